This design comes from an exercise in tuning for small area, a short achievable clock period and few clock cycles on the open sky130 flow, not from production work. Where RTL was checked, it was by simulation tests only, not by an equivalence proof against the original. Runs are listed by start time; runs that overlapped did not see each other's results, and the first one shown may already differ from the original design. The series may have gaps, and a smaller design here may also do less where the tests do not look. The RTL of runs 4 to 8, 17, 21 and 24 to 26 was laid out without a check of its function. Power figures rest on the tool's default switching activity, not on a simulated workload.

$ cat flow/run.sh
#!/bin/bash
# synth_recipe.tcl (not shown) runs the flow's synth.tcl, then flattens the netlist and writes it again
# the make line also repeats each setting of config.mk as NAME=value (left out here)
make -C /OpenROAD-flow-scripts/flow DESIGN_CONFIG=/design/flow/config.mk WORK_HOME=/design/flow/orfs CLKGATE_MAP_FILE= SYNTH_SCRIPT=/design/flow/synth_recipe.tcl finish
$ cat flow/config.mk
export PLATFORM = sky130hd
export DESIGN_NAME = codma_top
export DESIGN_NICKNAME = codma_top
export VERILOG_FILES = /design/flow/design.v
export SDC_FILE = /design/flow/constraint.sdc
export NUM_CORES = 4
export LEC_CHECK = 0
export CAP_MARGIN = 20
export CORE_MARGIN = 2
export CORE_UTILIZATION = 40
export SLEW_MARGIN = 20
$ cat flow/constraint.sdc
create_clock -name core_clock -period 6.0 [get_ports {clk_i}]
set_input_delay 1.2000 -clock core_clock [delete_from_list [all_inputs] [get_ports {clk_i}]]
set_output_delay 1.2000 -clock core_clock [all_outputs]
set_load 0.01 [all_outputs]
$ cat flow/design.v
`timescale 1ns/1ps
package codma_pkg;
    localparam int ADDR_W         = 32;
    localparam int DATA_W         = 32;
    localparam int BYTES_PER_WORD = 4;
    localparam int PKT_WORDS      = 8;
    localparam int BUF_IDX_W      = 3;
    localparam int DESC_WORDS     = 4;
    typedef enum logic [DATA_W-1:0] {
        TASK_SINGLE = 32'd0,
        TASK_BURST  = 32'd1
    } task_type_e;
    typedef enum logic [DATA_W-1:0] {
        STATUS_DONE    = 32'd0,
        STATUS_PENDING = 32'd1,
        STATUS_ERROR   = 32'd2
    } status_e;
    typedef struct packed {
        logic [DATA_W-1:0] kind;
        logic [ADDR_W-1:0] src;
        logic [ADDR_W-1:0] dst;
        logic [DATA_W-1:0] len;
    } task_desc_t;
    typedef enum logic [2:0] {
        CTRL_IDLE,
        CTRL_FETCH,
        CTRL_COPY,
        CTRL_FINISH,
        CTRL_ERROR,
        CTRL_WAIT_STATUS
    } ctrl_state_e;
    typedef enum logic [1:0] {
        COPY_IDLE,
        COPY_READ,
        COPY_WRITE
    } copy_state_e;
endpackage
`timescale 1ns/1ps
module codma_top(
    input  logic                         clk_i,
    input  logic                         reset_n_i,
    input  logic                         start_i,
    input  logic [codma_pkg::ADDR_W-1:0] task_pointer_i,
    input  logic [codma_pkg::ADDR_W-1:0] status_pointer_i,
    output logic                         busy_o,
    output logic                         irq_o,
    output logic                         bus_req_o,
    output logic                         bus_we_o,
    output logic [codma_pkg::ADDR_W-1:0] bus_addr_o,
    output logic [codma_pkg::DATA_W-1:0] bus_wdata_o,
    input  logic [codma_pkg::DATA_W-1:0] bus_rdata_i,
    input  logic                         bus_ack_i,
    input  logic                         bus_error_i
);
    logic fetch_r;      
    logic pend_r;       
    logic read_r;       
    logic write_r;      
    logic fin_r;        
    logic busy_r;
    logic we_r;
    logic irq_r;
    logic pend_err_r;   
    logic burst_r;      
    logic [2:0]  cnt_r;
    logic [31:0] addr_r;    
    logic [31:0] next_r;    
    logic [29:0] words_r;   
    logic [31:0] buf_r [8];  
    logic resp;
    logic [31:0] addr_inc;
    logic desc_ok;
    logic rd_last, wr_last, task_last;
    logic copy_fail, fin_end, fin_retry;
    assign resp      = bus_ack_i | bus_error_i;
    assign addr_inc  = addr_r + 32'd4;
    assign desc_ok   = (bus_rdata_i != 32'd0) &&
                       (buf_r[5][31:1] == 31'd0) &&
                       (buf_r[5][0] ? (bus_rdata_i[4:0] == 5'd0) : (bus_rdata_i[1:0] == 2'd0));
    assign rd_last   = !burst_r || (cnt_r == 3'd7);
    assign wr_last   = rd_last;
    assign task_last = (words_r == 30'd1);
    assign fin_end   = fin_r && (bus_ack_i || (bus_error_i && buf_r[0][1]));
    assign fin_retry = fin_r && bus_error_i && !buf_r[0][1];
    assign busy_o      = busy_r;
    assign irq_o       = irq_r;
    assign bus_req_o   = busy_r;
    assign bus_we_o    = we_r;
    assign bus_addr_o  = addr_r;
    assign bus_wdata_o = buf_r[0];
    always_ff @(posedge clk_i or negedge reset_n_i) begin
        if (!reset_n_i) begin
            fetch_r <= 1'b0;
            pend_r  <= 1'b0;
            read_r  <= 1'b0;
            write_r <= 1'b0;
            fin_r   <= 1'b0;
            busy_r  <= 1'b0;
            we_r    <= 1'b0;
            irq_r   <= 1'b0;
        end else begin
            irq_r <= fin_end;
            if (!busy_r) begin
                if (start_i) begin
                    busy_r  <= 1'b1;
                    fetch_r <= 1'b1;
                end
            end else if (fetch_r) begin
                if (bus_error_i) begin
                    fetch_r <= 1'b0;
                    fin_r   <= 1'b1;
                    we_r    <= 1'b1;
                end else if (bus_ack_i && cnt_r[1:0] == 2'd3) begin
                    fetch_r <= 1'b0;
                    pend_r  <= desc_ok;
                    fin_r   <= !desc_ok;
                    we_r    <= 1'b1;
                end
            end else if (pend_r) begin
                if (resp) begin
                    pend_r <= 1'b0;
                    read_r <= 1'b1;
                    we_r   <= 1'b0;
                end
            end else if (read_r) begin
                if (bus_error_i) begin
                    read_r <= 1'b0;
                    fin_r  <= 1'b1;
                    we_r   <= 1'b1;
                end else if (bus_ack_i && rd_last) begin
                    read_r  <= 1'b0;
                    write_r <= 1'b1;
                    we_r    <= 1'b1;
                end
            end else if (write_r) begin
                if (bus_error_i || (bus_ack_i && task_last)) begin
                    write_r <= 1'b0;
                    fin_r   <= 1'b1;
                end else if (bus_ack_i && wr_last) begin
                    write_r <= 1'b0;
                    read_r  <= 1'b1;
                    we_r    <= 1'b0;
                end
            end else if (fin_end) begin
                fin_r  <= 1'b0;
                busy_r <= 1'b0;
                we_r   <= 1'b0;
            end
        end
    end
    always_ff @(posedge clk_i) begin
        if (!busy_r) begin
            cnt_r      <= 3'd0;
            pend_err_r <= 1'b0;
            addr_r     <= task_pointer_i;
        end else if (fetch_r) begin
            if (bus_error_i) begin
                addr_r <= status_pointer_i;
            end else if (bus_ack_i) begin
                cnt_r <= cnt_r + 3'd1;
                if (cnt_r[1:0] == 2'd3) begin
                    addr_r  <= status_pointer_i;
                    next_r  <= buf_r[6];    
                    burst_r <= buf_r[5][0];
                    words_r <= bus_rdata_i[31:2];
                end else begin
                    addr_r <= addr_inc;
                end
            end
        end else if (pend_r) begin
            if (resp) begin
                cnt_r      <= 3'd0;
                pend_err_r <= bus_error_i;
                addr_r     <= next_r;       
                next_r     <= buf_r[6];     
            end
        end else if (read_r || write_r) begin
            if (bus_error_i) begin
                addr_r <= status_pointer_i;
            end else if (bus_ack_i) begin
                cnt_r <= cnt_r + 3'd1;
                if (write_r) begin
                    words_r <= words_r - 30'd1;
                end
                if (write_r && task_last) begin
                    addr_r <= status_pointer_i;
                end else if (rd_last) begin
                    addr_r <= next_r;
                    next_r <= addr_inc;
                end else begin
                    addr_r <= addr_inc;
                end
            end
        end
    end
    always_ff @(posedge clk_i) begin
        if (resp) begin
            for (int i = 0; i < 7; i++) begin
                buf_r[i] <= buf_r[i + 1];
            end
            buf_r[7] <= bus_rdata_i;
        end
        if (fetch_r && bus_error_i) begin
            buf_r[0] <= codma_pkg::STATUS_ERROR;
        end else if (fetch_r && bus_ack_i && cnt_r[1:0] == 2'd3) begin
            buf_r[0] <= desc_ok ? codma_pkg::STATUS_PENDING : codma_pkg::STATUS_ERROR;
        end else if (read_r && bus_error_i) begin
            buf_r[0] <= codma_pkg::STATUS_ERROR;
        end else if (read_r && bus_ack_i && !burst_r) begin
            buf_r[0] <= bus_rdata_i;
        end else if (write_r && (bus_error_i || (bus_ack_i && task_last))) begin
            buf_r[0] <= (bus_error_i || pend_err_r) ? codma_pkg::STATUS_ERROR : codma_pkg::STATUS_DONE;
        end else if (fin_retry) begin
            buf_r[0] <= codma_pkg::STATUS_ERROR;
        end
    end
endmodule
==> flow_summary.json, run 1 <==
{
  "cts_tree": "built",
  "startpoint_type": "input port",
  "final_max_slew_viol_count": 0,
  "yosysMostFrequentCell": "edfxtp_1",
  "core_um2": 37670,
  "min_to": "buf_r[1][9]",
  "dr.first_iter.drc_count": 1230,
  "synthDistinctLibCells": 63,
  "cp.arrival_ps": 4120,
  "yosysTopAreaCell": "edfxtp_1",
  "hold_viol_final": 0,
  "dr.pass1.iters": 5,
  "clk_pin_slew_worst_paths_ps": 60,
  "die_y_um": 199.7,
  "numCtsBuffers": 39,
  "synth_seq_cells": 363,
  "fin_nets": 1486,
  "seq_area_frac_synth": 0.6854,
  "critPathKind": "in -> reg",
  "status": "finished clean",
  "root_buffer": "clkbuf_16",
  "dp_hpwl_mm": 29.04,
  "fin_util": 0.5041,
  "synthTopCellsByArea": "edfxtp_1 (63%), dfxtp_1 (4.7%), nand2_1 (3.3%)",
  "post_cts_buffers": 0,
  "tightest_slew_ps": 1109,
  "fin_crit_sh": 0.6123,
  "grt_overflow": 0,
  "cts_sinks": 363,
  "swShare": 0.3097,
  "rows": 71,
  "regToRegEndpoint": "addr_r[25]",
  "clock.fmax_mhz": 272.2,
  "post-route-drc-count": 0,
  "grt_pass1_vias": 10630,
  "critPathRequiredTime_ps": 6440,
  "wl_mm": 42.49,
  "portBuffers": 168,
  "clock_path_buffers": 3,
  "grt_pass1_wl_mm": 63.14,
  "ys_top_cells_by_count": "edfxtp_1 (319), nand2_1 (133), nor2_1 (88)",
  "hp-start": "buf_r[2][9]",
  "cts_resized": 0,
  "peakVddDrop_uv": 279.5,
  "vias": 10870,
  "grt_use_total": 0.2121,
  "routabilityCongestion": 0.8758,
  "slowest_stage": "clkdlybuf4s50_1",
  "maxCapViolCount": 0,
  "finalPower_mw": 8.681,
  "diodes": 0,
  "rsz0062_at_grt": "false",
  "viasPerCell": 5.657,
  "syn_to_final_growth_pct": 23.94,
  "initial_core_util": 0.4067,
  "syn_nets": 1321,
  "setup_violations": 0,
  "min_path_cells": 0,
  "htree_levels": 2,
  "ctsHoldBuffers": 0,
  "grt_max_degree": 129,
  "p_per_area_nw_per_um2": 457.2,
  "pwr-share-clk": 0.294,
  "clock-skew-final_ps": 17.69,
  "clock_latency_ps": 530,
  "drive_gt1_frac": 0.08227,
  "rr_startpoint": "words_r[18]",
  "ff2ff_path_depth": 6,
  "relSlewSlack": 0.2548,
  "syn_area_per_cell_um2": 12.61,
  "slowest_delay_ps": 830,
  "layout_min_cycle_time_ps": 3674,
  "crit_path_end_kind": "register",
  "p_leak_nw": 6.348,
  "crit_buf_inv": 3,
  "intPower_mw": 5.993,
  "antenna_found_initial": 0,
  "crit_family": "buffers and inverters",
  "synth_area_um2": 15320,
  "hp-class": "reg -> reg",
  "path_cells": "clkdlybuf4s50_1 -> inv_1 -> nand2_1 -> a21oi_1 -> nor2b_2 -> buf_4 -> a22oi_1 -> a21oi_1",
  "r2r_slack_ps": 2580,
  "post_drt_wl_per_cell_um": 22.12,
  "synth_edf_count": 319,
  "worstPathMaxFanout": 18,
  "antenna_left": 0,
  "fp.dieArea_um2": 39880,
  "power_frac_comb": 0.254,
  "synth_top_area_share": 0.6253,
  "p_sw_mw": 2.688,
  "ys_warn_count": 2,
  "crit_top_cell": "a21oi_1",
  "die_w_um": 199.7,
  "ys.flop_type": "edfxtp_1",
  "synthArstFlopShare": 0.02204,
  "syn_inst": 1215,
  "ios": 169,
  "p_seq_frac": 0.452
}
cells by family after synthesis:
kind of cell | Yosys count | synth area share
AOI/OAI and AO/OA | 319 | 0.1311
xor gates and xnor gates | 54 | 0.03087
adders and majority gates | 5 | 0.004084
buffers and inverters | 90 | 0.02336
DFF | 363 | 0.6854
muxes | 4 | 0.002777
and+or+nand+nor | 380 | 0.1224
cells in the final DEF (no fill, tap or decap), types with 5 or more instances in the layout:
master and count:
o22ai_1 12, a22oi_1 33, clkdlybuf4s50_1 168, inv_1 19, clkbuf_1 9, a31oi_1 12
nor4_1 24, nand2_1 133, bufinv_16 7, and2_1 8, clkbuf_16 41, edfxtp_1 319
nand4_1 16, a21oi_1 82, a211oi_1 20, or3_1 7, dfxtp_1 36, nand3_1 19
and3_1 9, a41oi_1 5, clkinv_2 6, xor2_1 26, ha_1 5, nor2_1 84
a2111oi_0 5, dfrtp_1 6, nor3_1 18, o21ai_0 85, o211ai_1 22, nand3b_1 30
a221oi_1 6, buf_4 25, xnor2_1 28, o32a_1 12
worst max path at each step:
stage                 from      endpoint  slack, ps  depth (start not counted)
6_report       bus_error_i  buf_r[0][19]       2330                          8
4_1_cts        bus_error_i     next_r[1]       2370                          7
3_3_place_gp   bus_error_i    next_r[27]       1880                          7
3_5_place_dp   bus_error_i  buf_r[0][19]       1830                          8
5_1_grt        bus_error_i  buf_r[0][19]       2000                          8
2_1_floorplan    bus_ack_i     next_r[0]         -3                          4
layer usage:
layer	vias to the layer above	routed length [um]	GRT usage
li1	4971	-	-
met1	5382	18050	0.2989
met2	454	20240	0.3367
met3	60	3122	0.03527
met4	0	1082	0.06722
met5	-	0	0
power groups by stage:
stage / Sequential (mW) / Clock (mW) / Combinational (mW)
6_report: 3.93 / 2.55 / 2.20
5_1_grt: 3.98 / 2.67 / 2.42
4_1_cts: 3.93 / 2.59 / 2.20
3_5_place_dp: 3.97 / 0 / 2.19
3_3_place_gp: 3.96 / 0 / 2.15
2_1_floorplan: 3.90 / 0 / 1.21
worst register-to-register path: cells and delay by family, from the launching register on:
family	cells	cell delay, ps
AOI/OAI and AO/OA	2	930
and+or+nand+nor	4	1810
DFF	1	450
area by class of cell:
type                       count  area (um^2)
fill                        3352        18680
tap                          511        639.4
multi-input combinational    762         4524
sequential                   363        10500
clock buffer                  51         1074
inverter                      20        78.83
clock inverter                20        279.0
timing repair buffer         194         1889
through the flow:
stage          instances  TNS, ps  area [um^2]  hold WS, ps  setup WS (ps)
2_1_floorplan       1215   -109.7        15320        400.3         -3.427
3_3_place_gp        1850        0        17630        400.5           1881
3_5_place_dp        1850        0        17630        404.5           1833
4_1_cts             1921        0        18990        413.7           2374
5_1_grt             1921        0        18990        421.1           2004
6_report            1921        0        18990        411.7           2326
registers in the layout (all words and copies together), names as in the netlist, 3 cells and up:
| signal | flops |
|---|---|
| cnt_r | 3 |
| buf_r | 256 |
| addr_r | 32 |
| next_r | 32 |
| words_r | 30 |
Testbench counts, summed over its fixed seeds: cycles 33,685.
==> run 2: changes to the inputs <==
--- a/flow/config.mk
+++ b/flow/config.mk
@@ -8,4 +8,5 @@
 export CAP_MARGIN = 20
 export CORE_MARGIN = 2
 export CORE_UTILIZATION = 40
+export SETUP_SLACK_MARGIN = 3.0
 export SLEW_MARGIN = 20
==> run 2 against run 1 <==
Against the previous run: die area is the same; combinational power grew 5%; power grew 1.5%; worst hold slack is essentially flat; critical path depth shrank 2; clock power grew 2%; utilization grew 0.77 points; clock skew grew 3.0 ps.
==> flow_summary.json, run 2 <==
{
  "reg_top3": "buf_r: 256 flops, addr_r: 32 flops, next_r: 32 flops",
  "ctsHoldBuffers": 0,
  "slowest_delay_ps": 570,
  "p_per_area_nw_per_um2": 457.0,
  "viasPerCell": 5.595,
  "critPathKind": "reg -> reg",
  "peakVddDrop_uv": 261.9,
  "numCtsBuffers": 40,
  "final_common_cell": "edfxtp_1",
  "tightest_slew_ps": 1127,
  "setup_violations": 0,
  "hold_viol_final": 0,
  "setup_tns_ps": 0,
  "cp.arrival_ps": 3230,
  "crit_family": "simple AND/OR/NAND/NOR gates",
  "wl_mm": 42.70,
  "dr.first_iter.drc_count": 958,
  "htree_levels": 2,
  "fin_nets": 1494,
  "cts_sinks": 363,
  "cts_tree": "built",
  "power_frac_comb": 0.262,
  "drive_gt1_frac": 0.09873,
  "critPathRequiredTime_ps": 6270,
  "pwr-share-clk": 0.296,
  "worstPathMaxFanout": 7,
  "grt_max_degree": 96,
  "hp-class": "reg -> reg",
  "syn_nets": 1321,
  "yosysTopAreaCell": "edfxtp_1",
  "postPlaceCellArea_um2": 17620,
  "syn_area_per_cell_um2": 12.61,
  "dr.pass1.iters": 5,
  "largest_reg_flops": 256,
  "die_w_um": 199.7,
  "fillers": 3277,
  "path_cells": "or4_4 -> or4_4 -> or3_4 -> and2_4 -> and3_4 -> o32a_1",
  "synth_area_um2": 15320,
  "root_buffer": "clkbuf_16",
  "final_max_slew_viol_count": 0,
  "ios": 169,
  "maxCapViolCount": 0,
  "swShare": 0.3078,
  "synth_edf_count": 319,
  "grt_use_total": 0.2131,
  "clock-skew-final_ps": 20.65,
  "synthDistinctLibCells": 63,
  "rows": 71,
  "clock.fmax_mhz": 338.6,
  "syn_to_final_growth_pct": 25.82,
  "vias": 10800,
  "final_cell_mix": "edfxtp_1 (319), clkdlybuf4s50_1 (166), nand2_1 (131), o21ai_0 (84), a21oi_1 (82)",
  "fin_crit_sh": 0.4922,
  "slowest_stage": "or4_4",
  "fp.dieArea_um2": 39880,
  "grt_pass1_wl_mm": 63.14,
  "seqCellArea_um2": 10500,
  "stdcell_count": 1930,
  "dp_hpwl_mm": 28.31,
  "post_drt_wl_per_cell_um": 22.12,
  "postLayoutCellArea_um2": 19280,
  "crit_top_cell": "or4_4",
  "clk_pin_slew_worst_paths_ps": 60,
  "syn_inst": 1215,
  "crit_buf_inv": 0,
  "synth_seq_cells": 363,
  "status": "finished clean",
  "p_sw_mw": 2.712,
  "core_um2": 37670,
  "multi_input_area_um2": 4671,
  "startpoint_type": "register",
  "place_inst": 1844,
  "p_seq_frac": 0.443,
  "post-route-drc-count": 0,
  "relSlewSlack": 0.2486,
  "synth_top_area_share": 0.6253,
  "grt_pass1_vias": 10360,
  "rsz0062_at_grt": "false",
  "grt_overflow": 0,
  "seq_area_frac_synth": 0.6854,
  "layout_min_cycle_time_ps": 2953,
  "ys_warn_count": 2,
  "yosysMostFrequentCell": "edfxtp_1",
  "antenna_left": 0,
  "p_leak_nw": 6.468,
  "crit_path_end_kind": "register",
  "ys_top_cells_by_count": "edfxtp_1 (319), nand2_1 (133), nor2_1 (88)",
  "clock_latency_ps": 540,
  "intPower_mw": 6.098,
  "largest_register": "buf_r",
  "die_y_um": 199.7,
  "routabilityCongestion": 0.8703,
  "synthArstFlopShare": 0.02204,
  "clock_path_buffers": 3,
  "antenna_found_initial": 1,
  "portBuffers": 168,
  "ys.flop_type": "edfxtp_1",
  "synthTopCellsByArea": "edfxtp_1 (63%), dfxtp_1 (4.7%), nand2_1 (3.3%)",
  "initial_core_util": 0.4067
}
-- run 2: cell counts after synthesis --
Identical to the previous run, type by type.
-- run 2: metal layers --
| layer | up-vias | global-route usage | share of wire |
|---|---|---|---|
| met4 | 0 | 0.06091 | 0.020 |
| met5 | - | 0 | 0 |
| li1 | 5005 | - | - |
| met1 | 5341 | 0.3021 | 0.44 |
| met3 | 51 | 0.03392 | 0.060 |
| met2 | 402 | 0.3401 | 0.48 |
-- run 2: power by group through the flow --
stage | logic, mW | clock network [mW] | registers, mW
3_5_place_dp | 2.23 | 0 | 3.94
3_3_place_gp | 2.18 | 0 | 3.94
5_1_grt | 2.52 | 2.76 | 3.96
6_report | 2.30 | 2.61 | 3.90
2_1_floorplan | 1.24 | 0 | 3.88
4_1_cts | 2.27 | 2.65 | 3.90
-- run 2: final timing paths --
path / cells past startpoint / slack [ps] / endpoint / startpoint
worst max-delay path: 6 / 3050 / addr_r[25] / words_r[22]
worst min-delay path: 0 / 410 / buf_r[1][5] / buf_r[2][5]
worst max register to register: 6 / 3050 / addr_r[25] / words_r[22]
worst min register to register: 0 / 410 / buf_r[1][5] / buf_r[2][5]
max in group asynchronous: 1 / 4640 / busy_r / reset_n_i
min in group asynchronous: 1 / 1000 / write_r / reset_n_i
-- run 2: logic make-up (layout without fill, tap and decap cells) --
| logic type | count (synthesis) | count (layout) | share of synthesized area |
|---|---|---|---|
| AND/OR/NAND/NOR | 380 | 380 | 0.1224 |
| flip-flops | 363 | 363 | 0.6854 |
| buffers and inverters | 90 | 292 | 0.02336 |
| other | 0 | 1 | 0 |
| adder cells (fa/ha/maj) | 5 | 5 | 0.004084 |
| XOR/XNOR | 54 | 54 | 0.03087 |
| AO/OA/AOI/OAI | 319 | 320 | 0.1311 |
| multiplexers | 4 | 4 | 0.002777 |
-- run 2: final cells by class --
type | instances | area share
sequential | 363 | 0.5449
multi-input combinational | 763 | 0.2423
timing repair buffer | 200 | 0.1025
clock buffer | 57 | 0.05946
tap | 511 | 0.03317
clock inverter | 15 | 0.01350
inverter | 20 | 0.004089
antenna | 1 | 0.0001298
-- run 2: what timing repair did --
item	in CTS	in global routing
pin swaps	0	6
cloned	2	0
setup endpoints to repair	387	97
resized for setup	19	14
setup buffers	0	11
endpoints found under the hold margin	0	0
-- run 2: through the flow --
stage          power, mW    util  worst slack, ps  hold slack (ps)
4_1_cts            8.822  0.5077             2946            403.6
6_report           8.810  0.5118             3047            412.2
3_5_place_dp       6.171  0.4678             1669            404.5
3_3_place_gp       6.117  0.4678             1782            400.8
5_1_grt            9.243  0.5117             3003            412.6
2_1_floorplan      5.118       -            672.6            400.3
==> run 3: changes to the inputs <==
--- a/flow/config.mk
+++ b/flow/config.mk
@@ -8,5 +8,5 @@
 export CAP_MARGIN = 20
 export CORE_MARGIN = 2
 export CORE_UTILIZATION = 40
-export SETUP_SLACK_MARGIN = 3.0
+export SETUP_SLACK_MARGIN = 3.6
 export SLEW_MARGIN = 20
==> run 3 against run 2 <==
Against the previous run: critical endpoint unchanged; largest cell class unchanged; still clean on timing, DRC and antenna; design area increased by 5.9%; worst hold slack better by 1.1 ps; largest power group unchanged; combinational power grew 21%; wire length is 6.0% higher.
==> flow_summary.json, run 3 <==
{
  "status": "finished clean",
  "clk_pin_slew_worst_paths_ps": 60,
  "fillers": 3223,
  "critPathRequiredTime_ps": 6280,
  "grt_use_total": 0.2231,
  "antenna_found_initial": 0,
  "largest_reg_flops": 256,
  "rows": 71,
  "core_um2": 37670,
  "wl_mm": 45.24,
  "relSlewSlack": 0.2731,
  "fp.dieArea_um2": 39880,
  "synthArstFlopShare": 0.02204,
  "slowest_stage": "or4_4",
  "viasPerCell": 5.625,
  "cp.arrival_ps": 3170,
  "routabilityCongestion": 0.8710,
  "ios": 169,
  "ys_top_cells_by_count": "edfxtp_1 (319), nand2_1 (133), nor2_1 (88)",
  "ys_warn_count": 2,
  "final_max_slew_viol_count": 0,
  "dr.first_iter.drc_count": 1090,
  "peakVddDrop_uv": 241.1,
  "p_leak_nw": 7.208,
  "initial_core_util": 0.4067,
  "maxCapViolCount": 0,
  "syn_area_per_cell_um2": 12.61,
  "grt_pass1_vias": 10740,
  "vias": 11380,
  "largest_register": "buf_r",
  "syn_to_final_growth_pct": 33.28,
  "path_cells": "or4_4 -> or4_4 -> or3_4 -> buf_4 -> a31oi_4 -> nor2_1 -> o32a_1",
  "synth_edf_count": 319,
  "dp_hpwl_mm": 28.69,
  "reg_top3": "buf_r: 256 flops, addr_r: 32 flops, next_r: 32 flops",
  "yosysTopAreaCell": "edfxtp_1",
  "ys.flop_type": "edfxtp_1",
  "synth_comb_area_leader": "compound AO/OA/AOI/OAI gates",
  "synth_area_um2": 15320,
  "die_y_um": 199.7,
  "die_w_um": 199.7,
  "synthTopCellsByArea": "edfxtp_1 (63%), dfxtp_1 (4.7%), nand2_1 (3.3%)",
  "synthDistinctLibCells": 63,
  "slowest_delay_ps": 560,
  "synth_seq_cells": 363,
  "antenna_left": 0,
  "crit_path_end_kind": "register",
  "final_common_cell": "edfxtp_1",
  "synthAdderAreaFrac": 0.004084,
  "p_per_area_nw_per_um2": 445.9,
  "tightest_slew_ps": 1085,
  "grt_overflow": 0,
  "numCtsBuffers": 39,
  "synth-compound-area-share": 0.1311,
  "grt_max_degree": 133,
  "clock.fmax_mhz": 345.9,
  "synth_xor_area_frac": 0.03087,
  "clock-skew-final_ps": 14.43,
  "setup_tns_ps": 0,
  "portBuffers": 168,
  "syn_inst": 1215,
  "root_buffer": "clkbuf_16",
  "diodes": 0,
  "startpoint_type": "register",
  "synth-simple-area-share": 0.1224,
  "clock_path_buffers": 3,
  "postLayoutCellArea_um2": 20420,
  "syn_nets": 1321,
  "dr.pass1.iters": 7,
  "rsz0062_at_grt": "true",
  "layout_min_cycle_time_ps": 2891,
  "clock_latency_ps": 530,
  "yosysMostFrequentCell": "edfxtp_1",
  "worstPathMaxFanout": 7,
  "post-route-drc-count": 0,
  "crit_top_cell": "or4_4",
  "critPathKind": "reg -> reg",
  "hold_viol_final": 0,
  "fin_nets": 1588,
  "synth_mux_area_frac": 0.002777,
  "setup_violations": 0,
  "final_cell_mix": "edfxtp_1 (319), nand2_1 (130), buf_4 (85), a21oi_1 (80), nor2_1 (77)",
  "htree_levels": 2,
  "drive_gt1_frac": 0.2269,
  "seq_area_frac_synth": 0.6854,
  "grt_pass1_wl_mm": 65.78,
  "post_drt_wl_per_cell_um": 22.36,
  "synth_top_area_share": 0.6253,
  "hp-class": "reg -> reg",
  "cts_sinks": 363,
  "postPlaceCellArea_um2": 17820,
  "cts_tree": "built",
  "fin_crit_sh": 0.4818
}
==> run 3: changes by cell type in the layout (fill, tap and decap cells not counted), moves of 8 or more <==
cell / change
clkdlybuf4s50_1: -100
buf_4: +58
dlygate4sd2_1: +50
buf_2: +21
buf_6: +18
clkbuf_2: +14
buf_12: +12
a211oi_1: -11
a211oi_2: +11
o21ai_0: -9
clkdlybuf4s15_2: +8
o21ai_1: +8
==> run 3: path summary, 6_finish.rpt <==
| kind | depth (start not counted) | start | slack, ps | end |
|---|---|---|---|---|
| min in group asynchronous | 1 | reset_n_i | 990 | write_r |
| worst max-delay path | 7 | words_r[25] | 3110 | addr_r[25] |
| worst min register to register | 0 | buf_r[7][28] | 410 | buf_r[6][28] |
| worst min-delay path | 0 | buf_r[7][28] | 410 | buf_r[6][28] |
| worst max register to register | 7 | words_r[25] | 3110 | addr_r[25] |
| max in group asynchronous | 1 | reset_n_i | 4670 | fetch_r |
==> run 3: final cells by class <==
class | count | area, um^2 | share of cell area
timing repair buffer | 291 | 2733 | 0.1338
clock inverter | 20 | 231.5 | 0.01134
clock buffer | 51 | 1094 | 0.05356
sequential | 363 | 10520 | 0.5151
inverter | 20 | 93.84 | 0.004596
tap | 511 | 639.4 | 0.03131
multi-input combinational | 767 | 5110 | 0.2503
==> run 3: through the flow <==
stage	std cells	utilization	setup WS, ps	power (mW)	hold WS (ps)
after floorplan	1215	-	672.6	5.191	400.3
after global placement	1842	0.4730	1972	6.177	400.6
after detailed placement	1842	0.4731	2049	6.225	404.5
after CTS	1997	0.5340	3102	9.042	414.1
after global routing	2023	0.5421	3074	9.550	416.8
final	2023	0.5421	3109	9.105	413.3
==> run 3: where the power goes <==
group | total [mW] | leakage (nW) | internal, mW | switching, mW
logic | 2.78 | 2.99 | 1.21 | 1.57
clock network | 2.47 | 0.644 | 1.50 | 0.971
registers | 3.85 | 3.57 | 3.49 | 0.361
total | 9.10 | 7.21 | 6.20 | 2.91
==> run 3: kinds of logic (layout without fill, tap and decap cells) <==
logic type               Yosys count  after routing
multiplexers                       4              4
buffers and inverters             90            382
flip-flops                       363            363
XOR/XNOR                          54             54
AND/OR/NAND/NOR                  380            384
AO/OA/AOI/OAI                    319            320
adder cells (fa/ha/maj)            5              5
==> run 3: layer usage <==
layer | share of wire | GRT usage | vias up
met1 | 0.43 | 0.3139 | 5601
li1 | - | - | 5204
met4 | 0.046 | 0.1018 | 0
met3 | 0.078 | 0.04287 | 92
met5 | 0 | 0 | -
met2 | 0.45 | 0.3355 | 483
==> run 3: what timing repair did <==
item,CTS,global route
cloned,8,2
resized for setup,287,72
pin swaps,21,31
setup buffers,76,24
endpoints found under the setup margin,474,195
hold buffers,0,0
==> run 3: critical path, delay by kind of cell (launching register included) <==
family | cells | cell delay [ps]
compound gates | 2 | 520
buf+inv | 1 | 170
flops | 1 | 410
simple gates | 4 | 1550
==> run 4: changes to the inputs <==
--- a/flow/design.v
+++ b/flow/design.v
@@ -66,6 +66,7 @@
     logic [31:0] addr_r;    
     logic [31:0] next_r;    
     logic [29:0] words_r;   
+    logic        last_r;    
     logic [31:0] buf_r [8];  
     logic resp;
     logic [31:0] addr_inc;
@@ -79,7 +80,7 @@
                        (buf_r[5][0] ? (bus_rdata_i[4:0] == 5'd0) : (bus_rdata_i[1:0] == 2'd0));
     assign rd_last   = !burst_r || (cnt_r == 3'd7);
     assign wr_last   = rd_last;
-    assign task_last = (words_r == 30'd1);
+    assign task_last = last_r;
     assign fin_end   = fin_r && (bus_ack_i || (bus_error_i && buf_r[0][1]));
     assign fin_retry = fin_r && bus_error_i && !buf_r[0][1];
     assign busy_o      = busy_r;
@@ -163,6 +164,7 @@
                     next_r  <= buf_r[6];    
                     burst_r <= buf_r[5][0];
                     words_r <= bus_rdata_i[31:2];
+                    last_r  <= (bus_rdata_i[31:2] == 30'd1);
                 end else begin
                     addr_r <= addr_inc;
                 end
@@ -181,6 +183,7 @@
                 cnt_r <= cnt_r + 3'd1;
                 if (write_r) begin
                     words_r <= words_r - 30'd1;
+                    last_r  <= (words_r == 30'd2);
                 end
                 if (write_r && task_last) begin
                     addr_r <= status_pointer_i;
==> run 4 against run 3 <==
Against the previous run: cell count down 7.8%; largest cell class unchanged; global-route usage decreased by 0.43 points; die area shrank 2.8%; non-clock buffer count shrank 19; maximum frequency up 16%; synthesized area down 2.8%; highest routed layer unchanged; first-iteration DRC count rose by 30%; sequential share of layout area is 2.2 points higher; critical endpoint is now busy_o; via count fell by 6.5%.
==> flow_summary.json, run 4 <==
{
  "finalPower_mw": 8.897,
  "slowest_stage": "dfrtp_4",
  "diodes": 0,
  "hold_viol_final": 0,
  "cts_tree": "built",
  "final_max_slew_viol_count": 0,
  "die_y_um": 196.9,
  "syn_nets": 1220,
  "synthDistinctLibCells": 70,
  "clock_path_buffers": 3,
  "reg_top3": "buf_r: 256 flops, addr_r: 32 flops, next_r: 32 flops",
  "clock-skew-final_ps": 11.83,
  "crit_buf_inv": 2,
  "dp_hpwl_mm": 26.51,
  "largest_register": "buf_r",
  "largest_reg_flops": 256,
  "grt_overflow": 0,
  "setup_ws_ps": 3512,
  "hold-worst-slack_ps": 414.7,
  "dp_worst_setup_slack_ps": 1654,
  "synth_area_um2": 14890,
  "postLayoutCellArea_um2": 19640,
  "synth_edf_count": 320,
  "grt_use_total": 0.2188,
  "fin_nets": 1473,
  "slowest_delay_ps": 500,
  "antenna_left": 0,
  "rsz0062_at_grt": "true",
  "peakVddDrop_uv": 245.0,
  "ys_warn_count": 2,
  "clock_latency_ps": 530,
  "relSlewSlack": 0.5612,
  "synthTopCellsByArea": "edfxtp_1 (65%), dfxtp_1 (4.8%), nand2_1 (2.8%)",
  "postPlaceCellArea_um2": 17230,
  "routabilityCongestion": 0.8632,
  "status": "finished clean",
  "p_leak_nw": 7.173,
  "vias": 10640,
  "dr.first_iter.drc_count": 1412,
  "dr.pass1.iters": 6,
  "syn_area_per_cell_um2": 13.36,
  "layout_min_cycle_time_ps": 2488,
  "path_cells": "buf_12 -> buf_6",
  "hp-class": "reg -> reg",
  "post-route-drc-count": 0,
  "grt_pass1_wl_mm": 63.54,
  "wl_mm": 43.14,
  "maxCapViolCount": 0,
  "ys_top_cells_by_count": "edfxtp_1 (320), nand2_1 (111), nor2_1 (110)",
  "grt_pass1_vias": 10090,
  "core_um2": 36610,
  "synth_top_area_share": 0.6455,
  "fin_crit_sh": 0.4146,
  "tightest_slew_ps": 652.2,
  "drive_gt1_frac": 0.2369,
  "clk_pin_slew_worst_paths_ps": 60,
  "grt_max_degree": 90,
  "final_common_cell": "edfxtp_1",
  "setup_tns_ps": 0,
  "setup_violations": 0,
  "ys.flop_type": "edfxtp_1",
  "fillers": 3087,
  "htree_levels": 2,
  "cts_sinks": 364,
  "fp.dieArea_um2": 38770,
  "root_buffer": "clkbuf_16",
  "final_cell_mix": "edfxtp_1 (320), nand2_1 (110), nor2_1 (105), buf_4 (79), clkdlybuf4s50_1 (67)",
  "numCtsBuffers": 39,
  "yosysTopAreaCell": "edfxtp_1",
  "worstPathMaxFanout": 4,
  "ctsHoldBuffers": 0,
  "p_per_area_nw_per_um2": 453.0,
  "syn_to_final_growth_pct": 31.95,
  "crit_path_end_kind": "primary output",
  "ios": 169,
  "startpoint_type": "register",
  "portBuffers": 168,
  "clock.fmax_mhz": 401.9,
  "critPathRequiredTime_ps": 4800,
  "synth_seq_cells": 364,
  "crit_family": "flip-flops",
  "critPathKind": "reg -> out",
  "seqCellArea_um2": 10550,
  "seq_area_frac_synth": 0.7074,
  "multi_input_area_um2": 4593,
  "initial_core_util": 0.4066,
  "antenna_found_initial": 1,
  "syn_inst": 1114,
  "cp.arrival_ps": 1290,
  "die_w_um": 196.9,
  "viasPerCell": 5.707,
  "synthArstFlopShare": 0.02198,
  "post_drt_wl_per_cell_um": 23.13,
  "yosysMostFrequentCell": "edfxtp_1",
  "rows": 70
}
==> run 4: cell families after synthesis <==
logic type / share of synthesized area
and+or+nand+nor: 0.1200
muxes: 0.004203
AOI/OAI and AO/OA: 0.1147
buffers and inverters: 0.02303
DFF: 0.7074
adders and majority gates: 0.004203
xor gates and xnor gates: 0.02648
==> run 4: repair_timing <==
item / in CTS / in global routing
cloned: 9 / 0
setup endpoints to repair: 483 / 184
pin swaps: 23 / 22
resized for setup: 269 / 85
setup buffers: 69 / 15
==> run 4: worst paths after layout <==
path | slack [ps] | depth (start not counted) | start | endpoint
max | 3510 | 2 | busy_r | busy_o
min | 410 | 0 | buf_r[7][22] | buf_r[6][22]
max reg2reg | 3540 | 7 | words_r[0] | words_r[13]
min reg2reg | 410 | 0 | buf_r[7][22] | buf_r[6][22]
max in group asynchronous | 4620 | 1 | reset_n_i | busy_r
min in group asynchronous | 1010 | 1 | reset_n_i | write_r
==> run 4: metal layers <==
metal  vias up  part of all wire  track usage
met3        64             0.082      0.03422
met4         0             0.021      0.05514
li1       4813                 -            -
met5         -                 0            0
met1      5269              0.44       0.3271
met2       498              0.46       0.3348
==> run 4: area by class of cell <==
| cell class | instances | share of cell area |
|---|---|---|
| Clock buffer | 49 | 0.05421 |
| Clock inverter | 22 | 0.01287 |
| Inverter | 18 | 0.003758 |
| Multi-Input combinational cell | 671 | 0.2339 |
| Sequential cell | 364 | 0.5372 |
| Tap cell | 468 | 0.02981 |
| Timing Repair Buffer | 272 | 0.1280 |
| Timing Repair inverter | 1 | 0.0002548 |
==> run 4: power breakdown <==
| part | switching (mW) | internal, mW |
|---|---|---|
| Sequential | 0.309 | 3.45 |
| Clock | 0.990 | 1.48 |
| Combinational | 1.50 | 1.17 |
==> run 4: metrics by stage <==
step | util | instances
floorplan | - | 1114
global placement | 0.4706 | 1701
detailed placement | 0.4706 | 1701
CTS | 0.5328 | 1850
global route | 0.5365 | 1865
finish | 0.5365 | 1865
==> run 5: changes to the inputs <==
--- a/flow/config.mk
+++ b/flow/config.mk
@@ -8,5 +8,5 @@
 export CAP_MARGIN = 20
 export CORE_MARGIN = 2
 export CORE_UTILIZATION = 40
-export SETUP_SLACK_MARGIN = 3.6
+export SETUP_SLACK_MARGIN = 3.0
 export SLEW_MARGIN = 20
==> run 5 against run 4 <==
Against the previous run: register-to-register slack got worse by 460 ps; clock skew rose by 13 ps; critical path depth rose by 4; first-iteration DRC count fell by 24%; via count fell by 4.2%; non-clock buffer count fell by 78; global-route usage fell by 0.87 points; design area fell by 4.6%; synthesized area did not move; maximum frequency fell by 15%; critical endpoint is now addr_r[26].
==> flow_summary.json, run 5 <==
{
  "grt_use_total": 0.2101,
  "post-route-drc-count": 0,
  "synth_area_um2": 14890,
  "routabilityCongestion": 0.8888,
  "grt_overflow": 0,
  "clock_latency_ps": 530,
  "critPathRequiredTime_ps": 6260,
  "worstPathMaxFanout": 8,
  "fp.dieArea_um2": 38770,
  "post_drt_wl_per_cell_um": 23.00,
  "wl_met2_mm": 18.58,
  "layout_min_cycle_time_ps": 2916,
  "wl_mm": 41.08,
  "htree_levels": 2,
  "p_leak_nw": 6.500,
  "largest_register": "buf_r",
  "fin_nets": 1393,
  "highest_layer": "met4",
  "maxCapViolCount": 0,
  "setup_violations": 0,
  "crit_path_end_kind": "register",
  "die_w_um": 196.9,
  "cts_tree": "built",
  "antenna_found_initial": 1,
  "synth_edf_count": 320,
  "slowest_stage": "or4_1",
  "final_cell_mix": "edfxtp_1 (320), clkdlybuf4s50_1 (167), nand2_1 (111), nor2_1 (107), o21ai_0 (52)",
  "stdcell_count": 1786,
  "drive_gt1_frac": 0.1185,
  "dr_wl_met3_mm": 3.169,
  "dp_hpwl_mm": 26.80,
  "clock-skew-final_ps": 25.31,
  "cp.arrival_ps": 3180,
  "relSlewSlack": 0.3947,
  "syn_to_final_growth_pct": 25.82,
  "largest_reg_flops": 256,
  "clk_pin_slew_worst_paths_ps": 60,
  "hold_viol_final": 0,
  "critPathKind": "reg -> reg",
  "reg_top3": "buf_r: 256 flops, addr_r: 32 flops, next_r: 32 flops",
  "dr.first_iter.drc_count": 1072,
  "fin_crit_sh": 0.4860,
  "synth_top_area_share": 0.6455,
  "syn_inst": 1114,
  "crit_family": "simple AND/OR/NAND/NOR gates",
  "grt_pass1_wl_mm": 60.73,
  "tightest_slew_ps": 899.7,
  "ios": 169,
  "synthDistinctLibCells": 70,
  "rows": 70,
  "clock_path_buffers": 3,
  "syn_area_per_cell_um2": 13.36,
  "viasPerCell": 5.710,
  "place_inst": 1700,
  "crit_buf_inv": 0,
  "vias": 10200,
  "die_y_um": 196.9,
  "cts_sinks": 364,
  "setup_tns_ps": 0,
  "grt_pass1_vias": 9665,
  "peakVddDrop_uv": 211.8,
  "synth_seq_cells": 364,
  "grt_max_degree": 88,
  "root_buffer": "clkbuf_16",
  "slowest_delay_ps": 700,
  "syn_nets": 1220,
  "rsz0062_at_grt": "false",
  "synthTopCellsByArea": "edfxtp_1 (65%), dfxtp_1 (4.8%), nand2_1 (2.8%)",
  "portBuffers": 168,
  "startpoint_type": "register",
  "numCtsBuffers": 39,
  "ctsHoldBuffers": 0,
  "clock.fmax_mhz": 342.9,
  "p_per_area_nw_per_um2": 453.9,
  "wl_met1_mm": 18.17,
  "core_um2": 36610,
  "hp-class": "reg -> reg",
  "final_common_cell": "edfxtp_1",
  "initial_core_util": 0.4066,
  "antenna_left": 0,
  "final_max_slew_viol_count": 0,
  "dr.pass1.iters": 7,
  "yosysTopAreaCell": "edfxtp_1",
  "seq_area_frac_synth": 0.7074,
  "ys_top_cells_by_count": "edfxtp_1 (320), nand2_1 (111), nor2_1 (110)",
  "status": "finished clean",
  "yosysMostFrequentCell": "edfxtp_1",
  "synthArstFlopShare": 0.02198,
  "ys_warn_count": 2,
  "ys.flop_type": "edfxtp_1",
  "path_cells": "ha_1 -> nand2_1 -> or4_1 -> o31ai_1 -> a32oi_1 -> a211o_1"
}
[run 5: cell counts after synthesis]
No cell type changed its count.
[run 5: final cells by class]
| cell class | count | area [um^2] |
|---|---|---|
| fill | 3158 | 17880 |
| tap | 468 | 585.6 |
| timing repair buffer | 194 | 1978 |
| clock buffer | 50 | 1047 |
| sequential | 364 | 10540 |
| clock inverter | 21 | 220.2 |
| multi-input combinational | 670 | 4289 |
| inverter | 18 | 71.32 |
| antenna | 1 | 2.502 |
[run 5: final timing paths]
kind | from | endpoint | slack (ps) | depth (start not counted)
min | buf_r[3][15] | buf_r[2][15] | 400 | 0
max in group asynchronous | reset_n_i | busy_r | 4510 | 1
min reg2reg | buf_r[3][15] | buf_r[2][15] | 400 | 0
max reg2reg | addr_r[2] | addr_r[26] | 3080 | 6
min in group asynchronous | reset_n_i | pend_r | 1050 | 1
max | addr_r[2] | addr_r[26] | 3080 | 6
[run 5: power breakdown]
group	switching, mW	internal [mW]
clock network	0.967	1.41
logic	1.22	1.01
registers	0.438	3.45
[run 5: routing by layer]
layer | GRT usage | up-vias
met3 | 0.04004 | 60
met2 | 0.3180 | 427
li1 | - | 4649
met1 | 0.3061 | 5062
met5 | 0 | -
met4 | 0.06906 | 0
[run 5: metrics by stage]
| step | power [mW] | worst slack, ps | utilization | hold slack [ps] | cell area, um^2 |
|---|---|---|---|---|---|
| 6_report | 8.501 | 3084 | 0.5116 | 401.5 | 18730 |
| 5_1_grt | 8.924 | 3011 | 0.5116 | 404.9 | 18730 |
| 4_1_cts | 8.515 | 3035 | 0.5086 | 402.0 | 18620 |
| 3_5_place_dp | 6.046 | 1600 | 0.4701 | 404.5 | 17210 |
| 3_3_place_gp | 6.006 | 1641 | 0.4701 | 400.1 | 17210 |
| 2_1_floorplan | 5.048 | 271.5 | - | 400.3 | 15110 |
[run 5: cells by family (layout without fill, tap and decap cells)]
family | Yosys count | in the layout | share of synthesized area
other | 0 | 1 | 0
adder cells (fa/ha/maj) | 5 | 5 | 0.004203
AND/OR/NAND/NOR | 368 | 370 | 0.1200
flip-flops | 364 | 364 | 0.7074
AO/OA/AOI/OAI | 243 | 244 | 0.1147
multiplexers | 6 | 6 | 0.004203
XOR/XNOR | 45 | 45 | 0.02648
buffers and inverters | 83 | 283 | 0.02303
[run 5: what timing repair did]
action	4_1_cts	5_1_grt
pin swaps	4	2
resized for setup	12	5
cloned	4	0
endpoints found under the setup margin	189	44
setup buffers	5	5
==> run 6: changes to the inputs <==
==> flow/design.v (replaced) <==
`timescale 1ns/1ps
package codma_pkg;
    localparam int ADDR_W         = 32;
    localparam int DATA_W         = 32;
    localparam int BYTES_PER_WORD = 4;
    localparam int PKT_WORDS      = 8;
    localparam int BUF_IDX_W      = 3;
    localparam int DESC_WORDS     = 4;
    typedef enum logic [DATA_W-1:0] {
        TASK_SINGLE = 32'd0,
        TASK_BURST  = 32'd1
    } task_type_e;
    typedef enum logic [DATA_W-1:0] {
        STATUS_DONE    = 32'd0,
        STATUS_PENDING = 32'd1,
        STATUS_ERROR   = 32'd2
    } status_e;
    typedef struct packed {
        logic [DATA_W-1:0] kind;
        logic [ADDR_W-1:0] src;
        logic [ADDR_W-1:0] dst;
        logic [DATA_W-1:0] len;
    } task_desc_t;
    typedef enum logic [2:0] {
        CTRL_IDLE,
        CTRL_FETCH,
        CTRL_COPY,
        CTRL_FINISH,
        CTRL_ERROR,
        CTRL_WAIT_STATUS
    } ctrl_state_e;
    typedef enum logic [1:0] {
        COPY_IDLE,
        COPY_READ,
        COPY_WRITE
    } copy_state_e;
endpackage
`timescale 1ns/1ps
module codma_top(
    input  logic                         clk_i,
    input  logic                         reset_n_i,
    input  logic                         start_i,
    input  logic [codma_pkg::ADDR_W-1:0] task_pointer_i,
    input  logic [codma_pkg::ADDR_W-1:0] status_pointer_i,
    output logic                         busy_o,
    output logic                         irq_o,
    output logic                         bus_req_o,
    output logic                         bus_we_o,
    output logic [codma_pkg::ADDR_W-1:0] bus_addr_o,
    output logic [codma_pkg::DATA_W-1:0] bus_wdata_o,
    input  logic [codma_pkg::DATA_W-1:0] bus_rdata_i,
    input  logic                         bus_ack_i,
    input  logic                         bus_error_i
);
    logic fetch_r;      
    logic pend_r;       
    logic read_r;       
    logic write_r;      
    logic fin_r;        
    logic busy_r;       
    logic we_r;
    logic irq_r;
    logic pend_err_r;   
    logic burst_r;      
    logic [2:0]  cnt_r;
    logic [31:0] addr_r;     
    logic [31:0] next_r;     
    logic [29:0] words_r;    
    logic        last_r;     
    logic [31:0] buf_r [8];  
    logic resp;
    logic desc_last;
    logic desc_ok;
    logic pkt_last;
    logic copy;
    logic copy_end;
    logic fin_end, fin_retry;
    logic sel_sp, sel_next, step;
    assign resp      = bus_ack_i | bus_error_i;
    assign desc_last = fetch_r && (cnt_r[1:0] == 2'd3);
    assign desc_ok   = (bus_rdata_i != 32'd0) &&
                       (buf_r[5][31:1] == 31'd0) &&
                       (buf_r[5][0] ? (bus_rdata_i[4:0] == 5'd0) : (bus_rdata_i[1:0] == 2'd0));
    assign pkt_last  = !burst_r || (cnt_r == 3'd7);
    assign copy      = read_r || write_r;
    assign copy_end  = (write_r && bus_ack_i && last_r) || (copy && bus_error_i);
    assign fin_end   = fin_r && (bus_ack_i || (bus_error_i && buf_r[0][1]));
    assign fin_retry = fin_r && bus_error_i && !buf_r[0][1];
    assign busy_o      = busy_r;
    assign irq_o       = irq_r;
    assign bus_req_o   = busy_r;
    assign bus_we_o    = we_r;
    assign bus_addr_o  = addr_r;
    assign bus_wdata_o = buf_r[0];
    always_ff @(posedge clk_i or negedge reset_n_i) begin
        if (!reset_n_i) begin
            fetch_r <= 1'b0;
            pend_r  <= 1'b0;
            read_r  <= 1'b0;
            write_r <= 1'b0;
            fin_r   <= 1'b0;
            busy_r  <= 1'b0;
            we_r    <= 1'b0;
            irq_r   <= 1'b0;
        end else begin
            irq_r <= fin_end;
            if (!busy_r) begin
                if (start_i) begin
                    busy_r  <= 1'b1;
                    fetch_r <= 1'b1;
                end
            end else if (fetch_r) begin
                if (bus_error_i) begin
                    fetch_r <= 1'b0;
                    fin_r   <= 1'b1;
                    we_r    <= 1'b1;
                end else if (bus_ack_i && desc_last) begin
                    fetch_r <= 1'b0;
                    pend_r  <= desc_ok;
                    fin_r   <= !desc_ok;
                    we_r    <= 1'b1;
                end
            end else if (pend_r) begin
                if (resp) begin
                    pend_r <= 1'b0;
                    read_r <= 1'b1;
                    we_r   <= 1'b0;
                end
            end else if (copy) begin
                if (copy_end) begin
                    read_r  <= 1'b0;
                    write_r <= 1'b0;
                    fin_r   <= 1'b1;
                    we_r    <= 1'b1;
                end else if (bus_ack_i && pkt_last) begin
                    read_r  <= write_r;
                    write_r <= read_r;
                    we_r    <= read_r;
                end
            end else if (fin_end) begin
                fin_r  <= 1'b0;
                busy_r <= 1'b0;
                we_r   <= 1'b0;
            end
        end
    end
    assign sel_sp   = (fetch_r && (bus_error_i || (bus_ack_i && desc_last))) ||
                      copy_end || pend_r || fin_r;
    assign sel_next = copy && bus_ack_i && pkt_last;
    assign step     = bus_ack_i;
    always_ff @(posedge clk_i) begin
        if (!busy_r) begin
            addr_r <= task_pointer_i;
        end else if (pend_r && resp) begin
            addr_r <= next_r;
        end else if (sel_sp) begin
            addr_r <= status_pointer_i;
        end else if (sel_next) begin
            addr_r <= next_r;
        end else begin
            addr_r <= addr_r + {27'd0, step, 2'b00};
        end
    end
    always_ff @(posedge clk_i) begin
        if (desc_last || (pend_r && resp)) begin
            next_r <= buf_r[6];
        end else if (sel_next) begin
            next_r <= addr_r + 32'd4;
        end
    end
    always_ff @(posedge clk_i) begin
        if (!busy_r || pend_r) begin
            cnt_r <= 3'd0;
        end else begin
            cnt_r <= cnt_r + {2'd0, bus_ack_i};
        end
    end
    always_ff @(posedge clk_i) begin
        if (!busy_r) begin
            pend_err_r <= 1'b0;
        end else if (pend_r && bus_error_i) begin
            pend_err_r <= 1'b1;
        end
    end
    always_ff @(posedge clk_i) begin
        if (desc_last) begin
            words_r <= bus_rdata_i[31:2];
            last_r  <= (bus_rdata_i[31:2] == 30'd1);
            burst_r <= buf_r[5][0];
        end else begin
            words_r <= words_r - {29'd0, write_r && bus_ack_i};
            if (write_r && bus_ack_i) begin
                last_r <= (words_r == 30'd2);
            end
        end
    end
    always_ff @(posedge clk_i) begin
        if (resp) begin
            for (int i = 0; i < 7; i++) begin
                buf_r[i] <= buf_r[i + 1];
            end
            buf_r[7] <= bus_rdata_i;
        end
        if (fetch_r && bus_error_i) begin
            buf_r[0] <= codma_pkg::STATUS_ERROR;
        end else if (desc_last && bus_ack_i) begin
            buf_r[0] <= desc_ok ? codma_pkg::STATUS_PENDING : codma_pkg::STATUS_ERROR;
        end else if (copy_end) begin
            buf_r[0] <= (bus_error_i || pend_err_r) ? codma_pkg::STATUS_ERROR : codma_pkg::STATUS_DONE;
        end else if (read_r && bus_ack_i && !burst_r) begin
            buf_r[0] <= bus_rdata_i;
        end else if (fin_retry) begin
            buf_r[0] <= codma_pkg::STATUS_ERROR;
        end
    end
endmodule
--- a/flow/config.mk
+++ b/flow/config.mk
@@ -8,5 +8,5 @@
 export CAP_MARGIN = 20
 export CORE_MARGIN = 2
 export CORE_UTILIZATION = 40
-export SETUP_SLACK_MARGIN = 3.0
+export SETUP_SLACK_MARGIN = 3.6
 export SLEW_MARGIN = 20
==> run 6 against run 5 <==
Against the previous run: still clean; sequential cell count unchanged; global-route usage decreased by 0.58 points; synthesized area decreased by 2.1%; combinational power about the same; critical endpoint is now addr_r[30]; largest power group unchanged.
==> flow_summary.json, run 6 <==
{
  "portBuffers": 168,
  "clock_path_buffers": 3,
  "startpoint_type": "input port",
  "grt_pass1_wl_mm": 59.75,
  "min_path_cells": 0,
  "synth_seq_cells": 364,
  "syn_area_per_cell_um2": 12.62,
  "seq_area_frac_synth": 0.6814,
  "rows": 69,
  "wl_mm": 39.12,
  "tightest_slew_ps": 847.5,
  "root_buffer": "clkbuf_16",
  "ctsHoldBuffers": 0,
  "synthDistinctLibCells": 67,
  "grt_pass1_vias": 9845,
  "antenna_left": 0,
  "rr_startpoint": "write_r",
  "crit_top_cell": "ha_4",
  "die_w_um": 194.9,
  "grt_use_total": 0.2043,
  "numCtsBuffers": 38,
  "final_common_cell": "edfxtp_1",
  "cts_sinks": 364,
  "vias": 10080,
  "setup_tns_ps": 0,
  "clk_pin_slew_worst_paths_ps": 60,
  "critPathRequiredTime_ps": 6360,
  "routabilityCongestion": 0.8488,
  "min_to": "buf_r[6][0]",
  "ys_top_cells_by_count": "edfxtp_1 (260), nand2_1 (111), nor2_1 (103)",
  "die_y_um": 194.9,
  "yosysMostFrequentCell": "edfxtp_1",
  "clock-skew-final_ps": 16.34,
  "crit_buf_inv": 1,
  "synthTopCellsByArea": "edfxtp_1 (54%), dfxtp_1 (13%), xnor2_1 (2.9%)",
  "fin_crit_sh": 0.4318,
  "slowest_stage": "or4_4",
  "setup_violations": 0,
  "critPathLaunch": "bus_ack_i",
  "post_drt_wl_per_cell_um": 21.24,
  "htree_levels": 2,
  "postPlaceCellArea_um2": 17000,
  "ff2ff_path_depth": 8,
  "p_per_area_nw_per_um2": 442.2,
  "fillers": 3048,
  "syn_inst": 1155,
  "cts_tree": "built",
  "largest_register": "buf_r",
  "largest_reg_flops": 256,
  "hp-start": "buf_r[7][0]",
  "viasPerCell": 5.473,
  "status": "finished clean",
  "clock_latency_ps": 520,
  "antenna_found_initial": 0,
  "dp_hpwl_mm": 26.18,
  "relSlewSlack": 0.4350,
  "drive_gt1_frac": 0.2317,
  "fin_nets": 1460,
  "cp.arrival_ps": 2950,
  "synth_top_area_share": 0.5358,
  "hold_viol_final": 0,
  "critPathKind": "in -> reg",
  "rsz0062_at_grt": "true",
  "crit_family": "simple AND/OR/NAND/NOR gates",
  "postLayoutCellArea_um2": 19140,
  "post-route-drc-count": 0,
  "core_um2": 35740,
  "regToRegEndpoint": "words_r[21]",
  "place_inst": 1726,
  "layout_min_cycle_time_ps": 2591,
  "initial_core_util": 0.4077,
  "synthArstFlopShare": 0.02198,
  "synth_edf_count": 260,
  "grt_overflow": 0,
  "grt_max_degree": 86,
  "final_cell_mix": "edfxtp_1 (260), nand2_1 (107), nor2_1 (91), o21ai_0 (68), clkdlybuf4s50_1 (66)",
  "crit_path_end_kind": "register",
  "peakVddDrop_uv": 199.4,
  "yosysTopAreaCell": "edfxtp_1",
  "maxCapViolCount": 0,
  "ios": 169,
  "hp-class": "reg -> reg",
  "dr.first_iter.drc_count": 971,
  "slowest_delay_ps": 620,
  "syn_to_final_growth_pct": 31.31,
  "dr.pass1.iters": 6,
  "reg_top3": "buf_r: 256 flops, addr_r: 32 flops, next_r: 32 flops",
  "clock.fmax_mhz": 386.0,
  "final_max_slew_viol_count": 0,
  "p_leak_nw": 6.944,
  "syn_nets": 1263,
  "stdcell_count": 1842,
  "fp.dieArea_um2": 37970,
  "synth_area_um2": 14570,
  "diodes": 0,
  "path_cells": "buf_12 -> ha_4 -> ha_4 -> nand4_1 -> or4_4 -> nor4_4 -> xor2_1 -> a221oi_2 -> a211oi_1",
  "ys_warn_count": 2,
  "ys.flop_type": "edfxtp_1",
  "r2r_slack_ps": 3680,
  "worstPathMaxFanout": 7
}
[run 6: per-layer routing]
| metal | GRT usage | share of wire | vias to the layer above |
|---|---|---|---|
| li1 | - | - | 4709 |
| met1 | 0.3062 | 0.48 | 4916 |
| met2 | 0.3061 | 0.43 | 394 |
| met3 | 0.04078 | 0.069 | 62 |
| met4 | 0.04637 | 0.022 | 0 |
| met5 | 0 | 0 | - |
[run 6: report_power, final]
part / total, mW / switching [mW] / internal, mW
clock network: 2.34 / 0.954 / 1.39
logic: 2.24 / 1.18 / 1.06
registers: 3.88 / 0.527 / 3.35
[run 6: worst max path at each step]
| stage | to | slack [ps] | cells past startpoint |
|---|---|---|---|
| floorplan | addr_r[0] | -320 | 8 |
| CTS | addr_r[30] | 3420 | 9 |
| global route | addr_r[30] | 3400 | 9 |
| global placement | pend_r | 1800 | 7 |
| finish | addr_r[30] | 3410 | 9 |
| detailed placement | addr_r[30] | 1710 | 9 |
[run 6: logic make-up (layout without fill, tap and decap cells)]
group	count (synthesis)	after routing	share of synthesized area
and+or+nand+nor	376	377	0.1266
adders and majority gates	7	7	0.006010
DFF	364	364	0.6814
muxes	4	4	0.003005
xor gates and xnor gates	83	83	0.04988
buffers and inverters	82	307	0.02241
AOI/OAI and AO/OA	239	239	0.1108
[run 6: layout make-up]
type | instances | area, um^2 | area share
clock buffer | 51 | 1074 | 0.05610
multi-input combinational | 710 | 5075 | 0.2652
clock inverter | 18 | 168.9 | 0.008827
inverter | 14 | 61.31 | 0.003204
sequential | 364 | 10030 | 0.5244
tap | 461 | 576.8 | 0.03014
timing repair inverter | 1 | 6.256 | 0.0003269
timing repair buffer | 223 | 2140 | 0.1118
[run 6: through the flow]
| step | hold slack [ps] | power (mW) | worst slack, ps | utilization |
|---|---|---|---|---|
| 2_1_floorplan | 400.3 | 5.036 | -320.3 | - |
| 4_1_cts | 410.2 | 8.385 | 3424 | 0.5282 |
| 3_3_place_gp | 400.3 | 5.874 | 1803 | 0.4755 |
| 3_5_place_dp | 404.5 | 5.905 | 1714 | 0.4755 |
| 6_report | 407.5 | 8.462 | 3409 | 0.5354 |
| 5_1_grt | 421.7 | 8.897 | 3397 | 0.5354 |
[run 6: timing repair]
action | CTS | global route
endpoints found under the setup margin | 455 | 125
pin swaps | 24 | 28
gates resized for setup | 307 | 79
cloned | 4 | 0
setup buffers | 21 | 22
==> run 7: changes to the inputs <==
--- a/flow/config.mk
+++ b/flow/config.mk
@@ -7,6 +7,7 @@
 export LEC_CHECK = 0
 export CAP_MARGIN = 20
 export CORE_MARGIN = 2
-export CORE_UTILIZATION = 40
+export CORE_UTILIZATION = 55
+export CTS_BUF_LIST = sky130_fd_sc_hd__clkbuf_8
 export SETUP_SLACK_MARGIN = 3.6
 export SLEW_MARGIN = 20
==> run 7 against run 6 <==
Against the previous run: sequential share of layout area rose by 0.76 points; critical endpoint is now addr_r[18]; first-iteration DRC count fell by 6.3%; largest power group unchanged; critical path type unchanged; sequential power fell by 4%; maximum frequency rose by 4.7%; synthesized cell count did not move; critical path depth did not move; design area fell by 1.1%; wire length fell by 1.5%.
==> flow_summary.json, run 7 <==
{
  "fin_nets": 1498,
  "clock_latency_ps": 590,
  "fin_util": 0.7262,
  "initial_core_util": 0.5592,
  "wl_mm": 38.55,
  "status": "finished clean",
  "syn_area_per_cell_um2": 12.62,
  "final_cell_mix": "edfxtp_1 (260), nand2_1 (108), nor2_1 (92), clkdlybuf4s50_1 (69), o21ai_0 (68)",
  "vias": 10350,
  "setup_tns_ps": 0,
  "synthAdderAreaFrac": 0.006010,
  "worstPathMaxFanout": 5,
  "relSlewSlack": 0.4266,
  "power_frac_comb": 0.303,
  "synth-compound-area-share": 0.1108,
  "critPathRequiredTime_ps": 6450,
  "core_um2": 26060,
  "root_buffer": "clkbuf_8",
  "dr.pass1.iters": 5,
  "post-route-drc-count": 0,
  "synth_mux_area_frac": 0.003005,
  "swShare": 0.3247,
  "place_inst": 1600,
  "clk_pin_slew_worst_paths_ps": 60,
  "grt_max_degree": 85,
  "clock_path_buffers": 3,
  "die_w_um": 166.8,
  "hold-worst-slack_ps": 411.1,
  "drive_gt1_frac": 0.2768,
  "slowest_delay_ps": 620,
  "startpoint_type": "input port",
  "stdcell_count": 1773,
  "post_drt_wl_per_cell_um": 21.74,
  "peakVddDrop_uv": 300.6,
  "hold_viol_final": 0,
  "p_per_area_nw_per_um2": 432.6,
  "pwr-share-clk": 0.244,
  "hp-class": "reg -> reg",
  "cts_sinks": 364,
  "ys_warn_count": 2,
  "synthDistinctLibCells": 67,
  "postPlaceCellArea_um2": 16840,
  "synthTopCellsByArea": "edfxtp_1 (54%), dfxtp_1 (13%), xnor2_1 (2.9%)",
  "cp.arrival_ps": 2930,
  "clock-skew-final_ps": 16.84,
  "p_leak_nw": 7.058,
  "antenna_left": 0,
  "synthArstFlopShare": 0.02198,
  "synth_comb_area_leader": "simple AND/OR/NAND/NOR gates",
  "viasPerCell": 5.838,
  "critPathKind": "in -> reg",
  "dp_worst_setup_slack_ps": 1764,
  "tightest_slew_ps": 860.1,
  "routabilityCongestion": 0.9011,
  "ys.flop_type": "edfxtp_1",
  "synth-simple-area-share": 0.1266,
  "dr.first_iter.drc_count": 910,
  "fp.dieArea_um2": 27810,
  "antenna_found_initial": 0,
  "synth_edf_count": 260,
  "rsz0062_at_grt": "true",
  "crit_top_cell": "ha_4",
  "syn_to_final_growth_pct": 29.86,
  "seq_area_frac_synth": 0.6814,
  "numCtsBuffers": 57,
  "die_y_um": 166.8,
  "ios": 169,
  "largest_reg_flops": 256,
  "setup_ws_ps": 3526,
  "portBuffers": 168,
  "p_sw_mw": 2.659,
  "diodes": 0,
  "crit_family": "simple AND/OR/NAND/NOR gates",
  "synth_xor_area_frac": 0.04988,
  "dp_hpwl_mm": 24.62,
  "synth_seq_cells": 364,
  "yosysMostFrequentCell": "edfxtp_1",
  "intPower_mw": 5.529,
  "slowest_stage": "or4_4",
  "ctsHoldBuffers": 0,
  "reg_top3": "buf_r: 256 flops, addr_r: 32 flops, next_r: 32 flops",
  "clock.fmax_mhz": 404.1,
  "crit_buf_inv": 1,
  "htree_levels": 2,
  "path_cells": "buf_12 -> ha_4 -> ha_4 -> nand4_1 -> or4_4 -> xnor2_2 -> a22o_1 -> a22oi_1 -> a21oi_1",
  "p_seq_frac": 0.453,
  "fin_crit_sh": 0.4124,
  "syn_nets": 1263,
  "yosysTopAreaCell": "edfxtp_1",
  "layout_min_cycle_time_ps": 2474,
  "ys_top_cells_by_count": "edfxtp_1 (260), nand2_1 (111), nor2_1 (103)",
  "grt_pass1_vias": 10030,
  "final_max_slew_viol_count": 0,
  "synth_top_area_share": 0.5358,
  "grt_use_total": 0.2744,
  "crit_path_end_kind": "register",
  "finalPower_mw": 8.187,
  "grt_pass1_wl_mm": 58.73,
  "synth_area_um2": 14570,
  "final_common_cell": "edfxtp_1",
  "maxCapViolCount": 0,
  "cts_tree": "built",
  "largest_register": "buf_r",
  "grt_overflow": 0,
  "postLayoutCellArea_um2": 18920,
  "setup_violations": 0,
  "rows": 59,
  "syn_inst": 1155
}
## run 7: cell counts after synthesis
Identical to the previous run, type by type.
## run 7: cell families (layout without fill, tap and decap cells)
kind of cell	count (synthesis)	count (layout)
flip-flops	364	364
AND/OR/NAND/NOR	376	378
AO/OA/AOI/OAI	239	239
XOR/XNOR	83	83
multiplexers	4	4
buffers and inverters	82	363
adder cells (fa/ha/maj)	7	7
## run 7: final timing paths
| kind | start | to | slack, ps | depth (start not counted) |
|---|---|---|---|---|
| worst min register to register | buf_r[4][4] | buf_r[3][4] | 410 | 0 |
| min in group asynchronous | reset_n_i | read_r | 900 | 1 |
| worst max register to register | addr_r[10] | addr_r[24] | 3620 | 7 |
| worst max-delay path | bus_ack_i | addr_r[18] | 3530 | 9 |
| max in group asynchronous | reset_n_i | busy_r | 4790 | 1 |
| worst min-delay path | buf_r[4][4] | buf_r[3][4] | 410 | 0 |
## run 7: layout make-up
type                    instances  area, um^2
repair buffers                242        2280
clock buffers                  61       839.6
fillers                      1830        7134
inverters                      14       61.31
multi-input cells             711        4996
flip-flops and latches        364       10070
well taps                     335       419.2
clock inverters                46       260.3
## run 7: power groups by stage
stage	clock network, mW	logic, mW	registers, mW
floorplan	0	1.31	3.72
global placement	0	1.97	3.86
detailed placement	0	2.01	3.87
CTS	2.03	2.42	3.70
global route	2.14	2.68	3.77
finish	2.00	2.48	3.71
## run 7: what timing repair did
item | 4_1_cts | 5_1_grt
gates cloned | 4 | 0
setup endpoints to repair | 454 | 79
pin swaps | 23 | 23
setup buffers | 54 | 8
resized for setup | 381 | 53
hold endpoints to repair | 0 | 0
## run 7: metal layers
metal	wire (um)	vias up	global-route usage
met3	2563	72	0.04254
met5	0	-	0
met1	17490	5013	0.4091
li1	-	4807	-
met2	17630	458	0.4238
met4	857	0	0.07646
==> run 8: changes to the inputs <==
--- a/flow/design.v
+++ b/flow/design.v
@@ -57,7 +57,8 @@
     logic read_r;       
     logic write_r;      
     logic fin_r;        
-    logic busy_r;       
+    logic busy_r;
+    logic req_r;        
     logic we_r;
     logic irq_r;
     logic pend_err_r;   
@@ -76,6 +77,9 @@
     logic copy_end;
     logic fin_end, fin_retry;
     logic sel_sp, sel_next, step;
+    logic [31:0] addr_carry;   
+    logic [29:0] words_zero;   
+    logic        dec;
     assign resp      = bus_ack_i | bus_error_i;
     assign desc_last = fetch_r && (cnt_r[1:0] == 2'd3);
     assign desc_ok   = (bus_rdata_i != 32'd0) &&
@@ -88,7 +92,7 @@
     assign fin_retry = fin_r && bus_error_i && !buf_r[0][1];
     assign busy_o      = busy_r;
     assign irq_o       = irq_r;
-    assign bus_req_o   = busy_r;
+    assign bus_req_o   = req_r;
     assign bus_we_o    = we_r;
     assign bus_addr_o  = addr_r;
     assign bus_wdata_o = buf_r[0];
@@ -100,6 +104,7 @@
             write_r <= 1'b0;
             fin_r   <= 1'b0;
             busy_r  <= 1'b0;
+            req_r   <= 1'b0;
             we_r    <= 1'b0;
             irq_r   <= 1'b0;
         end else begin
@@ -107,6 +112,7 @@
             if (!busy_r) begin
                 if (start_i) begin
                     busy_r  <= 1'b1;
+                    req_r   <= 1'b1;
                     fetch_r <= 1'b1;
                 end
             end else if (fetch_r) begin
@@ -140,6 +146,7 @@
             end else if (fin_end) begin
                 fin_r  <= 1'b0;
                 busy_r <= 1'b0;
+                req_r  <= 1'b0;
                 we_r   <= 1'b0;
             end
         end
@@ -148,6 +155,17 @@
                       copy_end || pend_r || fin_r;
     assign sel_next = copy && bus_ack_i && pkt_last;
     assign step     = bus_ack_i;
+    always_comb begin
+        addr_carry = '0;
+        addr_carry[2] = 1'b1;
+        for (int i = 3; i < 32; i++) begin
+            addr_carry[i] = addr_carry[i - 1] & addr_r[i - 1];
+        end
+        words_zero[0] = 1'b1;
+        for (int i = 1; i < 30; i++) begin
+            words_zero[i] = words_zero[i - 1] & !words_r[i - 1];
+        end
+    end
     always_ff @(posedge clk_i) begin
         if (!busy_r) begin
             addr_r <= task_pointer_i;
@@ -158,14 +176,14 @@
         end else if (sel_next) begin
             addr_r <= next_r;
         end else begin
-            addr_r <= addr_r + {27'd0, step, 2'b00};
+            addr_r <= addr_r ^ ({32{step}} & addr_carry);
         end
     end
     always_ff @(posedge clk_i) begin
         if (desc_last || (pend_r && resp)) begin
             next_r <= buf_r[6];
         end else if (sel_next) begin
-            next_r <= addr_r + 32'd4;
+            next_r <= addr_r ^ addr_carry;
         end
     end
     always_ff @(posedge clk_i) begin
@@ -182,13 +200,14 @@
             pend_err_r <= 1'b1;
         end
     end
+    assign dec = write_r && bus_ack_i;
     always_ff @(posedge clk_i) begin
         if (desc_last) begin
             words_r <= bus_rdata_i[31:2];
             last_r  <= (bus_rdata_i[31:2] == 30'd1);
             burst_r <= buf_r[5][0];
         end else begin
-            words_r <= words_r - {29'd0, write_r && bus_ack_i};
+            words_r <= words_r ^ ({30{dec}} & words_zero);
             if (write_r && bus_ack_i) begin
                 last_r <= (words_r == 30'd2);
             end
--- a/flow/config.mk
+++ b/flow/config.mk
@@ -8,6 +8,5 @@
 export CAP_MARGIN = 20
 export CORE_MARGIN = 2
 export CORE_UTILIZATION = 55
-export CTS_BUF_LIST = sky130_fd_sc_hd__clkbuf_8
 export SETUP_SLACK_MARGIN = 3.6
 export SLEW_MARGIN = 20
==> run 8 against run 7 <==
Against the previous run: synthesized cell count decreased by 11%; via count down 8.9%; clock skew decreased by 3.1 ps; combinational power shrank 27%; die area is 2.7% lower; utilization increased by 1.8 points; clock power is 14% higher; worst hold slack got worse by 3.8 ps; power down 5.0%; global-route usage shrank 1.3 points; sequential share of layout area hardly changed; critical path type is now reg -> reg; critical endpoint is now next_r[30]; largest power group unchanged; highest routed layer unchanged.
==> flow_summary.json, run 8 <==
{
  "status": "finished clean",
  "synthArstFlopShare": 0.02466,
  "dr.first_iter.drc_count": 796,
  "hp-class": "reg -> reg",
  "die_w_um": 164.5,
  "clock_path_buffers": 3,
  "setup_tns_ps": 0,
  "ys_top_cells_by_count": "edfxtp_1 (260), dfxtp_1 (96), nand2_1 (75)",
  "post_drt_wl_per_cell_um": 22.47,
  "p_leak_nw": 7.188,
  "dp_hpwl_mm": 22.60,
  "ctsHoldBuffers": 0,
  "seq_area_frac_synth": 0.7024,
  "dp_worst_setup_slack_ps": 488.2,
  "synth_top_area_share": 0.5509,
  "final_common_cell": "edfxtp_1",
  "crit_family": "adder cells",
  "fin_util": 0.7446,
  "setup_violations": 0,
  "rows": 58,
  "yosysTopAreaCell": "edfxtp_1",
  "synth_seq_cells": 365,
  "grt_overflow": 0,
  "r2r_slack_ps": 530,
  "root_buffer": "clkbuf_16",
  "slowest_stage": "dfxtp_4",
  "synth_edf_count": 260,
  "syn_to_final_growth_pct": 32.68,
  "grt_pass1_wl_mm": 52.65,
  "vias": 9434,
  "clock_latency_ps": 530,
  "clock-skew-final_ps": 13.70,
  "ios": 169,
  "critPathKind": "reg -> reg",
  "syn_area_per_cell_um2": 13.85,
  "cts_sinks": 365,
  "critPathRequiredTime_ps": 6280,
  "numCtsBuffers": 38,
  "clk_pin_slew_worst_paths_ps": 60,
  "synth_area_um2": 14170,
  "die_y_um": 164.5,
  "seqCellArea_um2": 10000,
  "post-route-drc-count": 0,
  "critPathLaunch": "addr_r[2]",
  "synthDistinctLibCells": 58,
  "fp.dieArea_um2": 27070,
  "grt_max_degree": 83,
  "peakVddDrop_uv": 280.7,
  "path_depth": 29,
  "finalPower_mw": 7.778,
  "ff2ff_path_depth": 29,
  "reg_top3": "buf_r: 256 flops, addr_r: 32 flops, next_r: 32 flops",
  "tightest_slew_ps": 683.9,
  "maxCapViolCount": 0,
  "antenna_left": 0,
  "syn_nets": 1156,
  "drive_gt1_frac": 0.2547,
  "viasPerCell": 5.871,
  "clock.fmax_mhz": 182.7,
  "ys.flop_type": "edfxtp_1",
  "core_um2": 25250,
  "relSlewSlack": 0.5398,
  "cp.arrival_ps": 5750,
  "multi_input_area_um2": 4832,
  "crit_path_end_kind": "register",
  "routabilityCongestion": 0.8243,
  "rr_startpoint": "addr_r[2]",
  "initial_core_util": 0.5612,
  "worstPathMaxFanout": 2,
  "portBuffers": 168,
  "cts_tree": "built",
  "synthTopCellsByArea": "edfxtp_1 (55%), dfxtp_1 (14%), xnor2_1 (3.0%)",
  "ys_warn_count": 2,
  "regToRegEndpoint": "next_r[30]",
  "crit_buf_inv": 0,
  "hold_viol_final": 0,
  "layout_min_cycle_time_ps": 5474,
  "largest_register": "buf_r",
  "setup_ws_ps": 525.7,
  "yosysMostFrequentCell": "edfxtp_1",
  "final_cell_mix": "edfxtp_1 (260), clkdlybuf4s50_1 (72), dfxtp_1 (64), nor2_1 (58), dlygate4sd2_1 (54)",
  "fin_nets": 1380,
  "startpoint_type": "register",
  "slowest_delay_ps": 350,
  "wl_mm": 36.11,
  "grt_pass1_vias": 9005,
  "crit_top_cell": "ha_4",
  "fin_crit_sh": 0.9124,
  "final_max_slew_viol_count": 0,
  "largest_reg_flops": 256,
  "antenna_found_initial": 1,
  "dr.pass1.iters": 5,
  "p_per_area_nw_per_um2": 413.6,
  "fillers": 1658,
  "grt_use_total": 0.2616,
  "syn_inst": 1023,
  "endpoint": "next_r[30]",
  "rsz0062_at_grt": "true",
  "htree_levels": 2
}
[run 8: cell types whose count changed in the layout (fill, tap and decap cells not counted), moves of 32 or more]
cell and delta:
dlygate4sd2_1 +32, o22ai_1 +41, clkbuf_16 +40, nor2_1 -34
clkdlybuf4s15_2 -37, o21ai_0 -33, clkbuf_8 -61, nand2_1 -55
[run 8: worst min path at each step]
stage | from | depth (start not counted) | end | slack [ps]
2_1_floorplan | buf_r[2][0] | 0 | buf_r[1][0] | 400
3_3_place_gp | buf_r[7][12] | 0 | buf_r[6][12] | 400
3_5_place_dp | buf_r[2][21] | 0 | buf_r[1][21] | 400
4_1_cts | buf_r[7][21] | 0 | buf_r[6][21] | 410
5_1_grt | buf_r[7][16] | 0 | buf_r[6][16] | 420
6_report | buf_r[7][31] | 0 | buf_r[6][31] | 410
[run 8: layout make-up]
class,instances,share of cell area
Sequential cell,365,0.5320
Inverter,11,0.002395
Multi-Input combinational cell,593,0.2570
Timing Repair Buffer,238,0.1224
Tap cell,330,0.02196
Antenna cell,1,0.0001331
Clock buffer,49,0.05390
Clock inverter,20,0.01025
[run 8: what timing repair did]
item / CTS / global route
resized for setup: 237 / 83
gates cloned: 2 / 2
pin swaps: 22 / 39
setup buffers: 32 / 20
setup endpoints to repair: 436 / 288
[run 8: routing by layer]
layer | wire length, um | share of wire | global-route usage | up-vias
li1 | - | - | - | 4370
met1 | 15530 | 0.43 | 0.3785 | 4641
met2 | 17100 | 0.47 | 0.4083 | 353
met3 | 2260 | 0.063 | 0.03792 | 70
met4 | 1214 | 0.034 | 0.09407 | 0
met5 | 0 | 0 | 0 | -
[run 8: cells by family after synthesis]
kind of cell               share of synthesized area
DFF                                           0.7024
and+or+nand+nor                              0.08202
AOI/OAI and AO/OA                             0.1078
buffers and inverters                        0.01757
xor gates and xnor gates                     0.03337
muxes                                        0.02860
adders and majority gates                    0.02825
[run 8: stage by stage]
| stage | area [um^2] | hold WS (ps) | std cells |
|---|---|---|---|
| after CTS | 18380 | 414.5 | 1584 |
| final | 18800 | 407.3 | 1607 |
| after global routing | 18800 | 421.1 | 1607 |
| after floorplan | 14650 | 400.3 | 1023 |
| after detailed placement | 16630 | 404.5 | 1481 |
| after global placement | 16630 | 400.4 | 1481 |
[run 8: power breakdown]
| group | leakage [nW] | switching, mW | internal [mW] | total (mW) |
|---|---|---|---|---|
| clock network | 0.591 | 0.953 | 1.33 | 2.29 |
| logic | 3.07 | 0.858 | 0.946 | 1.80 |
| registers | 3.53 | 0.404 | 3.28 | 3.69 |
| total | 7.19 | 2.22 | 5.56 | 7.78 |
==> run 9: changes to the inputs <==
--- a/flow/design.v
+++ b/flow/design.v
@@ -156,14 +156,24 @@
     assign sel_next = copy && bus_ack_i && pkt_last;
     assign step     = bus_ack_i;
     always_comb begin
+        logic grp;
         addr_carry = '0;
-        addr_carry[2] = 1'b1;
-        for (int i = 3; i < 32; i++) begin
-            addr_carry[i] = addr_carry[i - 1] & addr_r[i - 1];
-        end
-        words_zero[0] = 1'b1;
-        for (int i = 1; i < 30; i++) begin
-            words_zero[i] = words_zero[i - 1] & !words_r[i - 1];
+        grp = 1'b1;
+        for (int g = 2; g < 32; g += 4) begin
+            addr_carry[g] = grp;
+            for (int i = g + 1; i < g + 4 && i < 32; i++) begin
+                addr_carry[i] = addr_carry[i - 1] & addr_r[i - 1];
+            end
+            grp = grp & (&addr_r[g +: 4]);
+        end
+        words_zero = '0;
+        grp = 1'b1;
+        for (int g = 0; g < 30; g += 4) begin
+            words_zero[g] = grp;
+            for (int i = g + 1; i < g + 4 && i < 30; i++) begin
+                words_zero[i] = words_zero[i - 1] & !words_r[i - 1];
+            end
+            grp = grp & ~(|words_r[g +: 4]);
         end
     end
     always_ff @(posedge clk_i) begin
--- a/flow/config.mk
+++ b/flow/config.mk
@@ -8,5 +8,5 @@
 export CAP_MARGIN = 20
 export CORE_MARGIN = 2
 export CORE_UTILIZATION = 55
-export SETUP_SLACK_MARGIN = 3.6
+export SETUP_SLACK_MARGIN = 3.3
 export SLEW_MARGIN = 20
==> run 9 against run 8 <==
Against the previous run: via count is 1.6% higher; combinational power is 32% higher; critical path type is now in -> reg; largest cell class unchanged; critical path depth is 22 lower; power is 10% higher; clock-buffer cell count is 3 higher; worst setup slack better by 2800 ps; die area is 1.9% higher.
==> flow_summary.json, run 9 <==
{
  "ys_top_cells_by_count": "edfxtp_1 (260), nand2_1 (98), dfxtp_1 (96)",
  "post-route-drc-count": 0,
  "critPathLaunch": "bus_ack_i",
  "grt_max_degree": 82,
  "seq_area_frac_synth": 0.6890,
  "hp-class": "reg -> reg",
  "stdcell_count": 1595,
  "final_cell_mix": "edfxtp_1 (260), clkdlybuf4s50_1 (148), nand2_1 (95), a21oi_1 (70), dfxtp_1 (70)",
  "fp.dieArea_um2": 27580,
  "syn_area_per_cell_um2": 13.63,
  "antenna_left": 0,
  "ys_warn_count": 4,
  "vias": 9583,
  "crit_path_end_kind": "register",
  "clk_pin_slew_worst_paths_ps": 70,
  "grt_pass1_vias": 9196,
  "synthDistinctLibCells": 65,
  "cts_tree": "built",
  "synth_edf_count": 260,
  "setup_violations": 0,
  "grt_overflow": 0,
  "p_leak_nw": 6.622,
  "rsz0062_at_grt": "true",
  "startpoint_type": "input port",
  "grt_use_total": 0.2637,
  "final_max_slew_viol_count": 0,
  "final_common_cell": "edfxtp_1",
  "worstPathMaxFanout": 28,
  "postPlaceCellArea_um2": 16430,
  "root_buffer": "clkbuf_16",
  "place_inst": 1517,
  "dr.pass1.iters": 7,
  "clock-skew-final_ps": 14.33,
  "drive_gt1_frac": 0.1485,
  "cts_sinks": 365,
  "routabilityCongestion": 0.8627,
  "numCtsBuffers": 38,
  "relSlewSlack": 0.5053,
  "synth_top_area_share": 0.5404,
  "yosysMostFrequentCell": "edfxtp_1",
  "synthArstFlopShare": 0.02466,
  "hold_viol_final": 0,
  "critPathRequiredTime_ps": 6390,
  "p_per_area_nw_per_um2": 474.0,
  "rr_startpoint": "fetch_r",
  "antenna_found_initial": 1,
  "syn_inst": 1060,
  "clock_path_buffers": 3,
  "synth_area_um2": 14450,
  "dr.first_iter.drc_count": 1083,
  "rows": 59,
  "synth_seq_cells": 365,
  "layout_min_cycle_time_ps": 2673,
  "die_y_um": 166.1,
  "syn_to_final_growth_pct": 25.28,
  "tightest_slew_ps": 735.3,
  "die_w_um": 166.1,
  "clock_latency_ps": 520,
  "status": "finished clean",
  "clock.fmax_mhz": 374.0,
  "critPathKind": "in -> reg",
  "core_um2": 25910,
  "wl_mm": 37.38,
  "dp_hpwl_mm": 23.98,
  "post_drt_wl_per_cell_um": 23.43,
  "setup_tns_ps": 0,
  "hp-start": "buf_r[3][28]",
  "viasPerCell": 6.008,
  "ios": 169,
  "reg_top3": "buf_r: 256 flops, addr_r: 32 flops, next_r: 32 flops",
  "peakVddDrop_uv": 314.1,
  "htree_levels": 2,
  "cp.arrival_ps": 3070,
  "portBuffers": 168,
  "syn_nets": 1186,
  "grt_pass1_wl_mm": 55.78,
  "postLayoutCellArea_um2": 18100,
  "fin_crit_sh": 0.4456,
  "ys.flop_type": "edfxtp_1",
  "largest_reg_flops": 256,
  "maxCapViolCount": 0,
  "fin_nets": 1356,
  "initial_core_util": 0.5576,
  "synthTopCellsByArea": "edfxtp_1 (54%), dfxtp_1 (13%), xnor2_1 (3.2%)",
  "largest_register": "buf_r",
  "yosysTopAreaCell": "edfxtp_1"
}
## run 9: layout make-up
type                    instances  area (um^2)
clock inverters                17        156.4
inverters                      15        63.81
well taps                     335        419.2
flip-flops and latches        365         9998
diodes                          1        2.502
clock buffers                  52         1085
multi-input cells             621         4383
repair buffers                189         1993
fillers                      1830         7810
## run 9: routing by layer
layer,vias up,track usage,routed length (um),share of wire
li1,4405,-,-,-
met1,4750,0.3945,16670,0.45
met2,362,0.4016,17220,0.46
met3,66,0.03765,2357,0.063
met4,0,0.08809,1124,0.030
met5,-,0,0,0
## run 9: final timing paths
| path | cells after the start | slack, ps | endpoint |
|---|---|---|---|
| worst max-delay path | 7 | 3330 | addr_r[30] |
| worst min-delay path | 0 | 400 | buf_r[2][28] |
| worst max register to register | 7 | 3390 | addr_r[21] |
| worst min register to register | 0 | 400 | buf_r[2][28] |
| max in group asynchronous | 1 | 4650 | fetch_r |
| min in group asynchronous | 1 | 1010 | irq_r |
## run 9: logic make-up (layout without fill, tap and decap cells)
logic type	after synthesis	after routing	synth area share
DFF	365	365	0.6890
other	0	1	0
xor gates and xnor gates	62	62	0.03758
adders and majority gates	25	25	0.02165
muxes	24	24	0.01862
buffers and inverters	76	273	0.02269
and+or+nand+nor	260	261	0.09344
AOI/OAI and AO/OA	248	249	0.1171
## run 9: worst max-delay path, cell delays in order
cell and delay, ps:
buf_4 180, buf_12 190, o21ai_1 260, buf_4 270
nand2_2 380, a221o_1 410, o2bb2ai_1 130
## run 9: timing repair
| action | 4_1_cts | 5_1_grt |
|---|---|---|
| pin swaps | 3 | 6 |
| setup endpoints to repair | 413 | 174 |
| cloned | 1 | 3 |
| setup buffers | 2 | 2 |
| resized for setup | 65 | 48 |
| hold buffers | 0 | 0 |
## run 9: metrics by stage
| step | power (mW) | worst slack [ps] | util | hold WS [ps] |
|---|---|---|---|---|
| finish | 8.580 | 3327 | 0.6986 | 403.0 |
| detailed placement | 6.142 | 1289 | 0.6340 | 404.5 |
| floorplan | 5.145 | 574.0 | - | 400.3 |
| CTS | 8.532 | 3256 | 0.6900 | 400.1 |
| global placement | 6.100 | 1440 | 0.6340 | 400.7 |
| global route | 8.988 | 3213 | 0.6986 | 415.7 |
## run 9: power breakdown
| part | switching (mW) | internal, mW |
|---|---|---|
| clock network | 0.967 | 1.36 |
| logic | 1.18 | 1.19 |
| registers | 0.490 | 3.39 |
Testbench counts for the RTL of run 9, summed over its fixed seeds: cycles 33,685.
==> run 10: changes to the inputs <==
--- a/flow/config.mk
+++ b/flow/config.mk
@@ -8,5 +8,5 @@
 export CAP_MARGIN = 20
 export CORE_MARGIN = 2
 export CORE_UTILIZATION = 55
-export SETUP_SLACK_MARGIN = 3.3
+export SETUP_SLACK_MARGIN = 3.6
 export SLEW_MARGIN = 20
==> run 10 against run 9 <==
Against the previous run: still clean; largest power group unchanged; sequential power about the same; clock power about the same; critical path type is now reg -> out; non-clock buffer count rose by 23; clock-buffer cell count increased by 2; utilization grew 1.3 points.
==> flow_summary.json, run 10 <==
{
  "wl_mm": 37.89,
  "initial_core_util": 0.5576,
  "power_frac_comb": 0.280,
  "cts_sinks": 365,
  "seq_area_frac_synth": 0.6890,
  "min_path_cells": 0,
  "rr_startpoint": "addr_r[16]",
  "yosysMostFrequentCell": "edfxtp_1",
  "finalPower_mw": 8.616,
  "synth_edf_count": 260,
  "worstPathMaxFanout": 4,
  "clock_latency_ps": 530,
  "synthArstFlopShare": 0.02466,
  "min_to": "buf_r[6][17]",
  "viasPerCell": 6.068,
  "post-route-drc-count": 0,
  "r2r_slack_ps": 3610,
  "grt_pass1_vias": 9468,
  "reg_top3": "buf_r: 256 flops, addr_r: 32 flops, next_r: 32 flops",
  "syn_to_final_growth_pct": 27.59,
  "final_common_cell": "edfxtp_1",
  "p_leak_nw": 6.834,
  "busiest_layer": "met2",
  "fin_nets": 1384,
  "regToRegEndpoint": "addr_r[29]",
  "synthDistinctLibCells": 65,
  "setup_ws_ps": 3608,
  "clk_pin_slew_worst_paths_ps": 60,
  "ios": 169,
  "core_um2": 25910,
  "p_sw_mw": 2.700,
  "rsz0062_at_grt": "true",
  "use_met1": 0.3837,
  "peakVddDrop_uv": 359.7,
  "synth_top_area_share": 0.5404,
  "portBuffers": 168,
  "ys_warn_count": 4,
  "largest_register": "buf_r",
  "crit_buf_inv": 1,
  "slowest_stage": "dfxtp_2",
  "p_seq_frac": 0.452,
  "post_drt_wl_per_cell_um": 23.37,
  "synth_seq_cells": 365,
  "htree_levels": 2,
  "critPathKind": "reg -> out",
  "clock_path_buffers": 3,
  "hold-worst-slack_ps": 411.3,
  "layout_min_cycle_time_ps": 2392,
  "fin_crit_sh": 0.3986,
  "hold_viol_final": 0,
  "swShare": 0.3134,
  "ys.flop_type": "edfxtp_1",
  "dr.pass1.iters": 5,
  "crit_path_end_kind": "primary output",
  "cts_tree": "built",
  "synthTopCellsByArea": "edfxtp_1 (54%), dfxtp_1 (13%), xnor2_1 (3.2%)",
  "grtUsageMet2": 0.4126,
  "dp_hpwl_mm": 23.66,
  "path_cells": "dlygate4sd2_1",
  "antenna_left": 0,
  "slowest_delay_ps": 390,
  "tightest_slew_ps": 765.5,
  "fillers": 1793,
  "grt_util_met3": 0.03932,
  "antenna_found_initial": 0,
  "diodes": 0,
  "setup_violations": 0,
  "dr.first_iter.drc_count": 984,
  "dp_worst_setup_slack_ps": 1327,
  "ys_top_cells_by_count": "edfxtp_1 (260), nand2_1 (98), dfxtp_1 (96)",
  "startpoint_type": "register",
  "hp-class": "reg -> reg",
  "grt_max_degree": 144,
  "root_buffer": "clkbuf_16",
  "routabilityCongestion": 0.8772,
  "largest_reg_flops": 256,
  "syn_area_per_cell_um2": 13.63,
  "vias": 9836,
  "rows": 59,
  "final_max_slew_viol_count": 0,
  "grt_use_total": 0.2660,
  "p_per_area_nw_per_um2": 467.4,
  "intPower_mw": 5.916,
  "ctsHoldBuffers": 0,
  "numCtsBuffers": 38,
  "place_inst": 1518,
  "die_w_um": 166.1,
  "clock-skew-final_ps": 16.78,
  "crit_family": "flip-flops",
  "final_cell_mix": "edfxtp_1 (260), nand2_1 (94), a21oi_1 (69), clkdlybuf4s50_1 (68), dfxtp_1 (65)",
  "syn_inst": 1060,
  "syn_nets": 1186,
  "pwr-share-clk": 0.269,
  "fp.dieArea_um2": 27580,
  "drive_gt1_frac": 0.1998,
  "ff2ff_path_depth": 13,
  "status": "finished clean",
  "cp.arrival_ps": 1190,
  "hp-start": "buf_r[7][17]",
  "die_y_um": 166.1,
  "maxCapViolCount": 0,
  "yosysTopAreaCell": "edfxtp_1",
  "grt_overflow": 0,
  "stdcell_count": 1621,
  "grt_pass1_wl_mm": 56.06,
  "relSlewSlack": 0.4869,
  "critPathRequiredTime_ps": 4800,
  "synth_area_um2": 14450,
  "setup_tns_ps": 0,
  "clock.fmax_mhz": 418.1
}
==> run 10: final cells by class <==
class                   count  area, um^2  area share
flip-flops and latches    365       10020      0.5436
multi-input cells         625        4687      0.2542
repair buffers            212        1999      0.1085
clock buffers              54        1094     0.05932
well taps                 335       419.2     0.02274
clock inverters            14       148.9    0.008077
inverters                  15       60.06    0.003258
repair inverters            1       5.005   0.0002715
==> run 10: worst max path at each step <==
stage,from,cells past startpoint,slack (ps),endpoint
floorplan,bus_ack_i,4,570,buf_r[0][0]
CTS,addr_r[3],14,3460,addr_r[29]
finish,addr_r[15],1,3610,bus_addr_o[15]
global placement,bus_ack_i,7,1410,buf_r[0][13]
global route,addr_r[16],13,3470,addr_r[29]
detailed placement,bus_ack_i,7,1330,buf_r[0][12]
==> run 10: repair_timing <==
item,4_1_cts,5_1_grt
endpoints found under the setup margin,465,232
gates cloned,4,4
hold endpoints to repair,0,0
setup buffers,18,9
resized for setup,212,99
pin swaps,11,20
==> run 10: cell families after synthesis <==
kind of cell,Yosys count,synth area share
flops,365,0.6890
simple gates,260,0.09344
compound gates,248,0.1171
buf+inv,76,0.02269
xor+xnor,62,0.03758
fa+ha+maj,25,0.02165
mux,24,0.01862
==> run 10: power groups by stage <==
stage                     clock [mW]  sequential [mW]  combinational, mW
after floorplan                    0             3.82               1.35
after global placement             0             3.86               2.25
after detailed placement           0             3.86               2.29
after CTS                       2.35             3.86               2.30
after global routing            2.44             3.96               2.63
final                           2.31             3.89               2.41
==> run 10: per-stage QoR <==
step	util	instance area, um^2
after detailed placement	0.6361	16480
after floorplan	-	14570
after CTS	0.6993	18120
after global placement	0.6361	16480
final	0.7115	18440
after global routing	0.7115	18440
==> run 10: layer usage <==
layer / share of wire / wire, um / vias up
li1: - / - / 4461
met1: 0.43 / 16290 / 4866
met2: 0.47 / 17680 / 441
met3: 0.073 / 2750 / 68
met4: 0.031 / 1178 / 0
met5: 0 / 0 / -
==> run 11: changes to the inputs <==
==> flow/flow/run.sh (new file) <==
#!/bin/bash
# The standard layout (standard.sh) with two changes: every port is buffered with
# sky130_fd_sc_hd__buf_1 instead of the cell buffer_ports picks by itself, and clock tree
# synthesis inserts no dummy loads. The make output goes to standard.log in this folder.
set -euo pipefail
cat >> config.mk <<'EOC'
export BUFFER_PORTS_ARGS = -buffer_cell sky130_fd_sc_hd__buf_1
export CTS_ARGS = -sink_clustering_enable -repair_clock_nets -dont_use_dummy_load
EOC
bash standard.sh > standard.log 2>&1
==> flow/standard.sh (new file) <==
#!/bin/bash
# synth_recipe.tcl (not shown) runs the flow's synth.tcl, then flattens the netlist and writes it again
# the make line also repeats each setting of config.mk as NAME=value (left out here)
make -C /OpenROAD-flow-scripts/flow DESIGN_CONFIG=/design/flow/config.mk WORK_HOME=/design/flow/orfs CLKGATE_MAP_FILE= SYNTH_SCRIPT=/design/flow/synth_recipe.tcl "${@:-finish}"
--- a/flow/config.mk
+++ b/flow/config.mk
@@ -10,3 +10,5 @@
 export CORE_UTILIZATION = 55
 export SETUP_SLACK_MARGIN = 3.6
 export SLEW_MARGIN = 20
+export BUFFER_PORTS_ARGS = -buffer_cell sky130_fd_sc_hd__buf_1
+export CTS_ARGS = -sink_clustering_enable -repair_clock_nets -dont_use_dummy_load
removed: flow/run.sh
==> run 11 against run 10 <==
Against the previous run: still clean; worst setup slack worse by 77 ps; worst hold slack better by 0.72 ps; sequential power hardly changed; die area did not move; wire length is 1.9% higher; power fell by 4.9%; sequential cell count unchanged; critical path depth grew 12; combinational power is 5% lower; utilization shrank 4.0 points; critical path type is now reg -> reg.
==> flow_summary.json, run 11 <==
{
  "core_um2": 25910,
  "ys.flop_type": "edfxtp_1",
  "syn_nets": 1186,
  "grt_overflow": 0,
  "cp.arrival_ps": 2820,
  "layout_min_cycle_time_ps": 2469,
  "grt_pass1_wl_mm": 55.50,
  "grt_max_degree": 72,
  "synthDistinctLibCells": 65,
  "clock.fmax_mhz": 405.0,
  "synthArstFlopShare": 0.02466,
  "wl_mm": 38.61,
  "worstPathMaxFanout": 4,
  "drive_gt1_frac": 0.1719,
  "yosysTopAreaCell": "edfxtp_1",
  "vias": 9717,
  "rows": 59,
  "p_leak_nw": 6.243,
  "synth_edf_count": 260,
  "htree_levels": 2,
  "largest_reg_flops": 256,
  "clock_latency_ps": 520,
  "portBuffers": 168,
  "cts_sinks": 365,
  "p_per_area_nw_per_um2": 470.4,
  "setup_tns_ps": 0,
  "seq_area_frac_synth": 0.6890,
  "postLayoutCellArea_um2": 17410,
  "tightest_slew_ps": 666.4,
  "critPathRequiredTime_ps": 6360,
  "syn_to_final_growth_pct": 20.51,
  "yosysMostFrequentCell": "edfxtp_1",
  "critPathKind": "reg -> reg",
  "rsz0062_at_grt": "true",
  "syn_inst": 1060,
  "fin_nets": 1402,
  "synthTopCellsByArea": "edfxtp_1 (54%), dfxtp_1 (13%), xnor2_1 (3.2%)",
  "hold-worst-slack_ps": 412.0,
  "clock_path_buffers": 3,
  "status": "finished clean",
  "setup_violations": 0,
  "dp_hpwl_mm": 23.27,
  "numCtsBuffers": 39,
  "post-route-drc-count": 0,
  "fin_crit_sh": 0.4115,
  "finalPower_mw": 8.191,
  "synth_seq_cells": 365,
  "dr.pass1.iters": 5,
  "fillers": 1910,
  "grt_pass1_vias": 9116,
  "ys_top_cells_by_count": "edfxtp_1 (260), nand2_1 (98), dfxtp_1 (96)",
  "startpoint_type": "register",
  "routabilityCongestion": 0.8546,
  "viasPerCell": 6.039,
  "ctsHoldBuffers": 0,
  "postPlaceCellArea_um2": 15450,
  "relSlewSlack": 0.5558,
  "initial_core_util": 0.5576,
  "peakVddDrop_uv": 386.1,
  "clock-skew-final_ps": 52.16,
  "ios": 169,
  "largest_register": "buf_r",
  "die_w_um": 166.1,
  "root_buffer": "clkbuf_16",
  "hold_viol_final": 0,
  "diodes": 0,
  "hp-class": "reg -> reg",
  "antenna_found_initial": 0,
  "maxCapViolCount": 0,
  "fp.dieArea_um2": 27580,
  "final_cell_mix": "edfxtp_1 (260), buf_1 (163), nand2_1 (93), dfxtp_1 (80), a21oi_1 (69)",
  "die_y_um": 166.1,
  "clk_pin_slew_worst_paths_ps": 60,
  "synth_top_area_share": 0.5404,
  "cts_tree": "built",
  "crit_path_end_kind": "register",
  "antenna_left": 0,
  "dr.first_iter.drc_count": 953,
  "final_max_slew_viol_count": 0,
  "post_drt_wl_per_cell_um": 24.00,
  "grt_use_total": 0.2650,
  "synth_area_um2": 14450,
  "syn_area_per_cell_um2": 13.63,
  "final_common_cell": "edfxtp_1",
  "reg_top3": "buf_r: 256 flops, addr_r: 32 flops, next_r: 32 flops",
  "ys_warn_count": 4
}
## run 11: cell counts after synthesis
Identical to the previous run, type by type.
## run 11: kinds of logic (layout without fill, tap and decap cells)
group | Yosys count | after routing | share of synthesized area
AO/OA/AOI/OAI | 248 | 250 | 0.1171
adder cells (fa/ha/maj) | 25 | 25 | 0.02165
buffers and inverters | 76 | 284 | 0.02269
AND/OR/NAND/NOR | 260 | 264 | 0.09344
flip-flops | 365 | 365 | 0.6890
XOR/XNOR | 62 | 62 | 0.03758
multiplexers | 24 | 24 | 0.01862
## run 11: routing by layer
| layer | global-route usage | up-vias | share of wire | wire (um) |
|---|---|---|---|---|
| li1 | - | 4466 | - | - |
| met1 | 0.3890 | 4776 | 0.44 | 16960 |
| met2 | 0.4097 | 409 | 0.46 | 17850 |
| met3 | 0.04385 | 66 | 0.070 | 2692 |
| met4 | 0.08242 | 0 | 0.029 | 1102 |
| met5 | 0 | - | 0 | 0 |
## run 11: what timing repair did
| item | 4_1_cts | 5_1_grt |
|---|---|---|
| setup buffers | 12 | 23 |
| resized for setup | 61 | 53 |
| setup endpoints to repair | 389 | 154 |
| pin swaps | 6 | 22 |
| gates cloned | 7 | 7 |
## run 11: path summary, 6_finish.rpt
path	from	end	slack (ps)	depth (start not counted)
setup / recovery	addr_r[17]	addr_r[29]	3530	13
hold reg to reg	buf_r[7][21]	buf_r[6][21]	410	0
setup reg to reg	addr_r[17]	addr_r[29]	3530	13
min in group asynchronous	reset_n_i	req_r	640	1
max in group asynchronous	reset_n_i	busy_r	4940	1
hold / removal	buf_r[7][21]	buf_r[6][21]	410	0
## run 11: metrics by stage
step / util / setup slack (ps) / std cells
floorplan: - / 574.0 / 1060
global placement: 0.5963 / 1937 / 1521
CTS: 0.6533 / 3451 / 1579
global route: 0.6720 / 3409 / 1609
detailed placement: 0.5963 / 1796 / 1521
finish: 0.6720 / 3531 / 1609
## run 11: worst max-delay path, stage by stage (launching register included)
cell,delay (ps)
dfxtp_2,380
nand4_1,200
nor4_4,430
and2_4,210
nand2_2,50
inv_2,60
ha_4,140
ha_4,140
ha_4,140
nand2_2,60
xnor2_1,130
nand3_1,100
a21oi_2,60
a221o_1,260
## run 11: cell type report
cell class / count / area (um^2) / area share
sequential: 365 / 9995 / 0.5740
inverter: 15 / 60.06 / 0.003449
multi-input combinational: 625 / 4608 / 0.2647
clock buffer: 39 / 975.9 / 0.05605
timing repair buffer: 229 / 1349 / 0.07746
tap: 335 / 419.2 / 0.02407
timing repair inverter: 1 / 5.005 / 0.0002874
## run 11: report_power, final
part           internal [mW]  switching (mW)  total (mW)
Clock                   1.14           0.861        2.00
Combinational           1.04            1.25        2.29
Sequential              3.39           0.512        3.90
Total                   5.57            2.62        8.19
==> run 12: changes to the inputs <==
--- a/flow/design.v
+++ b/flow/design.v
@@ -77,6 +77,7 @@
     logic copy_end;
     logic fin_end, fin_retry;
     logic sel_sp, sel_next, step;
+    logic s_tp, s_sp, s_nx, s_inc;
     logic [31:0] addr_carry;   
     logic [29:0] words_zero;   
     logic        dec;
@@ -176,24 +177,21 @@
             grp = grp & ~(|words_r[g +: 4]);
         end
     end
-    always_ff @(posedge clk_i) begin
-        if (!busy_r) begin
-            addr_r <= task_pointer_i;
-        end else if (pend_r && resp) begin
-            addr_r <= next_r;
-        end else if (sel_sp) begin
-            addr_r <= status_pointer_i;
-        end else if (sel_next) begin
-            addr_r <= next_r;
-        end else begin
-            addr_r <= addr_r ^ ({32{step}} & addr_carry);
-        end
+    assign s_tp  = !busy_r;
+    assign s_nx  = busy_r && ((pend_r && resp) || (sel_next && !copy_end));
+    assign s_sp  = busy_r && !(pend_r && resp) && sel_sp;
+    assign s_inc = busy_r && !s_nx && !s_sp;
+    always_ff @(posedge clk_i) begin
+        addr_r <= ({32{s_tp}}  & task_pointer_i) |
+                  ({32{s_sp}}  & status_pointer_i) |
+                  ({32{s_nx}}  & next_r) |
+                  ({32{s_inc}} & (addr_r ^ ({32{step}} & addr_carry)));
     end
     always_ff @(posedge clk_i) begin
         if (desc_last || (pend_r && resp)) begin
             next_r <= buf_r[6];
         end else if (sel_next) begin
-            next_r <= addr_r ^ addr_carry;
+            next_r <= addr_r ^ ({32{step}} & addr_carry);   
         end
     end
     always_ff @(posedge clk_i) begin
@@ -223,23 +221,26 @@
             end
         end
     end
+    logic        b0_code, b0_rd, b0_sh, b0_hold;
+    logic        code_pend, code_done;
+    logic [31:0] code;
+    assign b0_code   = (fetch_r && bus_error_i) || (desc_last && bus_ack_i) || copy_end || fin_retry;
+    assign code_pend = desc_last && bus_ack_i && desc_ok;
+    assign code_done = copy_end && !bus_error_i && !pend_err_r;
+    assign code      = {30'd0, !code_pend && !code_done, code_pend};
+    assign b0_rd     = !b0_code && read_r && bus_ack_i && !burst_r;
+    assign b0_sh     = !b0_code && !b0_rd && resp;
+    assign b0_hold   = !b0_code && !resp;
     always_ff @(posedge clk_i) begin
         if (resp) begin
-            for (int i = 0; i < 7; i++) begin
+            for (int i = 1; i < 7; i++) begin
                 buf_r[i] <= buf_r[i + 1];
             end
             buf_r[7] <= bus_rdata_i;
         end
-        if (fetch_r && bus_error_i) begin
-            buf_r[0] <= codma_pkg::STATUS_ERROR;
-        end else if (desc_last && bus_ack_i) begin
-            buf_r[0] <= desc_ok ? codma_pkg::STATUS_PENDING : codma_pkg::STATUS_ERROR;
-        end else if (copy_end) begin
-            buf_r[0] <= (bus_error_i || pend_err_r) ? codma_pkg::STATUS_ERROR : codma_pkg::STATUS_DONE;
-        end else if (read_r && bus_ack_i && !burst_r) begin
-            buf_r[0] <= bus_rdata_i;
-        end else if (fin_retry) begin
-            buf_r[0] <= codma_pkg::STATUS_ERROR;
-        end
+        buf_r[0] <= ({32{b0_code}} & code) |
+                    ({32{b0_rd}}   & bus_rdata_i) |
+                    ({32{b0_sh}}   & buf_r[1]) |
+                    ({32{b0_hold}} & buf_r[0]);
     end
 endmodule
==> flow/flow/run.sh (replaced) <==
#!/bin/bash
# The standard layout (standard.sh) with two changes: every port is buffered with
# sky130_fd_sc_hd__buf_1 instead of the cell buffer_ports picks by itself, and clock tree
# synthesis inserts no dummy loads and uses the clustering below. The make output goes to
# standard.log in this folder.
set -euo pipefail
cat >> config.mk <<'EOC'
export BUFFER_PORTS_ARGS = -buffer_cell sky130_fd_sc_hd__buf_1
export CTS_ARGS = -sink_clustering_enable -repair_clock_nets -dont_use_dummy_load 
EOC
bash standard.sh > standard.log 2>&1
--- a/flow/config.mk
+++ b/flow/config.mk
@@ -11,4 +11,4 @@
 export SETUP_SLACK_MARGIN = 3.6
 export SLEW_MARGIN = 20
 export BUFFER_PORTS_ARGS = -buffer_cell sky130_fd_sc_hd__buf_1
-export CTS_ARGS = -sink_clustering_enable -repair_clock_nets -dont_use_dummy_load
+export CTS_ARGS = -sink_clustering_enable -repair_clock_nets -dont_use_dummy_load 
==> run 12 against run 11 <==
Against the previous run: clock-buffer cell count shrank 1; non-clock buffer count down 9; power is 9.8% lower; die area fell by 5.9%; via count is 8.3% lower; maximum frequency up 1.6%; sequential power fell by 3%; critical path type is now in -> reg; first-iteration DRC count down 8.7%; register-to-register slack better by 120 ps; still clean; sequential share of layout area rose by 3.0 points; synthesized cell count decreased by 8.4%; highest routed layer unchanged.
==> flow_summary.json, run 12 <==
{
  "slowest_stage": "nor4_4",
  "path_cells": "buf_1 -> buf_6 -> buf_6 -> buf_6 -> nand4_4 -> nor4_4 -> buf_12 -> nand4_1 -> xor2_2 -> a21oi_2",
  "synthArstFlopShare": 0.02466,
  "place_inst": 1428,
  "tightest_slew_ps": 720.3,
  "peakVddDrop_uv": 267.5,
  "clk_pin_slew_worst_paths_ps": 60,
  "post-route-drc-count": 0,
  "hp-start": "buf_r[7][4]",
  "grt_pass1_wl_mm": 48.65,
  "numCtsBuffers": 38,
  "ctsHoldBuffers": 0,
  "clock-skew-final_ps": 30.35,
  "largest_register": "buf_r",
  "wl_met2_mm": 15.64,
  "grt_use_total": 0.2499,
  "synthTopCellsByArea": "edfxtp_1 (57%), dfxtp_1 (14%), o21ai_0 (3.0%)",
  "critPathRequiredTime_ps": 6240,
  "synth_top_area_share": 0.5708,
  "die_y_um": 161.1,
  "synthDistinctLibCells": 62,
  "largest_reg_flops": 256,
  "root_buffer": "clkbuf_16",
  "layout_min_cycle_time_ps": 2430,
  "finalPower_mw": 7.389,
  "stdcell_count": 1512,
  "yosysTopAreaCell": "edfxtp_1",
  "grt_overflow": 0,
  "wl_mm": 33.52,
  "relSlewSlack": 0.5154,
  "rr_startpoint": "addr_r[12]",
  "hold_viol_final": 0,
  "slowest_delay_ps": 240,
  "vias": 8907,
  "startpoint_type": "input port",
  "syn_area_per_cell_um2": 13.98,
  "setup_violations": 0,
  "highest_layer": "met4",
  "cts_sinks": 365,
  "synth_seq_cells": 365,
  "syn_nets": 1076,
  "maxCapViolCount": 0,
  "ios": 169,
  "regToRegEndpoint": "next_r[29]",
  "wl_met1_mm": 14.52,
  "crit_top_cell": "buf_6",
  "clock.fmax_mhz": 411.6,
  "synth_area_um2": 13570,
  "syn_to_final_growth_pct": 21.19,
  "final_common_cell": "edfxtp_1",
  "routabilityCongestion": 0.8551,
  "fp.dieArea_um2": 25950,
  "setup_ws_ps": 3570,
  "crit_path_end_kind": "register",
  "status": "finished clean",
  "p_per_area_nw_per_um2": 449.2,
  "min_to": "buf_r[6][4]",
  "seq_area_frac_synth": 0.7319,
  "yosysMostFrequentCell": "edfxtp_1",
  "viasPerCell": 5.891,
  "antenna_found_initial": 0,
  "fin_nets": 1295,
  "worstPathMaxFanout": 13,
  "synth_edf_count": 258,
  "clock_latency_ps": 520,
  "reg_top3": "buf_r: 256 flops, addr_r: 32 flops, next_r: 32 flops",
  "rsz0062_at_grt": "true",
  "cts_tree": "built",
  "portBuffers": 168,
  "grt_pass1_vias": 8190,
  "final_max_slew_viol_count": 0,
  "drive_gt1_frac": 0.1414,
  "grt_max_degree": 226,
  "r2r_slack_ps": 3650,
  "critPathLaunch": "bus_ack_i",
  "ys_top_cells_by_count": "edfxtp_1 (258), dfxtp_1 (98), nand2_1 (96)",
  "diodes": 0,
  "dr_wl_met3_mm": 2.715,
  "p_leak_nw": 5.709,
  "htree_levels": 2,
  "hp-class": "reg -> reg",
  "dp_hpwl_mm": 20.54,
  "fin_crit_sh": 0.4049,
  "dp_worst_setup_slack_ps": 2675,
  "ys_warn_count": 4,
  "initial_core_util": 0.5598,
  "dr.pass1.iters": 7,
  "fillers": 1807,
  "post_drt_wl_per_cell_um": 22.17,
  "min_path_cells": 0,
  "rows": 57,
  "antenna_left": 0,
  "final_cell_mix": "edfxtp_1 (258), buf_1 (164), dfxtp_1 (97), nand2_1 (94), o21ai_0 (61)",
  "critPathKind": "in -> reg",
  "die_w_um": 161.1,
  "core_um2": 24250,
  "clock_path_buffers": 3,
  "cp.arrival_ps": 2670,
  "syn_inst": 971,
  "ff2ff_path_depth": 5,
  "dr.first_iter.drc_count": 870,
  "ys.flop_type": "edfxtp_1"
}
## run 12: cell count changes in the layout (fill, tap and decap cells not counted), sizes merged, moves of 5 or more
| cell | before | now |
|---|---|---|
| buf | 219 | 211 |
| a221o | 24 | 0 |
| nor2 | 37 | 61 |
| o21ai | 57 | 91 |
| a222oi | 0 | 27 |
| a2bb2oi | 30 | 0 |
| xnor2 | 52 | 25 |
| nand3 | 34 | 19 |
| mux2 | 23 | 3 |
| xor2 | 10 | 28 |
| a21oi | 70 | 42 |
| ha | 25 | 4 |
| inv | 14 | 9 |
## run 12: how the worst max path moves through the flow
stage / slack, ps / end
after floorplan: -50 / next_r[0]
after global placement: 2510 / next_r[23]
after detailed placement: 2680 / next_r[27]
after CTS: 3450 / next_r[23]
after global routing: 3480 / next_r[15]
final: 3570 / next_r[15]
## run 12: final cells by class
cell class	instances	area (um^2)	share of cell area
Sequential cell	365	9937	0.6041
Tap cell	324	405.4	0.02464
Clock buffer	38	950.9	0.05781
Timing Repair Buffer	220	1329	0.08078
Multi-Input combinational cell	555	3779	0.2297
Inverter	10	48.80	0.002966
## run 12: metal layers
metal / track usage / vias to the layer above
met1: 0.3728 / 4375
met2: 0.3859 / 365
met5: 0 / -
met3: 0.04828 / 51
met4: 0.05885 / 0
li1: - / 4116
## run 12: worst max-delay path, delay by kind of cell
family / cells / cell delay (ps)
simple gates: 3 / 550
xor+xnor: 1 / 230
buf+inv: 5 / 620
compound gates: 1 / 70
## run 12: logic make-up after synthesis
group	after synthesis	synth area share
flip-flops	365	0.7319
AND/OR/NAND/NOR	265	0.1011
AO/OA/AOI/OAI	227	0.1094
buffers and inverters	54	0.01715
XOR/XNOR	53	0.03420
adder cells (fa/ha/maj)	4	0.003687
multiplexers	3	0.002489
## run 12: where the power goes
group          internal [mW]  leakage (nW)  switching, mW
clock                   1.11         0.468          0.850
sequential              3.31          3.53          0.470
combinational          0.698          1.71          0.948
## run 12: repair_timing
action,CTS,global route
gates resized for setup,22,47
pin swaps,7,12
endpoints found under the setup margin,359,252
gates cloned,4,8
setup buffers,13,20
## run 12: per-stage QoR
stage / TNS [ps] / instance area (um^2) / hold slack (ps) / util
finish: 0 / 16450 / 399.1 / 0.6784
global route: 0 / 16450 / 408.3 / 0.6784
CTS: 0 / 15840 / 394.9 / 0.6532
detailed placement: 0 / 14620 / 404.5 / 0.6031
global placement: 0 / 14600 / 400.3 / 0.6020
floorplan: -1565 / 13710 / 400.3 / -
Testbench counts for the RTL of run 12, summed over its fixed seeds: cycles 33,685.
==> run 13: changes to the inputs <==
==> flow/run.sh (new file) <==
#!/bin/bash
# synth_recipe.tcl (not shown) runs the flow's synth.tcl, then flattens the netlist and writes it again
# the make line also repeats each setting of config.mk as NAME=value (left out here)
make -C /OpenROAD-flow-scripts/flow DESIGN_CONFIG=/design/flow/config.mk WORK_HOME=/design/flow/orfs CLKGATE_MAP_FILE= SYNTH_SCRIPT=/design/flow/synth_recipe.tcl finish
--- a/flow/config.mk
+++ b/flow/config.mk
@@ -10,5 +10,3 @@
 export CORE_UTILIZATION = 55
 export SETUP_SLACK_MARGIN = 3.6
 export SLEW_MARGIN = 20
-export BUFFER_PORTS_ARGS = -buffer_cell sky130_fd_sc_hd__buf_1
-export CTS_ARGS = -sink_clustering_enable -repair_clock_nets -dont_use_dummy_load 
removed: flow/flow/run.sh
removed: flow/standard.sh
==> run 13 against run 12 <==
Against the previous run: still clean on timing, DRC and antenna; worst setup slack improved by 30 ps; non-clock buffer count down 19; maximum frequency rose by 1.3%; synthesized cell count unchanged; register-to-register slack gained 100 ps; via count grew 1.8%; clock-buffer cell count grew 20; synthesized area unchanged; largest cell class unchanged.
==> flow_summary.json, run 13 <==
{
  "ys_warn_count": 4,
  "dp_worst_setup_slack_ps": 1872,
  "routabilityCongestion": 0.8965,
  "ys_top_cells_by_count": "edfxtp_1 (258), dfxtp_1 (98), nand2_1 (96)",
  "cp.arrival_ps": 1200,
  "yosysMostFrequentCell": "edfxtp_1",
  "grt_pass1_vias": 8703,
  "p_leak_nw": 6.230,
  "root_buffer": "clkbuf_16",
  "finalPower_mw": 7.767,
  "place_inst": 1426,
  "drive_gt1_frac": 0.1657,
  "portBuffers": 168,
  "clock_path_buffers": 3,
  "startpoint_type": "register",
  "p_per_area_nw_per_um2": 450.2,
  "postPlaceCellArea_um2": 15670,
  "setup_tns_ps": 0,
  "syn_to_final_growth_pct": 27.11,
  "crit_buf_inv": 1,
  "syn_nets": 1076,
  "initial_core_util": 0.5598,
  "syn_area_per_cell_um2": 13.98,
  "core_um2": 24250,
  "fin_util": 0.7115,
  "peakVddDrop_uv": 285.7,
  "critPathKind": "reg -> out",
  "post_drt_wl_per_cell_um": 21.96,
  "diodes": 0,
  "synth_edf_count": 258,
  "rsz0062_at_grt": "true",
  "stdcell_count": 1525,
  "dp_hpwl_mm": 20.89,
  "worstPathMaxFanout": 3,
  "layout_min_cycle_time_ps": 2399,
  "clock-skew-final_ps": 17.24,
  "hold-worst-slack_ps": 407.9,
  "clk_pin_slew_worst_paths_ps": 60,
  "maxCapViolCount": 0,
  "ios": 169,
  "ys.flop_type": "edfxtp_1",
  "largest_reg_flops": 256,
  "yosysTopAreaCell": "edfxtp_1",
  "synthTopCellsByArea": "edfxtp_1 (57%), dfxtp_1 (14%), o21ai_0 (3.0%)",
  "synth_top_area_share": 0.5708,
  "die_w_um": 161.1,
  "final_cell_mix": "edfxtp_1 (258), nand2_1 (95), dfxtp_1 (73), clkdlybuf4s50_1 (66), o21ai_0 (61)",
  "antenna_left": 0,
  "setup_violations": 0,
  "path_cells": "clkdlybuf4s15_1",
  "seqCellArea_um2": 9976,
  "dr.first_iter.drc_count": 1068,
  "htree_levels": 2,
  "die_y_um": 161.1,
  "seq_area_frac_synth": 0.7319,
  "hold_viol_final": 0,
  "tightest_slew_ps": 763.7,
  "relSlewSlack": 0.4901,
  "cts_sinks": 365,
  "slowest_stage": "dfxtp_1",
  "vias": 9068,
  "wl_mm": 33.49,
  "synthArstFlopShare": 0.02466,
  "multi_input_area_um2": 3656,
  "largest_register": "buf_r",
  "crit_family": "flip-flops",
  "clock_latency_ps": 520,
  "critPathRequiredTime_ps": 4800,
  "postLayoutCellArea_um2": 17250,
  "slowest_delay_ps": 420,
  "cts_tree": "built",
  "rows": 57,
  "crit_path_end_kind": "primary output",
  "reg_top3": "buf_r: 256 flops, addr_r: 32 flops, next_r: 32 flops",
  "fillers": 1715,
  "setup_ws_ps": 3601,
  "fp.dieArea_um2": 25950,
  "final_max_slew_viol_count": 0,
  "status": "finished clean",
  "grt_overflow": 0,
  "numCtsBuffers": 38,
  "clock.fmax_mhz": 416.8,
  "fin_nets": 1276,
  "synthDistinctLibCells": 62,
  "grt_use_total": 0.2587,
  "ctsHoldBuffers": 0,
  "synth_seq_cells": 365,
  "antenna_found_initial": 0,
  "grt_max_degree": 114,
  "post-route-drc-count": 0,
  "synth_area_um2": 13570,
  "viasPerCell": 5.946,
  "final_common_cell": "edfxtp_1",
  "hp-class": "reg -> reg",
  "syn_inst": 971,
  "fin_crit_sh": 0.3999,
  "dr.pass1.iters": 7,
  "grt_pass1_wl_mm": 51.02
}
## run 13: worst paths after layout
path                                  to  slack [ps]  depth (start not counted)   startpoint
setup / recovery           bus_addr_o[4]        3600                          1    addr_r[4]
hold / removal               buf_r[6][3]         410                          0  buf_r[7][3]
setup reg to reg              addr_r[30]        3750                          6       pend_r
hold reg to reg              buf_r[6][3]         410                          0  buf_r[7][3]
max in group asynchronous         busy_r        4680                          1    reset_n_i
min in group asynchronous         pend_r         990                          1    reset_n_i
## run 13: cell type report
| class | count | area share |
|---|---|---|
| clock buffers | 58 | 0.06244 |
| clock inverters | 12 | 0.007180 |
| inverters | 10 | 0.002828 |
| multi-input cells | 555 | 0.2119 |
| flip-flops and latches | 365 | 0.5782 |
| well taps | 324 | 0.02350 |
| repair buffers | 201 | 0.1139 |
## run 13: per-layer routing
metal  GRT usage  share of wire
met5           0              0
met4     0.05641          0.016
met3     0.05393          0.083
met2      0.4095           0.47
met1      0.3755           0.43
## run 13: power by group
part	switching (mW)	total, mW	internal, mW
Clock	0.926	2.26	1.33
Combinational	0.942	1.72	0.780
Sequential	0.450	3.79	3.34
Total	2.32	7.77	5.45
## run 13: logic make-up (layout without fill, tap and decap cells)
family,after synthesis,in the layout,synth area share
AND/OR/NAND/NOR,265,266,0.1011
multiplexers,3,3,0.002489
XOR/XNOR,53,53,0.03420
flip-flops,365,365,0.7319
AO/OA/AOI/OAI,227,229,0.1094
adder cells (fa/ha/maj),4,4,0.003687
buffers and inverters,54,281,0.01715
## run 13: what timing repair did
item                                   CTS  global route
pin swaps                               14            13
setup endpoints to repair              457           129
setup buffers                           16             8
endpoints found under the hold margin    0             0
cloned                                   4             1
gates resized for setup                198            52
==> run 14: changes to the inputs <==
==> flow/flow/run.sh (new file) <==
#!/bin/bash
# The standard layout (standard.sh) with two changes: every port is buffered with
# sky130_fd_sc_hd__buf_1 instead of the cell buffer_ports picks by itself, and clock tree
# synthesis inserts no dummy loads and uses the clustering below. The make output goes to
# standard.log in this folder.
set -euo pipefail
cat >> config.mk <<'EOC'
export BUFFER_PORTS_ARGS = -buffer_cell sky130_fd_sc_hd__buf_1
export CTS_ARGS = -sink_clustering_enable -repair_clock_nets -dont_use_dummy_load -sink_clustering_size 20 -sink_clustering_max_diameter 80
EOC
bash standard.sh > standard.log 2>&1
==> flow/standard.sh (new file) <==
#!/bin/bash
# synth_recipe.tcl (not shown) runs the flow's synth.tcl, then flattens the netlist and writes it again
# the make line also repeats each setting of config.mk as NAME=value (left out here)
make -C /OpenROAD-flow-scripts/flow DESIGN_CONFIG=/design/flow/config.mk WORK_HOME=/design/flow/orfs CLKGATE_MAP_FILE= SYNTH_SCRIPT=/design/flow/synth_recipe.tcl "${@:-finish}"
--- a/flow/config.mk
+++ b/flow/config.mk
@@ -8,5 +8,7 @@
 export CAP_MARGIN = 20
 export CORE_MARGIN = 2
 export CORE_UTILIZATION = 55
-export SETUP_SLACK_MARGIN = 3.6
+export SETUP_SLACK_MARGIN = 3.9
 export SLEW_MARGIN = 20
+export BUFFER_PORTS_ARGS = -buffer_cell sky130_fd_sc_hd__buf_1
+export CTS_ARGS = -sink_clustering_enable -repair_clock_nets -dont_use_dummy_load -sink_clustering_size 20 -sink_clustering_max_diameter 80
removed: flow/run.sh
==> run 14 against run 13 <==
Against the previous run: still clean; combinational power grew 51%; global-route usage increased by 0.15 points; clock-buffer cell count is 36 lower; first-iteration DRC count down 9.2%; clock power shrank 38%; maximum frequency is 0.53% higher; die area unchanged; worst hold slack about the same; clock skew is 28 ps higher; sequential cell count stayed put; utilization increased by 2.0 points; sequential power hardly changed; highest routed layer unchanged.
==> flow_summary.json, run 14 <==
{
  "reg_top3": "buf_r: 256 flops, addr_r: 32 flops, next_r: 32 flops",
  "grt_overflow": 0,
  "synthTopCellsByArea": "edfxtp_1 (57%), dfxtp_1 (14%), o21ai_0 (3.0%)",
  "largest_register": "buf_r",
  "routabilityCongestion": 0.8784,
  "wl_mm": 36.37,
  "final_cell_mix": "edfxtp_1 (258), nand2_1 (89), buf_4 (87), buf_6 (86), buf_1 (79)",
  "relSlewSlack": 0.6077,
  "cts_tree": "built",
  "initial_core_util": 0.5598,
  "worstPathMaxFanout": 16,
  "ys_warn_count": 4,
  "critPathLaunch": "bus_error_i",
  "yosysTopAreaCell": "edfxtp_1",
  "postPlaceCellArea_um2": 14770,
  "htree_levels": 1,
  "slowest_stage": "a222oi_1",
  "tightest_slew_ps": 588.5,
  "ios": 169,
  "path_depth": 8,
  "numCtsBuffers": 22,
  "vias": 9378,
  "seq_area_frac_synth": 0.7319,
  "crit_buf_inv": 3,
  "die_y_um": 161.1,
  "antenna_found_initial": 0,
  "clock_latency_ps": 530,
  "rows": 57,
  "fin_nets": 1343,
  "setup_violations": 0,
  "syn_inst": 971,
  "layout_min_cycle_time_ps": 2387,
  "cts_sinks": 365,
  "endpoint": "addr_r[20]",
  "root_buffer": "clkbuf_16",
  "crit_path_end_kind": "register",
  "critPathKind": "in -> reg",
  "critPathRequiredTime_ps": 6390,
  "ys_top_cells_by_count": "edfxtp_1 (258), dfxtp_1 (98), nand2_1 (96)",
  "diodes": 0,
  "synthArstFlopShare": 0.02466,
  "regToRegEndpoint": "next_r[30]",
  "largest_reg_flops": 256,
  "grt_use_total": 0.2602,
  "clk_pin_slew_worst_paths_ps": 90,
  "dr.pass1.iters": 5,
  "antenna_left": 0,
  "syn_nets": 1076,
  "path_cells": "buf_12 -> a21o_1 -> a221oi_4 -> buf_4 -> a21oi_4 -> buf_12 -> a222oi_1 -> o21ai_1",
  "dr.first_iter.drc_count": 970,
  "synth_seq_cells": 365,
  "syn_to_final_growth_pct": 30.71,
  "ctsHoldBuffers": 0,
  "viasPerCell": 6.012,
  "r2r_slack_ps": 3750,
  "p_leak_nw": 6.452,
  "ff2ff_path_depth": 6,
  "synth_edf_count": 258,
  "status": "finished clean",
  "cp.arrival_ps": 2780,
  "crit_family": "compound AO/OA/AOI/OAI gates",
  "syn_area_per_cell_um2": 13.98,
  "slowest_delay_ps": 360,
  "rr_startpoint": "addr_r[18]",
  "fp.dieArea_um2": 25950,
  "drive_gt1_frac": 0.3430,
  "synth_top_area_share": 0.5708,
  "fin_crit_sh": 0.3978,
  "post_drt_wl_per_cell_um": 23.32,
  "hold-worst-slack_ps": 407.7,
  "grt_pass1_wl_mm": 51.04,
  "clock_path_buffers": 3,
  "synthDistinctLibCells": 62,
  "synth_area_um2": 13570,
  "final_max_slew_viol_count": 0,
  "peakVddDrop_uv": 289.3,
  "post-route-drc-count": 0,
  "clock.fmax_mhz": 419.0,
  "die_w_um": 161.1,
  "clock-skew-final_ps": 45.63,
  "dp_hpwl_mm": 21.32,
  "maxCapViolCount": 0,
  "p_per_area_nw_per_um2": 439.0,
  "postLayoutCellArea_um2": 17740,
  "startpoint_type": "input port",
  "rsz0062_at_grt": "true",
  "hold_viol_final": 0,
  "crit_top_cell": "buf_12",
  "grt_max_degree": 114,
  "grt_pass1_vias": 8711,
  "final_common_cell": "edfxtp_1",
  "yosysMostFrequentCell": "edfxtp_1",
  "ys.flop_type": "edfxtp_1",
  "hp-class": "reg -> reg",
  "portBuffers": 168,
  "core_um2": 24250
}
## run 14: cell counts after synthesis
Identical to the previous run, type by type.
## run 14: cells by family (layout without fill, tap and decap cells)
family          count (synthesis)  in the layout  synth area share
flops                         365            365            0.7319
simple gates                  265            265            0.1011
buf+inv                        54            318           0.01715
compound gates                227            228            0.1094
fa+ha+maj                       4              4          0.003687
xor+xnor                       53             53           0.03420
mux                             3              3          0.002489
## run 14: worst min path at each step
| stage | endpoint | from | cells past startpoint | slack [ps] |
|---|---|---|---|---|
| 6_report | buf_r[3][26] | buf_r[4][26] | 0 | 410 |
| 2_1_floorplan | buf_r[1][0] | buf_r[2][0] | 0 | 400 |
| 4_1_cts | buf_r[3][26] | buf_r[4][26] | 0 | 410 |
| 3_3_place_gp | buf_r[6][11] | buf_r[7][11] | 0 | 400 |
| 5_1_grt | buf_r[3][26] | buf_r[4][26] | 0 | 420 |
| 3_5_place_dp | buf_r[1][12] | buf_r[2][12] | 0 | 400 |
## run 14: area by class of cell
| class | count | area [um^2] |
|---|---|---|
| Clock buffer | 22 | 550.5 |
| Fill cell | 1625 | 6507 |
| Timing Repair Buffer | 286 | 2439 |
| Sequential cell | 365 | 10070 |
| Inverter | 10 | 56.30 |
| Multi-Input combinational cell | 553 | 4224 |
| Tap cell | 324 | 405.4 |
## run 14: report_power, final
part	internal, mW	total [mW]	switching, mW
clock network	0.652	1.41	0.759
registers	3.37	3.78	0.409
logic	1.30	2.60	1.29
## run 14: worst reg2reg max path, delay by kind of cell (launching register included)
family          cells  cell delay [ps]
flops               1              360
compound gates      1              100
buf+inv             1              140
xor+xnor            1              220
simple gates        3             1190
## run 14: through the flow
step                setup TNS [ps]  cells  worst slack [ps]  total power, mW    util
floorplan                    -1565    971            -47.68            4.768       -
global placement                 0   1427              2129            5.253  0.6088
detailed placement               0   1428              2047            5.294  0.6091
CTS                              0   1521              3702            7.491  0.6975
global route                     0   1560              3589            8.111  0.7316
finish                           0   1560              3613            7.788  0.7316
## run 14: timing repair
action                                  4_1_cts  5_1_grt
endpoints found under the setup margin      457      189
setup buffers                                67       34
pin swaps                                    29       60
resized for setup                           305      127
gates cloned                                  4        5
hold endpoints to repair                      0        0
## run 14: routing by layer
layer  wire [um]  global-route usage  vias up
met5           0                   0        -
met4        1065             0.06575        0
met3        2523             0.03621       74
met2       17570              0.4294      388
met1       15210              0.3701     4715
li1            -                   -     4201
==> run 15: changes to the inputs <==
--- a/flow/config.mk
+++ b/flow/config.mk
@@ -8,7 +8,7 @@
 export CAP_MARGIN = 20
 export CORE_MARGIN = 2
 export CORE_UTILIZATION = 55
-export SETUP_SLACK_MARGIN = 3.9
+export SETUP_SLACK_MARGIN = 3.6
 export SLEW_MARGIN = 20
 export BUFFER_PORTS_ARGS = -buffer_cell sky130_fd_sc_hd__buf_1
 export CTS_ARGS = -sink_clustering_enable -repair_clock_nets -dont_use_dummy_load -sink_clustering_size 20 -sink_clustering_max_diameter 80
==> run 15 against run 14 <==
Against the previous run: largest cell class unchanged; worst setup slack better by 4.2 ps; critical path type unchanged; clock power about the same; highest routed layer unchanged; still clean on timing, DRC and antenna; global-route usage is 1.3 points lower.
==> flow_summary.json, run 15 <==
{
  "status": "finished clean",
  "drive_gt1_frac": 0.1073,
  "startpoint_type": "input port",
  "yosysMostFrequentCell": "edfxtp_1",
  "root_buffer": "clkbuf_16",
  "rows": 57,
  "grt_use_total": 0.2473,
  "syn_area_per_cell_um2": 13.98,
  "p_leak_nw": 5.363,
  "grt_pass1_wl_mm": 48.38,
  "largest_reg_flops": 256,
  "finalPower_mw": 6.754,
  "synth_area_um2": 13570,
  "wl_mm": 32.60,
  "worstPathMaxFanout": 4,
  "dp_worst_setup_slack_ps": 2675,
  "cts_sinks": 365,
  "hold-worst-slack_ps": 370.6,
  "final_cell_mix": "edfxtp_1 (258), buf_1 (166), nand2_1 (95), dfxtp_1 (93), o21ai_0 (61)",
  "clock-skew-final_ps": 46.93,
  "fin_crit_sh": 0.3971,
  "grt_overflow": 0,
  "synth_edf_count": 258,
  "ios": 169,
  "setup_violations": 0,
  "clock.fmax_mhz": 419.8,
  "critPathRequiredTime_ps": 6420,
  "numCtsBuffers": 22,
  "dp_hpwl_mm": 20.54,
  "critPathKind": "in -> reg",
  "rsz0062_at_grt": "true",
  "dr.pass1.iters": 6,
  "tightest_slew_ps": 736.3,
  "ys_warn_count": 4,
  "final_max_slew_viol_count": 0,
  "routabilityCongestion": 0.8551,
  "hold_viol_final": 0,
  "syn_nets": 1076,
  "setup_ws_ps": 3618,
  "synthDistinctLibCells": 62,
  "clk_pin_slew_worst_paths_ps": 80,
  "antenna_found_initial": 0,
  "initial_core_util": 0.5598,
  "dr.first_iter.drc_count": 748,
  "final_common_cell": "edfxtp_1",
  "synth_seq_cells": 365,
  "ctsHoldBuffers": 0,
  "clock_path_buffers": 3,
  "regToRegEndpoint": "next_r[29]",
  "postLayoutCellArea_um2": 15710,
  "die_y_um": 161.1,
  "yosysTopAreaCell": "edfxtp_1",
  "min_path_cells": 0,
  "rr_startpoint": "fetch_r",
  "cts_tree": "built",
  "min_to": "buf_r[6][22]",
  "portBuffers": 168,
  "post_drt_wl_per_cell_um": 22.03,
  "place_inst": 1428,
  "diodes": 0,
  "peakVddDrop_uv": 241.5,
  "layout_min_cycle_time_ps": 2382,
  "ys_top_cells_by_count": "edfxtp_1 (258), dfxtp_1 (98), nand2_1 (96)",
  "synth_top_area_share": 0.5708,
  "post-route-drc-count": 0,
  "die_w_um": 161.1,
  "r2r_slack_ps": 3790,
  "clock_latency_ps": 520,
  "hp-class": "reg -> reg",
  "reg_top3": "buf_r: 256 flops, addr_r: 32 flops, next_r: 32 flops",
  "seq_area_frac_synth": 0.7319,
  "htree_levels": 1,
  "cp.arrival_ps": 2800,
  "grt_pass1_vias": 8022,
  "p_per_area_nw_per_um2": 430.0,
  "viasPerCell": 5.861,
  "vias": 8675,
  "antenna_left": 0,
  "synthArstFlopShare": 0.02466,
  "largest_register": "buf_r",
  "core_um2": 24250,
  "crit_path_end_kind": "register",
  "postPlaceCellArea_um2": 14620,
  "hp-start": "buf_r[7][22]",
  "synthTopCellsByArea": "edfxtp_1 (57%), dfxtp_1 (14%), o21ai_0 (3.0%)",
  "grt_max_degree": 114,
  "syn_to_final_growth_pct": 15.73,
  "stdcell_count": 1480,
  "ff2ff_path_depth": 7,
  "fin_nets": 1263,
  "syn_inst": 971,
  "ys.flop_type": "edfxtp_1",
  "relSlewSlack": 0.5084,
  "fp.dieArea_um2": 25950,
  "maxCapViolCount": 0
}
-- run 15: where the power goes --
group | total [mW] | internal, mW | leakage (nW) | switching, mW
Sequential | 3.77 | 3.31 | 3.53 | 0.457
Combinational | 1.58 | 0.645 | 1.56 | 0.936
Clock | 1.41 | 0.652 | 0.271 | 0.754
Total | 6.75 | 4.61 | 5.36 | 2.15
-- run 15: cells by family (layout without fill, tap and decap cells) --
kind of cell,after synthesis,count (layout),share of synthesized area
DFF,365,365,0.7319
and+or+nand+nor,265,266,0.1011
AOI/OAI and AO/OA,227,229,0.1094
buffers and inverters,54,236,0.01715
xor gates and xnor gates,53,53,0.03420
adders and majority gates,4,4,0.003687
muxes,3,3,0.002489
-- run 15: routing by layer --
layer,global-route usage,part of all wire,wire length (um)
met2,0.3855,0.47,15250
met5,0,0,0
met4,0.05317,0.019,609
met1,0.3719,0.44,14330
met3,0.04160,0.074,2407
-- run 15: how the worst max path moves through the flow --
| stage | from | endpoint | slack, ps | depth (start not counted) |
|---|---|---|---|---|
| 4_1_cts | bus_ack_i | next_r[23] | 3440 | 9 |
| 5_1_grt | bus_ack_i | addr_r[14] | 3540 | 8 |
| 6_report | bus_rdata_i[28] | buf_r[0][0] | 3620 | 6 |
| 3_3_place_gp | bus_error_i | next_r[23] | 2510 | 6 |
| 2_1_floorplan | bus_error_i | next_r[0] | -50 | 6 |
| 3_5_place_dp | bus_ack_i | next_r[27] | 2680 | 7 |
-- run 15: worst max-delay path, stage by stage --
cell     delay, ps
buf_1          200
nor4_1         340
nand4_1        290
nor4b_4        360
nor3_1         140
a211o_1        270
-- run 15: what timing repair did --
action,4_1_cts,5_1_grt
endpoints found under the setup margin,359,110
gates cloned,5,2
resized for setup,21,28
pin swaps,7,11
setup buffers,13,10
-- run 15: layout make-up --
cell class | count | area, um^2
inverters | 10 | 48.80
fillers | 1909 | 8541
repair buffers | 204 | 1094
flip-flops and latches | 365 | 9942
multi-input cells | 555 | 3667
clock buffers | 22 | 550.5
well taps | 324 | 405.4
-- run 15: metrics by stage --
| stage | setup TNS (ps) | utilization |
|---|---|---|
| 2_1_floorplan | -1565 | - |
| 6_report | 0 | 0.6478 |
| 5_1_grt | 0 | 0.6478 |
| 4_1_cts | 0 | 0.6378 |
| 3_3_place_gp | 0 | 0.6020 |
| 3_5_place_dp | 0 | 0.6031 |
==> run 16: changes to the inputs <==
--- a/flow/flow/run.sh
+++ b/flow/flow/run.sh
@@ -6,6 +6,6 @@
 set -euo pipefail
 cat >> config.mk <<'EOC'
 export BUFFER_PORTS_ARGS = -buffer_cell sky130_fd_sc_hd__buf_1
-export CTS_ARGS = -sink_clustering_enable -repair_clock_nets -dont_use_dummy_load -sink_clustering_size 20 -sink_clustering_max_diameter 80
+export CTS_ARGS = -sink_clustering_enable -repair_clock_nets -dont_use_dummy_load -sink_clustering_size 16 -sink_clustering_max_diameter 80 -buf_list sky130_fd_sc_hd__clkbuf_8
 EOC
 bash standard.sh > standard.log 2>&1
--- a/flow/config.mk
+++ b/flow/config.mk
@@ -11,4 +11,4 @@
 export SETUP_SLACK_MARGIN = 3.6
 export SLEW_MARGIN = 20
 export BUFFER_PORTS_ARGS = -buffer_cell sky130_fd_sc_hd__buf_1
-export CTS_ARGS = -sink_clustering_enable -repair_clock_nets -dont_use_dummy_load -sink_clustering_size 20 -sink_clustering_max_diameter 80
+export CTS_ARGS = -sink_clustering_enable -repair_clock_nets -dont_use_dummy_load -sink_clustering_size 16 -sink_clustering_max_diameter 80 -buf_list sky130_fd_sc_hd__clkbuf_8
==> run 16 against run 15 <==
Against the previous run: power shrank 4.4%; maximum frequency shrank 0.68%; clock power shrank 21%; worst setup slack lost 16 ps; utilization shrank 1.5 points; worst hold slack gained 35 ps; combinational power is essentially flat; clock-buffer cell count grew 4; synthesized cell count is the same; non-clock buffer count shrank 14; die area is the same; clock skew shrank 22 ps; critical path type unchanged; critical endpoint is now addr_r[8]; largest power group unchanged.
==> flow_summary.json, run 16 <==
{
  "portBuffers": 168,
  "place_inst": 1428,
  "ys_top_cells_by_count": "edfxtp_1 (258), dfxtp_1 (98), nand2_1 (96)",
  "dr.first_iter.drc_count": 842,
  "postPlaceCellArea_um2": 14620,
  "drive_gt1_frac": 0.1142,
  "synthDistinctLibCells": 62,
  "maxCapViolCount": 0,
  "grt_pass1_vias": 7923,
  "post_drt_wl_per_cell_um": 21.87,
  "viasPerCell": 5.897,
  "crit_path_end_kind": "register",
  "p_leak_nw": 5.188,
  "tightest_slew_ps": 744.3,
  "final_cell_mix": "edfxtp_1 (258), buf_1 (160), nand2_1 (95), dfxtp_1 (76), o21ai_0 (61)",
  "synth_mux_area_frac": 0.002489,
  "syn_area_per_cell_um2": 13.98,
  "grt_overflow": 0,
  "htree_levels": 1,
  "synth_seq_cells": 365,
  "setup_violations": 0,
  "relSlewSlack": 0.5031,
  "fp.dieArea_um2": 25950,
  "largest_register": "buf_r",
  "synth_top_area_share": 0.5708,
  "cts_tree": "built",
  "fin_crit_sh": 0.3998,
  "syn_to_final_growth_pct": 13.02,
  "largest_reg_flops": 256,
  "seq_area_frac_synth": 0.7319,
  "yosysMostFrequentCell": "edfxtp_1",
  "final_common_cell": "edfxtp_1",
  "synthArstFlopShare": 0.02466,
  "diodes": 0,
  "layout_min_cycle_time_ps": 2399,
  "critPathKind": "in -> reg",
  "rows": 57,
  "synth_area_um2": 13570,
  "clk_pin_slew_worst_paths_ps": 100,
  "cp.arrival_ps": 2900,
  "antenna_found_initial": 0,
  "finalPower_mw": 6.454,
  "synth-simple-area-share": 0.1011,
  "antenna_left": 0,
  "die_y_um": 161.1,
  "numCtsBuffers": 26,
  "ys_warn_count": 4,
  "stdcell_count": 1471,
  "yosysTopAreaCell": "edfxtp_1",
  "ys.flop_type": "edfxtp_1",
  "hold-worst-slack_ps": 406.1,
  "synth-compound-area-share": 0.1094,
  "worstPathMaxFanout": 8,
  "synth_edf_count": 258,
  "grt_pass1_wl_mm": 47.71,
  "wl_mm": 32.18,
  "synthAdderAreaFrac": 0.003687,
  "clock_latency_ps": 560,
  "syn_nets": 1076,
  "core_um2": 24250,
  "synth_xor_area_frac": 0.03420,
  "ios": 169,
  "syn_inst": 971,
  "root_buffer": "clkbuf_8",
  "critPathRequiredTime_ps": 6500,
  "clock.fmax_mhz": 416.9,
  "cts_sinks": 365,
  "grt_max_degree": 226,
  "status": "finished clean",
  "vias": 8674,
  "postLayoutCellArea_um2": 15340,
  "startpoint_type": "input port",
  "routabilityCongestion": 0.8551,
  "synth_comb_area_leader": "compound AO/OA/AOI/OAI gates",
  "dr.pass1.iters": 7,
  "hold_viol_final": 0,
  "die_w_um": 161.1,
  "grt_use_total": 0.2421,
  "peakVddDrop_uv": 289.9,
  "dp_hpwl_mm": 20.54,
  "final_max_slew_viol_count": 0,
  "p_per_area_nw_per_um2": 420.7,
  "clock-skew-final_ps": 25.14,
  "setup_tns_ps": 0,
  "rsz0062_at_grt": "true",
  "hp-class": "reg -> reg",
  "post-route-drc-count": 0,
  "clock_path_buffers": 3,
  "ctsHoldBuffers": 0,
  "reg_top3": "buf_r: 256 flops, addr_r: 32 flops, next_r: 32 flops",
  "initial_core_util": 0.5598,
  "fin_nets": 1254,
  "synthTopCellsByArea": "edfxtp_1 (57%), dfxtp_1 (14%), o21ai_0 (3.0%)"
}
-- run 16: cell counts after synthesis --
No cell type changed its count.
-- run 16: what timing repair did --
action,CTS,global route
cloned,3,3
endpoints found under the setup margin,365,271
resized for setup,22,37
setup buffers,6,5
pin swaps,7,6
-- run 16: final cells by class --
class	instances	area, um^2
fill	1939	8909
timing repair buffer	190	932.1
inverter	10	48.80
multi-input combinational	556	3620
sequential	365	9976
tap	324	405.4
clock buffer	26	357.8
-- run 16: worst max-delay path: stages --
cell	delay (ps)
buf_6	100
buf_8	130
o21ai_0	320
nand2_1	310
a21oi_2	520
a222oi_1	180
o21ai_1	130
-- run 16: report_power, final --
group | switching (mW) | internal [mW]
clock | 0.727 | 0.389
sequential | 0.450 | 3.33
combinational | 0.922 | 0.637
-- run 16: kinds of logic (layout without fill, tap and decap cells) --
| logic type | Yosys count | in the layout |
|---|---|---|
| simple gates | 265 | 267 |
| compound gates | 227 | 229 |
| flops | 365 | 365 |
| buf+inv | 54 | 226 |
| mux | 3 | 3 |
| xor+xnor | 53 | 53 |
| fa+ha+maj | 4 | 4 |
-- run 16: final timing paths --
check | startpoint | cells after the start | slack [ps] | end
setup reg to reg | busy_r | 6 | 3780 | addr_r[28]
max in group asynchronous | reset_n_i | 1 | 5080 | busy_r
min in group asynchronous | reset_n_i | 1 | 560 | req_r
hold / removal | buf_r[7][21] | 0 | 410 | buf_r[6][21]
hold reg to reg | buf_r[7][21] | 0 | 410 | buf_r[6][21]
setup / recovery | bus_ack_i | 7 | 3600 | addr_r[8]
-- run 16: per-stage QoR --
step | setup WS (ps) | util
after floorplan | -47.68 | -
after global placement | 2515 | 0.6020
after detailed placement | 2675 | 0.6031
after CTS | 3543 | 0.6246
after global routing | 3571 | 0.6326
final | 3601 | 0.6326
-- run 16: per-layer routing --
layer | GRT usage | wire, um | vias to the layer above
met2 | 0.3794 | 15060 | 313
met5 | 0 | 0 | -
met4 | 0.03247 | 291 | 0
met3 | 0.03698 | 2412 | 25
met1 | 0.3734 | 14410 | 4294
li1 | - | - | 4042
==> run 17: changes to the inputs <==
--- a/flow/design.v
+++ b/flow/design.v
@@ -77,7 +77,8 @@
     logic copy_end;
     logic fin_end, fin_retry;
     logic sel_sp, sel_next, step;
-    logic s_tp, s_sp, s_nx, s_inc;
+    logic s_tp, s_sp, s_nx, s_inc, s_hld;
+    logic [31:0] addr_inc;
     logic [31:0] addr_carry;   
     logic [29:0] words_zero;   
     logic        dec;
@@ -180,18 +181,21 @@
     assign s_tp  = !busy_r;
     assign s_nx  = busy_r && ((pend_r && resp) || (sel_next && !copy_end));
     assign s_sp  = busy_r && !(pend_r && resp) && sel_sp;
-    assign s_inc = busy_r && !s_nx && !s_sp;
+    assign s_inc = busy_r && !s_nx && !s_sp && step;
+    assign s_hld = busy_r && !s_nx && !s_sp && !step;
+    assign addr_inc = addr_r ^ addr_carry;
     always_ff @(posedge clk_i) begin
         addr_r <= ({32{s_tp}}  & task_pointer_i) |
                   ({32{s_sp}}  & status_pointer_i) |
                   ({32{s_nx}}  & next_r) |
-                  ({32{s_inc}} & (addr_r ^ ({32{step}} & addr_carry)));
+                  ({32{s_inc}} & addr_inc) |
+                  ({32{s_hld}} & addr_r);
     end
     always_ff @(posedge clk_i) begin
         if (desc_last || (pend_r && resp)) begin
             next_r <= buf_r[6];
         end else if (sel_next) begin
-            next_r <= addr_r ^ ({32{step}} & addr_carry);   
+            next_r <= addr_inc;
         end
     end
     always_ff @(posedge clk_i) begin
==> run 17 against run 16 <==
Against the previous run: critical path depth grew 4; synthesized cell count is 0.10% lower; still clean; worst hold slack improved by 0.74 ps; non-clock buffer count grew 20; register-to-register slack got worse by 240 ps; sequential cell count unchanged; via count is 0.17% lower; critical endpoint is now addr_r[31]; power rose by 5.1%; combinational power increased by 17%; maximum frequency down 2.6%; design area increased by 3.6%; wire length fell by 0.72%.
==> flow_summary.json, run 17 <==
{
  "p_leak_nw": 5.558,
  "grt_util_met3": 0.02674,
  "maxCapViolCount": 0,
  "hp-class": "reg -> reg",
  "relSlewSlack": 0.4500,
  "dp_hpwl_mm": 20.55,
  "fin_util": 0.6365,
  "use_met1": 0.3560,
  "hold_viol_final": 0,
  "critPathRequiredTime_ps": 6470,
  "seq_area_frac_synth": 0.7179,
  "grt_pass1_wl_mm": 47.54,
  "synth_top_area_share": 0.5599,
  "clock.fmax_mhz": 406.2,
  "post-route-drc-count": 0,
  "yosysMostFrequentCell": "edfxtp_1",
  "hold-worst-slack_ps": 406.8,
  "synth_area_um2": 13840,
  "synth_edf_count": 258,
  "place_inst": 1433,
  "worstPathMaxFanout": 4,
  "syn_inst": 970,
  "crit_top_cell": "ha_4",
  "vias": 8659,
  "grt_use_total": 0.2398,
  "critPathKind": "reg -> reg",
  "ys_top_cells_by_count": "edfxtp_1 (258), dfxtp_1 (98), nand2_1 (90)",
  "ctsHoldBuffers": 0,
  "final_common_cell": "edfxtp_1",
  "die_y_um": 162.6,
  "synth_seq_cells": 365,
  "drive_gt1_frac": 0.1513,
  "dr.pass1.iters": 5,
  "setup_tns_ps": 0,
  "yosysTopAreaCell": "edfxtp_1",
  "htree_levels": 1,
  "grtUsageMet2": 0.3787,
  "ys_warn_count": 4,
  "p_per_area_nw_per_um2": 426.8,
  "grt_pass1_vias": 8060,
  "tightest_slew_ps": 818.8,
  "fp.dieArea_um2": 26450,
  "root_buffer": "clkbuf_8",
  "synthDistinctLibCells": 60,
  "reg_top3": "buf_r: 256 flops, addr_r: 32 flops, next_r: 32 flops",
  "clk_pin_slew_worst_paths_ps": 110,
  "layout_min_cycle_time_ps": 2462,
  "viasPerCell": 5.823,
  "syn_to_final_growth_pct": 14.83,
  "final_max_slew_viol_count": 0,
  "core_um2": 24960,
  "slowest_delay_ps": 400,
  "clock_latency_ps": 590,
  "syn_area_per_cell_um2": 14.27,
  "fin_crit_sh": 0.4103,
  "dr.first_iter.drc_count": 794,
  "fin_nets": 1279,
  "post_drt_wl_per_cell_um": 21.48,
  "diodes": 0,
  "numCtsBuffers": 26,
  "clock-skew-final_ps": 27.55,
  "cts_tree": "built",
  "busiest_layer": "met2",
  "stdcell_count": 1487,
  "largest_reg_flops": 256,
  "slowest_stage": "nor4_4",
  "finalPower_mw": 6.782,
  "status": "finished clean",
  "cp.arrival_ps": 2930,
  "die_w_um": 162.6,
  "routabilityCongestion": 0.8365,
  "clock_path_buffers": 3,
  "crit_family": "simple AND/OR/NAND/NOR gates",
  "antenna_found_initial": 0,
  "syn_nets": 1090,
  "portBuffers": 168,
  "startpoint_type": "register",
  "synthArstFlopShare": 0.02466,
  "initial_core_util": 0.5543,
  "ios": 169,
  "fillers": 1911,
  "peakVddDrop_uv": 226.0,
  "grt_max_degree": 173,
  "setup_violations": 0,
  "path_cells": "ha_4 -> nand3_4 -> nor4_4 -> and3_4 -> and2_4 -> and4_4 -> ha_4 -> nand2_2 -> xor2_1 -> o2bb2ai_1 -> a221o_1",
  "grt_overflow": 0,
  "rsz0062_at_grt": "true",
  "final_cell_mix": "edfxtp_1 (258), buf_1 (150), nand2_1 (87), dfxtp_1 (72), o21ai_0 (69)",
  "ys.flop_type": "edfxtp_1",
  "antenna_left": 0,
  "rows": 58,
  "largest_register": "buf_r",
  "wl_mm": 31.94,
  "crit_buf_inv": 0,
  "cts_sinks": 365,
  "crit_path_end_kind": "register",
  "synthTopCellsByArea": "edfxtp_1 (56%), dfxtp_1 (14%), o21ai_0 (2.6%)"
}
-- run 17: cell types whose count changed in the layout (fill, tap and decap cells not counted), sizes merged, moves of 15 or more --
cell	before	now
a221o	0	26
o2bb2ai	1	27
buf	183	198
mux2i	0	17
o21ai	91	73
a21oi	42	13
nor2	62	38
ha	4	19
a222oi	27	4
-- run 17: layout make-up --
class / instances / area, um^2 / area share
Sequential cell: 365 / 9983 / 0.6283
Tap cell: 330 / 412.9 / 0.02598
Timing Repair Buffer: 210 / 1136 / 0.07150
Clock buffer: 26 / 357.8 / 0.02252
Inverter: 13 / 53.80 / 0.003386
Multi-Input combinational cell: 543 / 3946 / 0.2483
-- run 17: path summary, 6_finish.rpt --
path | start | to | slack [ps] | cells after the start
worst max-delay path | addr_r[2] | addr_r[31] | 3540 | 11
max in group asynchronous | reset_n_i | busy_r | 5060 | 1
worst min-delay path | buf_r[2][15] | buf_r[1][15] | 410 | 0
min in group asynchronous | reset_n_i | irq_r | 570 | 1
worst min register to register | buf_r[2][15] | buf_r[1][15] | 410 | 0
worst max register to register | addr_r[2] | addr_r[31] | 3540 | 11
-- run 17: report_power, final --
part	internal, mW	leakage (nW)	switching (mW)
combinational	0.830	1.84	0.999
sequential	3.40	3.53	0.446
clock	0.389	0.187	0.723
total	4.61	5.56	2.17
-- run 17: cells by family after synthesis --
| logic type | Yosys count | synth area share |
|---|---|---|
| simple gates | 232 | 0.08490 |
| buf+inv | 62 | 0.01718 |
| mux | 33 | 0.02532 |
| fa+ha+maj | 19 | 0.01718 |
| flops | 365 | 0.7179 |
| xor+xnor | 48 | 0.03038 |
| compound gates | 211 | 0.1071 |
-- run 17: metrics by stage --
step	setup WS, ps	instance area (um^2)
after floorplan	-410.3	13950
after global placement	2294	14880
after detailed placement	2191	14880
after CTS	3537	15560
after global routing	3415	15890
final	3538	15890
-- run 17: what timing repair did --
action                     CTS  global route
cloned                       1             1
setup endpoints to repair  332           228
pin swaps                    4            11
setup buffers               16            10
resized for setup           51            68
-- run 17: layer usage --
layer / wire length [um] / up-vias
met5: 0 / -
met4: 931 / 0
met3: 1531 / 54
met2: 15120 / 256
met1: 14360 / 4270
li1: - / 4079
==> run 18: changes to the inputs <==
--- a/flow/design.v
+++ b/flow/design.v
@@ -77,8 +77,7 @@
     logic copy_end;
     logic fin_end, fin_retry;
     logic sel_sp, sel_next, step;
-    logic s_tp, s_sp, s_nx, s_inc, s_hld;
-    logic [31:0] addr_inc;
+    logic s_tp, s_sp, s_nx, s_inc;
     logic [31:0] addr_carry;   
     logic [29:0] words_zero;   
     logic        dec;
@@ -181,21 +180,18 @@
     assign s_tp  = !busy_r;
     assign s_nx  = busy_r && ((pend_r && resp) || (sel_next && !copy_end));
     assign s_sp  = busy_r && !(pend_r && resp) && sel_sp;
-    assign s_inc = busy_r && !s_nx && !s_sp && step;
-    assign s_hld = busy_r && !s_nx && !s_sp && !step;
-    assign addr_inc = addr_r ^ addr_carry;
+    assign s_inc = busy_r && !s_nx && !s_sp;
     always_ff @(posedge clk_i) begin
         addr_r <= ({32{s_tp}}  & task_pointer_i) |
                   ({32{s_sp}}  & status_pointer_i) |
                   ({32{s_nx}}  & next_r) |
-                  ({32{s_inc}} & addr_inc) |
-                  ({32{s_hld}} & addr_r);
+                  ({32{s_inc}} & (addr_r ^ ({32{step}} & addr_carry)));
     end
     always_ff @(posedge clk_i) begin
         if (desc_last || (pend_r && resp)) begin
             next_r <= buf_r[6];
         end else if (sel_next) begin
-            next_r <= addr_inc;
+            next_r <= addr_r ^ ({32{step}} & addr_carry);   
         end
     end
     always_ff @(posedge clk_i) begin
--- a/flow/config.mk
+++ b/flow/config.mk
@@ -7,7 +7,7 @@
 export LEC_CHECK = 0
 export CAP_MARGIN = 20
 export CORE_MARGIN = 2
-export CORE_UTILIZATION = 55
+export CORE_UTILIZATION = 70
 export SETUP_SLACK_MARGIN = 3.6
 export SLEW_MARGIN = 20
 export BUFFER_PORTS_ARGS = -buffer_cell sky130_fd_sc_hd__buf_1
==> run 18 against run 17 <==
Against the previous run: still clean on timing, DRC and antenna; first-iteration DRC count increased by 7.1%; cell count decreased by 5.2%; wire length decreased by 4.1%; via count increased by 1.7%; worst hold slack got worse by 15 ps; critical path depth decreased by 5; critical path type is now in -> reg; critical endpoint is now buf_r[0][0]; largest cell class unchanged; largest power group unchanged.
==> flow_summary.json, run 18 <==
{
  "status": "finished clean",
  "cts_sinks": 365,
  "die_y_um": 143.3,
  "synth_top_area_share": 0.5708,
  "antenna_found_initial": 0,
  "dp_hpwl_mm": 20.38,
  "cp.arrival_ps": 2830,
  "p_per_area_nw_per_um2": 423.9,
  "path_cells": "buf_1 -> nor4_4 -> nand4_1 -> nor4b_4 -> nor3_1 -> a211o_1",
  "peakVddDrop_uv": 318.6,
  "p_leak_nw": 5.207,
  "initial_core_util": 0.7184,
  "root_buffer": "clkbuf_8",
  "fin_crit_sh": 0.3969,
  "hp-class": "reg -> reg",
  "setup_tns_ps": 0,
  "wl_mm": 30.64,
  "antenna_left": 0,
  "clock.fmax_mhz": 419.9,
  "clock_latency_ps": 580,
  "rsz0062_at_grt": "true",
  "critPathRequiredTime_ps": 6450,
  "clk_pin_slew_worst_paths_ps": 100,
  "viasPerCell": 6.248,
  "synth_edf_count": 258,
  "setup_violations": 0,
  "dr.pass1.iters": 8,
  "ys_top_cells_by_count": "edfxtp_1 (258), dfxtp_1 (98), nand2_1 (96)",
  "slowest_stage": "nor4b_4",
  "fin_util": 0.8077,
  "die_w_um": 143.3,
  "clock_path_buffers": 3,
  "ys_warn_count": 4,
  "vias": 8809,
  "ctsHoldBuffers": 0,
  "synth_area_um2": 13570,
  "ios": 169,
  "critPathKind": "in -> reg",
  "maxCapViolCount": 0,
  "yosysTopAreaCell": "edfxtp_1",
  "seq_area_frac_synth": 0.7319,
  "finalPower_mw": 6.469,
  "final_cell_mix": "edfxtp_1 (258), buf_1 (164), nand2_1 (95), dfxtp_1 (83), o21ai_0 (61)",
  "core_um2": 18890,
  "largest_register": "buf_r",
  "post_drt_wl_per_cell_um": 21.73,
  "synthTopCellsByArea": "edfxtp_1 (57%), dfxtp_1 (14%), o21ai_0 (3.0%)",
  "syn_nets": 1076,
  "dp_worst_setup_slack_ps": 1851,
  "relSlewSlack": 0.4012,
  "htree_levels": 1,
  "largest_reg_flops": 256,
  "clock-skew-final_ps": 43.19,
  "final_common_cell": "edfxtp_1",
  "grt_max_degree": 226,
  "hold_viol_final": 0,
  "layout_min_cycle_time_ps": 2381,
  "rows": 50,
  "synthArstFlopShare": 0.02466,
  "setup_ws_ps": 3619,
  "dr.first_iter.drc_count": 850,
  "grt_pass1_vias": 8084,
  "fin_nets": 1257,
  "worstPathMaxFanout": 4,
  "crit_path_end_kind": "register",
  "syn_area_per_cell_um2": 13.98,
  "tightest_slew_ps": 897.2,
  "portBuffers": 168,
  "slowest_delay_ps": 390,
  "reg_top3": "buf_r: 256 flops, addr_r: 32 flops, next_r: 32 flops",
  "cts_tree": "built",
  "final_max_slew_viol_count": 0,
  "grt_overflow": 0,
  "grt_pass1_wl_mm": 44.75,
  "post-route-drc-count": 0,
  "syn_to_final_growth_pct": 12.44,
  "syn_inst": 971,
  "grt_use_total": 0.2948,
  "diodes": 0,
  "fp.dieArea_um2": 20520,
  "routabilityCongestion": 0.8717,
  "yosysMostFrequentCell": "edfxtp_1",
  "ys.flop_type": "edfxtp_1",
  "drive_gt1_frac": 0.1070,
  "numCtsBuffers": 26,
  "synth_seq_cells": 365,
  "startpoint_type": "input port",
  "synthDistinctLibCells": 62
}
## run 18: final timing paths
| path | from | endpoint | slack (ps) | cells after the start |
|---|---|---|---|---|
| max in group asynchronous | reset_n_i | busy_r | 5100 | 1 |
| min reg2reg | buf_r[2][13] | buf_r[1][13] | 390 | 0 |
| max reg2reg | buf_r[5][8] | pend_r | 3680 | 5 |
| min in group asynchronous | reset_n_i | write_r | 550 | 1 |
| min | buf_r[2][13] | buf_r[1][13] | 390 | 0 |
| max | bus_rdata_i[24] | buf_r[0][0] | 3620 | 6 |
## run 18: logic make-up (layout without fill, tap and decap cells)
family	Yosys count	count (layout)	synth area share
flip-flops	365	365	0.7319
XOR/XNOR	53	53	0.03420
multiplexers	3	3	0.002489
adder cells (fa/ha/maj)	4	4	0.003687
AND/OR/NAND/NOR	265	266	0.1011
AO/OA/AOI/OAI	227	228	0.1094
buffers and inverters	54	231	0.01715
## run 18: power by group
group	internal (mW)	switching [mW]	total [mW]
sequential	3.32	0.445	3.76
clock	0.388	0.701	1.09
combinational	0.672	0.945	1.62
total	4.38	2.09	6.47
## run 18: timing repair
item,4_1_cts,5_1_grt
gates resized for setup,24,22
setup buffers,11,7
gates cloned,2,2
setup endpoints to repair,373,138
pin swaps,7,6
## run 18: layer usage
layer,GRT usage,part of all wire,up-vias
li1,-,-,4041
met1,0.4174,0.40,4323
met5,0,0,-
met3,0.03789,0.080,68
met2,0.4853,0.49,377
met4,0.09494,0.032,0
## run 18: final cells by class
cell class / count / area, um^2
Sequential cell: 365 / 9955
Fill cell: 1106 / 3632
Multi-Input combinational cell: 554 / 3601
Timing Repair Buffer: 195 / 978.4
Clock buffer: 26 / 357.8
Tap cell: 260 / 325.3
Inverter: 10 / 43.79
## run 18: critical path, delay by kind of cell
kind,cells,cell delay [ps]
AO/OA/AOI/OAI,1,270
buffers and inverters,1,200
AND/OR/NAND/NOR,4,1160
## run 18: stage by stage
step	hold WS [ps]	instance area, um^2	instances
detailed placement	404.5	14510	1362
global placement	400.1	14500	1361
CTS	386.7	15090	1401
finish	392.2	15260	1410
floorplan	400.3	13710	971
global route	391.9	15260	1410
Testbench counts for the RTL of run 18, summed over its fixed seeds: cycles 33,685.
==> run 19: changes to the inputs <==
--- a/flow/config.mk
+++ b/flow/config.mk
@@ -8,7 +8,7 @@
 export CAP_MARGIN = 20
 export CORE_MARGIN = 2
 export CORE_UTILIZATION = 70
-export SETUP_SLACK_MARGIN = 3.6
+export SETUP_SLACK_MARGIN = 3.7
 export SLEW_MARGIN = 20
 export BUFFER_PORTS_ARGS = -buffer_cell sky130_fd_sc_hd__buf_1
 export CTS_ARGS = -sink_clustering_enable -repair_clock_nets -dont_use_dummy_load -sink_clustering_size 16 -sink_clustering_max_diameter 80 -buf_list sky130_fd_sc_hd__clkbuf_8
==> run 19 against run 18 <==
Against the previous run: critical endpoint is now pend_r; sequential share of layout area is 1.6 points lower; cell count up 2.1%; design area increased by 3.2%; highest routed layer unchanged; largest cell class unchanged; critical path depth fell by 1; utilization grew 2.6 points; first-iteration DRC count increased by 32%; synthesized area is the same.
==> flow_summary.json, run 19 <==
{
  "wl_met1_mm": 12.17,
  "synth_edf_count": 258,
  "final_common_cell": "edfxtp_1",
  "dp_hpwl_mm": 20.21,
  "slowest_stage": "nor4_1",
  "critPathRequiredTime_ps": 6450,
  "hold_viol_final": 0,
  "dr.first_iter.drc_count": 1122,
  "clock_latency_ps": 580,
  "cts_sinks": 365,
  "final_cell_mix": "edfxtp_1 (258), buf_1 (107), nand2_1 (94), o21ai_0 (60), nor2_1 (58)",
  "grt_max_degree": 88,
  "synthTopCellsByArea": "edfxtp_1 (57%), dfxtp_1 (14%), o21ai_0 (3.0%)",
  "viasPerCell": 6.213,
  "peakVddDrop_uv": 331.6,
  "numCtsBuffers": 26,
  "post-route-drc-count": 0,
  "fillers": 1021,
  "htree_levels": 1,
  "yosysMostFrequentCell": "edfxtp_1",
  "cp.arrival_ps": 2750,
  "antenna_left": 0,
  "wl_met2_mm": 15.30,
  "startpoint_type": "register",
  "p_per_area_nw_per_um2": 423.8,
  "seq_area_frac_synth": 0.7319,
  "routabilityCongestion": 0.8776,
  "fin_util": 0.8338,
  "wl_mm": 30.81,
  "rsz0062_at_grt": "true",
  "fin_nets": 1287,
  "maxCapViolCount": 0,
  "syn_area_per_cell_um2": 13.98,
  "final_max_slew_viol_count": 0,
  "layout_min_cycle_time_ps": 2308,
  "largest_reg_flops": 256,
  "diodes": 0,
  "ys.flop_type": "edfxtp_1",
  "ctsHoldBuffers": 0,
  "reg_top3": "buf_r: 256 flops, addr_r: 32 flops, next_r: 32 flops",
  "synth_top_area_share": 0.5708,
  "crit_buf_inv": 0,
  "die_w_um": 143.3,
  "worstPathMaxFanout": 3,
  "root_buffer": "clkbuf_8",
  "hp-class": "reg -> reg",
  "fin_crit_sh": 0.3846,
  "grt_pass1_wl_mm": 45.01,
  "grt_pass1_vias": 8117,
  "synthDistinctLibCells": 62,
  "clock.fmax_mhz": 433.4,
  "ios": 169,
  "ys_warn_count": 4,
  "post_drt_wl_per_cell_um": 21.39,
  "status": "finished clean",
  "portBuffers": 168,
  "synthArstFlopShare": 0.02466,
  "p_leak_nw": 5.570,
  "tightest_slew_ps": 752.3,
  "core_um2": 18890,
  "clock-skew-final_ps": 48.88,
  "path_cells": "nor4_1 -> nand4_1 -> or3_4 -> or2_2 -> o31ai_1",
  "syn_to_final_growth_pct": 16.06,
  "highest_layer": "met4",
  "crit_family": "simple AND/OR/NAND/NOR gates",
  "crit_path_end_kind": "register",
  "ys_top_cells_by_count": "edfxtp_1 (258), dfxtp_1 (98), nand2_1 (96)",
  "relSlewSlack": 0.4977,
  "synth_area_um2": 13570,
  "die_y_um": 143.3,
  "clk_pin_slew_worst_paths_ps": 100,
  "setup_violations": 0,
  "drive_gt1_frac": 0.2068,
  "antenna_found_initial": 0,
  "largest_register": "buf_r",
  "critPathKind": "reg -> reg",
  "vias": 8946,
  "dr.pass1.iters": 6,
  "clock_path_buffers": 3,
  "slowest_delay_ps": 590,
  "finalPower_mw": 6.676,
  "initial_core_util": 0.7184,
  "synth_seq_cells": 365,
  "syn_inst": 971,
  "yosysTopAreaCell": "edfxtp_1",
  "grt_overflow": 0,
  "dr_wl_met3_mm": 2.634,
  "rows": 50,
  "grt_use_total": 0.2946,
  "syn_nets": 1076,
  "fp.dieArea_um2": 20520,
  "cts_tree": "built"
}
## run 19: cells by family after synthesis
group / after synthesis / share of synthesized area
xor+xnor: 53 / 0.03420
compound gates: 227 / 0.1094
flops: 365 / 0.7319
buf+inv: 54 / 0.01715
simple gates: 265 / 0.1011
mux: 3 / 0.002489
fa+ha+maj: 4 / 0.003687
## run 19: metrics by stage
stage | area (um^2) | setup TNS [ps] | instances | hold slack [ps] | worst slack [ps]
CTS | 15510 | 0 | 1430 | 404.3 | 3696
detailed placement | 14630 | 0 | 1367 | 404.5 | 2266
floorplan | 13810 | -1565 | 971 | 400.3 | -47.68
finish | 15750 | 0 | 1440 | 403.8 | 3692
global route | 15750 | 0 | 1440 | 416.6 | 3628
global placement | 14610 | 0 | 1366 | 400.4 | 2333
## run 19: timing repair
| item | CTS | global route |
|---|---|---|
| cloned | 1 | 0 |
| setup buffers | 36 | 10 |
| resized for setup | 115 | 45 |
| setup endpoints to repair | 361 | 197 |
| pin swaps | 9 | 8 |
## run 19: path summary, 6_finish.rpt
check	from	to	slack, ps	cells past startpoint
max	buf_r[5][5]	pend_r	3690	5
min	buf_r[7][11]	buf_r[6][11]	400	0
max reg2reg	buf_r[5][5]	pend_r	3690	5
min reg2reg	buf_r[7][11]	buf_r[6][11]	400	0
max in group asynchronous	reset_n_i	busy_r	5090	1
min in group asynchronous	reset_n_i	fetch_r	570	1
## run 19: area by class of cell
| cell class | count | area, um^2 | area share |
|---|---|---|---|
| Tap cell | 260 | 325.3 | 0.02065 |
| Timing Repair Buffer | 226 | 1313 | 0.08332 |
| Inverter | 10 | 46.29 | 0.002939 |
| Sequential cell | 365 | 10030 | 0.6365 |
| Multi-Input combinational cell | 553 | 3684 | 0.2338 |
| Clock buffer | 26 | 357.8 | 0.02272 |
## run 19: power by group
group / total, mW / switching (mW) / internal [mW]
registers: 3.74 / 0.390 / 3.35
logic: 1.84 / 1.03 / 0.814
clock network: 1.09 / 0.703 / 0.389
## run 19: layer usage
metal  global-route usage  up-vias
met5                    0        -
met4              0.07276        0
met3              0.03622       45
met2               0.4898      429
met1               0.4238     4360
li1                     -     4112
==> run 20: changes to the inputs <==
--- a/flow/config.mk
+++ b/flow/config.mk
@@ -7,8 +7,9 @@
 export LEC_CHECK = 0
 export CAP_MARGIN = 20
 export CORE_MARGIN = 2
-export CORE_UTILIZATION = 70
-export SETUP_SLACK_MARGIN = 3.7
+export CORE_UTILIZATION = 55
+export PLACE_DENSITY = 0.75
+export SETUP_SLACK_MARGIN = 3.6
 export SLEW_MARGIN = 20
 export BUFFER_PORTS_ARGS = -buffer_cell sky130_fd_sc_hd__buf_1
 export CTS_ARGS = -sink_clustering_enable -repair_clock_nets -dont_use_dummy_load -sink_clustering_size 16 -sink_clustering_max_diameter 80 -buf_list sky130_fd_sc_hd__clkbuf_8
==> run 20 against run 19 <==
Against the previous run: clock-buffer cell count unchanged; synthesized area unchanged; synthesized cell count unchanged; maximum frequency down 2.2%; design area down 2.7%; sequential share of layout area up 1.4 points; critical path type is now reg -> out; largest power group unchanged; highest routed layer unchanged.
==> flow_summary.json, run 20 <==
{
  "status": "finished clean",
  "fp.dieArea_um2": 25950,
  "intPower_mw": 4.345,
  "place_inst": 1429,
  "grt_pass1_wl_mm": 47.00,
  "dr.first_iter.drc_count": 1048,
  "fin_nets": 1252,
  "final_cell_mix": "edfxtp_1 (258), buf_1 (161), nand2_1 (95), dfxtp_1 (74), o21ai_0 (61)",
  "synth_top_area_share": 0.5708,
  "syn_area_per_cell_um2": 13.98,
  "crit_buf_inv": 1,
  "rsz0062_at_grt": "false",
  "relSlewSlack": 0.5164,
  "grt_max_degree": 69,
  "antenna_left": 0,
  "critPathRequiredTime_ps": 4800,
  "swShare": 0.3242,
  "final_max_slew_viol_count": 0,
  "ff2ff_path_depth": 6,
  "reg_top3": "buf_r: 256 flops, addr_r: 32 flops, next_r: 32 flops",
  "cts_sinks": 365,
  "syn_nets": 1076,
  "rr_startpoint": "write_r",
  "largest_reg_flops": 256,
  "finalPower_mw": 6.430,
  "stdcell_count": 1469,
  "grt_pass1_vias": 8314,
  "tightest_slew_ps": 724.3,
  "setup_ws_ps": 3640,
  "synth_seq_cells": 365,
  "routabilityCongestion": 0.8488,
  "seq_area_frac_synth": 0.7319,
  "p_per_area_nw_per_um2": 419.7,
  "postPlaceCellArea_um2": 14610,
  "postLayoutCellArea_um2": 15320,
  "hold_viol_final": 0,
  "ios": 169,
  "post-route-drc-count": 0,
  "yosysMostFrequentCell": "edfxtp_1",
  "maxCapViolCount": 0,
  "hp-class": "reg -> reg",
  "fin_crit_sh": 0.3934,
  "layout_min_cycle_time_ps": 2360,
  "endpoint": "bus_addr_o[26]",
  "drive_gt1_frac": 0.1162,
  "startpoint_type": "register",
  "worstPathMaxFanout": 4,
  "path_depth": 1,
  "ys.flop_type": "edfxtp_1",
  "initial_core_util": 0.5598,
  "ys_warn_count": 4,
  "synthTopCellsByArea": "edfxtp_1 (57%), dfxtp_1 (14%), o21ai_0 (3.0%)",
  "clock_path_buffers": 3,
  "cp.arrival_ps": 1160,
  "grt_use_total": 0.2354,
  "viasPerCell": 5.965,
  "root_buffer": "clkbuf_8",
  "r2r_slack_ps": 3730,
  "synthArstFlopShare": 0.02466,
  "ys_top_cells_by_count": "edfxtp_1 (258), dfxtp_1 (98), nand2_1 (96)",
  "wl_mm": 30.96,
  "critPathLaunch": "addr_r[26]",
  "yosysTopAreaCell": "edfxtp_1",
  "grt_overflow": 0,
  "htree_levels": 1,
  "synth_area_um2": 13570,
  "largest_register": "buf_r",
  "p_leak_nw": 5.183,
  "path_cells": "buf_1",
  "synth_edf_count": 258,
  "antenna_found_initial": 0,
  "core_um2": 24250,
  "post_drt_wl_per_cell_um": 21.07,
  "numCtsBuffers": 26,
  "peakVddDrop_uv": 232.7,
  "final_common_cell": "edfxtp_1",
  "ctsHoldBuffers": 0,
  "slowest_delay_ps": 430,
  "crit_path_end_kind": "primary output",
  "die_w_um": 161.1,
  "clock.fmax_mhz": 423.7,
  "syn_to_final_growth_pct": 12.88,
  "vias": 8762,
  "pwr-share-clk": 0.172,
  "critPathKind": "reg -> out",
  "p_sw_mw": 2.084,
  "cts_tree": "built",
  "power_frac_comb": 0.241,
  "slowest_stage": "dfxtp_1",
  "setup_violations": 0,
  "regToRegEndpoint": "addr_r[17]",
  "rows": 57,
  "dr.pass1.iters": 10,
  "clock_latency_ps": 580,
  "clock-skew-final_ps": 31.32,
  "hold-worst-slack_ps": 410.8,
  "synthDistinctLibCells": 62,
  "die_y_um": 161.1,
  "dp_worst_setup_slack_ps": 2261,
  "syn_inst": 971,
  "p_seq_frac": 0.587,
  "dp_hpwl_mm": 20.76,
  "clk_pin_slew_worst_paths_ps": 90,
  "portBuffers": 168,
  "diodes": 0,
  "crit_family": "flip-flops"
}
-- run 20: worst min-delay path by stage --
stage / slack [ps] / cells past startpoint / endpoint / startpoint
after floorplan: 400 / 0 / buf_r[1][0] / buf_r[2][0]
after global placement: 400 / 0 / buf_r[2][14] / buf_r[3][14]
after detailed placement: 400 / 0 / buf_r[1][1] / buf_r[2][1]
after CTS: 420 / 0 / buf_r[2][27] / buf_r[3][27]
after global routing: 420 / 0 / buf_r[3][15] / buf_r[4][15]
final: 410 / 0 / buf_r[2][27] / buf_r[3][27]
-- run 20: cell families after synthesis --
logic type / count (synthesis) / share of synthesized area
multiplexers: 3 / 0.002489
AO/OA/AOI/OAI: 227 / 0.1094
adder cells (fa/ha/maj): 4 / 0.003687
XOR/XNOR: 53 / 0.03420
flip-flops: 365 / 0.7319
buffers and inverters: 54 / 0.01715
AND/OR/NAND/NOR: 265 / 0.1011
-- run 20: what timing repair did --
action / 4_1_cts / 5_1_grt
gates cloned: 3 / 0
pin swaps: 5 / 6
setup buffers: 5 / 6
gates resized for setup: 30 / 29
endpoints found under the setup margin: 343 / 172
-- run 20: metrics by stage --
step	setup TNS, ps	utilization
after floorplan	-1565	-
after global placement	0	0.6024
after detailed placement	0	0.6026
after CTS	0	0.6257
after global routing	0	0.6318
final	0	0.6318
-- run 20: layout make-up --
| class | count | area (um^2) |
|---|---|---|
| sequential | 365 | 9966 |
| fill | 1850 | 8927 |
| multi-input combinational | 554 | 3630 |
| timing repair buffer | 190 | 915.9 |
| tap | 324 | 405.4 |
| clock buffer | 26 | 357.8 |
| inverter | 10 | 46.29 |
-- run 20: per-layer routing --
metal,wire (um),global-route usage,part of all wire
met4,934,0.07427,0.030
met2,14990,0.3861,0.48
met5,0,0,0
met1,12600,0.3289,0.41
met3,2432,0.03493,0.079
-- run 20: power by group through the flow --
stage,Clock (mW),Combinational [mW],Sequential [mW]
after CTS,1.12,1.48,3.76
after global routing,1.20,1.70,3.84
after detailed placement,0,1.41,3.81
after global placement,0,1.36,3.79
after floorplan,0,0.961,3.76
final,1.10,1.55,3.78
==> run 21: changes to the inputs <==
--- a/flow/design.v
+++ b/flow/design.v
@@ -77,7 +77,8 @@
     logic copy_end;
     logic fin_end, fin_retry;
     logic sel_sp, sel_next, step;
-    logic s_tp, s_sp, s_nx, s_inc;
+    logic s_tp, s_sp, s_nx, s_inc, s_hld;
+    logic [31:0] addr_inc;
     logic [31:0] addr_carry;   
     logic [29:0] words_zero;   
     logic        dec;
@@ -177,21 +178,34 @@
             grp = grp & ~(|words_r[g +: 4]);
         end
     end
+    logic none;
+    logic sp_a, sp_e, sp_n, nx_a, nx_e, in_a, in_n;
+    assign none  = !bus_ack_i && !bus_error_i;
+    assign sp_a  = desc_last || (write_r && last_r) || fin_r;
+    assign sp_e  = fetch_r || copy || fin_r;
+    assign sp_n  = pend_r || fin_r;
+    assign nx_a  = pend_r || (copy && pkt_last && !(write_r && last_r));
+    assign nx_e  = pend_r;
+    assign in_a  = (fetch_r && !desc_last) || (copy && !pkt_last);
+    assign in_n  = fetch_r || copy;
     assign s_tp  = !busy_r;
-    assign s_nx  = busy_r && ((pend_r && resp) || (sel_next && !copy_end));
-    assign s_sp  = busy_r && !(pend_r && resp) && sel_sp;
-    assign s_inc = busy_r && !s_nx && !s_sp;
+    assign s_sp  = (bus_ack_i && sp_a) || (bus_error_i && sp_e) || (none && sp_n);
+    assign s_nx  = (bus_ack_i && nx_a) || (bus_error_i && nx_e);
+    assign s_inc = (bus_ack_i && in_a);
+    assign s_hld = (none && in_n);
+    assign addr_inc = addr_r ^ addr_carry;
     always_ff @(posedge clk_i) begin
         addr_r <= ({32{s_tp}}  & task_pointer_i) |
                   ({32{s_sp}}  & status_pointer_i) |
                   ({32{s_nx}}  & next_r) |
-                  ({32{s_inc}} & (addr_r ^ ({32{step}} & addr_carry)));
+                  ({32{s_inc}} & addr_inc) |
+                  ({32{s_hld}} & addr_r);
     end
     always_ff @(posedge clk_i) begin
         if (desc_last || (pend_r && resp)) begin
             next_r <= buf_r[6];
         end else if (sel_next) begin
-            next_r <= addr_r ^ ({32{step}} & addr_carry);   
+            next_r <= addr_inc;
         end
     end
     always_ff @(posedge clk_i) begin
@@ -229,10 +243,10 @@
     assign code_done = copy_end && !bus_error_i && !pend_err_r;
     assign code      = {30'd0, !code_pend && !code_done, code_pend};
     assign b0_rd     = !b0_code && read_r && bus_ack_i && !burst_r;
-    assign b0_sh     = !b0_code && !b0_rd && resp;
-    assign b0_hold   = !b0_code && !resp;
-    always_ff @(posedge clk_i) begin
-        if (resp) begin
+    assign b0_sh     = !b0_code && !b0_rd && bus_ack_i;
+    assign b0_hold   = !b0_code && !bus_ack_i;
+    always_ff @(posedge clk_i) begin
+        if (bus_ack_i) begin
             for (int i = 1; i < 7; i++) begin
                 buf_r[i] <= buf_r[i + 1];
             end
==> run 21 against run 20 <==
Against the previous run: still clean; sequential cell count did not move; via count grew 2.9%; cell count is 0.20% higher; clock-buffer cell count is the same; design area is 1.2% higher; maximum frequency is 0.85% lower; worst hold slack got worse by 3.3 ps; wire length rose by 3.4%; worst setup slack lost 20 ps; clock skew up 7.7 ps; largest power group unchanged.
==> flow_summary.json, run 21 <==
{
  "startpoint_type": "register",
  "ios": 169,
  "rows": 57,
  "clock_path_buffers": 3,
  "p_leak_nw": 5.505,
  "grt_max_degree": 76,
  "synth_area_um2": 13760,
  "p_sw_mw": 2.208,
  "routabilityCongestion": 0.8721,
  "dr.first_iter.drc_count": 1236,
  "fin_nets": 1270,
  "hold-worst-slack_ps": 407.5,
  "status": "finished clean",
  "portBuffers": 168,
  "intPower_mw": 4.398,
  "vias": 9012,
  "clock_latency_ps": 590,
  "synthTopCellsByArea": "edfxtp_1 (56%), dfxtp_1 (14%), a222oi_1 (4.1%)",
  "initial_core_util": 0.5624,
  "syn_nets": 1092,
  "postLayoutCellArea_um2": 15500,
  "final_cell_mix": "edfxtp_1 (258), buf_1 (164), nand2_1 (79), dfxtp_1 (76), a222oi_1 (56)",
  "ff2ff_path_depth": 8,
  "final_common_cell": "edfxtp_1",
  "postPlaceCellArea_um2": 14780,
  "yosysMostFrequentCell": "edfxtp_1",
  "fillers": 1830,
  "clock-skew-final_ps": 39.04,
  "grt_pass1_vias": 8537,
  "syn_inst": 972,
  "syn_to_final_growth_pct": 12.71,
  "min_path_cells": 0,
  "slowest_stage": "dfxtp_1",
  "worstPathMaxFanout": 4,
  "power_frac_comb": 0.270,
  "setup_violations": 0,
  "layout_min_cycle_time_ps": 2381,
  "setup_tns_ps": 0,
  "reg_top3": "buf_r: 256 flops, addr_r: 32 flops, next_r: 32 flops",
  "post_drt_wl_per_cell_um": 21.74,
  "tightest_slew_ps": 722.9,
  "diodes": 0,
  "antenna_found_initial": 0,
  "fin_crit_sh": 0.3968,
  "clock.fmax_mhz": 420.1,
  "critPathRequiredTime_ps": 4800,
  "p_seq_frac": 0.563,
  "swShare": 0.3343,
  "crit_buf_inv": 1,
  "drive_gt1_frac": 0.1228,
  "peakVddDrop_uv": 268.6,
  "ys.flop_type": "edfxtp_1",
  "largest_register": "buf_r",
  "critPathKind": "reg -> out",
  "path_cells": "buf_1",
  "grt_pass1_wl_mm": 47.51,
  "syn_area_per_cell_um2": 14.15,
  "synth_edf_count": 258,
  "viasPerCell": 6.122,
  "ys_warn_count": 4,
  "relSlewSlack": 0.5181,
  "cts_tree": "built",
  "synthDistinctLibCells": 59,
  "clk_pin_slew_worst_paths_ps": 100,
  "root_buffer": "clkbuf_8",
  "crit_family": "flip-flops",
  "crit_path_end_kind": "primary output",
  "grt_use_total": 0.2359,
  "fp.dieArea_um2": 26290,
  "largest_reg_flops": 256,
  "grt_overflow": 0,
  "synthArstFlopShare": 0.02466,
  "path_depth": 1,
  "dp_hpwl_mm": 21.08,
  "wl_mm": 32.00,
  "maxCapViolCount": 0,
  "slowest_delay_ps": 440,
  "yosysTopAreaCell": "edfxtp_1",
  "rsz0062_at_grt": "true",
  "final_max_slew_viol_count": 0,
  "pwr-share-clk": 0.167,
  "die_y_um": 162.2,
  "cts_sinks": 365,
  "hold_viol_final": 0,
  "seq_area_frac_synth": 0.7221,
  "dr.pass1.iters": 8,
  "die_w_um": 162.2,
  "numCtsBuffers": 26,
  "synth_top_area_share": 0.5632,
  "ys_top_cells_by_count": "edfxtp_1 (258), dfxtp_1 (98), nand2_1 (80)",
  "core_um2": 24460,
  "synth_seq_cells": 365,
  "htree_levels": 1,
  "post-route-drc-count": 0,
  "cp.arrival_ps": 1180,
  "ctsHoldBuffers": 0,
  "antenna_left": 0,
  "hp-class": "reg -> reg",
  "p_per_area_nw_per_um2": 426.1
}
[run 21: timing repair]
item | 4_1_cts | 5_1_grt
hold endpoints to repair | 0 | 0
resized for setup | 31 | 33
pin swaps | 2 | 7
setup endpoints to repair | 220 | 122
cloned | 1 | 2
setup buffers | 5 | 12
[run 21: per-stage QoR]
| stage | setup WS [ps] | total power [mW] | std cells | utilization |
|---|---|---|---|---|
| after floorplan | 3375 | 4.783 | 972 | - |
| after global placement | 2268 | 5.323 | 1426 | 0.6041 |
| after detailed placement | 2135 | 5.402 | 1426 | 0.6041 |
| after CTS | 3566 | 6.530 | 1458 | 0.6252 |
| after global routing | 3517 | 6.954 | 1472 | 0.6338 |
| final | 3619 | 6.606 | 1472 | 0.6338 |
[run 21: per-layer routing]
| layer | part of all wire | global-route usage |
|---|---|---|
| met3 | 0.078 | 0.03652 |
| met2 | 0.47 | 0.3809 |
| met4 | 0.035 | 0.08286 |
| met1 | 0.41 | 0.3300 |
| met5 | 0 | 0 |
[run 21: final cells by class]
cell class | count | area (um^2) | area share
timing repair buffer | 197 | 910.9 | 0.05875
multi-input combinational | 513 | 3686 | 0.2377
sequential | 365 | 9968 | 0.6429
tap | 324 | 405.4 | 0.02615
inverter | 47 | 176.4 | 0.01138
clock buffer | 26 | 357.8 | 0.02308
[run 21: path summary, 6_finish.rpt]
kind	end	startpoint	slack [ps]
worst max-delay path	bus_addr_o[28]	addr_r[28]	3620
worst min-delay path	buf_r[6][11]	buf_r[7][11]	410
worst max register to register	next_r[30]	addr_r[2]	3620
worst min register to register	buf_r[6][11]	buf_r[7][11]	410
max in group asynchronous	busy_r	reset_n_i	5060
min in group asynchronous	pend_r	reset_n_i	560
[run 21: power groups by stage]
stage | registers, mW | clock network [mW] | logic [mW]
floorplan | 3.68 | 0 | 1.10
global placement | 3.70 | 0 | 1.62
detailed placement | 3.72 | 0 | 1.68
CTS | 3.68 | 1.13 | 1.72
global route | 3.77 | 1.21 | 1.98
finish | 3.72 | 1.10 | 1.79
[run 21: kinds of logic (layout without fill, tap and decap cells)]
| family | Yosys count | count (layout) | share of synthesized area |
|---|---|---|---|
| AOI/OAI and AO/OA | 197 | 199 | 0.1080 |
| xor gates and xnor gates | 25 | 25 | 0.01592 |
| adders and majority gates | 19 | 19 | 0.01728 |
| buffers and inverters | 96 | 270 | 0.02656 |
| DFF | 365 | 365 | 0.7221 |
| muxes | 25 | 25 | 0.01992 |
| and+or+nand+nor | 245 | 245 | 0.09022 |
==> run 22: changes to the inputs <==
==> flow/design.v: back to that of run 12 <==
--- a/flow/config.mk
+++ b/flow/config.mk
@@ -7,7 +7,7 @@
 export LEC_CHECK = 0
 export CAP_MARGIN = 20
 export CORE_MARGIN = 2
-export CORE_UTILIZATION = 55
+export CORE_UTILIZATION = 65
 export PLACE_DENSITY = 0.75
 export SETUP_SLACK_MARGIN = 3.6
 export SLEW_MARGIN = 20
==> run 22 against run 21 <==
Against the previous run: still clean; die area fell by 16%; clock-buffer cell count did not move; worst hold slack improved by 2.7 ps; cell count shrank 3.5%; maximum frequency fell by 0.48%; synthesized area shrank 1.3%; clock skew shrank 12 ps; critical path depth is 5 higher; via count down 1.8%; global-route usage up 3.9 points; sequential share of layout area rose by 0.53 points; largest cell class unchanged; highest routed layer unchanged.
==> flow_summary.json, run 22 <==
{
  "status": "finished clean",
  "cp.arrival_ps": 2850,
  "synthAdderAreaFrac": 0.003687,
  "critPathKind": "in -> reg",
  "drive_gt1_frac": 0.1104,
  "critPathRequiredTime_ps": 6460,
  "maxCapViolCount": 0,
  "grt_pass1_wl_mm": 45.74,
  "postPlaceCellArea_um2": 14540,
  "setup_ws_ps": 3608,
  "htree_levels": 1,
  "synthArstFlopShare": 0.02466,
  "synth_edf_count": 258,
  "cts_tree": "built",
  "dr.first_iter.drc_count": 1020,
  "syn_to_final_growth_pct": 13.19,
  "viasPerCell": 6.235,
  "clock-skew-final_ps": 27.24,
  "wl_mm": 30.52,
  "ys_top_cells_by_count": "edfxtp_1 (258), dfxtp_1 (98), nand2_1 (96)",
  "vias": 8854,
  "ys_warn_count": 4,
  "yosysMostFrequentCell": "edfxtp_1",
  "post-route-drc-count": 0,
  "hp-class": "reg -> reg",
  "min_path_cells": 0,
  "dp_worst_setup_slack_ps": 2214,
  "dp_hpwl_mm": 19.72,
  "seq_area_frac_synth": 0.7319,
  "die_w_um": 148.5,
  "power_frac_comb": 0.246,
  "relSlewSlack": 0.5322,
  "synth-simple-area-share": 0.1011,
  "final_max_slew_viol_count": 0,
  "p_leak_nw": 5.270,
  "p_per_area_nw_per_um2": 418.4,
  "yosysTopAreaCell": "edfxtp_1",
  "antenna_left": 0,
  "final_cell_mix": "edfxtp_1 (258), buf_1 (164), nand2_1 (95), dfxtp_1 (80), o21ai_0 (61)",
  "grt_overflow": 0,
  "synth_xor_area_frac": 0.03420,
  "synthTopCellsByArea": "edfxtp_1 (57%), dfxtp_1 (14%), o21ai_0 (3.0%)",
  "ios": 169,
  "startpoint_type": "input port",
  "postLayoutCellArea_um2": 15360,
  "p_seq_frac": 0.585,
  "root_buffer": "clkbuf_8",
  "cts_sinks": 365,
  "synth-compound-area-share": 0.1094,
  "setup_violations": 0,
  "initial_core_util": 0.6665,
  "hold_viol_final": 0,
  "grt_use_total": 0.2746,
  "syn_area_per_cell_um2": 13.98,
  "rsz0062_at_grt": "false",
  "synthDistinctLibCells": 62,
  "place_inst": 1375,
  "synth_area_um2": 13570,
  "antenna_found_initial": 0,
  "syn_inst": 971,
  "fin_crit_sh": 0.3987,
  "synth_comb_area_leader": "compound AO/OA/AOI/OAI gates",
  "numCtsBuffers": 26,
  "crit_path_end_kind": "register",
  "finalPower_mw": 6.428,
  "clk_pin_slew_worst_paths_ps": 100,
  "rows": 52,
  "clock_latency_ps": 570,
  "final_common_cell": "edfxtp_1",
  "clock.fmax_mhz": 418.0,
  "synth_seq_cells": 365,
  "largest_reg_flops": 256,
  "diodes": 0,
  "stdcell_count": 1420,
  "fin_nets": 1257,
  "routabilityCongestion": 0.8657,
  "swShare": 0.3206,
  "die_y_um": 148.5,
  "largest_register": "buf_r",
  "dr.pass1.iters": 6,
  "peakVddDrop_uv": 273.0,
  "worstPathMaxFanout": 4,
  "layout_min_cycle_time_ps": 2392,
  "reg_top3": "buf_r: 256 flops, addr_r: 32 flops, next_r: 32 flops",
  "grt_pass1_vias": 8331,
  "intPower_mw": 4.367,
  "grt_max_degree": 113,
  "ys.flop_type": "edfxtp_1",
  "tightest_slew_ps": 700.6,
  "ctsHoldBuffers": 0,
  "synth_top_area_share": 0.5708,
  "ff2ff_path_depth": 6,
  "p_sw_mw": 2.061,
  "pwr-share-clk": 0.169,
  "synth_mux_area_frac": 0.002489,
  "syn_nets": 1076,
  "clock_path_buffers": 3,
  "core_um2": 20360,
  "fp.dieArea_um2": 22050,
  "post_drt_wl_per_cell_um": 21.49,
  "portBuffers": 168
}
## run 22: cell types whose count changed after synthesis, sizes merged, moves of 18 or more
| cell | before | now |
|---|---|---|
| a21oi | 14 | 40 |
| a222oi | 56 | 27 |
| a22oi | 18 | 37 |
| clkbuf | 43 | 25 |
| inv | 47 | 10 |
| o21ai | 50 | 91 |
| xor2 | 5 | 28 |
## run 22: critical path, stage by stage
cell	delay, ps
buf_1	220
nor4_1	370
nand4_1	210
nor4b_4	410
nor3_1	150
a211o_1	280
## run 22: worst paths after layout
| kind | to | slack, ps | start |
|---|---|---|---|
| worst max-delay path | buf_r[0][0] | 3610 | bus_rdata_i[14] |
| min in group asynchronous | irq_r | 580 | reset_n_i |
| worst min register to register | buf_r[2][24] | 410 | buf_r[3][24] |
| worst min-delay path | buf_r[2][24] | 410 | buf_r[3][24] |
| max in group asynchronous | busy_r | 5050 | reset_n_i |
| worst max register to register | addr_r[30] | 3720 | busy_r |
## run 22: kinds of logic (layout without fill, tap and decap cells)
kind of cell,after synthesis,in the layout
adders and majority gates,4,4
xor gates and xnor gates,53,53
and+or+nand+nor,265,266
muxes,3,3
buffers and inverters,54,231
DFF,365,365
AOI/OAI and AO/OA,227,228
## run 22: final cells by class
cell class,count,area (um^2)
clock buffers,26,357.8
fillers,1332,5001
inverters,10,41.29
multi-input cells,554,3598
flip-flops and latches,365,9958
well taps,270,337.8
repair buffers,195,1070
## run 22: through the flow
stage,util,setup TNS [ps],hold WS (ps)
2_1_floorplan,-,-1565,400.3
3_3_place_gp,0.7136,0,400.3
3_5_place_dp,0.7141,0,404.5
4_1_cts,0.7497,0,412.6
5_1_grt,0.7544,0,409.2
6_report,0.7544,0,410.2
## run 22: timing repair
action,CTS,global route
cloned,6,0
pin swaps,4,5
endpoints found under the setup margin,377,101
setup buffers,11,2
resized for setup,24,25
## run 22: power by group through the flow
stage / logic [mW] / registers (mW) / clock network [mW]
floorplan: 0.961 / 3.76 / 0
finish: 1.58 / 3.76 / 1.09
CTS: 1.54 / 3.74 / 1.11
detailed placement: 1.42 / 3.80 / 0
global route: 1.74 / 3.81 / 1.19
global placement: 1.37 / 3.78 / 0
## run 22: per-layer routing
layer | global-route usage | share of wire
met1 | 0.3884 | 0.40
met2 | 0.4502 | 0.48
met3 | 0.03160 | 0.084
met4 | 0.09762 | 0.037
met5 | 0 | 0
Testbench counts for the RTL of run 22, summed over its fixed seeds: cycles 33,685.
==> run 23: changes to the inputs <==
--- a/flow/config.mk
+++ b/flow/config.mk
@@ -7,8 +7,8 @@
 export LEC_CHECK = 0
 export CAP_MARGIN = 20
 export CORE_MARGIN = 2
-export CORE_UTILIZATION = 65
-export PLACE_DENSITY = 0.75
+export CORE_UTILIZATION = 55
+export PLACE_DENSITY = 0.85
 export SETUP_SLACK_MARGIN = 3.6
 export SLEW_MARGIN = 20
 export BUFFER_PORTS_ARGS = -buffer_cell sky130_fd_sc_hd__buf_1
==> run 23 against run 22 <==
Against the previous run: die area rose by 18%; worst hold slack improved by 2.8 ps; sequential power hardly changed; cell count rose by 3.5%; largest cell class unchanged; synthesized area unchanged; clock power about the same; clock-buffer cell count unchanged; combinational power barely moved; wire length increased by 5.2%; sequential share of layout area is 0.61 points higher; design area is 0.86% lower.
==> flow_summary.json, run 23 <==
{
  "slowest_stage": "buf_16",
  "critPathRequiredTime_ps": 6170,
  "crit_buf_inv": 3,
  "cp.arrival_ps": 2590,
  "critPathKind": "in -> reg",
  "rsz0062_at_grt": "true",
  "ys_top_cells_by_count": "edfxtp_1 (258), dfxtp_1 (98), nand2_1 (96)",
  "synth_top_area_share": 0.5708,
  "fin_crit_sh": 0.4032,
  "dr.first_iter.drc_count": 1700,
  "synth_xor_area_frac": 0.03420,
  "syn_area_per_cell_um2": 13.98,
  "maxCapViolCount": 0,
  "grt_pass1_vias": 8431,
  "p_per_area_nw_per_um2": 424.5,
  "peakVddDrop_uv": 245.9,
  "grt_pass1_wl_mm": 47.28,
  "post_drt_wl_per_cell_um": 21.85,
  "synth_seq_cells": 365,
  "synthAdderAreaFrac": 0.003687,
  "worstPathMaxFanout": 225,
  "numCtsBuffers": 26,
  "path_cells": "buf_2 -> nor2_4 -> clkinvlp_4 -> buf_16",
  "yosysTopAreaCell": "edfxtp_1",
  "final_cell_mix": "edfxtp_1 (258), buf_1 (165), nand2_1 (95), dfxtp_1 (77), o21ai_0 (61)",
  "clock.fmax_mhz": 413.3,
  "syn_to_final_growth_pct": 12.21,
  "cts_tree": "built",
  "reg_top3": "buf_r: 256 flops, addr_r: 32 flops, next_r: 32 flops",
  "clock_path_buffers": 3,
  "ctsHoldBuffers": 0,
  "synth_mux_area_frac": 0.002489,
  "startpoint_type": "input port",
  "synth-compound-area-share": 0.1094,
  "portBuffers": 168,
  "vias": 9004,
  "core_um2": 24250,
  "fp.dieArea_um2": 25950,
  "status": "finished clean",
  "drive_gt1_frac": 0.1076,
  "place_inst": 1428,
  "layout_min_cycle_time_ps": 2419,
  "rows": 57,
  "antenna_found_initial": 0,
  "die_w_um": 161.1,
  "setup_violations": 0,
  "synth_edf_count": 258,
  "root_buffer": "clkbuf_8",
  "final_common_cell": "edfxtp_1",
  "syn_inst": 971,
  "synth_comb_area_leader": "compound AO/OA/AOI/OAI gates",
  "die_y_um": 161.1,
  "ys_warn_count": 4,
  "ys.flop_type": "edfxtp_1",
  "fin_nets": 1250,
  "dp_hpwl_mm": 21.38,
  "routabilityCongestion": 0.9175,
  "synth_area_um2": 13570,
  "p_leak_nw": 5.141,
  "crit_path_end_kind": "register",
  "fin_util": 0.6281,
  "stdcell_count": 1469,
  "syn_nets": 1076,
  "cts_sinks": 365,
  "seq_area_frac_synth": 0.7319,
  "grt_max_degree": 226,
  "ios": 169,
  "antenna_left": 0,
  "tightest_slew_ps": 1100,
  "largest_reg_flops": 256,
  "yosysMostFrequentCell": "edfxtp_1",
  "largest_register": "buf_r",
  "viasPerCell": 6.129,
  "final_max_slew_viol_count": 0,
  "initial_core_util": 0.5598,
  "slowest_delay_ps": 680,
  "clock_latency_ps": 570,
  "synthArstFlopShare": 0.02466,
  "wl_mm": 32.09,
  "grt_overflow": 0,
  "htree_levels": 1,
  "post-route-drc-count": 0,
  "synthTopCellsByArea": "edfxtp_1 (57%), dfxtp_1 (14%), o21ai_0 (3.0%)",
  "relSlewSlack": 0.2664,
  "hold_viol_final": 0,
  "synth-simple-area-share": 0.1011,
  "synthDistinctLibCells": 62,
  "hp-class": "reg -> reg",
  "dr.pass1.iters": 9,
  "clk_pin_slew_worst_paths_ps": 100,
  "grt_use_total": 0.2377,
  "crit_family": "buffers and inverters",
  "clock-skew-final_ps": 24.67
}
-- run 23: cell type report --
| type | count | area [um^2] |
|---|---|---|
| flip-flops and latches | 365 | 9965 |
| fillers | 1779 | 9017 |
| multi-input cells | 554 | 3601 |
| repair buffers | 188 | 855.8 |
| well taps | 324 | 405.4 |
| clock buffers | 26 | 357.8 |
| inverters | 10 | 41.29 |
| diodes | 2 | 5.005 |
-- run 23: power breakdown --
group | switching, mW | internal (mW)
Sequential | 0.466 | 3.32
Combinational | 0.950 | 0.622
Clock | 0.712 | 0.389
Total | 2.13 | 4.34
-- run 23: worst paths after layout --
kind,slack [ps],cells past startpoint,to,startpoint
worst min register to register,410,0,buf_r[6][29],buf_r[7][29]
worst max-delay path,3580,4,buf_r[3][30],bus_error_i
min in group asynchronous,540,1,irq_r,reset_n_i
max in group asynchronous,5100,1,busy_r,reset_n_i
worst min-delay path,410,0,buf_r[6][29],buf_r[7][29]
worst max register to register,3750,6,addr_r[1],busy_r
-- run 23: logic make-up (layout without fill, tap and decap cells) --
kind of cell	count (synthesis)	after routing
flip-flops	365	365
AND/OR/NAND/NOR	265	265
AO/OA/AOI/OAI	227	229
buffers and inverters	54	224
XOR/XNOR	53	53
adder cells (fa/ha/maj)	4	4
multiplexers	3	3
other	0	2
-- run 23: routing by layer --
layer,track usage,share of wire,routed length [um],vias up
li1,-,-,-,4027
met1,0.3323,0.39,12540,4387
met2,0.3892,0.47,15220,510
met3,0.03133,0.098,3138,80
met4,0.08279,0.037,1187,0
met5,0,0,0,-
-- run 23: repair_timing --
item,4_1_cts,5_1_grt
resized for setup,25,24
gates cloned,1,1
pin swaps,1,7
setup endpoints to repair,383,316
setup buffers,5,6
-- run 23: per-stage QoR --
step	setup slack (ps)	TNS, ps	area [um^2]	hold WS [ps]	total power, mW
2_1_floorplan	-47.68	-1565	13710	400.3	4.721
3_3_place_gp	2308	0	14600	400.5	5.142
3_5_place_dp	2163	0	14600	404.5	5.244
4_1_cts	3573	0	15100	413.8	6.379
5_1_grt	3560	0	15230	419.2	6.750
6_report	3581	0	15230	413.0	6.465
==> run 24: changes to the inputs <==
--- a/flow/design.v
+++ b/flow/design.v
@@ -67,7 +67,7 @@
     logic [31:0] addr_r;     
     logic [31:0] next_r;     
     logic [29:0] words_r;    
-    logic        last_r;     
+    logic        last_w;     
     logic [31:0] buf_r [8];  
     logic resp;
     logic desc_last;
@@ -88,7 +88,7 @@
                        (buf_r[5][0] ? (bus_rdata_i[4:0] == 5'd0) : (bus_rdata_i[1:0] == 2'd0));
     assign pkt_last  = !burst_r || (cnt_r == 3'd7);
     assign copy      = read_r || write_r;
-    assign copy_end  = (write_r && bus_ack_i && last_r) || (copy && bus_error_i);
+    assign copy_end  = (write_r && bus_ack_i && last_w) || (copy && bus_error_i);
     assign fin_end   = fin_r && (bus_ack_i || (bus_error_i && buf_r[0][1]));
     assign fin_retry = fin_r && bus_error_i && !buf_r[0][1];
     assign busy_o      = busy_r;
@@ -208,17 +208,14 @@
             pend_err_r <= 1'b1;
         end
     end
-    assign dec = write_r && bus_ack_i;
+    assign dec    = write_r && bus_ack_i;
+    assign last_w = (words_r == 30'd1);
     always_ff @(posedge clk_i) begin
         if (desc_last) begin
             words_r <= bus_rdata_i[31:2];
-            last_r  <= (bus_rdata_i[31:2] == 30'd1);
             burst_r <= buf_r[5][0];
         end else begin
             words_r <= words_r ^ ({30{dec}} & words_zero);
-            if (write_r && bus_ack_i) begin
-                last_r <= (words_r == 30'd2);
-            end
         end
     end
     logic        b0_code, b0_rd, b0_sh, b0_hold;
@@ -229,10 +226,10 @@
     assign code_done = copy_end && !bus_error_i && !pend_err_r;
     assign code      = {30'd0, !code_pend && !code_done, code_pend};
     assign b0_rd     = !b0_code && read_r && bus_ack_i && !burst_r;
-    assign b0_sh     = !b0_code && !b0_rd && resp;
-    assign b0_hold   = !b0_code && !resp;
-    always_ff @(posedge clk_i) begin
-        if (resp) begin
+    assign b0_sh     = !b0_code && !b0_rd && bus_ack_i;
+    assign b0_hold   = !b0_code && !bus_ack_i;
+    always_ff @(posedge clk_i) begin
+        if (bus_ack_i) begin
             for (int i = 1; i < 7; i++) begin
                 buf_r[i] <= buf_r[i + 1];
             end
--- a/flow/config.mk
+++ b/flow/config.mk
@@ -8,7 +8,7 @@
 export CAP_MARGIN = 20
 export CORE_MARGIN = 2
 export CORE_UTILIZATION = 55
-export PLACE_DENSITY = 0.85
+export PLACE_DENSITY = 0.75
 export SETUP_SLACK_MARGIN = 3.6
 export SLEW_MARGIN = 20
 export BUFFER_PORTS_ARGS = -buffer_cell sky130_fd_sc_hd__buf_1
==> run 24 against run 23 <==
Against the previous run: maximum frequency down 0.72%; register-to-register slack worse by 100 ps; combinational power about the same; die area up 0.53%; worst setup slack worse by 17 ps; wire length up 0.46%; sequential cell count down 1; design area up 1.6%; critical path depth up 3; synthesized cell count up 1.2%; clock-buffer cell count unchanged; critical path type unchanged; highest routed layer unchanged.
==> flow_summary.json, run 24 <==
{
  "setup_tns_ps": 0,
  "synthTopCellsByArea": "edfxtp_1 (57%), dfxtp_1 (14%), a21oi_1 (2.4%)",
  "postPlaceCellArea_um2": 14690,
  "diodes": 0,
  "antenna_left": 0,
  "tightest_slew_ps": 673.6,
  "grt_pass1_wl_mm": 47.36,
  "slowest_stage": "nor4_4",
  "synth_mux_area_frac": 0.003301,
  "rsz0062_at_grt": "true",
  "path_cells": "clkbuf_16 -> nand4bb_2 -> nor4_4 -> nand2_2 -> o41a_1 -> o21ai_0 -> nand2_1",
  "fin_nets": 1270,
  "setup_violations": 0,
  "postLayoutCellArea_um2": 15470,
  "synth_seq_cells": 364,
  "synth_edf_count": 257,
  "p_leak_nw": 5.167,
  "syn_area_per_cell_um2": 13.88,
  "grt_pass1_vias": 8317,
  "htree_levels": 1,
  "die_w_um": 161.5,
  "seq_area_frac_synth": 0.7258,
  "crit_buf_inv": 1,
  "clock_latency_ps": 580,
  "antenna_found_initial": 0,
  "worstPathMaxFanout": 17,
  "post-route-drc-count": 0,
  "fp.dieArea_um2": 26090,
  "drive_gt1_frac": 0.1187,
  "clock_path_buffers": 3,
  "hold_viol_final": 0,
  "layout_min_cycle_time_ps": 2437,
  "final_cell_mix": "edfxtp_1 (257), buf_1 (160), nand2_1 (78), dfxtp_1 (78), a21oi_1 (65)",
  "peakVddDrop_uv": 305.6,
  "fin_crit_sh": 0.4061,
  "startpoint_type": "input port",
  "grt_use_total": 0.2408,
  "initial_core_util": 0.5611,
  "rows": 57,
  "cp.arrival_ps": 2890,
  "ys_warn_count": 4,
  "status": "finished clean",
  "synth-simple-area-share": 0.1050,
  "largest_reg_flops": 256,
  "synthArstFlopShare": 0.02473,
  "maxCapViolCount": 0,
  "grtUsageMet2": 0.3667,
  "synthDistinctLibCells": 65,
  "yosysTopAreaCell": "edfxtp_1",
  "slowest_delay_ps": 380,
  "synthAdderAreaFrac": 0.003667,
  "ys_top_cells_by_count": "edfxtp_1 (257), dfxtp_1 (98), nand2_1 (79)",
  "final_common_cell": "edfxtp_1",
  "synth_top_area_share": 0.5655,
  "critPathKind": "in -> reg",
  "viasPerCell": 5.999,
  "hp-class": "reg -> reg",
  "grt_util_met3": 0.04006,
  "clock-skew-final_ps": 36.65,
  "use_met1": 0.3474,
  "crit_family": "simple AND/OR/NAND/NOR gates",
  "syn_to_final_growth_pct": 13.37,
  "cts_tree": "built",
  "clock.fmax_mhz": 410.4,
  "routabilityCongestion": 0.8683,
  "yosysMostFrequentCell": "edfxtp_1",
  "grt_overflow": 0,
  "synth_area_um2": 13650,
  "synth_comb_area_leader": "compound AO/OA/AOI/OAI gates",
  "syn_nets": 1088,
  "fillers": 1861,
  "numCtsBuffers": 26,
  "ys.flop_type": "edfxtp_1",
  "p_per_area_nw_per_um2": 404.7,
  "relSlewSlack": 0.5509,
  "die_y_um": 161.5,
  "final_max_slew_viol_count": 0,
  "cts_sinks": 364,
  "ios": 169,
  "grt_max_degree": 80,
  "core_um2": 24320,
  "wl_mm": 32.24,
  "largest_register": "buf_r",
  "reg_top3": "buf_r: 256 flops, addr_r: 32 flops, next_r: 32 flops",
  "synth_xor_area_frac": 0.03466,
  "clk_pin_slew_worst_paths_ps": 100,
  "dp_hpwl_mm": 20.76,
  "crit_path_end_kind": "register",
  "busiest_layer": "met2",
  "vias": 8921,
  "post_drt_wl_per_cell_um": 21.68,
  "root_buffer": "clkbuf_8",
  "synth-compound-area-share": 0.1095,
  "syn_inst": 983,
  "dr.first_iter.drc_count": 1008,
  "dr.pass1.iters": 5,
  "portBuffers": 168,
  "critPathRequiredTime_ps": 6450
}
-- run 24: cell type report --
class / count / area (um^2) / area share
clock buffer: 26 / 357.8 / 0.02313
tap: 324 / 405.4 / 0.02620
multi-input combinational: 564 / 3809 / 0.2462
inverter: 15 / 57.56 / 0.003720
sequential: 364 / 9931 / 0.6419
timing repair buffer: 194 / 910.9 / 0.05888
-- run 24: cell families (layout without fill, tap and decap cells) --
| logic type | after synthesis | in the layout |
|---|---|---|
| compound gates | 223 | 225 |
| xor+xnor | 54 | 54 |
| fa+ha+maj | 4 | 4 |
| buf+inv | 59 | 235 |
| flops | 364 | 364 |
| mux | 4 | 4 |
| simple gates | 275 | 277 |
-- run 24: worst paths after layout --
path	end	cells past startpoint	slack, ps	startpoint
max	words_r[16]	7	3560	bus_ack_i
min	buf_r[1][23]	0	400	buf_r[2][23]
max reg2reg	buf_r[0][0]	7	3650	words_r[21]
min reg2reg	buf_r[1][23]	0	400	buf_r[2][23]
min in group asynchronous	pend_r	1	540	reset_n_i
max in group asynchronous	busy_r	1	5070	reset_n_i
-- run 24: routing by layer --
| metal | vias up | share of wire |
|---|---|---|
| li1 | 4063 | - |
| met1 | 4322 | 0.41 |
| met2 | 454 | 0.46 |
| met3 | 82 | 0.093 |
| met4 | 0 | 0.045 |
| met5 | - | 0 |
-- run 24: power by group --
| group | switching (mW) | leakage (nW) | total [mW] | internal (mW) |
|---|---|---|---|---|
| clock network | 0.716 | 0.187 | 1.11 | 0.389 |
| registers | 0.369 | 3.43 | 3.57 | 3.20 |
| logic | 0.938 | 1.55 | 1.59 | 0.650 |
| total | 2.02 | 5.17 | 6.26 | 4.24 |
-- run 24: repair_timing --
action	in CTS	in global routing
resized for setup	29	32
setup buffers	13	4
pin swaps	8	5
cloned	6	0
hold buffers	0	0
setup endpoints to repair	355	69
-- run 24: metrics by stage --
step / setup WS (ps) / power, mW / utilization / hold WS [ps] / instances
after CTS: 3602 / 6.225 / 0.6310 / 409.6 / 1483
after floorplan: 3261 / 4.531 / - / 400.3 / 983
after global routing: 3521 / 6.554 / 0.6362 / 420.7 / 1487
after global placement: 2049 / 4.968 / 0.6042 / 400.2 / 1438
final: 3563 / 6.262 / 0.6362 / 402.9 / 1487
after detailed placement: 1959 / 5.031 / 0.6042 / 404.5 / 1438
==> run 25: changes to the inputs <==
--- a/flow/design.v
+++ b/flow/design.v
@@ -65,9 +65,10 @@
     logic burst_r;      
     logic [2:0]  cnt_r;
     logic [31:0] addr_r;     
+    logic [31:0] addr_o_r;   
     logic [31:0] next_r;     
     logic [29:0] words_r;    
-    logic        last_w;     
+    logic        last_r;     
     logic [31:0] buf_r [8];  
     logic resp;
     logic desc_last;
@@ -88,14 +89,14 @@
                        (buf_r[5][0] ? (bus_rdata_i[4:0] == 5'd0) : (bus_rdata_i[1:0] == 2'd0));
     assign pkt_last  = !burst_r || (cnt_r == 3'd7);
     assign copy      = read_r || write_r;
-    assign copy_end  = (write_r && bus_ack_i && last_w) || (copy && bus_error_i);
+    assign copy_end  = (write_r && bus_ack_i && last_r) || (copy && bus_error_i);
     assign fin_end   = fin_r && (bus_ack_i || (bus_error_i && buf_r[0][1]));
     assign fin_retry = fin_r && bus_error_i && !buf_r[0][1];
     assign busy_o      = busy_r;
     assign irq_o       = irq_r;
     assign bus_req_o   = req_r;
     assign bus_we_o    = we_r;
-    assign bus_addr_o  = addr_r;
+    assign bus_addr_o  = addr_o_r;
     assign bus_wdata_o = buf_r[0];
     always_ff @(posedge clk_i or negedge reset_n_i) begin
         if (!reset_n_i) begin
@@ -181,11 +182,14 @@
     assign s_nx  = busy_r && ((pend_r && resp) || (sel_next && !copy_end));
     assign s_sp  = busy_r && !(pend_r && resp) && sel_sp;
     assign s_inc = busy_r && !s_nx && !s_sp;
-    always_ff @(posedge clk_i) begin
-        addr_r <= ({32{s_tp}}  & task_pointer_i) |
+    logic [31:0] addr_d;
+    assign addr_d = ({32{s_tp}}  & task_pointer_i) |
                   ({32{s_sp}}  & status_pointer_i) |
                   ({32{s_nx}}  & next_r) |
                   ({32{s_inc}} & (addr_r ^ ({32{step}} & addr_carry)));
+    always_ff @(posedge clk_i) begin
+        addr_r   <= addr_d;
+        addr_o_r <= addr_d;
     end
     always_ff @(posedge clk_i) begin
         if (desc_last || (pend_r && resp)) begin
@@ -208,14 +212,17 @@
             pend_err_r <= 1'b1;
         end
     end
-    assign dec    = write_r && bus_ack_i;
-    assign last_w = (words_r == 30'd1);
+    assign dec = write_r && bus_ack_i;
     always_ff @(posedge clk_i) begin
         if (desc_last) begin
             words_r <= bus_rdata_i[31:2];
+            last_r  <= (bus_rdata_i[31:2] == 30'd1);
             burst_r <= buf_r[5][0];
         end else begin
             words_r <= words_r ^ ({30{dec}} & words_zero);
+            if (write_r && bus_ack_i) begin
+                last_r <= (words_r == 30'd2);
+            end
         end
     end
     logic        b0_code, b0_rd, b0_sh, b0_hold;
@@ -226,10 +233,10 @@
     assign code_done = copy_end && !bus_error_i && !pend_err_r;
     assign code      = {30'd0, !code_pend && !code_done, code_pend};
     assign b0_rd     = !b0_code && read_r && bus_ack_i && !burst_r;
-    assign b0_sh     = !b0_code && !b0_rd && bus_ack_i;
-    assign b0_hold   = !b0_code && !bus_ack_i;
-    always_ff @(posedge clk_i) begin
-        if (bus_ack_i) begin
+    assign b0_sh     = !b0_code && !b0_rd && resp;
+    assign b0_hold   = !b0_code && !resp;
+    always_ff @(posedge clk_i) begin
+        if (resp) begin
             for (int i = 1; i < 7; i++) begin
                 buf_r[i] <= buf_r[i + 1];
             end
==> run 25 against run 24 <==
Against the previous run: clock power hardly changed; synthesized cell count down 1.2%; power increased by 3.6%; synthesized area fell by 0.54%.
==> flow_summary.json, run 25 <==
{
  "peakVddDrop_uv": 268.1,
  "rr_startpoint": "addr_r[14]",
  "regToRegEndpoint": "next_r[30]",
  "layout_min_cycle_time_ps": 2388,
  "htree_levels": 1,
  "ys_warn_count": 4,
  "grt_pass1_vias": 8258,
  "relSlewSlack": 0.5053,
  "critPathKind": "in -> reg",
  "pwr-share-clk": 0.171,
  "ios": 169,
  "dr.first_iter.drc_count": 1236,
  "fin_nets": 1251,
  "die_y_um": 161.1,
  "hold_viol_final": 0,
  "synth_top_area_share": 0.5708,
  "grt_overflow": 0,
  "rsz0062_at_grt": "false",
  "diodes": 0,
  "synth_seq_cells": 365,
  "endpoint": "buf_r[0][0]",
  "vias": 8869,
  "rows": 57,
  "grt_max_degree": 87,
  "worstPathMaxFanout": 4,
  "root_buffer": "clkbuf_8",
  "postLayoutCellArea_um2": 15310,
  "postPlaceCellArea_um2": 14600,
  "synth_area_um2": 13570,
  "drive_gt1_frac": 0.1049,
  "reg_top3": "buf_r: 256 flops, addr_r: 32 flops, next_r: 32 flops",
  "ys_top_cells_by_count": "edfxtp_1 (258), dfxtp_1 (98), nand2_1 (96)",
  "syn_inst": 971,
  "ys.flop_type": "edfxtp_1",
  "multi_input_area_um2": 3586,
  "grt_pass1_wl_mm": 47.12,
  "setup_ws_ps": 3612,
  "clock-skew-final_ps": 35.50,
  "syn_to_final_growth_pct": 12.80,
  "clk_pin_slew_worst_paths_ps": 110,
  "final_cell_mix": "edfxtp_1 (258), buf_1 (165), nand2_1 (95), dfxtp_1 (78), o21ai_0 (61)",
  "setup_violations": 0,
  "clock.fmax_mhz": 418.7,
  "numCtsBuffers": 26,
  "yosysTopAreaCell": "edfxtp_1",
  "synthTopCellsByArea": "edfxtp_1 (57%), dfxtp_1 (14%), o21ai_0 (3.0%)",
  "swShare": 0.3251,
  "final_max_slew_viol_count": 0,
  "clock_path_buffers": 3,
  "p_per_area_nw_per_um2": 423.8,
  "fillers": 1794,
  "antenna_left": 0,
  "synth_edf_count": 258,
  "ff2ff_path_depth": 5,
  "seqCellArea_um2": 9966,
  "syn_nets": 1076,
  "post_drt_wl_per_cell_um": 21.54,
  "power_frac_comb": 0.248,
  "r2r_slack_ps": 3720,
  "viasPerCell": 6.042,
  "yosysMostFrequentCell": "edfxtp_1",
  "cp.arrival_ps": 2850,
  "wl_mm": 31.62,
  "hold-worst-slack_ps": 402.6,
  "maxCapViolCount": 0,
  "synthDistinctLibCells": 62,
  "portBuffers": 168,
  "seq_area_frac_synth": 0.7319,
  "dr.pass1.iters": 6,
  "p_leak_nw": 5.181,
  "initial_core_util": 0.5598,
  "p_sw_mw": 2.109,
  "crit_path_end_kind": "register",
  "p_seq_frac": 0.581,
  "status": "finished clean",
  "critPathLaunch": "bus_rdata_i[7]",
  "dp_hpwl_mm": 20.83,
  "largest_reg_flops": 256,
  "cts_tree": "built",
  "tightest_slew_ps": 741.0,
  "routabilityCongestion": 0.8815,
  "core_um2": 24250,
  "hp-class": "reg -> reg",
  "fp.dieArea_um2": 25950,
  "grt_use_total": 0.2361,
  "dp_worst_setup_slack_ps": 2040,
  "die_w_um": 161.1,
  "fin_util": 0.6314,
  "syn_area_per_cell_um2": 13.98,
  "clock_latency_ps": 570,
  "intPower_mw": 4.379,
  "critPathRequiredTime_ps": 6460,
  "fin_crit_sh": 0.3980,
  "final_common_cell": "edfxtp_1",
  "cts_sinks": 365,
  "post-route-drc-count": 0,
  "synthArstFlopShare": 0.02466,
  "startpoint_type": "input port",
  "antenna_found_initial": 0,
  "largest_register": "buf_r"
}
[run 25: cell count changes after synthesis, sizes merged, moves of 17 or more]
| cell | before | now |
|---|---|---|
| nand2 | 79 | 96 |
| o2bb2ai | 31 | 1 |
| nor2b | 32 | 1 |
| a21oi | 65 | 40 |
| o21ai | 50 | 91 |
[run 25: power groups by stage]
stage / logic, mW / clock network, mW / registers [mW]
after floorplan: 0.961 / 0 / 3.76
after global placement: 1.37 / 0 / 3.78
after detailed placement: 1.41 / 0 / 3.80
after CTS: 1.52 / 1.13 / 3.75
after global routing: 1.75 / 1.21 / 3.83
final: 1.61 / 1.11 / 3.77
[run 25: area by class of cell]
class / count / share of cell area
clock buffers: 26 / 0.02337
inverters: 10 / 0.003024
multi-input cells: 553 / 0.2342
flip-flops and latches: 365 / 0.6509
well taps: 324 / 0.02648
repair buffers: 190 / 0.06195
[run 25: timing repair]
| action | in CTS | in global routing |
|---|---|---|
| pin swaps | 5 | 6 |
| resized for setup | 27 | 25 |
| setup buffers | 6 | 4 |
| setup endpoints to repair | 330 | 102 |
| hold buffers | 0 | 0 |
| gates cloned | 2 | 1 |
[run 25: cells by family (layout without fill, tap and decap cells)]
logic type | count (synthesis) | count (layout) | synth area share
muxes | 3 | 3 | 0.002489
and+or+nand+nor | 265 | 265 | 0.1011
AOI/OAI and AO/OA | 227 | 228 | 0.1094
DFF | 365 | 365 | 0.7319
xor gates and xnor gates | 53 | 53 | 0.03420
buffers and inverters | 54 | 226 | 0.01715
adders and majority gates | 4 | 4 | 0.003687
[run 25: per-layer routing]
layer,routed length [um],global-route usage,share of wire,up-vias
met2,15080,0.3843,0.48,410
li1,-,-,-,4028
met5,0,0,0,-
met3,2698,0.03441,0.085,50
met4,834,0.06859,0.026,0
met1,13010,0.3358,0.41,4381
[run 25: worst max-delay path: stages]
cell and delay, ps:
buf_1 160, nor4_1 420, nand4_1 240, nor4b_4 410
nor3_1 140, a211o_1 280
[run 25: worst min-delay path by stage]
stage                       from            to  depth (start not counted)
floorplan            buf_r[2][0]   buf_r[1][0]                          0
global placement     buf_r[7][3]   buf_r[6][3]                          0
finish              buf_r[3][30]  buf_r[2][30]                          0
detailed placement  buf_r[2][21]  buf_r[1][21]                          0
global route        buf_r[3][30]  buf_r[2][30]                          0
CTS                 buf_r[3][30]  buf_r[2][30]                          0
[run 25: per-stage QoR]
stage                     setup TNS, ps  total power, mW  std cells
after detailed placement              0            5.214       1429
after global routing                  0            6.790       1468
final                                 0            6.488       1468
after global placement                0            5.151       1429
after floorplan                   -1565            4.721        971
after CTS                             0            6.395       1463
==> run 26: changes to the inputs <==
--- a/flow/config.mk
+++ b/flow/config.mk
@@ -9,7 +9,7 @@
 export CORE_MARGIN = 2
 export CORE_UTILIZATION = 55
 export PLACE_DENSITY = 0.75
-export SETUP_SLACK_MARGIN = 3.6
+export SETUP_SLACK_MARGIN = 3.8
 export SLEW_MARGIN = 20
 export BUFFER_PORTS_ARGS = -buffer_cell sky130_fd_sc_hd__buf_1
 export CTS_ARGS = -sink_clustering_enable -repair_clock_nets -dont_use_dummy_load -sink_clustering_size 16 -sink_clustering_max_diameter 80 -buf_list sky130_fd_sc_hd__clkbuf_8
==> run 26 against run 25 <==
Against the previous run: clock skew fell by 17 ps; utilization rose by 7.5 points; highest routed layer unchanged; non-clock buffer count grew 81; still clean on timing, DRC and antenna; synthesized area unchanged; largest cell class unchanged; power up 13%; largest power group unchanged.
==> flow_summary.json, run 26 <==
{
  "hp-start": "buf_r[3][31]",
  "final_cell_mix": "edfxtp_1 (258), nand2_1 (91), buf_1 (90), buf_4 (78), buf_6 (74)",
  "final_common_cell": "edfxtp_1",
  "synth_seq_cells": 365,
  "syn_nets": 1076,
  "viasPerCell": 6.345,
  "post_drt_wl_per_cell_um": 24.88,
  "maxCapViolCount": 0,
  "yosysMostFrequentCell": "edfxtp_1",
  "rsz0062_at_grt": "true",
  "die_y_um": 161.1,
  "reg_top3": "buf_r: 256 flops, addr_r: 32 flops, next_r: 32 flops",
  "critPathKind": "in -> reg",
  "finalPower_mw": 7.360,
  "fp.dieArea_um2": 25950,
  "rr_startpoint": "addr_r[16]",
  "synthDistinctLibCells": 62,
  "antenna_found_initial": 0,
  "synth_edf_count": 258,
  "diodes": 0,
  "critPathLaunch": "bus_ack_i",
  "cp.arrival_ps": 2950,
  "seqCellArea_um2": 10060,
  "dr.first_iter.drc_count": 1498,
  "wl_mm": 38.61,
  "layout_min_cycle_time_ps": 2495,
  "hold_viol_final": 0,
  "grt_use_total": 0.2616,
  "syn_area_per_cell_um2": 13.98,
  "p_per_area_nw_per_um2": 429.8,
  "seq_area_frac_synth": 0.7319,
  "multi_input_area_um2": 4035,
  "hold-worst-slack_ps": 414.5,
  "syn_inst": 971,
  "clk_pin_slew_worst_paths_ps": 110,
  "syn_to_final_growth_pct": 26.17,
  "grt_max_degree": 114,
  "portBuffers": 168,
  "startpoint_type": "input port",
  "ios": 169,
  "ctsHoldBuffers": 0,
  "post-route-drc-count": 0,
  "synth_area_um2": 13570,
  "rows": 57,
  "antenna_left": 0,
  "ys.flop_type": "edfxtp_1",
  "peakVddDrop_uv": 261.6,
  "initial_core_util": 0.5598,
  "yosysTopAreaCell": "edfxtp_1",
  "fillers": 1537,
  "grt_pass1_wl_mm": 51.49,
  "dp_hpwl_mm": 21.20,
  "clock_path_buffers": 3,
  "tightest_slew_ps": 651.6,
  "clock_latency_ps": 580,
  "cts_sinks": 365,
  "grt_overflow": 0,
  "die_w_um": 161.1,
  "fin_crit_sh": 0.4159,
  "ys_warn_count": 4,
  "synth_top_area_share": 0.5708,
  "fin_nets": 1335,
  "final_max_slew_viol_count": 0,
  "critPathRequiredTime_ps": 6450,
  "fin_util": 0.7062,
  "p_leak_nw": 6.156,
  "root_buffer": "clkbuf_8",
  "grt_pass1_vias": 8914,
  "synthTopCellsByArea": "edfxtp_1 (57%), dfxtp_1 (14%), o21ai_0 (3.0%)",
  "cts_tree": "built",
  "worstPathMaxFanout": 8,
  "core_um2": 24250,
  "hp-class": "reg -> reg",
  "drive_gt1_frac": 0.3013,
  "crit_path_end_kind": "register",
  "largest_reg_flops": 256,
  "setup_violations": 0,
  "numCtsBuffers": 26,
  "synthArstFlopShare": 0.02466,
  "dr.pass1.iters": 9,
  "status": "finished clean",
  "routabilityCongestion": 0.8714,
  "ys_top_cells_by_count": "edfxtp_1 (258), dfxtp_1 (98), nand2_1 (96)",
  "relSlewSlack": 0.5656,
  "clock.fmax_mhz": 400.8,
  "vias": 9848,
  "largest_register": "buf_r",
  "clock-skew-final_ps": 18.07,
  "htree_levels": 1
}
==> run 26: metrics by stage <==
stage,setup TNS (ps),setup slack [ps],std cells,instance area (um^2)
3_3_place_gp,0,1688,1426,14740
4_1_cts,0,3659,1519,16440
6_report,0,3505,1552,17130
5_1_grt,0,3451,1552,17130
3_5_place_dp,0,1617,1427,14760
2_1_floorplan,-1565,-47.68,971,13880
==> run 26: worst max-delay path: stages <==
cell and delay [ps]:
buf_8 100, buf_6 120, a21o_1 190, a221oi_4 300, buf_4 160, buf_6 120, a21oi_4 120, buf_4 180
a222oi_1 340, o21ai_1 120
==> run 26: kinds of logic after synthesis <==
group,after synthesis,synth area share
AOI/OAI and AO/OA,227,0.1094
adders and majority gates,4,0.003687
muxes,3,0.002489
xor gates and xnor gates,53,0.03420
and+or+nand+nor,265,0.1011
DFF,365,0.7319
buffers and inverters,54,0.01715
==> run 26: repair_timing <==
| action | in CTS | in global routing |
|---|---|---|
| gates resized for setup | 236 | 81 |
| setup buffers | 60 | 28 |
| pin swaps | 11 | 41 |
| endpoints found under the hold margin | 0 | 0 |
| setup endpoints to repair | 451 | 365 |
| cloned | 6 | 5 |
==> run 26: layout make-up <==
class                   count  share of cell area
flip-flops and latches    365              0.5876
repair buffers            271              0.1293
multi-input cells         556              0.2356
inverters                  10            0.002922
well taps                 324             0.02367
clock buffers              26             0.02090
==> run 26: power breakdown <==
| part | total (mW) | switching, mW | internal [mW] | leakage [nW] |
|---|---|---|---|---|
| logic | 2.41 | 1.25 | 1.16 | 2.43 |
| clock network | 1.12 | 0.734 | 0.389 | 0.187 |
| registers | 3.83 | 0.456 | 3.37 | 3.54 |
| total | 7.36 | 2.44 | 4.92 | 6.16 |
==> run 26: worst paths after layout <==
kind	to	slack, ps	cells after the start
min in group asynchronous	req_r	550	1
max	addr_r[9]	3500	10
max in group asynchronous	fetch_r	5080	1
min	buf_r[2][31]	410	0
min reg2reg	buf_r[2][31]	410	0
max reg2reg	next_r[30]	3590	6
==> run 26: metal layers <==
| metal | global-route usage | part of all wire | wire length (um) |
|---|---|---|---|
| met5 | 0 | 0 | 0 |
| met4 | 0.09700 | 0.045 | 1740 |
| met3 | 0.03364 | 0.10 | 3962 |
| met2 | 0.4165 | 0.47 | 18210 |
| met1 | 0.3747 | 0.38 | 14690 |
==> run 27: changes to the inputs <==
--- a/flow/design.v
+++ b/flow/design.v
@@ -65,7 +65,6 @@
     logic burst_r;      
     logic [2:0]  cnt_r;
     logic [31:0] addr_r;     
-    logic [31:0] addr_o_r;   
     logic [31:0] next_r;     
     logic [29:0] words_r;    
     logic        last_r;     
@@ -96,7 +95,7 @@
     assign irq_o       = irq_r;
     assign bus_req_o   = req_r;
     assign bus_we_o    = we_r;
-    assign bus_addr_o  = addr_o_r;
+    assign bus_addr_o  = addr_r;
     assign bus_wdata_o = buf_r[0];
     always_ff @(posedge clk_i or negedge reset_n_i) begin
         if (!reset_n_i) begin
@@ -182,14 +181,11 @@
     assign s_nx  = busy_r && ((pend_r && resp) || (sel_next && !copy_end));
     assign s_sp  = busy_r && !(pend_r && resp) && sel_sp;
     assign s_inc = busy_r && !s_nx && !s_sp;
-    logic [31:0] addr_d;
-    assign addr_d = ({32{s_tp}}  & task_pointer_i) |
+    always_ff @(posedge clk_i) begin
+        addr_r <= ({32{s_tp}}  & task_pointer_i) |
                   ({32{s_sp}}  & status_pointer_i) |
                   ({32{s_nx}}  & next_r) |
                   ({32{s_inc}} & (addr_r ^ ({32{step}} & addr_carry)));
-    always_ff @(posedge clk_i) begin
-        addr_r   <= addr_d;
-        addr_o_r <= addr_d;
     end
     always_ff @(posedge clk_i) begin
         if (desc_last || (pend_r && resp)) begin
==> flow/flow/run.sh (replaced) <==
#!/bin/bash
set -euo pipefail
cat >> config.mk <<'EOC'
export BUFFER_PORTS_ARGS = -buffer_cell sky130_fd_sc_hd__buf_1
export CTS_ARGS = -sink_clustering_enable -repair_clock_nets -dont_use_dummy_load -sink_clustering_size 16 -sink_clustering_max_diameter 80 -buf_list sky130_fd_sc_hd__clkbuf_8
export SETUP_SLACK_MARGIN = 3.6
EOC
bash standard.sh cts > standard_to_cts.log 2>&1
sed -i 's/^export SETUP_SLACK_MARGIN = 3.6$/export SETUP_SLACK_MARGIN = 3.7/' config.mk
bash standard.sh finish > standard_finish.log 2>&1
--- a/flow/config.mk
+++ b/flow/config.mk
@@ -9,7 +9,7 @@
 export CORE_MARGIN = 2
 export CORE_UTILIZATION = 55
 export PLACE_DENSITY = 0.75
-export SETUP_SLACK_MARGIN = 3.8
 export SLEW_MARGIN = 20
 export BUFFER_PORTS_ARGS = -buffer_cell sky130_fd_sc_hd__buf_1
 export CTS_ARGS = -sink_clustering_enable -repair_clock_nets -dont_use_dummy_load -sink_clustering_size 16 -sink_clustering_max_diameter 80 -buf_list sky130_fd_sc_hd__clkbuf_8
+export SETUP_SLACK_MARGIN = 3.7
==> run 27 against run 26 <==
Against the previous run: utilization shrank 4.3 points; still clean on timing, DRC and antenna; synthesized cell count is the same; global-route usage is 2.6 points lower.
==> flow_summary.json, run 27 <==
{
  "crit_path_end_kind": "primary output",
  "maxCapViolCount": 0,
  "synthDistinctLibCells": 62,
  "seq_area_frac_synth": 0.7319,
  "post_drt_wl_per_cell_um": 21.50,
  "wl_mm": 32.68,
  "relSlewSlack": 0.6494,
  "post-route-drc-count": 0,
  "grt_pass1_wl_mm": 47.00,
  "startpoint_type": "register",
  "yosysTopAreaCell": "edfxtp_1",
  "power_frac_comb": 0.292,
  "final_cell_mix": "edfxtp_1 (258), buf_1 (99), nand2_1 (95), o21ai_0 (61), buf_4 (60)",
  "dr.pass1.iters": 9,
  "core_um2": 24250,
  "final_common_cell": "edfxtp_1",
  "p_sw_mw": 2.198,
  "slowest_delay_ps": 430,
  "cts_tree": "built",
  "layout_min_cycle_time_ps": 2337,
  "synth_top_area_share": 0.5708,
  "drive_gt1_frac": 0.2341,
  "reg_top3": "buf_r: 256 flops, addr_r: 32 flops, next_r: 32 flops",
  "tightest_slew_ps": 525.9,
  "cts_sinks": 365,
  "grt_max_degree": 69,
  "critPathKind": "reg -> out",
  "initial_core_util": 0.5598,
  "synth_edf_count": 258,
  "worstPathMaxFanout": 2,
  "synth_seq_cells": 365,
  "syn_inst": 971,
  "synthTopCellsByArea": "edfxtp_1 (57%), dfxtp_1 (14%), o21ai_0 (3.0%)",
  "antenna_left": 0,
  "place_inst": 1429,
  "crit_buf_inv": 1,
  "fillers": 1732,
  "ctsHoldBuffers": 0,
  "ys_top_cells_by_count": "edfxtp_1 (258), dfxtp_1 (98), nand2_1 (96)",
  "largest_register": "buf_r",
  "diodes": 0,
  "p_per_area_nw_per_um2": 429.4,
  "grt_overflow": 0,
  "clock.fmax_mhz": 427.8,
  "path_cells": "clkbuf_2",
  "multi_input_area_um2": 3671,
  "crit_family": "flip-flops",
  "clock-skew-final_ps": 36.75,
  "root_buffer": "clkbuf_8",
  "syn_to_final_growth_pct": 18.47,
  "routabilityCongestion": 0.8488,
  "synthArstFlopShare": 0.02466,
  "fin_nets": 1303,
  "syn_area_per_cell_um2": 13.98,
  "die_y_um": 161.1,
  "p_leak_nw": 5.694,
  "setup_violations": 0,
  "numCtsBuffers": 26,
  "cp.arrival_ps": 1140,
  "hp-class": "reg -> reg",
  "syn_nets": 1076,
  "ys.flop_type": "edfxtp_1",
  "antenna_found_initial": 0,
  "grt_use_total": 0.2354,
  "stdcell_count": 1520,
  "p_seq_frac": 0.548,
  "portBuffers": 168,
  "pwr-share-clk": 0.160,
  "rsz0062_at_grt": "true",
  "hold_viol_final": 0,
  "seqCellArea_um2": 10050,
  "clock_path_buffers": 3,
  "fin_crit_sh": 0.3895,
  "largest_reg_flops": 256,
  "htree_levels": 1,
  "yosysMostFrequentCell": "edfxtp_1",
  "rows": 57,
  "clock_latency_ps": 590,
  "peakVddDrop_uv": 232.1,
  "dr.first_iter.drc_count": 1238,
  "viasPerCell": 5.949,
  "fp.dieArea_um2": 25950,
  "die_w_um": 161.1,
  "swShare": 0.3184,
  "critPathRequiredTime_ps": 4800,
  "vias": 9042,
  "slowest_stage": "dfrtp_2",
  "clk_pin_slew_worst_paths_ps": 110,
  "synth_area_um2": 13570,
  "dp_hpwl_mm": 20.76,
  "ys_warn_count": 4,
  "intPower_mw": 4.706,
  "grt_pass1_vias": 8314,
  "final_max_slew_viol_count": 0,
  "status": "finished clean",
  "ios": 169,
  "hold-worst-slack_ps": 411.3
}
==> run 27: what timing repair did <==
item,CTS,global route
cloned,3,2
gates resized for setup,30,193
setup endpoints to repair,343,288
setup buffers,5,55
pin swaps,5,12
==> run 27: cell families after synthesis <==
kind of cell / count (synthesis) / synth area share
flip-flops: 365 / 0.7319
AND/OR/NAND/NOR: 265 / 0.1011
AO/OA/AOI/OAI: 227 / 0.1094
buffers and inverters: 54 / 0.01715
XOR/XNOR: 53 / 0.03420
adder cells (fa/ha/maj): 4 / 0.003687
multiplexers: 3 / 0.002489
==> run 27: final cells by class <==
| cell class | instances | area share |
|---|---|---|
| multi-input cells | 554 | 0.2283 |
| flip-flops and latches | 365 | 0.6253 |
| inverters | 10 | 0.003035 |
| well taps | 324 | 0.02521 |
| clock buffers | 26 | 0.02225 |
| repair buffers | 241 | 0.09594 |
==> run 27: path summary, 6_finish.rpt <==
path | start | to | slack, ps | cells after the start
max in group asynchronous | reset_n_i | busy_r | 5110 | 1
worst max register to register | addr_r[12] | next_r[22] | 3760 | 6
worst min-delay path | buf_r[4][15] | buf_r[3][15] | 410 | 0
min in group asynchronous | reset_n_i | irq_r | 530 | 1
worst max-delay path | busy_r | busy_o | 3660 | 1
worst min register to register | buf_r[4][15] | buf_r[3][15] | 410 | 0
==> run 27: metal layers <==
metal / global-route usage / vias up / part of all wire
met3: 0.03493 / 79 / 0.081
met4: 0.07427 / 0 / 0.034
met2: 0.3861 / 419 / 0.49
met1: 0.3289 / 4413 / 0.40
met5: 0 / - / 0
li1: - / 4131 / -
==> run 27: stage by stage <==
step	setup TNS, ps	setup WS [ps]	total power [mW]	area, um^2	util
5_1_grt	0	3606	7.209	16080	0.6632
3_5_place_dp	0	2261	5.220	14610	0.6026
2_1_floorplan	-1565	-47.68	4.721	13710	-
4_1_cts	0	3567	6.366	15170	0.6257
6_report	0	3663	6.905	16080	0.6632
3_3_place_gp	0	2340	5.153	14610	0.6024
==> run 27: worst reg2reg max path: stages, from the launching register on <==
cell and delay [ps]:
dfxtp_4 380, buf_4 120, nand4_1 350, nor4_2 520
nand4_1 190, xor2_1 310, a21oi_2 90
==> run 27: power by group through the flow <==
stage	registers, mW	logic [mW]	clock network [mW]
after floorplan	3.76	0.961	0
after global placement	3.79	1.36	0
after detailed placement	3.81	1.41	0
after CTS	3.76	1.48	1.12
after global routing	3.84	2.17	1.20
final	3.79	2.01	1.11
Testbench counts for the RTL of run 27, summed over its fixed seeds: cycles 33,685.

## static timing again, ports no longer ideal
Ports are ideal in the flow. The routed layouts listed here were re-timed in OpenROAD. Step 1 (the two cells are an assumption about what drives the block):
set clk [get_ports {clk_i}]
set_driving_cell -lib_cell sky130_fd_sc_hd__clkbuf_16 $clk
set_driving_cell -lib_cell sky130_fd_sc_hd__buf_2 [delete_from_list [all_inputs] $clk]
Step 2 adds t to the input delays and takes it off the output delays; t is the mean of the earliest and latest rising clock arrival at the registers after step 1. Input paths then give back, and output paths get back, about the clock's delay inside the block. a / b / c = no drivers / after step 1 / after step 2; a / b = the first two.
run | t, ns | slack for setup (ns) | worst setup path after step 2
run 1 | 0.574 | 2.326 / 2.313 / 1.739 | input to register
run 2 | 0.583 | 3.047 / 3.047 / 2.493 | input to register
run 3 | 0.581 | 3.109 / 3.109 / 2.746 | input to register
run 4 | 0.577 | 3.512 / 3.460 / 3.108 | input to register
run 5 | 0.569 | 3.084 / 3.051 / 2.575 | input to register
run 6 | 0.564 | 3.409 / 3.398 / 2.835 | input to register
run 7 | 0.631 | 3.526 / 3.471 / 2.840 | input to register
run 8 | 0.574 | 0.526 / 0.526 / 0.526 | register to register
run 9 | 0.565 | 3.327 / 3.282 / 2.764 | input to register
run 10 | 0.570 | 3.608 / 3.558 / 3.034 | input to register
run 11 | 0.542 | 3.531 / 3.531 / 3.018 | input to register
run 12 | 0.555 | 3.570 / 3.574 / 3.042 | input to register
run 13 | 0.567 | 3.601 / 3.550 / 3.114 | input to register
run 14 | 0.554 | 3.613 / 3.597 / 3.043 | input to register
run 15 | 0.548 | 3.618 / 3.600 / 3.096 | input to register
run 16 | 0.599 | 3.601 / 3.609 / 3.019 | input to register
run 17 | 0.617 | 3.538 / 3.538 / 3.010 | input to register
run 18 | 0.600 | 3.619 / 3.595 / 3.018 | input to register
run 19 | 0.601 | 3.692 / 3.673 / 3.118 | input to register
run 20 | 0.606 | 3.640 / 3.595 / 3.058 | input to register
run 21 | 0.611 | 3.619 / 3.513 / 2.901 | input to register
run 22 | 0.597 | 3.608 / 3.597 / 3.033 | input to register
run 23 | 0.599 | 3.581 / 3.597 / 2.998 | input to register
run 24 | 0.612 | 3.563 / 3.382 / 2.770 | input to register
run 25 | 0.599 | 3.612 / 3.595 / 3.028 | input to register
run 26 | 0.611 | 3.505 / 3.509 / 2.898 | input to register
run 27 | 0.613 | 3.663 / 3.617 / 3.055 | input to register
After both steps setup and hold are still met in every run listed. For run 24, which loses most, drivers alone change the setup slack by -0.181 ns; drivers and shift together by -0.793 ns.
